This is an optimization exercise on Yosys and OpenROAD, whose aim is small area, a short achievable clock period and few clock cycles, not a production implementation. At most, simulation tests tie the RTL to the original design; equivalence was not proved. Runs are listed by start time; runs that overlapped did not see each other's results, and the first one shown may already differ from the original design. The series may have gaps, and a smaller design here may also do less where the tests do not look. For runs 5, 7, 21 and 28, only the layout was checked, not whether the RTL still works. Power is estimated from default activity; no workload was simulated.

[flow/design.v]
`default_nettype none
package ems_pkg;
  localparam int COORD_W     = 16;                   
  localparam int EXTRA_FRAC  = 6;                    
  localparam int POINT_W     = 22;                   
  localparam int DELTA_W     = 35;                   
  localparam int MAX_DEPTH   = 6;                    
  localparam int DIFF_W      = COORD_W + 1;          
  localparam int SQ_W        = 2 * COORD_W;          
  localparam int SUM_W       = SQ_W + 1;             
  localparam int THR_W       = DELTA_W + 2 * MAX_DEPTH;
  localparam int DEPTH_W     = $clog2(MAX_DEPTH + 1);
  localparam int CNT_W       = MAX_DEPTH + 1;        
  localparam int SHIFT_W     = $clog2(EXTRA_FRAC + 1);
  localparam logic [DELTA_W-1:0] DELTA_RESET = DELTA_W'(4096);
  localparam logic [3:0] OP_LOAD   = 4'd0;
  localparam logic [3:0] OP_DIFF   = 4'd1;
  localparam logic [3:0] OP_SQX    = 4'd2;
  localparam logic [3:0] OP_SQY    = 4'd3;
  localparam logic [3:0] OP_INIT   = 4'd4;
  localparam logic [3:0] OP_TEST   = 4'd5;
  localparam logic [3:0] OP_CAP    = 4'd6;
  localparam logic [3:0] OP_DEEPEN = 4'd7;
  localparam logic [3:0] OP_SETUP  = 4'd8;
  localparam logic [3:0] OP_EMIT   = 4'd9;
  localparam logic [2:0] COND_NEVER     = 3'd0;
  localparam logic [2:0] COND_ALWAYS    = 3'd1;
  localparam logic [2:0] COND_IN_FIRE   = 3'd2;
  localparam logic [2:0] COND_FIT       = 3'd3;
  localparam logic [2:0] COND_KMAX      = 3'd4;
  localparam logic [2:0] COND_LAST_FIRE = 3'd5;
  localparam int NUM_STEPS = 10;
  localparam int STEP_W    = $clog2(NUM_STEPS);
  localparam logic [STEP_W-1:0] STEP_LOAD   = STEP_W'(0);
  localparam logic [STEP_W-1:0] STEP_DIFF   = STEP_W'(1);
  localparam logic [STEP_W-1:0] STEP_SQX    = STEP_W'(2);
  localparam logic [STEP_W-1:0] STEP_SQY    = STEP_W'(3);
  localparam logic [STEP_W-1:0] STEP_INIT   = STEP_W'(4);
  localparam logic [STEP_W-1:0] STEP_TEST   = STEP_W'(5);
  localparam logic [STEP_W-1:0] STEP_CAP    = STEP_W'(6);
  localparam logic [STEP_W-1:0] STEP_DEEPEN = STEP_W'(7);
  localparam logic [STEP_W-1:0] STEP_SETUP  = STEP_W'(8);
  localparam logic [STEP_W-1:0] STEP_EMIT   = STEP_W'(9);
  localparam int CTL_W    = 4 + 3 + 1 + STEP_W;
  localparam int CTL_TGT  = 0;
  localparam int CTL_HOLD = STEP_W;
  localparam int CTL_COND = STEP_W + 1;
  localparam int CTL_OP   = STEP_W + 4;
  localparam int STAT_W        = 5;
  localparam int STAT_LAST     = 0;
  localparam int STAT_KMAX     = 1;
  localparam int STAT_FIT      = 2;
  localparam int STAT_OUT_FIRE = 3;
  localparam int STAT_IN_FIRE  = 4;
  function automatic logic [CTL_W-1:0] ems_rom(input logic [STEP_W-1:0] step);
    logic [CTL_W-1:0] w;
    unique case (step)
      STEP_LOAD:   w = {OP_LOAD, COND_IN_FIRE, 1'b1, STEP_DIFF};
      STEP_DIFF:   w = {OP_DIFF, COND_NEVER, 1'b0, STEP_LOAD};
      STEP_SQX:    w = {OP_SQX, COND_NEVER, 1'b0, STEP_LOAD};
      STEP_SQY:    w = {OP_SQY, COND_NEVER, 1'b0, STEP_LOAD};
      STEP_INIT:   w = {OP_INIT, COND_NEVER, 1'b0, STEP_LOAD};
      STEP_TEST:   w = {OP_TEST, COND_FIT, 1'b0, STEP_SETUP};
      STEP_CAP:    w = {OP_CAP, COND_KMAX, 1'b0, STEP_SETUP};
      STEP_DEEPEN: w = {OP_DEEPEN, COND_ALWAYS, 1'b0, STEP_TEST};
      STEP_SETUP:  w = {OP_SETUP, COND_NEVER, 1'b0, STEP_LOAD};
      STEP_EMIT:   w = {OP_EMIT, COND_LAST_FIRE, 1'b1, STEP_LOAD};
      default:     w = {OP_LOAD, COND_ALWAYS, 1'b0, STEP_LOAD};
    endcase
    ems_rom = w;
  endfunction
endpackage
`default_nettype wire
`default_nettype none
import ems_pkg::*;
module ems_sequencer (
  input  wire logic              clk_i,
  input  wire logic              rst_ni,
  input  wire logic [STAT_W-1:0] stat_i,
  output logic [CTL_W-1:0]       ctl_o
);
  logic [STEP_W-1:0] pc_q, pc_d;
  logic              take;
  logic [2:0]        cond;
  logic              hold;
  logic [STEP_W-1:0] target;
  assign ctl_o  = ems_pkg::ems_rom(pc_q);
  assign cond   = ctl_o[CTL_COND +: 3];
  assign hold   = ctl_o[CTL_HOLD];
  assign target = ctl_o[CTL_TGT +: STEP_W];
  always_comb begin
    unique case (cond)
      COND_NEVER:     take = 1'b0;
      COND_ALWAYS:    take = 1'b1;
      COND_IN_FIRE:   take = stat_i[STAT_IN_FIRE];
      COND_FIT:       take = stat_i[STAT_FIT];
      COND_KMAX:      take = stat_i[STAT_KMAX];
      COND_LAST_FIRE: take = stat_i[STAT_OUT_FIRE] & stat_i[STAT_LAST];
      default:        take = 1'b1;
    endcase
    if (take) begin
      pc_d = target;
    end else if (hold) begin
      pc_d = pc_q;
    end else begin
      pc_d = pc_q + STEP_W'(1);
    end
  end
  always_ff @(posedge clk_i or negedge rst_ni) begin
    if (!rst_ni) begin
      pc_q <= STEP_LOAD;
    end else begin
      pc_q <= pc_d;
    end
  end
endmodule
`default_nettype wire
`default_nettype none
import ems_pkg::*;
module ems_datapath (
  input  wire logic                      clk_i,
  input  wire logic                      rst_ni,
  input  wire logic [CTL_W-1:0]          ctl_i,
  output logic [STAT_W-1:0]              stat_o,
  input  wire logic                      cfg_we_i,
  input  wire logic [DELTA_W-1:0]        cfg_wdata_i,
  input  wire logic                      in_valid_i,
  output logic                           in_ready_o,
  input  wire logic signed [COORD_W-1:0] start_x_i,
  input  wire logic signed [COORD_W-1:0] start_y_i,
  input  wire logic signed [COORD_W-1:0] end_x_i,
  input  wire logic signed [COORD_W-1:0] end_y_i,
  output logic                           out_valid_o,
  input  wire logic                      out_ready_i,
  output logic signed [POINT_W-1:0]      point_x_o,
  output logic signed [POINT_W-1:0]      point_y_o,
  output logic                           last_point_o,
  output logic                           depth_capped_o
);
  logic [3:0]                op;
  logic                      kmax;
  assign op = ctl_i[CTL_OP +: 4];
  logic [DELTA_W-1:0]        delta_q;
  logic signed [COORD_W-1:0] sx_q, sy_q, ex_q, ey_q;
  logic signed [DIFF_W-1:0]  dx_q, dy_q;
  logic [COORD_W-1:0]        ax_q, ay_q;
  logic [SQ_W-1:0]           sqx_q, sqy_q;
  logic [SUM_W-1:0]          sum_q;
  logic [THR_W-1:0]          thr_q;
  logic [DEPTH_W-1:0]        k_q;
  logic                      cap_q;
  logic signed [POINT_W-1:0] px_q, py_q, stx_q, sty_q;
  logic [CNT_W-1:0]          cnt_q;
  logic                      in_fire, out_fire;
  logic [SHIFT_W-1:0]        sh;
  logic signed [POINT_W-1:0] stx_d, sty_d;
  logic [COORD_W-1:0]        sq_arg;
  assign in_ready_o  = (op == OP_LOAD);
  assign out_valid_o = (op == OP_EMIT);
  assign in_fire     = in_valid_i & in_ready_o;
  assign out_fire    = out_valid_o & out_ready_i;
  assign kmax                  = (k_q == DEPTH_W'(MAX_DEPTH));
  assign stat_o[STAT_IN_FIRE]  = in_fire;
  assign stat_o[STAT_OUT_FIRE] = out_fire;
  assign stat_o[STAT_FIT]      = (THR_W'(sum_q) <= thr_q);
  assign stat_o[STAT_KMAX]     = kmax;
  assign stat_o[STAT_LAST]     = (cnt_q == CNT_W'(1));
  assign point_x_o      = px_q;
  assign point_y_o      = py_q;
  assign last_point_o   = (cnt_q == CNT_W'(1));
  assign depth_capped_o = cap_q;
  assign sh    = SHIFT_W'(EXTRA_FRAC) - SHIFT_W'(k_q);
  assign stx_d = POINT_W'(dx_q) <<< sh;
  assign sty_d = POINT_W'(dy_q) <<< sh;
  assign sq_arg = (op == OP_SQX) ? ax_q : ay_q;
  always_ff @(posedge clk_i or negedge rst_ni) begin
    if (!rst_ni) begin
      delta_q <= DELTA_RESET;
    end else if (cfg_we_i) begin
      delta_q <= cfg_wdata_i;
    end
  end
  always_ff @(posedge clk_i or negedge rst_ni) begin
    if (!rst_ni) begin
      cap_q <= 1'b0;
      cnt_q <= '0;
      k_q   <= '0;
    end else begin
      unique case (op)
        OP_INIT: begin
          cap_q <= 1'b0;
          k_q   <= '0;
        end
        OP_CAP:    cap_q <= kmax;
        OP_DEEPEN: k_q   <= k_q + DEPTH_W'(1);
        OP_SETUP:  cnt_q <= CNT_W'(1) << k_q;
        OP_EMIT: begin
          if (out_fire) begin
            cnt_q <= cnt_q - CNT_W'(1);
          end
        end
        default: ;
      endcase
    end
  end
  always_ff @(posedge clk_i) begin
    case (op)
      OP_LOAD: begin
        if (in_fire) begin
          sx_q <= start_x_i;
          sy_q <= start_y_i;
          ex_q <= end_x_i;
          ey_q <= end_y_i;
        end
      end
      OP_DIFF: begin
        dx_q <= DIFF_W'(ex_q) - DIFF_W'(sx_q);
        dy_q <= DIFF_W'(ey_q) - DIFF_W'(sy_q);
        ax_q <= (ex_q >= sx_q) ? COORD_W'(ex_q - sx_q) : COORD_W'(sx_q - ex_q);
        ay_q <= (ey_q >= sy_q) ? COORD_W'(ey_q - sy_q) : COORD_W'(sy_q - ey_q);
      end
      OP_SQX: sqx_q <= SQ_W'(sq_arg) * SQ_W'(sq_arg);
      OP_SQY: sqy_q <= SQ_W'(sq_arg) * SQ_W'(sq_arg);
      OP_INIT: begin
        sum_q <= SUM_W'(sqx_q) + SUM_W'(sqy_q);
        thr_q <= THR_W'(delta_q);
      end
      OP_DEEPEN: thr_q <= thr_q << 2;
      OP_SETUP: begin
        stx_q <= stx_d;
        sty_q <= sty_d;
        px_q  <= (POINT_W'(sx_q) <<< EXTRA_FRAC) + stx_d;
        py_q  <= (POINT_W'(sy_q) <<< EXTRA_FRAC) + sty_d;
      end
      OP_EMIT: begin
        if (out_fire) begin
          px_q <= px_q + stx_q;
          py_q <= py_q + sty_q;
        end
      end
      default: ;
    endcase
  end
endmodule
`default_nettype wire
`default_nettype none
import ems_pkg::*;
module edge_midpoint_subdivider (
  input  wire logic                      clk_i,
  input  wire logic                      rst_ni,
  input  wire logic                      cfg_we_i,
  input  wire logic [DELTA_W-1:0]        cfg_wdata_i,
  input  wire logic                      edge_valid_i,
  output logic                           edge_ready_o,
  input  wire logic signed [COORD_W-1:0] edge_start_x_i,
  input  wire logic signed [COORD_W-1:0] edge_start_y_i,
  input  wire logic signed [COORD_W-1:0] edge_end_x_i,
  input  wire logic signed [COORD_W-1:0] edge_end_y_i,
  output logic                           point_valid_o,
  input  wire logic                      point_ready_i,
  output logic signed [POINT_W-1:0]      point_x_o,
  output logic signed [POINT_W-1:0]      point_y_o,
  output logic                           point_last_o,
  output logic                           point_capped_o
);
  logic [CTL_W-1:0]  ctl;
  logic [STAT_W-1:0] stat;
  ems_sequencer u_seq (
    .clk_i  (clk_i),
    .rst_ni (rst_ni),
    .stat_i (stat),
    .ctl_o  (ctl)
  );
  ems_datapath u_dp (
    .clk_i          (clk_i),
    .rst_ni         (rst_ni),
    .ctl_i          (ctl),
    .stat_o         (stat),
    .cfg_we_i       (cfg_we_i),
    .cfg_wdata_i    (cfg_wdata_i),
    .in_valid_i     (edge_valid_i),
    .in_ready_o     (edge_ready_o),
    .start_x_i      (edge_start_x_i),
    .start_y_i      (edge_start_y_i),
    .end_x_i        (edge_end_x_i),
    .end_y_i        (edge_end_y_i),
    .out_valid_o    (point_valid_o),
    .out_ready_i    (point_ready_i),
    .point_x_o      (point_x_o),
    .point_y_o      (point_y_o),
    .last_point_o   (point_last_o),
    .depth_capped_o (point_capped_o)
  );
endmodule
`default_nettype wire
[flow/run.sh]
#!/bin/bash
# synth_recipe.tcl (not shown) runs the flow's synth.tcl, then flattens the netlist and writes it again
# the make line also repeats each setting of config.mk as NAME=value (left out here)
make -C /OpenROAD-flow-scripts/flow DESIGN_CONFIG=/design/flow/config.mk WORK_HOME=/design/flow/orfs CLKGATE_MAP_FILE= SYNTH_SCRIPT=/design/flow/synth_recipe.tcl finish
[flow/config.mk]
export PLATFORM = sky130hd
export DESIGN_NAME = edge_midpoint_subdivider
export DESIGN_NICKNAME = edge_midpoint_subdivider
export VERILOG_FILES = /design/flow/design.v
export SDC_FILE = /design/flow/constraint.sdc
export NUM_CORES = 4
export LEC_CHECK = 0
export CAP_MARGIN = 20
export CORE_MARGIN = 2
export CORE_UTILIZATION = 40
export PLACE_DENSITY = 0.6
export SLEW_MARGIN = 20
[flow/constraint.sdc]
create_clock -name core_clock -period 9.0 [get_ports {clk_i}]
set_input_delay 1.8000 -clock core_clock [delete_from_list [all_inputs] [get_ports {clk_i}]]
set_output_delay 1.8000 -clock core_clock [all_outputs]
set_load 0.01 [all_outputs]
==> results.tsv, run 1 <==
metric	value	unit
status	no timing/DRC/antenna violations	
synth.distinct_cells	79	
min-delay-path-class	reg -> reg	
ys_warn_count	2	
fin_cells	4194	
cts_buffer_depth	3	
period_minus_slack	8.47	ns
vias	21700	
ant_nets	0	
routedWlPerCell	17.5	µm
via_per_inst	5.17	
arrival	8.82	ns
cts_resized	0	
grt_pass1_wl	116000	µm
reg2reg_depth	26	
crit_buf_inv	8	
ys_seq_elements	408	
dieArea	79700	µm²
rsz0062_at_grt	no	
placed_area	33800	µm²
ctsHoldBuffers	0	
numPortBuffers	151	
fp.dieH	282	µm
synthCells	2963	
finalCritPeriodShare	94.1	%
hp-start	u_dp.delta_q[23]	
fin_area	35400	µm²
ys.flop_type	edfxtp_1	
multi_input_area	17300	µm²
finalSetupTns	0	ns
rrSetupSlack	0.53	ns
cp_data_required_time	9.35	ns
route.detailed.drc	0	
layout-drive-gt1-share	7.13	%
synth-edff-count	358	
reg2reg_from	u_seq.pc_q[1]	
path_max_fanout	21	
min_path_cells	1	
grt_max_degree	82	
seqCellArea	12000	µm²
maxCapViolCount	0	
min_to	u_dp.delta_q[23]	
finalMaxSlewViolations	0	
final.fill_count	7306	
final.setup_skew	0.0544	ns
syn_avg_cell_area	10.5	µm²
clock_latency	0.62	ns
area_growth	14.2	%
path_class	reg -> reg	
syn-num-nets	3547	
cp_slowest_cell	mux2i_1	
ys_async_sr_fraction	12.3	%
tightest_slew	1.06	ns
grt_overflow	0	
start_kind	register	
final_core_util	45.9	%
grtUsageTotal	18.6	%
setup.worst_path.start	u_seq.pc_q[1]	
clk_pin_slew	0.06	ns
diodes	0	
core	77100	µm²
relSlewSlack	29.6	%
critPathMaxStageDelay	0.59	ns
wl	73300	µm
ioPinCount	152	
hpwl	56900	µm
critPathMostFrequentCell	inv_1	
start_util	40.2	%
grt_pass1_vias	21500	
dr.pass1.iters	6	
synth_area	31000	µm²
finalHoldViolCount	0	
finalSetupViolations	0	
crit_family	adder cells	
r2r_end	u_dp.sqy_q[31]	
gp_congestion	0.848	
cts.sinks	408	
placed_cells	4103	
fp-row-count	102	
die_x	282	µm
fmax	0.118	GHz
drt_iter0_markers	1413	
yosysSeqAreaShare	38.7	%
cts_tree	done	
cts_buffers	50	
cts_htree_levels	2	
cts_root_buf	clkbuf_16	
antenna_found_initial	1	
cts_setup_buffers	0	
worstSetupEndpointType	register	
nets	3699	
## routing by layer
layer	track usage, %	wire length [µm]	vias up
li1	-	-	10600
met1	25.9	34000	10500
met2	30.1	33800	473
met3	2.95	3900	102
met4	4.98	1600	0
met5	0	0	-
## sequential cells by signal, indices dropped and copies added, names as in the netlist, 22 cells and up
signal,cells
u_dp.delta_q,35
u_dp.sqy_q,31
u_dp.sty_q,22
u_dp.py_q,22
u_dp.sqx_q,31
u_dp.sum_q,33
u_dp.stx_q,22
u_dp.px_q,22
u_dp.thr_q,47
## metrics by stage
step / hold slack (ns) / worst slack, ns
final: 0.506 / 0.535
after CTS: 0.510 / 0.479
after floorplan: 0.461 / 0.413
after global routing: 0.524 / 0.0546
after detailed placement: 0.490 / 0.466
after global placement: 0.486 / 0.739
## Yosys cell counts (53+ instances only)
cell type	number	area share, %
fa_1	172	11
nor2_1	224	2.7
edfxtp_1	358	35
clkbuf_1	65	0.79
o21ai_0	163	2.6
ha_1	308	12
a21o_1	86	2.1
nand2_1	245	3.0
inv_1	387	4.7
mux2_2	75	2.7
a21oi_1	133	2.1
xnor2_1	106	3.0
mux2i_1	53	1.7
## cell type report
type,instances,share of cell area (%)
Clock buffer,64,3.71
Sequential cell,408,33.9
Clock inverter,27,0.866
Multi-Input combinational cell,2077,48.7
Timing Repair Buffer,182,4.91
Inverter,396,4.20
Tap cell,1040,3.68
## worst max path at each step
stage	to	slack (ns)	depth (start not counted)
3_3_place_gp	u_dp.sqx_q[31]	0.74	23
6_report	u_dp.sqy_q[31]	0.53	26
2_1_floorplan	u_dp.sqx_q[31]	0.41	26
3_5_place_dp	u_dp.sqx_q[31]	0.47	23
4_1_cts	u_dp.sqy_q[31]	0.48	23
5_1_grt	u_dp.sqy_q[31]	0.05	26
## logic make-up after synthesis
logic type	Yosys count	synth area share, %
adders and majority gates	480	23.5
and+or+nand+nor	712	10.4
xor gates and xnor gates	156	4.41
DFF	408	38.7
muxes	132	4.73
buffers and inverters	478	5.83
AOI/OAI and AO/OA	597	12.4
## placed cells by master (no fill, tap or decap), types with 15 or more instances in the layout
| cell type | netlist | final |
|---|---|---|
| mux2_2 | 75 | 75 |
| nand2_1 | 245 | 245 |
| xnor2_1 | 106 | 106 |
| buf_4 | 1 | 31 |
| a211oi_1 | 26 | 26 |
| nor3_1 | 46 | 45 |
| o21ai_0 | 163 | 163 |
| nand2b_1 | 16 | 15 |
| nand4_1 | 17 | 17 |
| clkdlybuf4s50_1 | 0 | 150 |
| o21a_1 | 21 | 21 |
| a21oi_1 | 133 | 132 |
| ha_1 | 308 | 307 |
| and2_1 | 25 | 24 |
| clkbuf_16 | 0 | 50 |
| dfrtp_1 | 49 | 49 |
| a31oi_1 | 26 | 26 |
| a21o_1 | 86 | 86 |
| nor2b_1 | 32 | 32 |
| xor2_1 | 50 | 50 |
| nor2_1 | 224 | 224 |
| fa_1 | 172 | 172 |
| edfxtp_1 | 358 | 358 |
| o31ai_1 | 19 | 19 |
| mux2i_1 | 53 | 52 |
| nand3_1 | 40 | 39 |
| o21bai_1 | 21 | 21 |
| inv_1 | 387 | 386 |
Testbench counts, summed over its fixed seeds: cycles 30,146.
Power of run 1 is left out: the tool's default activity adds up to more than one toggle a clock period on the data nets, which glitch-free logic cannot reach.
==> run 2, diff against run 1 <==
==> flow/design.v (replaced) <==
`default_nettype none
package ems_pkg;
  localparam int COORD_W     = 16;                   
  localparam int EXTRA_FRAC  = 6;                    
  localparam int POINT_W     = 22;                   
  localparam int DELTA_W     = 35;                   
  localparam int MAX_DEPTH   = 6;                    
  localparam int DIFF_W      = COORD_W + 1;          
  localparam int SQ_W        = 2 * COORD_W;          
  localparam int SUM_W       = SQ_W + 1;             
  localparam int DEPTH_W     = $clog2(MAX_DEPTH + 1);
  localparam int STEP_W      = DIFF_W + EXTRA_FRAC;  
  localparam int REM_W       = MAX_DEPTH;            
  localparam logic [DELTA_W-1:0] DELTA_RESET = DELTA_W'(4096);
endpackage
`default_nettype wire
`default_nettype none
module ems_sq_tree (
  input  wire logic [15:0] u,
  input  wire logic        g,
  output logic [31:0]       s_o,
  output logic [31:0]       c_o
);
  wire t0 = u[0] & u[1];
  wire t1 = u[0] & u[2];
  wire t2 = u[0] & u[3];
  wire t3 = u[0] & u[4];
  wire t4 = u[0] & u[5];
  wire t5 = u[0] & u[6];
  wire t6 = u[0] & u[7];
  wire t7 = u[0] & u[8];
  wire t8 = u[0] & u[9];
  wire t9 = u[0] & u[10];
  wire t10 = u[0] & u[11];
  wire t11 = u[0] & u[12];
  wire t12 = u[0] & u[13];
  wire t13 = u[0] & u[14];
  wire t14 = u[0] & u[15];
  wire t15 = g & u[0];
  wire t16 = u[1] & u[2];
  wire t17 = u[1] & u[3];
  wire t18 = u[1] & u[4];
  wire t19 = u[1] & u[5];
  wire t20 = u[1] & u[6];
  wire t21 = u[1] & u[7];
  wire t22 = u[1] & u[8];
  wire t23 = u[1] & u[9];
  wire t24 = u[1] & u[10];
  wire t25 = u[1] & u[11];
  wire t26 = u[1] & u[12];
  wire t27 = u[1] & u[13];
  wire t28 = u[1] & u[14];
  wire t29 = u[1] & u[15];
  wire t30 = g & u[1];
  wire t31 = u[2] & u[3];
  wire t32 = u[2] & u[4];
  wire t33 = u[2] & u[5];
  wire t34 = u[2] & u[6];
  wire t35 = u[2] & u[7];
  wire t36 = u[2] & u[8];
  wire t37 = u[2] & u[9];
  wire t38 = u[2] & u[10];
  wire t39 = u[2] & u[11];
  wire t40 = u[2] & u[12];
  wire t41 = u[2] & u[13];
  wire t42 = u[2] & u[14];
  wire t43 = u[2] & u[15];
  wire t44 = g & u[2];
  wire t45 = u[3] & u[4];
  wire t46 = u[3] & u[5];
  wire t47 = u[3] & u[6];
  wire t48 = u[3] & u[7];
  wire t49 = u[3] & u[8];
  wire t50 = u[3] & u[9];
  wire t51 = u[3] & u[10];
  wire t52 = u[3] & u[11];
  wire t53 = u[3] & u[12];
  wire t54 = u[3] & u[13];
  wire t55 = u[3] & u[14];
  wire t56 = u[3] & u[15];
  wire t57 = g & u[3];
  wire t58 = u[4] & u[5];
  wire t59 = u[4] & u[6];
  wire t60 = u[4] & u[7];
  wire t61 = u[4] & u[8];
  wire t62 = u[4] & u[9];
  wire t63 = u[4] & u[10];
  wire t64 = u[4] & u[11];
  wire t65 = u[4] & u[12];
  wire t66 = u[4] & u[13];
  wire t67 = u[4] & u[14];
  wire t68 = u[4] & u[15];
  wire t69 = g & u[4];
  wire t70 = u[5] & u[6];
  wire t71 = u[5] & u[7];
  wire t72 = u[5] & u[8];
  wire t73 = u[5] & u[9];
  wire t74 = u[5] & u[10];
  wire t75 = u[5] & u[11];
  wire t76 = u[5] & u[12];
  wire t77 = u[5] & u[13];
  wire t78 = u[5] & u[14];
  wire t79 = u[5] & u[15];
  wire t80 = g & u[5];
  wire t81 = u[6] & u[7];
  wire t82 = u[6] & u[8];
  wire t83 = u[6] & u[9];
  wire t84 = u[6] & u[10];
  wire t85 = u[6] & u[11];
  wire t86 = u[6] & u[12];
  wire t87 = u[6] & u[13];
  wire t88 = u[6] & u[14];
  wire t89 = u[6] & u[15];
  wire t90 = g & u[6];
  wire t91 = u[7] & u[8];
  wire t92 = u[7] & u[9];
  wire t93 = u[7] & u[10];
  wire t94 = u[7] & u[11];
  wire t95 = u[7] & u[12];
  wire t96 = u[7] & u[13];
  wire t97 = u[7] & u[14];
  wire t98 = u[7] & u[15];
  wire t99 = g & u[7];
  wire t100 = u[8] & u[9];
  wire t101 = u[8] & u[10];
  wire t102 = u[8] & u[11];
  wire t103 = u[8] & u[12];
  wire t104 = u[8] & u[13];
  wire t105 = u[8] & u[14];
  wire t106 = u[8] & u[15];
  wire t107 = g & u[8];
  wire t108 = u[9] & u[10];
  wire t109 = u[9] & u[11];
  wire t110 = u[9] & u[12];
  wire t111 = u[9] & u[13];
  wire t112 = u[9] & u[14];
  wire t113 = u[9] & u[15];
  wire t114 = g & u[9];
  wire t115 = u[10] & u[11];
  wire t116 = u[10] & u[12];
  wire t117 = u[10] & u[13];
  wire t118 = u[10] & u[14];
  wire t119 = u[10] & u[15];
  wire t120 = g & u[10];
  wire t121 = u[11] & u[12];
  wire t122 = u[11] & u[13];
  wire t123 = u[11] & u[14];
  wire t124 = u[11] & u[15];
  wire t125 = g & u[11];
  wire t126 = u[12] & u[13];
  wire t127 = u[12] & u[14];
  wire t128 = u[12] & u[15];
  wire t129 = g & u[12];
  wire t130 = u[13] & u[14];
  wire t131 = u[13] & u[15];
  wire t132 = g & u[13];
  wire t133 = u[14] & u[15];
  wire t134 = g & u[14];
  wire t135 = g & u[15];
  wire t136 = t14 ^ t28;
  wire t137 = t14 & t28;
  wire t138 = t8 ^ t22;
  wire t139 = t8 & t22;
  wire t140 = t9 ^ t23;
  wire t141 = t9 & t23;
  wire t142 = t10 ^ t24 ^ t37;
  wire t143 = (t10 & t24) | (t10 & t37) | (t24 & t37);
  wire t144 = t49 ^ t60;
  wire t145 = t49 & t60;
  wire t146 = t11 ^ t25 ^ t38;
  wire t147 = (t11 & t25) | (t11 & t38) | (t25 & t38);
  wire t148 = t50 ^ t61;
  wire t149 = t50 & t61;
  wire t150 = t12 ^ t26 ^ t39;
  wire t151 = (t12 & t26) | (t12 & t39) | (t26 & t39);
  wire t152 = t51 ^ t62 ^ t72;
  wire t153 = (t51 & t62) | (t51 & t72) | (t62 & t72);
  wire t154 = t81 ^ u[7];
  wire t155 = t81 & u[7];
  wire t156 = t13 ^ t27 ^ t40;
  wire t157 = (t13 & t27) | (t13 & t40) | (t27 & t40);
  wire t158 = t52 ^ t63 ^ t73;
  wire t159 = (t52 & t63) | (t52 & t73) | (t63 & t73);
  wire t160 = t82 ^ t134;
  wire t161 = t82 & t134;
  wire t162 = t136 ^ t41 ^ t53;
  wire t163 = (t136 & t41) | (t136 & t53) | (t41 & t53);
  wire t164 = t64 ^ t74 ^ t83;
  wire t165 = (t64 & t74) | (t64 & t83) | (t74 & t83);
  wire t166 = t91 ^ u[8] ^ t135;
  wire t167 = (t91 & u[8]) | (t91 & t135) | (u[8] & t135);
  wire t168 = t137 ^ t29 ^ t42;
  wire t169 = (t137 & t29) | (t137 & t42) | (t29 & t42);
  wire t170 = t54 ^ t65 ^ t75;
  wire t171 = (t54 & t65) | (t54 & t75) | (t65 & t75);
  wire t172 = t84 ^ t92;
  wire t173 = t84 & t92;
  wire t174 = t43 ^ t55 ^ t66;
  wire t175 = (t43 & t55) | (t43 & t66) | (t55 & t66);
  wire t176 = t76 ^ t85 ^ t93;
  wire t177 = (t76 & t85) | (t76 & t93) | (t85 & t93);
  wire t178 = t100 ^ u[9];
  wire t179 = t100 & u[9];
  wire t180 = t56 ^ t67 ^ t77;
  wire t181 = (t56 & t67) | (t56 & t77) | (t67 & t77);
  wire t182 = t86 ^ t94;
  wire t183 = t86 & t94;
  wire t184 = t68 ^ t78 ^ t87;
  wire t185 = (t68 & t78) | (t68 & t87) | (t78 & t87);
  wire t186 = t95 ^ t102;
  wire t187 = t95 & t102;
  wire t188 = t79 ^ t88;
  wire t189 = t79 & t88;
  wire t190 = t89 ^ t97;
  wire t191 = t89 & t97;
  wire t192 = t4 ^ t18;
  wire t193 = t4 & t18;
  wire t194 = t5 ^ t19;
  wire t195 = t5 & t19;
  wire t196 = t6 ^ t20 ^ t33;
  wire t197 = (t6 & t20) | (t6 & t33) | (t20 & t33);
  wire t198 = t45 ^ u[4];
  wire t199 = t45 & u[4];
  wire t200 = t7 ^ t21 ^ t34;
  wire t201 = (t7 & t21) | (t7 & t34) | (t21 & t34);
  wire t202 = t46 ^ t107;
  wire t203 = t46 & t107;
  wire t204 = t138 ^ t35 ^ t47;
  wire t205 = (t138 & t35) | (t138 & t47) | (t35 & t47);
  wire t206 = t58 ^ u[5] ^ t114;
  wire t207 = (t58 & u[5]) | (t58 & t114) | (u[5] & t114);
  wire t208 = t139 ^ t140 ^ t36;
  wire t209 = (t139 & t140) | (t139 & t36) | (t140 & t36);
  wire t210 = t48 ^ t59 ^ t120;
  wire t211 = (t48 & t59) | (t48 & t120) | (t59 & t120);
  wire t212 = t141 ^ t142 ^ t144;
  wire t213 = (t141 & t142) | (t141 & t144) | (t142 & t144);
  wire t214 = t70 ^ u[6] ^ t125;
  wire t215 = (t70 & u[6]) | (t70 & t125) | (u[6] & t125);
  wire t216 = t143 ^ t145 ^ t146;
  wire t217 = (t143 & t145) | (t143 & t146) | (t145 & t146);
  wire t218 = t148 ^ t71 ^ t129;
  wire t219 = (t148 & t71) | (t148 & t129) | (t71 & t129);
  wire t220 = t147 ^ t149 ^ t150;
  wire t221 = (t147 & t149) | (t147 & t150) | (t149 & t150);
  wire t222 = t152 ^ t154 ^ t132;
  wire t223 = (t152 & t154) | (t152 & t132) | (t154 & t132);
  wire t224 = t151 ^ t153 ^ t155;
  wire t225 = (t151 & t153) | (t151 & t155) | (t153 & t155);
  wire t226 = t156 ^ t158 ^ t160;
  wire t227 = (t156 & t158) | (t156 & t160) | (t158 & t160);
  wire t228 = t157 ^ t159 ^ t161;
  wire t229 = (t157 & t159) | (t157 & t161) | (t159 & t161);
  wire t230 = t162 ^ t164 ^ t166;
  wire t231 = (t162 & t164) | (t162 & t166) | (t164 & t166);
  wire t232 = t163 ^ t165 ^ t167;
  wire t233 = (t163 & t165) | (t163 & t167) | (t165 & t167);
  wire t234 = t168 ^ t170 ^ t172;
  wire t235 = (t168 & t170) | (t168 & t172) | (t170 & t172);
  wire t236 = t169 ^ t171 ^ t173;
  wire t237 = (t169 & t171) | (t169 & t173) | (t171 & t173);
  wire t238 = t174 ^ t176 ^ t178;
  wire t239 = (t174 & t176) | (t174 & t178) | (t176 & t178);
  wire t240 = t175 ^ t177 ^ t179;
  wire t241 = (t175 & t177) | (t175 & t179) | (t177 & t179);
  wire t242 = t180 ^ t182 ^ t101;
  wire t243 = (t180 & t182) | (t180 & t101) | (t182 & t101);
  wire t244 = t181 ^ t183 ^ t184;
  wire t245 = (t181 & t183) | (t181 & t184) | (t183 & t184);
  wire t246 = t186 ^ t108 ^ u[10];
  wire t247 = (t186 & t108) | (t186 & u[10]) | (t108 & u[10]);
  wire t248 = t185 ^ t187 ^ t188;
  wire t249 = (t185 & t187) | (t185 & t188) | (t187 & t188);
  wire t250 = t96 ^ t103 ^ t109;
  wire t251 = (t96 & t103) | (t96 & t109) | (t103 & t109);
  wire t252 = t189 ^ t190 ^ t104;
  wire t253 = (t189 & t190) | (t189 & t104) | (t190 & t104);
  wire t254 = t110 ^ t115 ^ u[11];
  wire t255 = (t110 & t115) | (t110 & u[11]) | (t115 & u[11]);
  wire t256 = t191 ^ t98 ^ t105;
  wire t257 = (t191 & t98) | (t191 & t105) | (t98 & t105);
  wire t258 = t111 ^ t116;
  wire t259 = t111 & t116;
  wire t260 = t106 ^ t112 ^ t117;
  wire t261 = (t106 & t112) | (t106 & t117) | (t112 & t117);
  wire t262 = t121 ^ u[12];
  wire t263 = t121 & u[12];
  wire t264 = t113 ^ t118;
  wire t265 = t113 & t118;
  wire t266 = t119 ^ t123;
  wire t267 = t119 & t123;
  wire t268 = t2 ^ t16;
  wire t269 = t2 & t16;
  wire t270 = t3 ^ t17;
  wire t271 = t3 & t17;
  wire t272 = t192 ^ t31 ^ u[3];
  wire t273 = (t192 & t31) | (t192 & u[3]) | (t31 & u[3]);
  wire t274 = t193 ^ t194 ^ t32;
  wire t275 = (t193 & t194) | (t193 & t32) | (t194 & t32);
  wire t276 = t195 ^ t196 ^ t198;
  wire t277 = (t195 & t196) | (t195 & t198) | (t196 & t198);
  wire t278 = t197 ^ t199 ^ t200;
  wire t279 = (t197 & t199) | (t197 & t200) | (t199 & t200);
  wire t280 = t201 ^ t203 ^ t204;
  wire t281 = (t201 & t203) | (t201 & t204) | (t203 & t204);
  wire t282 = t205 ^ t207 ^ t208;
  wire t283 = (t205 & t207) | (t205 & t208) | (t207 & t208);
  wire t284 = t209 ^ t211 ^ t212;
  wire t285 = (t209 & t211) | (t209 & t212) | (t211 & t212);
  wire t286 = t213 ^ t215 ^ t216;
  wire t287 = (t213 & t215) | (t213 & t216) | (t215 & t216);
  wire t288 = t217 ^ t219 ^ t220;
  wire t289 = (t217 & t219) | (t217 & t220) | (t219 & t220);
  wire t290 = t221 ^ t223 ^ t224;
  wire t291 = (t221 & t223) | (t221 & t224) | (t223 & t224);
  wire t292 = t225 ^ t227 ^ t228;
  wire t293 = (t225 & t227) | (t225 & t228) | (t227 & t228);
  wire t294 = t229 ^ t231 ^ t232;
  wire t295 = (t229 & t231) | (t229 & t232) | (t231 & t232);
  wire t296 = t233 ^ t235 ^ t236;
  wire t297 = (t233 & t235) | (t233 & t236) | (t235 & t236);
  wire t298 = t237 ^ t239 ^ t240;
  wire t299 = (t237 & t239) | (t237 & t240) | (t239 & t240);
  wire t300 = t241 ^ t243 ^ t244;
  wire t301 = (t241 & t243) | (t241 & t244) | (t243 & t244);
  wire t302 = t245 ^ t247 ^ t248;
  wire t303 = (t245 & t247) | (t245 & t248) | (t247 & t248);
  wire t304 = t249 ^ t251 ^ t252;
  wire t305 = (t249 & t251) | (t249 & t252) | (t251 & t252);
  wire t306 = t253 ^ t255 ^ t256;
  wire t307 = (t253 & t255) | (t253 & t256) | (t255 & t256);
  wire t308 = t257 ^ t259 ^ t260;
  wire t309 = (t257 & t259) | (t257 & t260) | (t259 & t260);
  wire t310 = t261 ^ t263 ^ t264;
  wire t311 = (t261 & t263) | (t261 & t264) | (t263 & t264);
  wire t312 = t265 ^ t266 ^ t126;
  wire t313 = (t265 & t266) | (t265 & t126) | (t266 & t126);
  wire t314 = t267 ^ t124;
  wire t315 = t267 & t124;
  wire t316 = t128 ^ t130;
  wire t317 = t128 & t130;
  wire t318 = t0 ^ u[1];
  wire t319 = t0 & u[1];
  wire t320 = t1 ^ t44;
  wire t321 = t1 & t44;
  wire t322 = t268 ^ u[2] ^ t57;
  wire t323 = (t268 & u[2]) | (t268 & t57) | (u[2] & t57);
  wire t324 = t269 ^ t270 ^ t69;
  wire t325 = (t269 & t270) | (t269 & t69) | (t270 & t69);
  wire t326 = t271 ^ t272 ^ t80;
  wire t327 = (t271 & t272) | (t271 & t80) | (t272 & t80);
  wire t328 = t273 ^ t274 ^ t90;
  wire t329 = (t273 & t274) | (t273 & t90) | (t274 & t90);
  wire t330 = t275 ^ t276 ^ t99;
  wire t331 = (t275 & t276) | (t275 & t99) | (t276 & t99);
  wire t332 = t277 ^ t278 ^ t202;
  wire t333 = (t277 & t278) | (t277 & t202) | (t278 & t202);
  wire t334 = t279 ^ t280 ^ t206;
  wire t335 = (t279 & t280) | (t279 & t206) | (t280 & t206);
  wire t336 = t281 ^ t282 ^ t210;
  wire t337 = (t281 & t282) | (t281 & t210) | (t282 & t210);
  wire t338 = t283 ^ t284 ^ t214;
  wire t339 = (t283 & t284) | (t283 & t214) | (t284 & t214);
  wire t340 = t285 ^ t286 ^ t218;
  wire t341 = (t285 & t286) | (t285 & t218) | (t286 & t218);
  wire t342 = t287 ^ t288 ^ t222;
  wire t343 = (t287 & t288) | (t287 & t222) | (t288 & t222);
  wire t344 = t289 ^ t290 ^ t226;
  wire t345 = (t289 & t290) | (t289 & t226) | (t290 & t226);
  wire t346 = t291 ^ t292 ^ t230;
  wire t347 = (t291 & t292) | (t291 & t230) | (t292 & t230);
  wire t348 = t293 ^ t294 ^ t234;
  wire t349 = (t293 & t294) | (t293 & t234) | (t294 & t234);
  wire t350 = t295 ^ t296 ^ t238;
  wire t351 = (t295 & t296) | (t295 & t238) | (t296 & t238);
  wire t352 = t297 ^ t298 ^ t242;
  wire t353 = (t297 & t298) | (t297 & t242) | (t298 & t242);
  wire t354 = t299 ^ t300 ^ t246;
  wire t355 = (t299 & t300) | (t299 & t246) | (t300 & t246);
  wire t356 = t301 ^ t302 ^ t250;
  wire t357 = (t301 & t302) | (t301 & t250) | (t302 & t250);
  wire t358 = t303 ^ t304 ^ t254;
  wire t359 = (t303 & t304) | (t303 & t254) | (t304 & t254);
  wire t360 = t305 ^ t306 ^ t258;
  wire t361 = (t305 & t306) | (t305 & t258) | (t306 & t258);
  wire t362 = t307 ^ t308 ^ t262;
  wire t363 = (t307 & t308) | (t307 & t262) | (t308 & t262);
  wire t364 = t309 ^ t310 ^ t122;
  wire t365 = (t309 & t310) | (t309 & t122) | (t310 & t122);
  wire t366 = t311 ^ t312 ^ u[13];
  wire t367 = (t311 & t312) | (t311 & u[13]) | (t312 & u[13]);
  wire t368 = t313 ^ t314 ^ t127;
  wire t369 = (t313 & t314) | (t313 & t127) | (t314 & t127);
  wire t370 = t315 ^ t316 ^ u[14];
  wire t371 = (t315 & t316) | (t315 & u[14]) | (t316 & u[14]);
  wire t372 = t317 ^ t131;
  wire t373 = t317 & t131;
  wire t374 = t133 ^ u[15];
  wire t375 = t133 & u[15];
  assign s_o = {t375, t373, t371, t369, t367, t365, t363, t361, t359, t357, t355, t353, t351, t349, t347, t345, t343, t341, t339, t337, t335, t333, t331, t329, t327, t325, t323, t321, t319, t318, t15, u[0]};
  assign c_o = {1'b0, t374, t372, t370, t368, t366, t364, t362, t360, t358, t356, t354, t352, t350, t348, t346, t344, t342, t340, t338, t336, t334, t332, t330, t328, t326, t324, t322, t320, t30, 1'b0, g};
endmodule
`default_nettype wire
`default_nettype none
import ems_pkg::*;
module edge_midpoint_subdivider (
  input  wire logic                      clk_i,
  input  wire logic                      rst_ni,
  input  wire logic                      cfg_we_i,
  input  wire logic [DELTA_W-1:0]        cfg_wdata_i,
  input  wire logic                      edge_valid_i,
  output logic                           edge_ready_o,
  input  wire logic signed [COORD_W-1:0] edge_start_x_i,
  input  wire logic signed [COORD_W-1:0] edge_start_y_i,
  input  wire logic signed [COORD_W-1:0] edge_end_x_i,
  input  wire logic signed [COORD_W-1:0] edge_end_y_i,
  output logic                           point_valid_o,
  input  wire logic                      point_ready_i,
  output logic signed [POINT_W-1:0]      point_x_o,
  output logic signed [POINT_W-1:0]      point_y_o,
  output logic                           point_last_o,
  output logic                           point_capped_o
);
  logic [DELTA_W-1:0] delta_q;
  always_ff @(posedge clk_i or negedge rst_ni) begin
    if (!rst_ni) begin
      delta_q <= DELTA_RESET;
    end else if (cfg_we_i) begin
      delta_q <= cfg_wdata_i;
    end
  end
  logic a_v, b_v, b_ph, c_v, c_lp, e_v;
  logic a_mv, b_load, b_mv, c_done, c_hand, e_free, fire;
  logic fit;
  logic [DEPTH_W-1:0] c_k;
  logic e_last;
  assign fire   = e_v & point_ready_i;
  assign e_free = ~e_v | (e_last & point_ready_i);
  assign c_done = fit | (c_k == DEPTH_W'(MAX_DEPTH));
  assign c_hand = c_v & ~c_lp & c_done & e_free;
  assign b_mv   = b_v & b_ph & (~c_v | c_hand);
  assign b_load = ~b_v | b_mv;
  assign a_mv   = a_v & b_load;
  assign edge_ready_o = ~a_v;
  always_ff @(posedge clk_i or negedge rst_ni) begin
    if (!rst_ni) begin
      a_v  <= 1'b0;
      b_v  <= 1'b0;
      b_ph <= 1'b0;
      c_v  <= 1'b0;
      c_lp <= 1'b0;
      e_v  <= 1'b0;
    end else begin
      a_v <= a_v ? ~a_mv : edge_valid_i;
      if (b_load) begin
        b_v  <= a_v;
        b_ph <= 1'b0;
      end else if (b_v) begin
        b_ph <= 1'b1;
      end
      if (b_mv) begin
        c_v <= 1'b1;
      end else if (c_hand) begin
        c_v <= 1'b0;
      end
      c_lp <= b_mv;
      if (c_hand) begin
        e_v <= 1'b1;
      end else if (fire & e_last) begin
        e_v <= 1'b0;
      end
    end
  end
  logic signed [COORD_W-1:0] a_sx, a_sy, a_ex, a_ey;
  always_ff @(posedge clk_i) begin
    if (!a_v) begin
      a_sx <= edge_start_x_i;
      a_sy <= edge_start_y_i;
      a_ex <= edge_end_x_i;
      a_ey <= edge_end_y_i;
    end
  end
  logic signed [DIFF_W-1:0] a_dx, a_dy;
  logic [COORD_W-1:0]       b_ux, b_uy;    
  logic                     b_gx, b_gy;    
  logic signed [COORD_W-1:0] b_sx, b_sy;
  assign a_dx = DIFF_W'(a_ex) - DIFF_W'(a_sx);
  assign a_dy = DIFF_W'(a_ey) - DIFF_W'(a_sy);
  always_ff @(posedge clk_i) begin
    if (b_load) begin
      b_sx <= a_sx;
      b_sy <= a_sy;
      b_ux <= a_dx[COORD_W-1:0] ^ {COORD_W{a_dx[DIFF_W-1]}};
      b_uy <= a_dy[COORD_W-1:0] ^ {COORD_W{a_dy[DIFF_W-1]}};
      b_gx <= a_dx[DIFF_W-1];
      b_gy <= a_dy[DIFF_W-1];
    end else if (!b_ph) begin
      b_ux <= b_uy;
      b_uy <= b_ux;
      b_gx <= b_gy;
      b_gy <= b_gx;
    end
  end
  logic [SQ_W-1:0] sq_s, sq_c, s1_q, c1_q;
  logic            q_x;
  ems_sq_tree u_sq (
    .u   (b_ux),
    .g   (b_gx),
    .s_o (sq_s),
    .c_o (sq_c)
  );
  always_ff @(posedge clk_i) begin
    s1_q <= sq_s;
    c1_q <= sq_c;
  end
  always_ff @(posedge clk_i or negedge rst_ni) begin
    if (!rst_ni) begin
      q_x <= 1'b0;
    end else begin
      q_x <= b_v & ~b_ph & ~b_load;
    end
  end
  logic [SQ_W-1:0]  acc_q;
  logic [SUM_W-1:0] sum2;
  assign sum2 = SUM_W'(c_lp ? acc_q : '0) + SUM_W'(s1_q) + SUM_W'(c1_q);
  always_ff @(posedge clk_i) begin
    if (q_x) begin
      acc_q <= sum2[SQ_W-1:0];
    end
  end
  logic signed [COORD_W-1:0] c_sx, c_sy;
  logic signed [STEP_W-1:0]  c_stx, c_sty;
  logic [SUM_W-1:0]          c_l;
  logic                      c_st;
  logic signed [DIFF_W-1:0]  b_dx, b_dy;
  assign b_dx = {b_gy, b_uy ^ {COORD_W{b_gy}}};
  assign b_dy = {b_gx, b_ux ^ {COORD_W{b_gx}}};
  assign fit = ({{(DELTA_W - SUM_W){1'b0}}, c_l, c_st} <= {delta_q, 1'b0});
  always_ff @(posedge clk_i) begin
    if (b_mv) begin
      c_sx  <= b_sx;
      c_sy  <= b_sy;
      c_stx <= {b_dx, {EXTRA_FRAC{1'b0}}};
      c_sty <= {b_dy, {EXTRA_FRAC{1'b0}}};
    end else if (c_v && !c_lp && !c_done) begin
      c_stx <= c_stx >>> 1;
      c_sty <= c_sty >>> 1;
    end
  end
  always_ff @(posedge clk_i or negedge rst_ni) begin
    if (!rst_ni) begin
      c_k <= '0;
    end else if (b_mv) begin
      c_k <= '0;
    end else if (c_v && !c_lp && !c_done) begin
      c_k <= c_k + DEPTH_W'(1);
    end
  end
  always_ff @(posedge clk_i) begin
    if (c_lp) begin
      c_l  <= sum2;
      c_st <= 1'b0;
    end else if (c_v && !c_done) begin
      c_l  <= c_l >> 2;
      c_st <= c_st | c_l[1] | c_l[0];
    end
  end
  logic signed [POINT_W-1:0] px_q, py_q, stx_q, sty_q;
  logic signed [POINT_W-1:0] nstx, nsty, npx, npy;
  logic [REM_W-1:0]          rem_q;
  logic                      cap_q;
  assign nstx = c_stx[POINT_W-1:0];
  assign nsty = c_sty[POINT_W-1:0];
  assign npx  = {c_sx, {EXTRA_FRAC{1'b0}}} + nstx;
  assign npy  = {c_sy, {EXTRA_FRAC{1'b0}}} + nsty;
  always_ff @(posedge clk_i) begin
    if (c_hand) begin
      px_q  <= npx;
      py_q  <= npy;
      stx_q <= nstx;
      sty_q <= nsty;
      rem_q <= REM_W'((1 << c_k) - 1);
      cap_q <= ~fit;
    end else if (fire) begin
      px_q  <= px_q + stx_q;
      py_q  <= py_q + sty_q;
      rem_q <= rem_q - REM_W'(1);
    end
  end
  always_ff @(posedge clk_i or negedge rst_ni) begin
    if (!rst_ni) begin
      e_last <= 1'b0;
    end else if (c_hand) begin
      e_last <= (c_k == '0);
    end else if (fire) begin
      e_last <= (rem_q == REM_W'(1));
    end
  end
  assign point_valid_o  = e_v;
  assign point_x_o      = px_q;
  assign point_y_o      = py_q;
  assign point_last_o   = e_last;
  assign point_capped_o = cap_q;
endmodule
`default_nettype wire
==> results.tsv, run 2 <==
metric	value	unit
reg2reg_from	c_lp	
grt_use_met1	22.6	%
regMostFlops	delta_q	
synth_area_leaders	edfxtp_1 39%, ha_1 9.9%, fa_1 8.9%	
arrival	5.27	ns
synth_xor_area_share	5.59	%
syn_avg_cell_area	11.9	µm²
grt_pass1_vias	18100	
yosysTopAreaCell	edfxtp_1	
synth.most_common_cell	edfxtp_1	
ys.flop_type	edfxtp_1	
ioPinCount	152	
finalHoldViolCount	0	
yosysSeqAreaShare	48.4	%
cts_resized	0	
cts_tree	done	
final.setup_skew	0.0694	ns
dieArea	71000	µm²
vias	17400	
grt_overflow	0	
fp-row-count	96	
synth.distinct_cells	74	
ys_seq_elements	477	
via_per_inst	5.13	
setup.worst_path.start	c_lp	
use_met3	2.33	%
nets	2912	
area_growth	15.0	%
yosys.area_share.simple	9.64	%
fp.dieH	267	µm
ys_warn_count	1	
core	68500	µm²
dr.pass1.iters	5	
routedWlPerCell	17.3	µm
cts_root_buf	clkbuf_16	
holdWs	0.413	ns
cts_setup_buffers	0	
rsz0062_at_grt	no	
finalMaxSlewViolations	0	
ir_worst_vdd	0.160	mV
relSlewSlack	33.7	%
layout-drive-gt1-share	7.64	%
cts_buffer_depth	3	
ant_nets	0	
grt_max_degree	86	
syn-num-nets	2764	
final_common_cell	edfxtp_1	
synth_compound_area_share	9.75	%
synth_common_cells	356 x edfxtp_1, 219 x ha_1, 216 x inv_1, 156 x nand2_1, 122 x fa_1	
grtUsageTotal	16.9	%
numPortBuffers	151	
finalSetupTns	0	ns
fin_cells	3395	
synth.area.mux_share	3.61	%
ctsHoldBuffers	0	
largest_reg_flops	35	
finalSetupViolations	0	
start_kind	register	
start_util	40.3	%
grt_busiest_layer	met2	
ys_async_sr_fraction	9.64	%
worstSetupEndpointType	register	
route.detailed.drc	0	
fmax	0.202	GHz
synth_area	27600	µm²
synth_comb_area_leader	adder cells	
grt_pass1_wl	95400	µm
final_core_util	46.3	%
synth.top_cell.area_share	38.8	%
period_minus_slack	4.95	ns
cts_htree_levels	2	
die_x	267	µm
finalCritPeriodShare	55.0	%
hp-start	a_sy[5]	
wl	58900	µm
leakagePower	13.0	nW
cp_data_required_time	9.32	ns
path_class	reg -> reg	
hpwl	43200	µm
status	no timing/DRC/antenna violations	
layout_common_cells	356 x edfxtp_1, 219 x ha_1, 215 x inv_1	
cts_buffers	54	
power.total	0.00710	W
synth_fa_ha_area_share	18.8	%
antenna_found_initial	0	
reg2reg_depth	14	
diodes	0	
drt_iter0_markers	951	
biggestRegsByFlops	delta_q x35, c_l x33	
synthCells	2319	
gr-usage-met2	28.7	%
placed_cells	3293	
power.density	224	nW/µm²
gp_congestion	0.858	
clock_latency	0.63	ns
min_path_cells	0	
path_max_fanout	69	
synth-edff-count	356	
maxCapViolCount	0	
min-delay-path-class	reg -> reg	
clk_pin_slew	0.06	ns
tightest_slew	0.995	ns
cts.sinks	477	
## run 2: changes by cell type after synthesis, sizes merged, moves of 75 or more
cell,delta
and2,+93
dfxtp,+75
ha,-89
inv,-171
nand2,-89
nor2,-120
## run 2: cells by family (layout without fill, tap and decap cells)
logic type      count (synthesis)  count (layout)
flops                         477             477
compound gates                414             414
xor+xnor                      176             176
buf+inv                       288             482
simple gates                  533             533
mux                            90              90
fa+ha+maj                     341             341
## run 2: worst paths after layout
path	endpoint	slack (ns)
setup reg to reg	c_l[27]	4.05
hold reg to reg	b_sy[5]	0.41
max in group asynchronous	a_v	7.18
hold / removal	b_sy[5]	0.41
setup / recovery	c_l[27]	4.05
min in group asynchronous	delta_q[3]	1.29
## run 2: metrics by stage
step,cell area (µm²),setup WS (ns)
detailed placement,30000,3.88
CTS,31700,4.05
global placement,30000,3.91
finish,31700,4.05
global route,31700,3.67
floorplan,27600,3.98
## run 2: worst max-delay path, cell delays in order (launching register included)
cell and delay [ns]:
dfrtp_2 0.40, buf_4 0.58, and2_1 0.24, fa_1 0.46, fa_1 0.49, a211oi_1 0.25
nor2_1 0.11, o31ai_1 0.35, a31oi_1 0.27, o41ai_1 0.46, o2111ai_1 0.31, nand2_1 0.19
nand2_1 0.08, xor2_1 0.16, mux2_2 0.27
## run 2: power by group
part | internal (W) | switching (W) | total, W
Combinational | 0.000941 | 0.00106 | 0.00200
Sequential | 0.00274 | 0.000210 | 0.00295
Clock | 0.00124 | 0.000920 | 0.00216
## run 2: area by class of cell
class / count / area, µm²
clock buffers: 70 / 1490
repair buffers: 163 / 1590
fillers: 6200 / 36800
flip-flops and latches: 477 / 13300
inverters: 217 / 815
clock inverters: 32 / 274
well taps: 882 / 1100
multi-input cells: 1554 / 13100
## run 2: routing by layer
metal,routed length (µm),up-vias
met5,0,-
met4,1390,0
met3,2180,82
met2,28800,288
met1,26500,8618
li1,-,8414
Testbench counts for the RTL of run 2, summed over its fixed seeds: cycles 16,976.
==> run 3, diff against run 2 <==
--- a/flow/config.mk
+++ b/flow/config.mk
@@ -9,4 +9,5 @@
 export CORE_MARGIN = 2
 export CORE_UTILIZATION = 40
 export PLACE_DENSITY = 0.6
+export SETUP_SLACK_MARGIN = 5
 export SLEW_MARGIN = 20
==> results.tsv, run 3 <==
metric	value	unit
finalHoldViolCount	0	
finalMaxSlewViolations	0	
leakagePower	13.2	nW
path_class	in -> reg	
final.setup_skew	0.0526	ns
area_growth	16.3	%
largest_reg_flops	35	
drt_iter0_markers	1043	
grtUsageTotal	17.2	%
clock_latency	0.64	ns
yosysSeqAreaShare	48.4	%
holdWs	0.418	ns
vias	17600	
synth.distinct_cells	74	
hpwl	43500	µm
synth.top_cell.area_share	38.8	%
synth-edff-count	356	
cts_buffer_depth	3	
dieArea	71000	µm²
cts_buffers	53	
nets	2933	
syn-num-nets	2764	
layout-drive-gt1-share	8.84	%
start_util	40.3	%
synthCells	2319	
cts_tree	done	
finalCritPeriodShare	43.3	%
synth_area	27600	µm²
ys_async_sr_fraction	9.64	%
clk_pin_slew	0.06	ns
dp_slack	3.89	ns
synth_common_cells	356 x edfxtp_1, 219 x ha_1, 216 x inv_1, 156 x nand2_1, 122 x fa_1	
final.fill_count	6126	
power.density	222	nW/µm²
core	68500	µm²
cts_htree_levels	2	
fp-row-count	96	
synth_area_leaders	edfxtp_1 39%, ha_1 9.9%, fa_1 8.9%	
routedWlPerCell	17.8	µm
period_minus_slack	3.90	ns
dr.pass1.iters	5	
ant_nets	0	
fp.dieH	267	µm
via_per_inst	5.15	
grt_overflow	0	
power.total	0.00712	W
cp_data_required_time	9.34	ns
syn_avg_cell_area	11.9	µm²
ioPinCount	152	
numPortBuffers	151	
ys_warn_count	1	
die_x	267	µm
maxCapViolCount	0	
finalSetupTns	0	ns
regMostFlops	delta_q	
synth.most_common_cell	edfxtp_1	
relSlewSlack	37.8	%
cts_root_buf	clkbuf_16	
antenna_found_initial	1	
wl	61000	µm
grt_pass1_wl	97200	µm
min-delay-path-class	reg -> reg	
path_max_fanout	38	
biggestRegsByFlops	delta_q x35, c_l x33	
ys.flop_type	edfxtp_1	
ir_worst_vdd	0.160	mV
grt_max_degree	87	
yosysTopAreaCell	edfxtp_1	
route.detailed.drc	0	
final_common_cell	edfxtp_1	
rsz0062_at_grt	no	
worst_slack	5.10	ns
finalSetupViolations	0	
gp_congestion	0.839	
arrival	4.24	ns
grt_pass1_vias	18500	
fmax	0.257	GHz
start_kind	input port	
worstSetupEndpointType	register	
layout_common_cells	356 x edfxtp_1, 218 x ha_1, 214 x inv_1	
status	no timing/DRC/antenna violations	
ys_seq_elements	477	
cts.sinks	477	
tightest_slew	0.933	ns
fin_cells	3416	
placed_cells	3296	
-- run 3: cell count changes in the layout (fill, tap and decap cells not counted), sizes merged --
cell | before | now
buf | 14 | 31
bufbuf | 0 | 1
bufinv | 2 | 1
clkbuf | 70 | 78
clkinv | 23 | 16
clkinvlp | 1 | 4
diode | 0 | 1
inv | 223 | 220
or2 | 10 | 11
or3 | 9 | 10
-- run 3: metal layers --
metal  GRT usage (%)  part of all wire [%]
met5               0                     0
met4            5.86                   2.9
met3            2.26                   4.5
met2            29.1                    48
met1            22.8                    44
-- run 3: cell type report --
| type | instances | area (µm²) | area share, % |
|---|---|---|---|
| clock inverters | 24 | 200 | 0.624 |
| clock buffers | 76 | 1530 | 4.76 |
| inverters | 217 | 818 | 2.55 |
| diodes | 1 | 2.50 | 0.00780 |
| repair buffers | 183 | 1850 | 5.77 |
| multi-input cells | 1556 | 13200 | 41.2 |
| flip-flops and latches | 477 | 13300 | 41.6 |
| well taps | 882 | 1100 | 3.44 |
-- run 3: logic make-up after synthesis --
logic type | Yosys count | synth area share, %
flip-flops | 477 | 48.4
AO/OA/AOI/OAI | 414 | 9.75
adder cells (fa/ha/maj) | 341 | 18.8
AND/OR/NAND/NOR | 533 | 9.64
multiplexers | 90 | 3.61
XOR/XNOR | 176 | 5.59
buffers and inverters | 288 | 4.21
-- run 3: timing repair --
item,in CTS,in global routing
pin swaps,7,10
setup buffers,5,10
setup endpoints to repair,136,89
gates resized for setup,25,15
hold buffers,0,0
gates cloned,2,2
-- run 3: power breakdown --
group	internal, W	leakage (nW)	switching [W]
Combinational	0.000961	7.88	0.00108
Sequential	0.00274	4.44	0.000208
Clock	0.00122	0.841	0.000910
Total	0.00492	13.2	0.00220
-- run 3: worst paths after layout --
check                              startpoint          to  slack (ns)  cells after the start
min in group asynchronous              rst_ni  delta_q[6]        1.32                      2
worst min-delay path                 b_sx[10]    c_sx[10]        0.42                      0
max in group asynchronous              rst_ni        c_lp        7.19                      2
worst max register to register        c_l[20]    px_q[11]        5.14                     13
worst max-delay path            point_ready_i     b_sx[3]        5.10                      7
worst min register to register       b_sx[10]    c_sx[10]        0.42                      0
-- run 3: critical path: stages --
cell             delay (ns)
clkdlybuf4s50_1        0.42
a21boi_1               0.68
o31ai_4                0.18
a21boi_4               0.18
clkbuf_8               0.33
clkinvlp_4             0.27
buf_4                  0.29
-- run 3: stage by stage --
step	instance area, µm²	utilization [%]
2_1_floorplan	27600	-
3_3_place_gp	30000	43.8
3_5_place_dp	30000	43.8
4_1_cts	31900	46.6
5_1_grt	32100	46.8
6_report	32100	46.8
==> run 4, diff against run 3 <==
==> flow/flow/run.sh (new file) <==
#!/bin/bash
# The standard layout, with repair_timing aiming for a larger setup margin.
set -euo pipefail
bash standard.sh SETUP_SLACK_MARGIN=6.0 finish > standard_make.log 2>&1
==> flow/standard.sh (new file) <==
#!/bin/bash
# synth_recipe.tcl (not shown) runs the flow's synth.tcl, then flattens the netlist and writes it again
# the make line also repeats each setting of config.mk as NAME=value (left out here)
make -C /OpenROAD-flow-scripts/flow DESIGN_CONFIG=/design/flow/config.mk WORK_HOME=/design/flow/orfs CLKGATE_MAP_FILE= SYNTH_SCRIPT=/design/flow/synth_recipe.tcl "${@:-finish}"
--- a/flow/config.mk
+++ b/flow/config.mk
@@ -9,5 +9,4 @@
 export CORE_MARGIN = 2
 export CORE_UTILIZATION = 40
 export PLACE_DENSITY = 0.6
-export SETUP_SLACK_MARGIN = 5
 export SLEW_MARGIN = 20
removed: flow/run.sh
==> results.tsv, run 4 <==
metric	value	unit
cts_buffer_depth	3	
cp_data_required_time	9.34	ns
synth_area_leaders	edfxtp_1 39%, ha_1 9.9%, fa_1 8.9%	
finalHoldViolCount	0	
crit_buf_inv	2	
grtUsageTotal	20.4	%
ys_warn_count	1	
area_growth	33.6	%
start_util	40.3	%
cts_root_buf	clkbuf_16	
grt_pass1_wl	112000	µm
synth-edff-count	356	
clk_pin_slew	0.06	ns
biggestRegsByFlops	delta_q x35, c_l x33	
synth.distinct_cells	74	
final.setup_skew	0.0382	ns
synth_area	27600	µm²
regMostFlops	delta_q	
synth_common_cells	356 x edfxtp_1, 219 x ha_1, 216 x inv_1, 156 x nand2_1, 122 x fa_1	
grt_use_met1	26.7	%
fp-row-count	96	
start_kind	register	
layout_common_cells	356 x edfxtp_1, 208 x inv_1, 200 x ha_1	
power.density	216	nW/µm²
layout-drive-gt1-share	26.4	%
period_minus_slack	3.88	ns
syn-num-nets	2764	
critPathMostFrequentCell	fa_2	
finalSetupTns	0	ns
cts_tree	done	
hpwl	43800	µm
syn_avg_cell_area	11.9	µm²
finalMaxSlewViolations	0	
worstSetupEndpointType	register	
use_met3	2.78	%
wl	74700	µm
rsz0062_at_grt	yes	
largest_reg_flops	35	
numPortBuffers	151	
p_comb_share	34.8	%
relSlewSlack	37.4	%
ioPinCount	152	
yosysTopAreaCell	edfxtp_1	
finalSetupViolations	0	
path_max_fanout	8	
cts.sinks	477	
cp_slowest_cell	fa_2	
cts_htree_levels	2	
fp.dieH	267	µm
grt_busiest_layer	met2	
dr.pass1.iters	5	
maxCapViolCount	0	
hp-start	b_sx[10]	
clock_latency	0.62	ns
nets	3205	
critPathMaxStageDelay	0.45	ns
placed_cells	3293	
path_class	reg -> reg	
final_common_cell	edfxtp_1	
intPower	0.00540	W
tightest_slew	0.938	ns
grt_overflow	0	
arrival	4.22	ns
dieArea	71000	µm²
finalCritPeriodShare	43.1	%
worstPathCellList	clkbuf_16, and2_4, fa_2, fa_2, a211oi_2, nor2_2, o31ai_4, a31oi_4, o41ai_2, buf_4, o2111ai_4, a31oi_1, xnor2_1, mux2_4	
grt_pass1_vias	20000	
ant_nets	0	
reg2reg_from	c_lp	
synthCells	2319	
ys.flop_type	edfxtp_1	
yosysSeqAreaShare	48.4	%
status	no timing/DRC/antenna violations	
setup.worst_path.start	c_lp	
gp_congestion	0.817	
leakagePower	15.5	nW
p_sw_share	32.0	%
final_core_util	53.8	%
antenna_found_initial	1	
route.detailed.drc	0	
routedWlPerCell	20.3	µm
min-delay-path-class	reg -> reg	
synth.most_common_cell	edfxtp_1	
synth.top_cell.area_share	38.8	%
ir_worst_vdd	0.181	mV
crit_family	compound AO/OA/AOI/OAI gates	
fmax	0.258	GHz
drt_iter0_markers	1221	
vias	19400	
p_sw	0.00254	W
ys_async_sr_fraction	9.64	%
via_per_inst	5.25	
seqPwrFrac	37.2	%
die_x	267	µm
grt_max_degree	68	
clockPowerShare	28.0	%
core	68500	µm²
gr-usage-met2	34.6	%
fin_cells	3686	
diodes	0	
cts_buffers	52	
ys_seq_elements	477	
-- run 4: cell counts after synthesis --
Identical to the previous run, type by type.
-- run 4: worst paths after layout --
path / end / cells after the start / slack (ns)
worst max register to register: c_l[25] / 14 / 5.12
worst min register to register: c_sx[10] / 0 / 0.41
min in group asynchronous: delta_q[10] / 2 / 1.31
worst min-delay path: c_sx[10] / 0 / 0.41
worst max-delay path: c_l[25] / 14 / 5.12
max in group asynchronous: e_v / 2 / 7.18
-- run 4: power groups by stage --
| stage | clock network [W] | registers, W | logic (W) |
|---|---|---|---|
| final | 0.00222 | 0.00296 | 0.00276 |
| after floorplan | 0 | 0.00295 | 0.00143 |
| after CTS | 0.00226 | 0.00294 | 0.00241 |
| after global placement | 0 | 0.00300 | 0.00200 |
| after detailed placement | 0 | 0.00301 | 0.00205 |
| after global routing | 0.00235 | 0.00298 | 0.00302 |
-- run 4: timing repair --
item / in CTS / in global routing
setup endpoints to repair: 524 / 502
hold buffers: 0 / 0
hold endpoints to repair: 0 / 0
pin swaps: 96 / 87
cloned: 47 / 16
gates resized for setup: 415 / 209
setup buffers: 179 / 53
-- run 4: metal layers --
metal	wire, µm	up-vias
li1	-	9043
met1	31400	9645
met2	36800	515
met3	3850	166
met4	2630	0
met5	0	-
-- run 4: final cells by class --
type	count	area, µm²
Clock inverter	25	290
Timing Repair inverter	4	43.8
Inverter	217	835
Multi-Input combinational cell	1567	14600
Sequential cell	477	13300
Clock buffer	73	1510
Fill cell	5616	31600
Tap cell	882	1100
Timing Repair Buffer	441	5110
-- run 4: kinds of logic after synthesis --
family                   count (synthesis)  synth area share (%)
buffers and inverters                  288                  4.21
adder cells (fa/ha/maj)                341                  18.8
AND/OR/NAND/NOR                        533                  9.64
flip-flops                             477                  48.4
AO/OA/AOI/OAI                          414                  9.75
XOR/XNOR                               176                  5.59
multiplexers                            90                  3.61
-- run 4: per-stage QoR --
stage                     worst slack (ns)  hold slack [ns]  area, µm²  power (W)
after floorplan                       5.22            0.400      27900    0.00438
after global placement                4.10            0.406      30200    0.00500
after detailed placement              4.03            0.405      30200    0.00506
after CTS                             5.25            0.416      35300    0.00761
after global routing                  5.02            0.435      36800    0.00836
final                                 5.12            0.414      36800    0.00794
==> run 5, diff against run 4 <==
--- a/flow/design.v
+++ b/flow/design.v
@@ -521,11 +521,16 @@
     end
   end
   logic [SQ_W-1:0]  acc_q;
+  logic [SQ_W-1:0]  r3_s, r3_c;
   logic [SUM_W-1:0] sum2;
-  assign sum2 = SUM_W'(c_lp ? acc_q : '0) + SUM_W'(s1_q) + SUM_W'(c1_q);
+  assign r3_s = acc_q ^ s1_q ^ c1_q;
+  assign r3_c = (acc_q & s1_q) | (acc_q & c1_q) | (s1_q & c1_q);
+  assign sum2 = SUM_W'(r3_s) + {r3_c, 1'b0};
   always_ff @(posedge clk_i) begin
     if (q_x) begin
       acc_q <= sum2[SQ_W-1:0];
+    end else if (c_lp || !b_v) begin
+      acc_q <= '0;
     end
   end
   logic signed [COORD_W-1:0] c_sx, c_sy;
==> flow/run.sh (new file) <==
#!/bin/bash
# synth_recipe.tcl (not shown) runs the flow's synth.tcl, then flattens the netlist and writes it again
# the make line also repeats each setting of config.mk as NAME=value (left out here)
make -C /OpenROAD-flow-scripts/flow DESIGN_CONFIG=/design/flow/config.mk WORK_HOME=/design/flow/orfs CLKGATE_MAP_FILE= SYNTH_SCRIPT=/design/flow/synth_recipe.tcl finish
--- a/flow/config.mk
+++ b/flow/config.mk
@@ -9,4 +9,5 @@
 export CORE_MARGIN = 2
 export CORE_UTILIZATION = 40
 export PLACE_DENSITY = 0.6
+export SETUP_SLACK_MARGIN = 5
 export SLEW_MARGIN = 20
removed: flow/flow/run.sh
removed: flow/standard.sh
==> results.tsv, run 5 <==
metric	value	unit
min-delay-path-class	reg -> reg	
dr.pass1.iters	5	
worstSetupEndpointType	register	
path_max_fanout	4	
use_met3	2.50	%
rrSetupSlack	5.20	ns
vias	17600	
arrival	4.16	ns
dieArea	70700	µm²
ioPinCount	152	
synth.distinct_cells	74	
path_class	reg -> reg	
final_core_util	47.1	%
layout_common_cells	356 x edfxtp_1, 219 x inv_1, 219 x ha_1	
diodes	0	
period_minus_slack	3.80	ns
syn_avg_cell_area	11.7	µm²
cts_tree	done	
status	no timing/DRC/antenna violations	
tightest_slew	0.977	ns
ant_nets	0	
cts.sinks	477	
min_to	c_sx[4]	
fmax	0.263	GHz
grt_use_met1	23.1	%
finalSetupTns	0	ns
synth_area_leaders	edfxtp_1 39%, ha_1 10%, fa_1 8.9%	
finalHoldViolCount	0	
maxCapViolCount	0	
fp.dieH	266	µm
placed_area	29900	µm²
synth_area	27400	µm²
grt_overflow	0	
synthCells	2352	
grtUsageTotal	17.5	%
cts_root_buf	clkbuf_16	
wl	61400	µm
yosysSeqAreaShare	48.7	%
start_util	40.6	%
grt_busiest_layer	met2	
numPortBuffers	151	
grt_pass1_wl	98100	µm
ys.flop_type	edfxtp_1	
hpwl	45700	µm
area_growth	16.0	%
largest_reg_flops	35	
relSlewSlack	34.8	%
gr-usage-met2	29.8	%
fin_area	31800	µm²
drt_iter0_markers	960	
die_x	266	µm
yosysTopAreaCell	edfxtp_1	
synth_common_cells	356 x edfxtp_1, 220 x inv_1, 219 x ha_1, 183 x nand2_1, 122 x fa_1	
grt_max_degree	68	
routedWlPerCell	17.9	µm
clk_pin_slew	0.06	ns
finalMaxSlewViolations	0	
ys_async_sr_fraction	9.64	%
cp_data_required_time	9.35	ns
antenna_found_initial	1	
finalSetupViolations	0	
fp-row-count	95	
ys_seq_elements	477	
cts_buffers	52	
ctsHoldBuffers	0	
regMostFlops	delta_q	
synth.most_common_cell	edfxtp_1	
hp-start	b_sx[4]	
synth.top_cell.area_share	39.0	%
reg2reg_depth	11	
reg2reg_from	acc_q[10]	
setup.worst_path.start	acc_q[10]	
syn-num-nets	2797	
final_common_cell	edfxtp_1	
synth-edff-count	356	
rsz0062_at_grt	no	
biggestRegsByFlops	delta_q x35, c_l x33	
via_per_inst	5.15	
core	67500	µm²
ys_warn_count	1	
start_kind	register	
gp_congestion	0.836	
grt_pass1_vias	18300	
clock_latency	0.62	ns
finalCritPeriodShare	42.3	%
r2r_end	c_l[30]	
layout-drive-gt1-share	6.23	%
cts_buffer_depth	3	
nets	2953	
cts_htree_levels	2	
min_path_cells	0	
final.setup_skew	0.0552	ns
route.detailed.drc	0	
run 5: changes by cell type after synthesis, moves of 9 or more:
| cell | before | now |
|---|---|---|
| buf_2 | 16 | 7 |
| mux2_2 | 60 | 28 |
| nand2_1 | 156 | 183 |
| nand3_1 | 30 | 18 |
| nor2_1 | 104 | 120 |
| o21ai_0 | 96 | 121 |
run 5: worst max path at each step:
stage | to | slack, ns | cells after the start
5_1_grt | b_uy[1] | 5.00 | 12
2_1_floorplan | b_gx | 4.91 | 7
3_5_place_dp | b_uy[2] | 3.59 | 10
6_report | c_l[30] | 5.20 | 11
3_3_place_gp | b_gx | 3.72 | 10
4_1_cts | b_ux[7] | 5.00 | 11
run 5: area by class of cell:
type / instances / area (µm²)
Tap cell: 873 / 1090
Clock inverter: 29 / 378
Fill cell: 6034 / 35700
Inverter: 223 / 850
Multi-Input combinational cell: 1587 / 13000
Clock buffer: 69 / 1440
Timing Repair Buffer: 167 / 1670
Sequential cell: 477 / 13300
run 5: stage by stage:
| step | hold WS (ns) | setup WS (ns) | cells |
|---|---|---|---|
| floorplan | 0.400 | 4.91 | 2352 |
| global placement | 0.407 | 3.72 | 3323 |
| detailed placement | 0.405 | 3.59 | 3323 |
| CTS | 0.419 | 5.00 | 3422 |
| global route | 0.427 | 5.00 | 3425 |
| finish | 0.418 | 5.20 | 3425 |
run 5: cells by family (layout without fill, tap and decap cells):
group / after synthesis / after routing / share of synthesized area (%)
muxes: 51 / 51 / 2.00
and+or+nand+nor: 551 / 552 / 9.71
xor gates and xnor gates: 175 / 175 / 5.59
AOI/OAI and AO/OA: 468 / 468 / 11.0
DFF: 477 / 477 / 48.7
adders and majority gates: 341 / 341 / 18.9
buffers and inverters: 289 / 488 / 4.09
run 5: metal layers:
layer / share of wire [%] / up-vias / routed length [µm]
met3: 3.8 / 106 / 2330
li1: - / 8548 / -
met5: 0 / - / 0
met2: 48 / 316 / 29500
met4: 2.8 / 0 / 1690
met1: 45 / 8657 / 27800
run 5: critical path, stage by stage (launching register included):
cell and delay, ns:
edfxtp_1 0.41, fa_1 0.45, ha_1 0.36, nand3_1 0.17, a2111oi_2 0.52, a221oi_4 0.15, and3_1 0.21, o311a_1 0.37
o31ai_2 0.32, a31oi_1 0.16, xnor2_1 0.16, mux2_2 0.26
run 5: what timing repair did:
action                                  4_1_cts  5_1_grt
cloned                                        1        0
gates resized for setup                       5       11
pin swaps                                     0        1
endpoints found under the setup margin      172      144
setup buffers                                 0        3
Power of run 5 is not shown: default switching activity piles up to over one toggle a cycle in this logic, so the estimate is an artifact.
==> run 6, diff against run 5 <==
--- a/flow/design.v
+++ b/flow/design.v
@@ -402,6 +402,157 @@
 endmodule
 `default_nettype wire
 `default_nettype none
+module ems_cmp_le (
+  input  wire logic [35:0] a,
+  input  wire logic [35:0] b,
+  output logic        le_o
+);
+  wire c0 = ~a[0] & b[0];
+  wire c1 = ~(a[0] ^ b[0]);
+  wire c2 = ~a[1] & b[1];
+  wire c3 = ~(a[1] ^ b[1]);
+  wire c4 = ~a[2] & b[2];
+  wire c5 = ~(a[2] ^ b[2]);
+  wire c6 = ~a[3] & b[3];
+  wire c7 = ~(a[3] ^ b[3]);
+  wire c8 = ~a[4] & b[4];
+  wire c9 = ~(a[4] ^ b[4]);
+  wire c10 = ~a[5] & b[5];
+  wire c11 = ~(a[5] ^ b[5]);
+  wire c12 = ~a[6] & b[6];
+  wire c13 = ~(a[6] ^ b[6]);
+  wire c14 = ~a[7] & b[7];
+  wire c15 = ~(a[7] ^ b[7]);
+  wire c16 = ~a[8] & b[8];
+  wire c17 = ~(a[8] ^ b[8]);
+  wire c18 = ~a[9] & b[9];
+  wire c19 = ~(a[9] ^ b[9]);
+  wire c20 = ~a[10] & b[10];
+  wire c21 = ~(a[10] ^ b[10]);
+  wire c22 = ~a[11] & b[11];
+  wire c23 = ~(a[11] ^ b[11]);
+  wire c24 = ~a[12] & b[12];
+  wire c25 = ~(a[12] ^ b[12]);
+  wire c26 = ~a[13] & b[13];
+  wire c27 = ~(a[13] ^ b[13]);
+  wire c28 = ~a[14] & b[14];
+  wire c29 = ~(a[14] ^ b[14]);
+  wire c30 = ~a[15] & b[15];
+  wire c31 = ~(a[15] ^ b[15]);
+  wire c32 = ~a[16] & b[16];
+  wire c33 = ~(a[16] ^ b[16]);
+  wire c34 = ~a[17] & b[17];
+  wire c35 = ~(a[17] ^ b[17]);
+  wire c36 = ~a[18] & b[18];
+  wire c37 = ~(a[18] ^ b[18]);
+  wire c38 = ~a[19] & b[19];
+  wire c39 = ~(a[19] ^ b[19]);
+  wire c40 = ~a[20] & b[20];
+  wire c41 = ~(a[20] ^ b[20]);
+  wire c42 = ~a[21] & b[21];
+  wire c43 = ~(a[21] ^ b[21]);
+  wire c44 = ~a[22] & b[22];
+  wire c45 = ~(a[22] ^ b[22]);
+  wire c46 = ~a[23] & b[23];
+  wire c47 = ~(a[23] ^ b[23]);
+  wire c48 = ~a[24] & b[24];
+  wire c49 = ~(a[24] ^ b[24]);
+  wire c50 = ~a[25] & b[25];
+  wire c51 = ~(a[25] ^ b[25]);
+  wire c52 = ~a[26] & b[26];
+  wire c53 = ~(a[26] ^ b[26]);
+  wire c54 = ~a[27] & b[27];
+  wire c55 = ~(a[27] ^ b[27]);
+  wire c56 = ~a[28] & b[28];
+  wire c57 = ~(a[28] ^ b[28]);
+  wire c58 = ~a[29] & b[29];
+  wire c59 = ~(a[29] ^ b[29]);
+  wire c60 = ~a[30] & b[30];
+  wire c61 = ~(a[30] ^ b[30]);
+  wire c62 = ~a[31] & b[31];
+  wire c63 = ~(a[31] ^ b[31]);
+  wire c64 = ~a[32] & b[32];
+  wire c65 = ~(a[32] ^ b[32]);
+  wire c66 = ~a[33] & b[33];
+  wire c67 = ~(a[33] ^ b[33]);
+  wire c68 = ~a[34] & b[34];
+  wire c69 = ~(a[34] ^ b[34]);
+  wire c70 = ~a[35] & b[35];
+  wire c71 = ~(a[35] ^ b[35]);
+  wire c72 = c2 | (c3 & c0);
+  wire c73 = c3 & c1;
+  wire c74 = c6 | (c7 & c4);
+  wire c75 = c7 & c5;
+  wire c76 = c10 | (c11 & c8);
+  wire c77 = c11 & c9;
+  wire c78 = c14 | (c15 & c12);
+  wire c79 = c15 & c13;
+  wire c80 = c18 | (c19 & c16);
+  wire c81 = c19 & c17;
+  wire c82 = c22 | (c23 & c20);
+  wire c83 = c23 & c21;
+  wire c84 = c26 | (c27 & c24);
+  wire c85 = c27 & c25;
+  wire c86 = c30 | (c31 & c28);
+  wire c87 = c31 & c29;
+  wire c88 = c34 | (c35 & c32);
+  wire c89 = c35 & c33;
+  wire c90 = c38 | (c39 & c36);
+  wire c91 = c39 & c37;
+  wire c92 = c42 | (c43 & c40);
+  wire c93 = c43 & c41;
+  wire c94 = c46 | (c47 & c44);
+  wire c95 = c47 & c45;
+  wire c96 = c50 | (c51 & c48);
+  wire c97 = c51 & c49;
+  wire c98 = c54 | (c55 & c52);
+  wire c99 = c55 & c53;
+  wire c100 = c58 | (c59 & c56);
+  wire c101 = c59 & c57;
+  wire c102 = c62 | (c63 & c60);
+  wire c103 = c63 & c61;
+  wire c104 = c66 | (c67 & c64);
+  wire c105 = c67 & c65;
+  wire c106 = c70 | (c71 & c68);
+  wire c107 = c71 & c69;
+  wire c108 = c74 | (c75 & c72);
+  wire c109 = c75 & c73;
+  wire c110 = c78 | (c79 & c76);
+  wire c111 = c79 & c77;
+  wire c112 = c82 | (c83 & c80);
+  wire c113 = c83 & c81;
+  wire c114 = c86 | (c87 & c84);
+  wire c115 = c87 & c85;
+  wire c116 = c90 | (c91 & c88);
+  wire c117 = c91 & c89;
+  wire c118 = c94 | (c95 & c92);
+  wire c119 = c95 & c93;
+  wire c120 = c98 | (c99 & c96);
+  wire c121 = c99 & c97;
+  wire c122 = c102 | (c103 & c100);
+  wire c123 = c103 & c101;
+  wire c124 = c106 | (c107 & c104);
+  wire c125 = c107 & c105;
+  wire c126 = c110 | (c111 & c108);
+  wire c127 = c111 & c109;
+  wire c128 = c114 | (c115 & c112);
+  wire c129 = c115 & c113;
+  wire c130 = c118 | (c119 & c116);
+  wire c131 = c119 & c117;
+  wire c132 = c122 | (c123 & c120);
+  wire c133 = c123 & c121;
+  wire c134 = c128 | (c129 & c126);
+  wire c135 = c129 & c127;
+  wire c136 = c132 | (c133 & c130);
+  wire c137 = c133 & c131;
+  wire c138 = c136 | (c137 & c134);
+  wire c139 = c137 & c135;
+  wire c140 = c124 | (c125 & c138);
+  wire c141 = c125 & c139;
+  assign le_o = c140 | c141;
+endmodule
+`default_nettype wire
+`default_nettype none
 import ems_pkg::*;
 module edge_midpoint_subdivider (
   input  wire logic                      clk_i,
@@ -430,15 +581,20 @@
     end
   end
   logic a_v, b_v, b_ph, c_v, c_lp, e_v;
-  logic a_mv, b_load, b_mv, c_done, c_hand, e_free, fire;
+  logic a_mv, b_load, b_mv, c_done, c_hand, fire;
   logic fit;
   logic [DEPTH_W-1:0] c_k;
   logic e_last;
-  assign fire   = e_v & point_ready_i;
-  assign e_free = ~e_v | (e_last & point_ready_i);
-  assign c_done = fit | (c_k == DEPTH_W'(MAX_DEPTH));
-  assign c_hand = c_v & ~c_lp & c_done & e_free;
-  assign b_mv   = b_v & b_ph & (~c_v | c_hand);
+  logic c_ok, c_hand0, c_hand1, b_mv0, b_mv1;
+  assign fire    = e_v & point_ready_i;
+  assign c_done  = fit | (c_k == DEPTH_W'(MAX_DEPTH));
+  assign c_ok    = c_v & ~c_lp & c_done;
+  assign c_hand0 = c_ok & ~e_v;              
+  assign c_hand1 = c_ok & e_v & e_last;      
+  assign c_hand  = c_hand0 | (c_hand1 & point_ready_i);
+  assign b_mv0   = b_v & b_ph & (~c_v | c_hand0);
+  assign b_mv1   = b_v & b_ph & c_hand1;
+  assign b_mv    = b_mv0 | (b_mv1 & point_ready_i);
   assign b_load = ~b_v | b_mv;
   assign a_mv   = a_v & b_load;
   assign edge_ready_o = ~a_v;
@@ -540,7 +696,11 @@
   logic signed [DIFF_W-1:0]  b_dx, b_dy;
   assign b_dx = {b_gy, b_uy ^ {COORD_W{b_gy}}};
   assign b_dy = {b_gx, b_ux ^ {COORD_W{b_gx}}};
-  assign fit = ({{(DELTA_W - SUM_W){1'b0}}, c_l, c_st} <= {delta_q, 1'b0});
+  ems_cmp_le u_fit (
+    .a    ({{(DELTA_W - SUM_W){1'b0}}, c_l, c_st}),
+    .b    ({delta_q, 1'b0}),
+    .le_o (fit)
+  );
   always_ff @(posedge clk_i) begin
     if (b_mv) begin
       c_sx  <= b_sx;
==> results.tsv, run 6 <==
metric	value	unit
status	no timing/DRC/antenna violations	
finalSetupTns	0	ns
core	68700	µm²
synth.top_cell.area_share	38.5	%
largest_reg_flops	35	
hpwl	44900	µm
dr.pass1.iters	5	
cp_data_required_time	9.28	ns
final_common_cell	edfxtp_1	
worstPathCellList	ha_1, a21o_1, a21o_1, a221oi_2, a21boi_1, a311oi_4, a211oi_4, and3b_2, buf_6, or2_2	
ys.flop_type	edfxtp_1	
cts_root_buf	clkbuf_16	
ys_seq_elements	477	
grt_overflow	0	
numPortBuffers	151	
synth_fa_ha_area_share	18.7	%
multi_input_area	13400	µm²
fp-row-count	96	
ant_nets	0	
grt_max_degree	85	
synth_common_cells	356 x edfxtp_1, 219 x ha_1, 210 x inv_1, 148 x nand2_1, 135 x a21oi_1	
ys_warn_count	1	
tightest_slew	1.10	ns
synthCells	2338	
biggestRegsByFlops	delta_q x35, c_l x33	
cts_buffers	52	
period_minus_slack	3.84	ns
finalMaxSlewViolations	0	
gp_congestion	0.830	
finalSetupViolations	0	
clock_latency	0.64	ns
grt_pass1_wl	98400	µm
via_per_inst	5.09	
finalHoldViolCount	0	
path_class	reg -> reg	
yosys.area_share.simple	9.42	%
routedWlPerCell	17.8	µm
reg2reg_depth	10	
min_path_cells	0	
path_max_fanout	50	
synth.area.mux_share	3.88	%
maxCapViolCount	0	
crit_cells	10	
critPathMaxStageDelay	0.50	ns
rsz0062_at_grt	yes	
route.detailed.drc	0	
seqCellArea	13300	µm²
final.setup_skew	0.0703	ns
cp_slowest_cell	or2_2	
grtUsageTotal	17.4	%
cts_tree	done	
die_x	267	µm
synth-edff-count	356	
area_growth	15.7	%
synth_comb_area_leader	adder cells	
worstSetupEndpointType	register	
antenna_found_initial	0	
nets	2940	
cts.sinks	477	
cts_htree_levels	2	
cts_buffer_depth	3	
fmax	0.261	GHz
relSlewSlack	26.8	%
wl	61900	µm
grt_pass1_vias	18300	
fp.dieH	267	µm
synth_compound_area_share	10.5	%
diodes	0	
ys_async_sr_fraction	9.64	%
ctsHoldBuffers	0	
regMostFlops	delta_q	
start_util	40.4	%
synth.most_common_cell	edfxtp_1	
layout-drive-gt1-share	7.49	%
vias	17700	
critPathMostFrequentCell	a21o_1	
yosysTopAreaCell	edfxtp_1	
synth_area	27800	µm²
clk_pin_slew	0.06	ns
crit_family	compound AO/OA/AOI/OAI gates	
syn_avg_cell_area	11.9	µm²
min-delay-path-class	reg -> reg	
finalCritPeriodShare	42.6	%
dieArea	71500	µm²
syn-num-nets	2783	
drt_iter0_markers	1062	
synth.distinct_cells	85	
synth_xor_area_share	5.43	%
crit_buf_inv	1	
start_kind	register	
synth_area_leaders	edfxtp_1 39%, ha_1 9.9%, fa_1 8.8%	
yosysSeqAreaShare	48.1	%
ioPinCount	152	
arrival	4.11	ns
final.fill_count	6238	
layout_common_cells	356 x edfxtp_1, 219 x ha_1, 208 x inv_1	
[run 6: changes by cell type after synthesis, moves of 11 or more]
cell and delta:
a31oi_1 -11, clkbuf_1 -11, mux2_2 +30, o21ai_0 -36
xnor2_1 -11, a21oi_1 +18, mux2_1 +20, a21o_1 -14
nand2_1 -35
[run 6: timing repair]
item / 4_1_cts / 5_1_grt
setup buffers: 2 / 0
endpoints found under the setup margin: 222 / 120
resized for setup: 12 / 8
gates cloned: 2 / 1
hold endpoints to repair: 0 / 0
pin swaps: 1 / 1
[run 6: final cells by class]
class                   count  share of cell area, %
inverters                 211                   2.49
flip-flops and latches    477                   41.6
multi-input cells        1587                   41.8
well taps                 931                   3.63
repair buffers            166                   5.11
clock inverters            22                  0.912
clock buffers              75                   4.54
[run 6: metrics by stage]
stage	std cells	area, µm²	util [%]	hold slack (ns)	setup slack (ns)
after floorplan	2338	27800	-	0.400	5.19
after global placement	3367	30200	44.0	0.407	4.07
after detailed placement	3367	30200	44.0	0.406	4.04
after CTS	3468	32100	46.7	0.421	5.00
after global routing	3469	32100	46.7	0.430	4.94
final	3469	32100	46.7	0.419	5.16
[run 6: worst paths after layout]
path / slack [ns] / from / endpoint
hold reg to reg: 0.42 / b_sx[10] / c_sx[10]
hold / removal: 0.42 / b_sx[10] / c_sx[10]
min in group asynchronous: 1.30 / rst_ni / b_ph
setup reg to reg: 5.16 / delta_q[20] / c_sty[16]
setup / recovery: 5.16 / delta_q[20] / c_sty[16]
max in group asynchronous: 7.19 / rst_ni / c_lp
[run 6: cell families (layout without fill, tap and decap cells)]
family,after synthesis,in the layout
AOI/OAI and AO/OA,449,449
xor gates and xnor gates,169,169
adders and majority gates,341,341
buffers and inverters,277,474
DFF,477,477
muxes,98,98
and+or+nand+nor,527,530
[run 6: worst reg2reg max path, stage by stage (launching register included)]
cell and delay (ns):
dfrtp_1 0.38, ha_1 0.31, a21o_1 0.19, a21o_1 0.19, a221oi_2 0.35, a21boi_1 0.33
a311oi_4 0.10, a211oi_4 0.45, and3b_2 0.27, buf_6 0.39, or2_2 0.53
[run 6: layer usage]
metal  GRT usage, %  routed length (µm)  up-vias
met5              0                   0        -
met3           2.31                2400       85
met4           4.38                1220        0
li1               -                   -     8560
met2           29.2               29400      340
met1           23.7               28800     8672
Testbench counts for the RTL of run 6, summed over its fixed seeds: cycles 16,976.
Power of run 6 is not shown: the default activity estimate is doubtful for this run.
==> run 7, diff against run 6 <==
--- a/flow/design.v
+++ b/flow/design.v
@@ -581,20 +581,15 @@
     end
   end
   logic a_v, b_v, b_ph, c_v, c_lp, e_v;
-  logic a_mv, b_load, b_mv, c_done, c_hand, fire;
+  logic a_mv, b_load, b_mv, c_done, c_hand, e_free, fire;
   logic fit;
   logic [DEPTH_W-1:0] c_k;
   logic e_last;
-  logic c_ok, c_hand0, c_hand1, b_mv0, b_mv1;
-  assign fire    = e_v & point_ready_i;
-  assign c_done  = fit | (c_k == DEPTH_W'(MAX_DEPTH));
-  assign c_ok    = c_v & ~c_lp & c_done;
-  assign c_hand0 = c_ok & ~e_v;              
-  assign c_hand1 = c_ok & e_v & e_last;      
-  assign c_hand  = c_hand0 | (c_hand1 & point_ready_i);
-  assign b_mv0   = b_v & b_ph & (~c_v | c_hand0);
-  assign b_mv1   = b_v & b_ph & c_hand1;
-  assign b_mv    = b_mv0 | (b_mv1 & point_ready_i);
+  assign fire   = e_v & point_ready_i;
+  assign e_free = ~e_v | (e_last & point_ready_i);
+  assign c_done = fit | (c_k == DEPTH_W'(MAX_DEPTH));
+  assign c_hand = c_v & ~c_lp & c_done & e_free;
+  assign b_mv   = b_v & b_ph & (~c_v | (c_v & ~c_lp & c_done & ~e_v));
   assign b_load = ~b_v | b_mv;
   assign a_mv   = a_v & b_load;
   assign edge_ready_o = ~a_v;
==> results.tsv, run 7 <==
metric	value	unit
routedWlPerCell	17.7	µm
final_common_cell	edfxtp_1	
grt_pass1_vias	18300	
final.fill_count	6124	
layout-drive-gt1-share	7.47	%
synth_xor_area_share	5.50	%
synth_common_cells	356 x edfxtp_1, 219 x ha_1, 212 x inv_1, 171 x nand2_1, 122 x fa_1	
fmax	0.266	GHz
path_max_fanout	37	
syn-num-nets	2802	
arrival	4.21	ns
regMostFlops	delta_q	
cp_data_required_time	9.45	ns
area_growth	15.7	%
min-delay-path-class	reg -> reg	
start_kind	register	
hpwl	45500	µm
status	no timing/DRC/antenna violations	
numPortBuffers	151	
synth_area	27700	µm²
route.detailed.drc	0	
synth-edff-count	356	
synth.distinct_cells	79	
grtUsageTotal	17.4	%
wl	61800	µm
synth_compound_area_share	10.3	%
grt_pass1_wl	98300	µm
maxCapViolCount	0	
layout_common_cells	356 x edfxtp_1, 219 x ha_1, 211 x inv_1	
rsz0062_at_grt	yes	
grt_max_degree	86	
clock_latency	0.63	ns
nets	2957	
cts.sinks	477	
path_class	reg -> reg	
relSlewSlack	31.9	%
ioPinCount	152	
die_x	267	µm
biggestRegsByFlops	delta_q x35, c_l x33	
period_minus_slack	3.76	ns
finalSetupTns	0	ns
cts_buffers	53	
syn_avg_cell_area	11.8	µm²
yosysTopAreaCell	edfxtp_1	
largest_reg_flops	35	
ys.flop_type	edfxtp_1	
ys_seq_elements	477	
fp-row-count	96	
cts_buffer_depth	3	
finalHoldViolCount	0	
yosys.area_share.simple	10.3	%
synth_fa_ha_area_share	18.7	%
synth_area_leaders	edfxtp_1 39%, ha_1 9.9%, fa_1 8.8%	
worstSetupEndpointType	register	
ys_async_sr_fraction	9.64	%
synth.area.mux_share	2.97	%
cts_tree	done	
dieArea	71400	µm²
finalSetupViolations	0	
ant_nets	0	
tightest_slew	1.02	ns
antenna_found_initial	0	
gp_congestion	0.826	
via_per_inst	5.09	
clk_pin_slew	0.06	ns
grt_overflow	0	
core	68600	µm²
final.setup_skew	0.0603	ns
dr.pass1.iters	5	
start_util	40.4	%
fp.dieH	267	µm
synth.most_common_cell	edfxtp_1	
cts_htree_levels	2	
synthCells	2357	
vias	17700	
synth.top_cell.area_share	38.6	%
drt_iter0_markers	1034	
finalMaxSlewViolations	0	
cts_root_buf	clkbuf_16	
diodes	0	
yosysSeqAreaShare	48.2	%
finalCritPeriodShare	41.7	%
synth_comb_area_leader	adder cells	
ys_warn_count	1	
ctsHoldBuffers	0	
run 7: cell count changes in the layout (fill, tap and decap cells not counted), moves of 6 or more:
cell | previous run | this run
xnor2_1 | 94 | 107
nand2_1 | 147 | 171
nor3_1 | 26 | 44
nand3_1 | 22 | 36
nor2_1 | 115 | 95
o21ai_0 | 84 | 115
nand2b_1 | 24 | 15
a31oi_1 | 8 | 15
o21ai_1 | 22 | 4
a21oi_1 | 134 | 118
xor2_1 | 73 | 67
o211ai_1 | 7 | 13
mux2_1 | 20 | 3
a211oi_1 | 18 | 12
run 7: cell type report:
type                       count  area [µm²]  area share [%]
clock buffer                  82        1620            5.05
clock inverter                18         198           0.617
inverter                     214         808            2.52
multi-input combinational   1599       13300            41.4
sequential                   477       13300            41.6
tap                          931        1160            3.63
timing repair buffer         167        1640            5.12
run 7: through the flow:
step                      area [µm²]  worst slack [ns]  instances  hold slack (ns)  utilization (%)
after floorplan                27700              5.46       2357            0.400                -
after global placement         30200              4.55       3386            0.407             44.0
after detailed placement       30200              4.49       3386            0.406             44.0
after CTS                      32000              5.07       3487            0.420             46.7
after global routing           32100              4.96       3488            0.422             46.7
final                          32100              5.24       3488            0.421             46.7
run 7: what timing repair did:
item	4_1_cts	5_1_grt
setup endpoints to repair	94	113
setup buffers	0	1
pin swaps	0	1
resized for setup	5	5
gates cloned	1	0
run 7: cell families (layout without fill, tap and decap cells):
logic type,after synthesis,in the layout
and+or+nand+nor,569,570
DFF,477,477
AOI/OAI and AO/OA,440,440
adders and majority gates,341,341
buffers and inverters,282,481
xor gates and xnor gates,174,174
muxes,74,74
run 7: final timing paths:
path                                  from        to  slack, ns  cells past startpoint
worst max-delay path            delta_q[1]  px_q[14]       5.24                     11
worst min-delay path               b_sx[4]   c_sx[4]       0.42                      0
worst max register to register  delta_q[1]  px_q[14]       5.24                     11
worst min register to register     b_sx[4]   c_sx[4]       0.42                      0
max in group asynchronous           rst_ni      c_lp       7.14                      2
min in group asynchronous           rst_ni       a_v       1.29                      2
run 7: critical path: stages, from the launching register on:
cell and delay (ns):
dfrtp_1 0.38, ha_1 0.31, and4b_1 0.19, a211o_1 0.28, a221oi_2 0.29, o22ai_2 0.17
o311ai_4 0.52, nand2b_4 0.38, inv_2 0.25, buf_6 0.29, or3_1 0.40, o21ai_0 0.09
run 7: metal layers:
metal  track usage (%)  vias to the layer above  wire length, µm
li1                  -                     8623                -
met1              22.7                     8674            27500
met2              29.4                      335            29500
met3              2.45                      109             2430
met4              6.62                        0             2280
met5                 0                        -                0
Power of run 7 is not shown: the default activity estimate is doubtful for this run.
==> run 8, diff against run 7 <==
--- a/flow/design.v
+++ b/flow/design.v
@@ -581,15 +581,20 @@
     end
   end
   logic a_v, b_v, b_ph, c_v, c_lp, e_v;
-  logic a_mv, b_load, b_mv, c_done, c_hand, e_free, fire;
+  logic a_mv, b_load, b_mv, c_done, c_hand, fire;
   logic fit;
   logic [DEPTH_W-1:0] c_k;
   logic e_last;
-  assign fire   = e_v & point_ready_i;
-  assign e_free = ~e_v | (e_last & point_ready_i);
-  assign c_done = fit | (c_k == DEPTH_W'(MAX_DEPTH));
-  assign c_hand = c_v & ~c_lp & c_done & e_free;
-  assign b_mv   = b_v & b_ph & (~c_v | (c_v & ~c_lp & c_done & ~e_v));
+  logic c_ok, c_hand0, c_hand1, b_mv0, b_mv1;
+  assign fire    = e_v & point_ready_i;
+  assign c_done  = fit | (c_k == DEPTH_W'(MAX_DEPTH));
+  assign c_ok    = c_v & ~c_lp & c_done;
+  assign c_hand0 = c_ok & ~e_v;              
+  assign c_hand1 = c_ok & e_v & e_last;      
+  assign c_hand  = c_hand0 | (c_hand1 & point_ready_i);
+  assign b_mv0   = b_v & b_ph & (~c_v | c_hand0);
+  assign b_mv1   = b_v & b_ph & c_hand1;
+  assign b_mv    = b_mv0 | (b_mv1 & point_ready_i);
   assign b_load = ~b_v | b_mv;
   assign a_mv   = a_v & b_load;
   assign edge_ready_o = ~a_v;
==> flow/flow/run.sh (new file) <==
#!/bin/bash
# The standard layout, with repair_timing aiming for a larger setup margin.
set -euo pipefail
bash standard.sh SETUP_SLACK_MARGIN=6.0 finish > standard_make.log 2>&1
==> flow/standard.sh (new file) <==
#!/bin/bash
# synth_recipe.tcl (not shown) runs the flow's synth.tcl, then flattens the netlist and writes it again
# the make line also repeats each setting of config.mk as NAME=value (left out here)
make -C /OpenROAD-flow-scripts/flow DESIGN_CONFIG=/design/flow/config.mk WORK_HOME=/design/flow/orfs CLKGATE_MAP_FILE= SYNTH_SCRIPT=/design/flow/synth_recipe.tcl "${@:-finish}"
removed: flow/run.sh
==> results.tsv, run 8 <==
metric	value	unit
die_x	267	µm
crit_family	compound AO/OA/AOI/OAI gates	
synthCells	2338	
synth_area	27800	µm²
synth.most_common_cell	edfxtp_1	
worstSetupEndpointType	register	
ioPinCount	152	
finalSetupTns	0	ns
final_core_util	53.3	%
dieArea	71500	µm²
layout-drive-gt1-share	25.8	%
cp_slowest_cell	or4b_4	
finalCritPeriodShare	37.7	%
ys_seq_elements	477	
core	68700	µm²
cts_buffers	53	
maxCapViolCount	0	
via_per_inst	5.23	
layout_common_cells	356 x edfxtp_1, 194 x inv_1, 194 x ha_1	
path_class	reg -> reg	
status	no timing/DRC/antenna violations	
clk_pin_slew	0.06	ns
period_minus_slack	3.39	ns
grt_max_degree	74	
cts_root_buf	clkbuf_16	
numPortBuffers	151	
ys.flop_type	edfxtp_1	
dr.pass1.iters	5	
regMostFlops	delta_q	
arrival	3.76	ns
vias	19400	
ys_async_sr_fraction	9.64	%
nets	3188	
area_growth	31.9	%
grt_pass1_vias	19500	
fp-row-count	96	
diodes	0	
drt_iter0_markers	1617	
rsz0062_at_grt	yes	
critPathMaxStageDelay	0.65	ns
grtUsageTotal	20.1	%
hpwl	44700	µm
grt_pass1_wl	111000	µm
tightest_slew	0.990	ns
synth_area_leaders	edfxtp_1 39%, ha_1 9.9%, fa_1 8.8%	
start_util	40.4	%
finalHoldViolCount	0	
final.fill_count	5761	
largest_reg_flops	35	
cts.sinks	477	
synth_common_cells	356 x edfxtp_1, 219 x ha_1, 210 x inv_1, 148 x nand2_1, 135 x a21oi_1	
cts_tree	done	
crit_buf_inv	3	
yosysTopAreaCell	edfxtp_1	
fmax	0.295	GHz
cp_data_required_time	9.36	ns
min-delay-path-class	reg -> reg	
yosysSeqAreaShare	48.1	%
syn-num-nets	2783	
synth.distinct_cells	85	
synth-edff-count	356	
gp_congestion	0.840	
ys_warn_count	1	
start_kind	register	
relSlewSlack	34.0	%
clock_latency	0.63	ns
synth.top_cell.area_share	38.5	%
ant_nets	0	
holdWs	0.417	ns
biggestRegsByFlops	delta_q x35, c_l x33	
worstPathCellList	ha_4, nand2_4, o21ai_4, a41oi_2, a211o_1, a311oi_4, a211oi_4, buf_12, buf_6, buf_8, or4b_4, nor3_2, a21oi_2	
cts_buffer_depth	3	
finalMaxSlewViolations	0	
cts_htree_levels	2	
route.detailed.drc	0	
grt_overflow	0	
antenna_found_initial	0	
routedWlPerCell	20.2	µm
finalSetupViolations	0	
final.setup_skew	0.0326	ns
syn_avg_cell_area	11.9	µm²
wl	75300	µm
final_common_cell	edfxtp_1	
path_max_fanout	6	
fp.dieH	267	µm
ctsHoldBuffers	0	
run 8: changes by cell type in the layout (fill, tap and decap cells not counted), moves of 23 or more:
cell and delta:
nand2_1 -40, buf_2 +44, buf_6 +42, buf_12 +25, mux2_4 +37, clkdlybuf4s50_1 -48
xnor2_1 -27, o21ai_1 +26, buf_4 +120, ha_4 +23, o21ai_0 -51, a21oi_2 +26
ha_1 -25
run 8: layout make-up:
cell class	instances	area, µm²	area share [%]
timing repair buffer	390	4230	11.5
timing repair inverter	1	7.51	0.0205
clock inverter	35	382	1.04
multi-input combinational	1609	15200	41.5
tap	931	1160	3.18
inverter	211	807	2.20
sequential	477	13300	36.4
clock buffer	65	1500	4.09
run 8: timing repair:
item                       4_1_cts  5_1_grt
setup endpoints to repair      504      483
resized for setup              367      246
pin swaps                       82      113
setup buffers                  142       58
gates cloned                    37       19
run 8: logic make-up after synthesis:
kind of cell / Yosys count / share of synthesized area, %
adder cells (fa/ha/maj): 341 / 18.7
flip-flops: 477 / 48.1
AO/OA/AOI/OAI: 449 / 10.5
buffers and inverters: 277 / 4.03
XOR/XNOR: 169 / 5.43
AND/OR/NAND/NOR: 527 / 9.42
multiplexers: 98 / 3.88
run 8: final timing paths:
check	depth (start not counted)	slack (ns)	end	startpoint
max in group asynchronous	2	7.21	c_lp	rst_ni
max reg2reg	13	5.61	rem_q[2]	delta_q[10]
max	13	5.61	rem_q[2]	delta_q[10]
min in group asynchronous	2	1.28	delta_q[32]	rst_ni
min reg2reg	0	0.42	c_sx[10]	b_sx[10]
min	0	0.42	c_sx[10]	b_sx[10]
run 8: metal layers:
metal / routed length [µm] / GRT usage [%] / vias up
met4: 1580 / 4.89 / 0
met3: 4350 / 2.57 / 109
li1: - / - / 9126
met2: 36900 / 34.4 / 586
met1: 32500 / 27.1 / 9617
met5: 0 / 0 / -
run 8: through the flow:
step	instance area, µm²	std cells	setup WS [ns]
after global routing	36600	3719	5.51
after detailed placement	30400	3363	4.09
after CTS	34800	3642	5.60
after global placement	30400	3363	4.20
final	36600	3719	5.61
after floorplan	28100	2338	5.65
Testbench counts for the RTL of run 8, summed over its fixed seeds: cycles 16,976.
Power of run 8 is not shown: the default activity estimate is doubtful for this run.
==> run 9, diff against run 8 <==
==> flow/flow/run.sh (replaced) <==
#!/bin/bash
# The standard layout, with repair_timing aiming for a larger setup margin.
set -euo pipefail
bash standard.sh SETUP_SLACK_MARGIN=5.5 finish > standard_make.log 2>&1
==> results.tsv, run 9 <==
metric	value	unit
status	no timing/DRC/antenna violations	
finalHoldViolCount	0	
cp_data_required_time	9.48	ns
tightest_slew	0.890	ns
fp-row-count	96	
worst_slack	5.57	ns
synth_area_leaders	edfxtp_1 39%, ha_1 9.9%, fa_1 8.8%	
regMostFlops	delta_q	
grt_max_degree	81	
ys_async_sr_fraction	9.64	%
final_core_util	47.8	%
relSlewSlack	40.5	%
finalCritPeriodShare	38.1	%
ant_nets	0	
synth.top_cell.area_share	38.5	%
yosysSeqAreaShare	48.1	%
cts.sinks	477	
grt_pass1_wl	97800	µm
synth.distinct_cells	85	
synth.most_common_cell	edfxtp_1	
placed_area	30200	µm²
biggestRegsByFlops	delta_q x35, c_l x33	
synth-edff-count	356	
grt_busiest_layer	met2	
grt_use_met1	23.4	%
finalSetupTns	0	ns
use_met3	3.01	%
cts_htree_levels	2	
final_common_cell	edfxtp_1	
fp.dieH	267	µm
grtUsageTotal	17.3	%
dp_slack	3.92	ns
rsz0062_at_grt	yes	
start_util	40.4	%
min-delay-path-class	reg -> reg	
cp_slowest_cell	edfxtp_1	
fin_area	32800	µm²
dieArea	71500	µm²
nets	2973	
path_max_fanout	18	
grt_pass1_vias	18100	
wl	62400	µm
route.detailed.drc	0	
start_kind	register	
cts_tree	done	
worstPathCellList	and2_1, ha_1, inv_1, fa_1, fa_1, fa_1, inv_1, fa_1	
yosysTopAreaCell	edfxtp_1	
ys_warn_count	1	
via_per_inst	5.08	
largest_reg_flops	35	
diodes	0	
finalMaxSlewViolations	0	
finalSetupViolations	0	
worstSetupEndpointType	register	
layout_common_cells	356 x edfxtp_1, 216 x ha_1, 208 x inv_1	
gp_congestion	0.837	
routedWlPerCell	17.8	µm
synthCells	2338	
period_minus_slack	3.43	ns
cts_buffers	53	
vias	17800	
layout-drive-gt1-share	9.79	%
synth_area	27800	µm²
critPathMostFrequentCell	fa_1	
synth_common_cells	356 x edfxtp_1, 219 x ha_1, 210 x inv_1, 148 x nand2_1, 135 x a21oi_1	
syn-num-nets	2783	
area_growth	18.2	%
core	68700	µm²
critPathMaxStageDelay	0.67	ns
crit_buf_inv	2	
ioPinCount	152	
die_x	267	µm
syn_avg_cell_area	11.9	µm²
maxCapViolCount	0	
antenna_found_initial	1	
fmax	0.291	GHz
final.setup_skew	0.0256	ns
clk_pin_slew	0.06	ns
cts_buffer_depth	3	
cts_root_buf	clkbuf_16	
crit_family	adder cells	
dr.pass1.iters	5	
grt_overflow	0	
arrival	3.92	ns
hpwl	44400	µm
drt_iter0_markers	959	
clock_latency	0.62	ns
ys.flop_type	edfxtp_1	
ys_seq_elements	477	
numPortBuffers	151	
gr-usage-met2	28.4	%
path_class	reg -> reg	
==> run 9: metrics by stage <==
stage          cells  hold slack [ns]
2_1_floorplan   2338            0.400
3_3_place_gp    3366            0.411
3_5_place_dp    3366            0.407
4_1_cts         3484            0.421
5_1_grt         3504            0.425
6_report        3504            0.421
==> run 9: cells by family (layout without fill, tap and decap cells) <==
| kind of cell | after synthesis | count (layout) | synth area share, % |
|---|---|---|---|
| simple gates | 527 | 533 | 9.42 |
| flops | 477 | 477 | 48.1 |
| compound gates | 449 | 449 | 10.5 |
| mux | 98 | 98 | 3.88 |
| fa+ha+maj | 341 | 341 | 18.7 |
| xor+xnor | 169 | 169 | 5.43 |
| buf+inv | 277 | 506 | 4.03 |
==> run 9: cell type report <==
cell class                      instances  area (µm²)
Clock inverter                         29         299
Timing Repair Buffer                  195        2110
Sequential cell                       477       13300
Multi-Input combinational cell       1590       13600
Tap cell                              931        1160
Clock buffer                           71        1500
Fill cell                            6094       35900
Inverter                              211         803
==> run 9: path summary, 6_finish.rpt <==
check | endpoint | slack [ns] | cells after the start | start
hold / removal | c_sx[7] | 0.42 | 0 | b_sx[7]
setup reg to reg | c1_q[17] | 5.57 | 8 | b_ux[15]
setup / recovery | c1_q[17] | 5.57 | 8 | b_ux[15]
hold reg to reg | c_sx[7] | 0.42 | 0 | b_sx[7]
max in group asynchronous | q_x | 7.21 | 2 | rst_ni
min in group asynchronous | delta_q[32] | 1.28 | 2 | rst_ni
==> run 9: routing by layer <==
| metal | routed length (µm) | up-vias |
|---|---|---|
| li1 | - | 8647 |
| met1 | 28500 | 8701 |
| met2 | 29500 | 365 |
| met3 | 3000 | 94 |
| met4 | 1490 | 0 |
| met5 | 0 | - |
==> run 9: repair_timing <==
item	4_1_cts	5_1_grt
cloned	6	8
resized for setup	37	40
hold buffers	0	0
setup buffers	12	12
setup endpoints to repair	361	293
pin swaps	4	14
==> run 9: worst reg2reg max path, stage by stage (launching register included) <==
cell and delay, ns:
edfxtp_1 0.67, and2_1 0.30, ha_1 0.29, inv_1 0.06
fa_1 0.51, fa_1 0.46, fa_1 0.51, inv_1 0.05
fa_1 0.45
Power of run 9 is not shown: the default activity estimate is doubtful for this run.
==> run 10, diff against run 9 <==
==> flow/flow/run.sh (replaced) <==
#!/bin/bash
# The standard layout, with the ports buffered by buf_4 rather than the
# flow's default pick, and repair_timing aiming for a larger setup margin.
set -euo pipefail
bash standard.sh SETUP_SLACK_MARGIN=5.5 "BUFFER_PORTS_ARGS=-buffer_cell sky130_fd_sc_hd__buf_4" finish > standard_make.log 2>&1
==> results.tsv, run 10 <==
metric	value	unit
fp-row-count	96	
antenna_found_initial	3	
dr.pass1.iters	5	
status	no timing/DRC/antenna violations	
synth.most_common_cell	edfxtp_1	
final_common_cell	edfxtp_1	
grt_overflow	0	
clock_latency	0.61	ns
numPortBuffers	151	
grt_pass1_wl	98300	µm
start_util	40.4	%
ys_seq_elements	477	
route.detailed.drc	0	
cts_root_buf	clkbuf_16	
ioPinCount	152	
biggestRegsByFlops	delta_q x35, c_l x33	
syn_avg_cell_area	11.9	µm²
synth_common_cells	356 x edfxtp_1, 219 x ha_1, 210 x inv_1, 148 x nand2_1, 135 x a21oi_1	
finalSetupTns	0	ns
grt_max_degree	82	
synth.top_cell.area_share	38.5	%
finalHoldViolCount	0	
regMostFlops	delta_q	
grt_pass1_vias	18100	
layout-drive-gt1-share	15.5	%
critPathMaxStageDelay	0.45	ns
reg2reg_depth	11	
synthCells	2338	
finalMaxSlewViolations	0	
die_x	267	µm
via_per_inst	5.15	
nets	2974	
fin_cells	3504	
largest_reg_flops	35	
path_class	reg -> reg	
cp_slowest_cell	fa_1	
synth.distinct_cells	85	
path_max_fanout	4	
cts_htree_levels	2	
ys_async_sr_fraction	9.64	%
gp_congestion	0.844	
layout_common_cells	356 x edfxtp_1, 214 x ha_1, 208 x inv_1	
vias	18000	
dieArea	71500	µm²
area_growth	17.1	%
worstPathCellList	fa_1, ha_1, a21oi_1, o21ai_0, a21oi_1, a21oi_4, a211o_1, o21a_1, a41oi_2, nor3_1, a211o_1	
maxCapViolCount	0	
worstSetupEndpointType	register	
start_kind	register	
clk_pin_slew	0.06	ns
grtUsageTotal	17.5	%
yosysSeqAreaShare	48.1	%
tightest_slew	0.871	ns
final.setup_skew	0.0201	ns
yosysTopAreaCell	edfxtp_1	
cts.sinks	477	
drt_iter0_markers	1265	
routedWlPerCell	18.4	µm
wl	64400	µm
holdWs	0.415	ns
synth_area_leaders	edfxtp_1 39%, ha_1 9.9%, fa_1 8.8%	
ant_nets	0	
min_path_cells	0	
fp.dieH	267	µm
cts_buffer_depth	3	
placed_cells	3364	
cts_buffers	54	
relSlewSlack	41.9	%
synth_area	27800	µm²
ys.flop_type	edfxtp_1	
cts_tree	done	
arrival	3.76	ns
min-delay-path-class	reg -> reg	
synth-edff-count	356	
ys_warn_count	1	
finalSetupViolations	0	
cp_data_required_time	9.34	ns
finalCritPeriodShare	38.0	%
fmax	0.292	GHz
hpwl	45500	µm
core	68700	µm²
syn-num-nets	2783	
period_minus_slack	3.42	ns
rsz0062_at_grt	yes	
-- run 10: changes by cell type in the layout (fill, tap and decap cells not counted), sizes merged --
| cell | before | now |
|---|---|---|
| dlymetal6s2s | 1 | 0 |
| clkdlybuf4s50 | 145 | 0 |
| clkinvlp | 4 | 2 |
| diode | 0 | 1 |
| dlygate4sd2 | 4 | 0 |
| nand2 | 151 | 149 |
| clkinv | 20 | 18 |
| inv | 213 | 214 |
| bufbuf | 3 | 1 |
| clkbuf | 76 | 75 |
| buf | 37 | 190 |
| bufinv | 3 | 7 |
-- run 10: per-stage QoR --
stage,util [%],instance area (µm²),worst slack (ns)
5_1_grt,47.3,32500,5.45
3_3_place_gp,43.5,29900,4.17
3_5_place_dp,43.5,29900,4.13
4_1_cts,46.6,32000,5.49
2_1_floorplan,-,27800,5.50
6_report,47.3,32500,5.58
-- run 10: timing repair --
| action | 4_1_cts | 5_1_grt |
|---|---|---|
| resized for setup | 32 | 35 |
| gates cloned | 5 | 6 |
| hold endpoints to repair | 0 | 0 |
| hold buffers | 0 | 0 |
| setup endpoints to repair | 340 | 237 |
| pin swaps | 6 | 14 |
| setup buffers | 8 | 20 |
-- run 10: path summary, 6_finish.rpt --
kind                                from           to  slack [ns]
worst max-delay path            acc_q[9]      c_l[32]        5.58
worst min-delay path            b_sx[10]     c_sx[10]        0.42
worst max register to register  acc_q[9]      c_l[32]        5.58
worst min register to register  b_sx[10]     c_sx[10]        0.42
max in group asynchronous         rst_ni         c_lp        7.25
min in group asynchronous         rst_ni  delta_q[28]        1.25
-- run 10: cell type report --
type | instances | area, µm²
multi-input combinational | 1588 | 13600
tap | 931 | 1160
clock inverter | 29 | 368
clock buffer | 70 | 1510
fill | 6267 | 36200
timing repair inverter | 1 | 8.76
timing repair buffer | 196 | 1710
inverter | 211 | 812
antenna | 1 | 2.50
sequential | 477 | 13300
-- run 10: cell families after synthesis --
family / after synthesis / share of synthesized area, %
AO/OA/AOI/OAI: 449 / 10.5
XOR/XNOR: 169 / 5.43
adder cells (fa/ha/maj): 341 / 18.7
buffers and inverters: 277 / 4.03
flip-flops: 477 / 48.1
multiplexers: 98 / 3.88
AND/OR/NAND/NOR: 527 / 9.42
-- run 10: critical path: cells and delay by family (launching register included) --
kind	cells	cell delay [ns]
AOI/OAI and AO/OA	8	1.90
adders and majority gates	2	0.79
DFF	1	0.38
and+or+nand+nor	1	0.09
-- run 10: per-layer routing --
metal	wire length, µm	global-route usage [%]	vias up
met5	0	0	-
met3	3190	2.62	84
li1	-	-	8641
met2	30600	29.1	417
met4	1300	4.59	0
met1	29300	23.9	8907
Power of run 10 is not shown: the default activity estimate is doubtful for this run.
==> run 11, diff against run 10 <==
==> flow/flow/run.sh (replaced) <==
#!/bin/bash
# The standard layout, with the ports buffered by buf_4 rather than the
# flow's default pick, and repair_timing aiming for a larger setup margin.
set -euo pipefail
bash standard.sh SETUP_SLACK_MARGIN=5.8 "BUFFER_PORTS_ARGS=-buffer_cell sky130_fd_sc_hd__buf_4"  finish > standard_make.log 2>&1
==> results.tsv, run 11 <==
metric	value	unit
final_common_cell	edfxtp_1	
critPathMostFrequentCell	buf_12	
multi_input_area	14800	µm²
cts_root_buf	clkbuf_16	
reg2reg_depth	15	
placed_cells	3363	
ioPinCount	152	
seqCellArea	13300	µm²
cp_data_required_time	9.35	ns
via_per_inst	5.26	
maxCapViolCount	0	
period_minus_slack	3.39	ns
grtUsageTotal	20.0	%
die_x	267	µm
layout_common_cells	356 x edfxtp_1, 221 x buf_4, 203 x inv_1	
finalCritPeriodShare	37.7	%
ctsHoldBuffers	0	
clock_latency	0.62	ns
worstPathCellList	inv_1, ha_2, inv_2, fa_2, a211oi_2, o21bai_1, o22ai_2, o31ai_4, o41a_1, nand2_2, a31oi_4, buf_12, buf_12, xor2_1, mux2_4	
dr.pass1.iters	5	
nets	3092	
syn_avg_cell_area	11.9	µm²
grt_pass1_vias	19500	
drt_iter0_markers	1352	
fp.dieH	267	µm
crit_buf_inv	4	
synth_common_cells	356 x edfxtp_1, 219 x ha_1, 210 x inv_1, 148 x nand2_1, 135 x a21oi_1	
numPortBuffers	151	
grt_overflow	0	
finalHoldViolCount	0	
synthCells	2338	
min_path_cells	0	
layout-drive-gt1-share	24.8	%
finalSetupTns	0	ns
start_kind	register	
cts_htree_levels	2	
antenna_found_initial	0	
finalSetupViolations	0	
diodes	0	
regMostFlops	delta_q	
routedWlPerCell	20.0	µm
clk_pin_slew	0.06	ns
start_util	40.4	%
fin_cells	3623	
route.detailed.drc	0	
ys_async_sr_fraction	9.64	%
ant_nets	0	
biggestRegsByFlops	delta_q x35, c_l x33	
worstSetupEndpointType	register	
arrival	3.74	ns
synth.distinct_cells	85	
hpwl	45500	µm
synth-edff-count	356	
finalMaxSlewViolations	0	
ys.flop_type	edfxtp_1	
relSlewSlack	31.4	%
cts_tree	done	
crit_cells	15	
min-delay-path-class	reg -> reg	
syn-num-nets	2783	
cts_buffers	53	
final.setup_skew	0.0296	ns
yosysTopAreaCell	edfxtp_1	
wl	72300	µm
path_max_fanout	8	
cts_buffer_depth	3	
ys_warn_count	1	
synth.top_cell.area_share	38.5	%
critPathMaxStageDelay	0.42	ns
gp_congestion	0.828	
ys_seq_elements	477	
largest_reg_flops	35	
path_class	reg -> reg	
core	68700	µm²
cts.sinks	477	
synth.most_common_cell	edfxtp_1	
status	no timing/DRC/antenna violations	
rsz0062_at_grt	yes	
cp_slowest_cell	o41a_1	
area_growth	26.2	%
synth_area	27800	µm²
final.fill_count	5935	
synth_area_leaders	edfxtp_1 39%, ha_1 9.9%, fa_1 8.8%	
fp-row-count	96	
fmax	0.295	GHz
grt_pass1_wl	111000	µm
crit_family	compound AO/OA/AOI/OAI gates	
dieArea	71500	µm²
tightest_slew	1.03	ns
rrSetupSlack	5.61	ns
grt_max_degree	73	
yosysSeqAreaShare	48.1	%
vias	19100	
## run 11: cell counts after synthesis
No cell type changed its count.
## run 11: layout make-up
cell class,instances,share of cell area [%]
multi-input cells,1601,42.1
repair buffers,301,8.91
clock buffers,77,4.39
flip-flops and latches,477,38.1
inverters,211,2.32
clock inverters,23,0.807
well taps,931,3.32
repair inverters,2,0.0464
## run 11: routing by layer
metal | global-route usage [%] | part of all wire (%)
met3 | 2.75 | 5.1
met1 | 26.7 | 44
met5 | 0 | 0
met4 | 5.93 | 3.0
met2 | 33.7 | 48
## run 11: path summary, 6_finish.rpt
path                       startpoint          end
max in group asynchronous      rst_ni         c_lp
setup / recovery              a_ex[0]      b_ux[0]
hold / removal               b_sx[10]     c_sx[10]
hold reg to reg              b_sx[10]     c_sx[10]
min in group asynchronous      rst_ni  delta_q[29]
setup reg to reg              a_ex[0]      b_ux[0]
## run 11: cell families (layout without fill, tap and decap cells)
group | count (synthesis) | count (layout) | share of synthesized area, %
buf+inv | 277 | 614 | 4.03
flops | 477 | 477 | 48.1
xor+xnor | 169 | 169 | 5.43
fa+ha+maj | 341 | 341 | 18.7
mux | 98 | 98 | 3.88
simple gates | 527 | 544 | 9.42
compound gates | 449 | 449 | 10.5
## run 11: timing repair
action | 4_1_cts | 5_1_grt
setup buffers | 82 | 33
pin swaps | 57 | 78
resized for setup | 192 | 150
setup endpoints to repair | 406 | 445
endpoints found under the hold margin | 0 | 0
cloned | 35 | 9
## run 11: per-stage QoR
step	util, %	hold WS, ns	area [µm²]	setup slack (ns)
after floorplan	-	0.400	27800	5.65
after global placement	43.5	0.406	29900	4.52
after detailed placement	43.5	0.405	29900	4.46
after CTS	49.4	0.418	33900	5.63
after global routing	51.0	0.430	35000	5.52
final	51.0	0.416	35000	5.61
Power of run 11 is not shown: the default activity estimate is doubtful for this run.
==> run 12, diff against run 11 <==
==> flow/design.v (replaced) <==
`default_nettype none
package ems_pkg;
  localparam int COORD_W     = 16;                   
  localparam int EXTRA_FRAC  = 6;                    
  localparam int POINT_W     = 22;                   
  localparam int DELTA_W     = 35;                   
  localparam int MAX_DEPTH   = 6;                    
  localparam int DIFF_W      = COORD_W + 1;          
  localparam int SQ_W        = 2 * COORD_W;          
  localparam int SUM_W       = SQ_W + 1;             
  localparam int DEPTH_W     = $clog2(MAX_DEPTH + 1);
  localparam int STEP_W      = DIFF_W + EXTRA_FRAC;  
  localparam int REM_W       = MAX_DEPTH;            
  localparam logic [DELTA_W-1:0] DELTA_RESET = DELTA_W'(4096);
endpackage
`default_nettype wire
`default_nettype none
module ems_sq_tree (
  input  wire logic [16:0] d,
  output logic [32:0]       s_o,
  output logic [32:0]       c_o
);
  wire t0 = d[0] & d[1];
  wire t1 = d[0] & d[2];
  wire t2 = d[0] & d[3];
  wire t3 = d[0] & d[4];
  wire t4 = d[0] & d[5];
  wire t5 = d[0] & d[6];
  wire t6 = d[0] & d[7];
  wire t7 = d[0] & d[8];
  wire t8 = d[0] & d[9];
  wire t9 = d[0] & d[10];
  wire t10 = d[0] & d[11];
  wire t11 = d[0] & d[12];
  wire t12 = d[0] & d[13];
  wire t13 = d[0] & d[14];
  wire t14 = d[0] & d[15];
  wire t15 = ~(d[16] & d[0]);
  wire t16 = d[1] & d[2];
  wire t17 = d[1] & d[3];
  wire t18 = d[1] & d[4];
  wire t19 = d[1] & d[5];
  wire t20 = d[1] & d[6];
  wire t21 = d[1] & d[7];
  wire t22 = d[1] & d[8];
  wire t23 = d[1] & d[9];
  wire t24 = d[1] & d[10];
  wire t25 = d[1] & d[11];
  wire t26 = d[1] & d[12];
  wire t27 = d[1] & d[13];
  wire t28 = d[1] & d[14];
  wire t29 = d[1] & d[15];
  wire t30 = ~(d[16] & d[1]);
  wire t31 = d[2] & d[3];
  wire t32 = d[2] & d[4];
  wire t33 = d[2] & d[5];
  wire t34 = d[2] & d[6];
  wire t35 = d[2] & d[7];
  wire t36 = d[2] & d[8];
  wire t37 = d[2] & d[9];
  wire t38 = d[2] & d[10];
  wire t39 = d[2] & d[11];
  wire t40 = d[2] & d[12];
  wire t41 = d[2] & d[13];
  wire t42 = d[2] & d[14];
  wire t43 = d[2] & d[15];
  wire t44 = ~(d[16] & d[2]);
  wire t45 = d[3] & d[4];
  wire t46 = d[3] & d[5];
  wire t47 = d[3] & d[6];
  wire t48 = d[3] & d[7];
  wire t49 = d[3] & d[8];
  wire t50 = d[3] & d[9];
  wire t51 = d[3] & d[10];
  wire t52 = d[3] & d[11];
  wire t53 = d[3] & d[12];
  wire t54 = d[3] & d[13];
  wire t55 = d[3] & d[14];
  wire t56 = d[3] & d[15];
  wire t57 = ~(d[16] & d[3]);
  wire t58 = d[4] & d[5];
  wire t59 = d[4] & d[6];
  wire t60 = d[4] & d[7];
  wire t61 = d[4] & d[8];
  wire t62 = d[4] & d[9];
  wire t63 = d[4] & d[10];
  wire t64 = d[4] & d[11];
  wire t65 = d[4] & d[12];
  wire t66 = d[4] & d[13];
  wire t67 = d[4] & d[14];
  wire t68 = d[4] & d[15];
  wire t69 = ~(d[16] & d[4]);
  wire t70 = d[5] & d[6];
  wire t71 = d[5] & d[7];
  wire t72 = d[5] & d[8];
  wire t73 = d[5] & d[9];
  wire t74 = d[5] & d[10];
  wire t75 = d[5] & d[11];
  wire t76 = d[5] & d[12];
  wire t77 = d[5] & d[13];
  wire t78 = d[5] & d[14];
  wire t79 = d[5] & d[15];
  wire t80 = ~(d[16] & d[5]);
  wire t81 = d[6] & d[7];
  wire t82 = d[6] & d[8];
  wire t83 = d[6] & d[9];
  wire t84 = d[6] & d[10];
  wire t85 = d[6] & d[11];
  wire t86 = d[6] & d[12];
  wire t87 = d[6] & d[13];
  wire t88 = d[6] & d[14];
  wire t89 = d[6] & d[15];
  wire t90 = ~(d[16] & d[6]);
  wire t91 = d[7] & d[8];
  wire t92 = d[7] & d[9];
  wire t93 = d[7] & d[10];
  wire t94 = d[7] & d[11];
  wire t95 = d[7] & d[12];
  wire t96 = d[7] & d[13];
  wire t97 = d[7] & d[14];
  wire t98 = d[7] & d[15];
  wire t99 = ~(d[16] & d[7]);
  wire t100 = d[8] & d[9];
  wire t101 = d[8] & d[10];
  wire t102 = d[8] & d[11];
  wire t103 = d[8] & d[12];
  wire t104 = d[8] & d[13];
  wire t105 = d[8] & d[14];
  wire t106 = d[8] & d[15];
  wire t107 = ~(d[16] & d[8]);
  wire t108 = d[9] & d[10];
  wire t109 = d[9] & d[11];
  wire t110 = d[9] & d[12];
  wire t111 = d[9] & d[13];
  wire t112 = d[9] & d[14];
  wire t113 = d[9] & d[15];
  wire t114 = ~(d[16] & d[9]);
  wire t115 = d[10] & d[11];
  wire t116 = d[10] & d[12];
  wire t117 = d[10] & d[13];
  wire t118 = d[10] & d[14];
  wire t119 = d[10] & d[15];
  wire t120 = ~(d[16] & d[10]);
  wire t121 = d[11] & d[12];
  wire t122 = d[11] & d[13];
  wire t123 = d[11] & d[14];
  wire t124 = d[11] & d[15];
  wire t125 = ~(d[16] & d[11]);
  wire t126 = d[12] & d[13];
  wire t127 = d[12] & d[14];
  wire t128 = d[12] & d[15];
  wire t129 = ~(d[16] & d[12]);
  wire t130 = d[13] & d[14];
  wire t131 = d[13] & d[15];
  wire t132 = ~(d[16] & d[13]);
  wire t133 = d[14] & d[15];
  wire t134 = ~(d[16] & d[14]);
  wire t135 = ~(d[16] & d[15]);
  wire t136 = t10 ^ t24;
  wire t137 = t10 & t24;
  wire t138 = t11 ^ t25;
  wire t139 = t11 & t25;
  wire t140 = t12 ^ t26 ^ t39;
  wire t141 = (t12 & t26) | (t12 & t39) | (t26 & t39);
  wire t142 = t51 ^ t62;
  wire t143 = t51 & t62;
  wire t144 = t13 ^ t27 ^ t40;
  wire t145 = (t13 & t27) | (t13 & t40) | (t27 & t40);
  wire t146 = t52 ^ t63;
  wire t147 = t52 & t63;
  wire t148 = t14 ^ t28 ^ t41;
  wire t149 = (t14 & t28) | (t14 & t41) | (t28 & t41);
  wire t150 = t53 ^ t64 ^ t74;
  wire t151 = (t53 & t64) | (t53 & t74) | (t64 & t74);
  wire t152 = t83 ^ t91;
  wire t153 = t83 & t91;
  wire t154 = t15 ^ t29 ^ t42;
  wire t155 = (t15 & t29) | (t15 & t42) | (t29 & t42);
  wire t156 = t54 ^ t65 ^ t75;
  wire t157 = (t54 & t65) | (t54 & t75) | (t65 & t75);
  wire t158 = t84 ^ t92 ^ 1'b1;
  wire t159 = (t84 & t92) | (t84 & 1'b1) | (t92 & 1'b1);
  wire t160 = t30 ^ t43 ^ t55;
  wire t161 = (t30 & t43) | (t30 & t55) | (t43 & t55);
  wire t162 = t66 ^ t76 ^ t85;
  wire t163 = (t66 & t76) | (t66 & t85) | (t76 & t85);
  wire t164 = t93 ^ t100 ^ d[9];
  wire t165 = (t93 & t100) | (t93 & d[9]) | (t100 & d[9]);
  wire t166 = t44 ^ t56 ^ t67;
  wire t167 = (t44 & t56) | (t44 & t67) | (t56 & t67);
  wire t168 = t77 ^ t86 ^ t94;
  wire t169 = (t77 & t86) | (t77 & t94) | (t86 & t94);
  wire t170 = t57 ^ t68 ^ t78;
  wire t171 = (t57 & t68) | (t57 & t78) | (t68 & t78);
  wire t172 = t87 ^ t95 ^ t102;
  wire t173 = (t87 & t95) | (t87 & t102) | (t95 & t102);
  wire t174 = t69 ^ t79 ^ t88;
  wire t175 = (t69 & t79) | (t69 & t88) | (t79 & t88);
  wire t176 = t80 ^ t89 ^ t97;
  wire t177 = (t80 & t89) | (t80 & t97) | (t89 & t97);
  wire t178 = t6 ^ t20;
  wire t179 = t6 & t20;
  wire t180 = t7 ^ t21;
  wire t181 = t7 & t21;
  wire t182 = t8 ^ t22 ^ t35;
  wire t183 = (t8 & t22) | (t8 & t35) | (t22 & t35);
  wire t184 = t47 ^ t58;
  wire t185 = t47 & t58;
  wire t186 = t9 ^ t23 ^ t36;
  wire t187 = (t9 & t23) | (t9 & t36) | (t23 & t36);
  wire t188 = t48 ^ t59;
  wire t189 = t48 & t59;
  wire t190 = t136 ^ t37 ^ t49;
  wire t191 = (t136 & t37) | (t136 & t49) | (t37 & t49);
  wire t192 = t60 ^ t70 ^ d[6];
  wire t193 = (t60 & t70) | (t60 & d[6]) | (t70 & d[6]);
  wire t194 = t137 ^ t138 ^ t38;
  wire t195 = (t137 & t138) | (t137 & t38) | (t138 & t38);
  wire t196 = t50 ^ t61 ^ t71;
  wire t197 = (t50 & t61) | (t50 & t71) | (t61 & t71);
  wire t198 = t139 ^ t140 ^ t142;
  wire t199 = (t139 & t140) | (t139 & t142) | (t140 & t142);
  wire t200 = t72 ^ t81 ^ d[7];
  wire t201 = (t72 & t81) | (t72 & d[7]) | (t81 & d[7]);
  wire t202 = t141 ^ t143 ^ t144;
  wire t203 = (t141 & t143) | (t141 & t144) | (t143 & t144);
  wire t204 = t146 ^ t73 ^ t82;
  wire t205 = (t146 & t73) | (t146 & t82) | (t73 & t82);
  wire t206 = t145 ^ t147 ^ t148;
  wire t207 = (t145 & t147) | (t145 & t148) | (t147 & t148);
  wire t208 = t150 ^ t152 ^ d[8];
  wire t209 = (t150 & t152) | (t150 & d[8]) | (t152 & d[8]);
  wire t210 = t149 ^ t151 ^ t153;
  wire t211 = (t149 & t151) | (t149 & t153) | (t151 & t153);
  wire t212 = t154 ^ t156 ^ t158;
  wire t213 = (t154 & t156) | (t154 & t158) | (t156 & t158);
  wire t214 = t155 ^ t157 ^ t159;
  wire t215 = (t155 & t157) | (t155 & t159) | (t157 & t159);
  wire t216 = t160 ^ t162 ^ t164;
  wire t217 = (t160 & t162) | (t160 & t164) | (t162 & t164);
  wire t218 = t161 ^ t163 ^ t165;
  wire t219 = (t161 & t163) | (t161 & t165) | (t163 & t165);
  wire t220 = t166 ^ t168 ^ t101;
  wire t221 = (t166 & t168) | (t166 & t101) | (t168 & t101);
  wire t222 = t167 ^ t169 ^ t170;
  wire t223 = (t167 & t169) | (t167 & t170) | (t169 & t170);
  wire t224 = t172 ^ t108 ^ d[10];
  wire t225 = (t172 & t108) | (t172 & d[10]) | (t108 & d[10]);
  wire t226 = t171 ^ t173 ^ t174;
  wire t227 = (t171 & t173) | (t171 & t174) | (t173 & t174);
  wire t228 = t96 ^ t103 ^ t109;
  wire t229 = (t96 & t103) | (t96 & t109) | (t103 & t109);
  wire t230 = t175 ^ t176 ^ t104;
  wire t231 = (t175 & t176) | (t175 & t104) | (t176 & t104);
  wire t232 = t110 ^ t115 ^ d[11];
  wire t233 = (t110 & t115) | (t110 & d[11]) | (t115 & d[11]);
  wire t234 = t177 ^ t90 ^ t98;
  wire t235 = (t177 & t90) | (t177 & t98) | (t90 & t98);
  wire t236 = t105 ^ t111 ^ t116;
  wire t237 = (t105 & t111) | (t105 & t116) | (t111 & t116);
  wire t238 = t99 ^ t106 ^ t112;
  wire t239 = (t99 & t106) | (t99 & t112) | (t106 & t112);
  wire t240 = t117 ^ t121 ^ d[12];
  wire t241 = (t117 & t121) | (t117 & d[12]) | (t121 & d[12]);
  wire t242 = t107 ^ t113 ^ t118;
  wire t243 = (t107 & t113) | (t107 & t118) | (t113 & t118);
  wire t244 = t114 ^ t119 ^ t123;
  wire t245 = (t114 & t119) | (t114 & t123) | (t119 & t123);
  wire t246 = t4 ^ t18;
  wire t247 = t4 & t18;
  wire t248 = t5 ^ t19;
  wire t249 = t5 & t19;
  wire t250 = t178 ^ t33 ^ t45;
  wire t251 = (t178 & t33) | (t178 & t45) | (t33 & t45);
  wire t252 = t179 ^ t180 ^ t34;
  wire t253 = (t179 & t180) | (t179 & t34) | (t180 & t34);
  wire t254 = t181 ^ t182 ^ t184;
  wire t255 = (t181 & t182) | (t181 & t184) | (t182 & t184);
  wire t256 = t183 ^ t185 ^ t186;
  wire t257 = (t183 & t185) | (t183 & t186) | (t185 & t186);
  wire t258 = t187 ^ t189 ^ t190;
  wire t259 = (t187 & t189) | (t187 & t190) | (t189 & t190);
  wire t260 = t191 ^ t193 ^ t194;
  wire t261 = (t191 & t193) | (t191 & t194) | (t193 & t194);
  wire t262 = t195 ^ t197 ^ t198;
  wire t263 = (t195 & t197) | (t195 & t198) | (t197 & t198);
  wire t264 = t199 ^ t201 ^ t202;
  wire t265 = (t199 & t201) | (t199 & t202) | (t201 & t202);
  wire t266 = t203 ^ t205 ^ t206;
  wire t267 = (t203 & t205) | (t203 & t206) | (t205 & t206);
  wire t268 = t207 ^ t209 ^ t210;
  wire t269 = (t207 & t209) | (t207 & t210) | (t209 & t210);
  wire t270 = t211 ^ t213 ^ t214;
  wire t271 = (t211 & t213) | (t211 & t214) | (t213 & t214);
  wire t272 = t215 ^ t217 ^ t218;
  wire t273 = (t215 & t217) | (t215 & t218) | (t217 & t218);
  wire t274 = t219 ^ t221 ^ t222;
  wire t275 = (t219 & t221) | (t219 & t222) | (t221 & t222);
  wire t276 = t223 ^ t225 ^ t226;
  wire t277 = (t223 & t225) | (t223 & t226) | (t225 & t226);
  wire t278 = t227 ^ t229 ^ t230;
  wire t279 = (t227 & t229) | (t227 & t230) | (t229 & t230);
  wire t280 = t231 ^ t233 ^ t234;
  wire t281 = (t231 & t233) | (t231 & t234) | (t233 & t234);
  wire t282 = t235 ^ t237 ^ t238;
  wire t283 = (t235 & t237) | (t235 & t238) | (t237 & t238);
  wire t284 = t239 ^ t241 ^ t242;
  wire t285 = (t239 & t241) | (t239 & t242) | (t241 & t242);
  wire t286 = t243 ^ t244 ^ t126;
  wire t287 = (t243 & t244) | (t243 & t126) | (t244 & t126);
  wire t288 = t245 ^ t120 ^ t124;
  wire t289 = (t245 & t120) | (t245 & t124) | (t120 & t124);
  wire t290 = t125 ^ t128 ^ t130;
  wire t291 = (t125 & t128) | (t125 & t130) | (t128 & t130);
  wire t292 = t2 ^ t16;
  wire t293 = t2 & t16;
  wire t294 = t3 ^ t17;
  wire t295 = t3 & t17;
  wire t296 = t246 ^ t31 ^ d[3];
  wire t297 = (t246 & t31) | (t246 & d[3]) | (t31 & d[3]);
  wire t298 = t247 ^ t248 ^ t32;
  wire t299 = (t247 & t248) | (t247 & t32) | (t248 & t32);
  wire t300 = t249 ^ t250 ^ d[4];
  wire t301 = (t249 & t250) | (t249 & d[4]) | (t250 & d[4]);
  wire t302 = t251 ^ t252 ^ t46;
  wire t303 = (t251 & t252) | (t251 & t46) | (t252 & t46);
  wire t304 = t253 ^ t254 ^ d[5];
  wire t305 = (t253 & t254) | (t253 & d[5]) | (t254 & d[5]);
  wire t306 = t255 ^ t256 ^ t188;
  wire t307 = (t255 & t256) | (t255 & t188) | (t256 & t188);
  wire t308 = t257 ^ t258 ^ t192;
  wire t309 = (t257 & t258) | (t257 & t192) | (t258 & t192);
  wire t310 = t259 ^ t260 ^ t196;
  wire t311 = (t259 & t260) | (t259 & t196) | (t260 & t196);
  wire t312 = t261 ^ t262 ^ t200;
  wire t313 = (t261 & t262) | (t261 & t200) | (t262 & t200);
  wire t314 = t263 ^ t264 ^ t204;
  wire t315 = (t263 & t264) | (t263 & t204) | (t264 & t204);
  wire t316 = t265 ^ t266 ^ t208;
  wire t317 = (t265 & t266) | (t265 & t208) | (t266 & t208);
  wire t318 = t267 ^ t268 ^ t212;
  wire t319 = (t267 & t268) | (t267 & t212) | (t268 & t212);
  wire t320 = t269 ^ t270 ^ t216;
  wire t321 = (t269 & t270) | (t269 & t216) | (t270 & t216);
  wire t322 = t271 ^ t272 ^ t220;
  wire t323 = (t271 & t272) | (t271 & t220) | (t272 & t220);
  wire t324 = t273 ^ t274 ^ t224;
  wire t325 = (t273 & t274) | (t273 & t224) | (t274 & t224);
  wire t326 = t275 ^ t276 ^ t228;
  wire t327 = (t275 & t276) | (t275 & t228) | (t276 & t228);
  wire t328 = t277 ^ t278 ^ t232;
  wire t329 = (t277 & t278) | (t277 & t232) | (t278 & t232);
  wire t330 = t279 ^ t280 ^ t236;
  wire t331 = (t279 & t280) | (t279 & t236) | (t280 & t236);
  wire t332 = t281 ^ t282 ^ t240;
  wire t333 = (t281 & t282) | (t281 & t240) | (t282 & t240);
  wire t334 = t283 ^ t284 ^ t122;
  wire t335 = (t283 & t284) | (t283 & t122) | (t284 & t122);
  wire t336 = t285 ^ t286 ^ d[13];
  wire t337 = (t285 & t286) | (t285 & d[13]) | (t286 & d[13]);
  wire t338 = t287 ^ t288 ^ t127;
  wire t339 = (t287 & t288) | (t287 & t127) | (t288 & t127);
  wire t340 = t289 ^ t290 ^ d[14];
  wire t341 = (t289 & t290) | (t289 & d[14]) | (t290 & d[14]);
  wire t342 = t291 ^ t129 ^ t131;
  wire t343 = (t291 & t129) | (t291 & t131) | (t129 & t131);
  wire t344 = t132 ^ t133 ^ d[15];
  wire t345 = (t132 & t133) | (t132 & d[15]) | (t133 & d[15]);
  assign s_o = {t135, t345, t343, t341, t339, t337, t335, t333, t331, t329, t327, t325, t323, t321, t319, t317, t315, t313, t311, t309, t307, t305, t303, t301, t299, t297, t295, t293, t292, t1, t0, 1'b0, d[0]};
  assign c_o = {d[16], t134, t344, t342, t340, t338, t336, t334, t332, t330, t328, t326, t324, t322, t320, t318, t316, t314, t312, t310, t308, t306, t304, t302, t300, t298, t296, t294, d[2], 1'b0, d[1], 1'b0, 1'b0};
endmodule
`default_nettype wire
`default_nettype none
module ems_cmp_le (
  input  wire logic [35:0] a,
  input  wire logic [35:0] b,
  output logic        le_o
);
  wire c0 = ~a[0] & b[0];
  wire c1 = ~(a[0] ^ b[0]);
  wire c2 = ~a[1] & b[1];
  wire c3 = ~(a[1] ^ b[1]);
  wire c4 = ~a[2] & b[2];
  wire c5 = ~(a[2] ^ b[2]);
  wire c6 = ~a[3] & b[3];
  wire c7 = ~(a[3] ^ b[3]);
  wire c8 = ~a[4] & b[4];
  wire c9 = ~(a[4] ^ b[4]);
  wire c10 = ~a[5] & b[5];
  wire c11 = ~(a[5] ^ b[5]);
  wire c12 = ~a[6] & b[6];
  wire c13 = ~(a[6] ^ b[6]);
  wire c14 = ~a[7] & b[7];
  wire c15 = ~(a[7] ^ b[7]);
  wire c16 = ~a[8] & b[8];
  wire c17 = ~(a[8] ^ b[8]);
  wire c18 = ~a[9] & b[9];
  wire c19 = ~(a[9] ^ b[9]);
  wire c20 = ~a[10] & b[10];
  wire c21 = ~(a[10] ^ b[10]);
  wire c22 = ~a[11] & b[11];
  wire c23 = ~(a[11] ^ b[11]);
  wire c24 = ~a[12] & b[12];
  wire c25 = ~(a[12] ^ b[12]);
  wire c26 = ~a[13] & b[13];
  wire c27 = ~(a[13] ^ b[13]);
  wire c28 = ~a[14] & b[14];
  wire c29 = ~(a[14] ^ b[14]);
  wire c30 = ~a[15] & b[15];
  wire c31 = ~(a[15] ^ b[15]);
  wire c32 = ~a[16] & b[16];
  wire c33 = ~(a[16] ^ b[16]);
  wire c34 = ~a[17] & b[17];
  wire c35 = ~(a[17] ^ b[17]);
  wire c36 = ~a[18] & b[18];
  wire c37 = ~(a[18] ^ b[18]);
  wire c38 = ~a[19] & b[19];
  wire c39 = ~(a[19] ^ b[19]);
  wire c40 = ~a[20] & b[20];
  wire c41 = ~(a[20] ^ b[20]);
  wire c42 = ~a[21] & b[21];
  wire c43 = ~(a[21] ^ b[21]);
  wire c44 = ~a[22] & b[22];
  wire c45 = ~(a[22] ^ b[22]);
  wire c46 = ~a[23] & b[23];
  wire c47 = ~(a[23] ^ b[23]);
  wire c48 = ~a[24] & b[24];
  wire c49 = ~(a[24] ^ b[24]);
  wire c50 = ~a[25] & b[25];
  wire c51 = ~(a[25] ^ b[25]);
  wire c52 = ~a[26] & b[26];
  wire c53 = ~(a[26] ^ b[26]);
  wire c54 = ~a[27] & b[27];
  wire c55 = ~(a[27] ^ b[27]);
  wire c56 = ~a[28] & b[28];
  wire c57 = ~(a[28] ^ b[28]);
  wire c58 = ~a[29] & b[29];
  wire c59 = ~(a[29] ^ b[29]);
  wire c60 = ~a[30] & b[30];
  wire c61 = ~(a[30] ^ b[30]);
  wire c62 = ~a[31] & b[31];
  wire c63 = ~(a[31] ^ b[31]);
  wire c64 = ~a[32] & b[32];
  wire c65 = ~(a[32] ^ b[32]);
  wire c66 = ~a[33] & b[33];
  wire c67 = ~(a[33] ^ b[33]);
  wire c68 = ~a[34] & b[34];
  wire c69 = ~(a[34] ^ b[34]);
  wire c70 = ~a[35] & b[35];
  wire c71 = ~(a[35] ^ b[35]);
  wire c72 = c2 | (c3 & c0);
  wire c73 = c3 & c1;
  wire c74 = c6 | (c7 & c4);
  wire c75 = c7 & c5;
  wire c76 = c10 | (c11 & c8);
  wire c77 = c11 & c9;
  wire c78 = c14 | (c15 & c12);
  wire c79 = c15 & c13;
  wire c80 = c18 | (c19 & c16);
  wire c81 = c19 & c17;
  wire c82 = c22 | (c23 & c20);
  wire c83 = c23 & c21;
  wire c84 = c26 | (c27 & c24);
  wire c85 = c27 & c25;
  wire c86 = c30 | (c31 & c28);
  wire c87 = c31 & c29;
  wire c88 = c34 | (c35 & c32);
  wire c89 = c35 & c33;
  wire c90 = c38 | (c39 & c36);
  wire c91 = c39 & c37;
  wire c92 = c42 | (c43 & c40);
  wire c93 = c43 & c41;
  wire c94 = c46 | (c47 & c44);
  wire c95 = c47 & c45;
  wire c96 = c50 | (c51 & c48);
  wire c97 = c51 & c49;
  wire c98 = c54 | (c55 & c52);
  wire c99 = c55 & c53;
  wire c100 = c58 | (c59 & c56);
  wire c101 = c59 & c57;
  wire c102 = c62 | (c63 & c60);
  wire c103 = c63 & c61;
  wire c104 = c66 | (c67 & c64);
  wire c105 = c67 & c65;
  wire c106 = c70 | (c71 & c68);
  wire c107 = c71 & c69;
  wire c108 = c74 | (c75 & c72);
  wire c109 = c75 & c73;
  wire c110 = c78 | (c79 & c76);
  wire c111 = c79 & c77;
  wire c112 = c82 | (c83 & c80);
  wire c113 = c83 & c81;
  wire c114 = c86 | (c87 & c84);
  wire c115 = c87 & c85;
  wire c116 = c90 | (c91 & c88);
  wire c117 = c91 & c89;
  wire c118 = c94 | (c95 & c92);
  wire c119 = c95 & c93;
  wire c120 = c98 | (c99 & c96);
  wire c121 = c99 & c97;
  wire c122 = c102 | (c103 & c100);
  wire c123 = c103 & c101;
  wire c124 = c106 | (c107 & c104);
  wire c125 = c107 & c105;
  wire c126 = c110 | (c111 & c108);
  wire c127 = c111 & c109;
  wire c128 = c114 | (c115 & c112);
  wire c129 = c115 & c113;
  wire c130 = c118 | (c119 & c116);
  wire c131 = c119 & c117;
  wire c132 = c122 | (c123 & c120);
  wire c133 = c123 & c121;
  wire c134 = c128 | (c129 & c126);
  wire c135 = c129 & c127;
  wire c136 = c132 | (c133 & c130);
  wire c137 = c133 & c131;
  wire c138 = c136 | (c137 & c134);
  wire c139 = c137 & c135;
  wire c140 = c124 | (c125 & c138);
  wire c141 = c125 & c139;
  assign le_o = c140 | c141;
endmodule
`default_nettype wire
`default_nettype none
import ems_pkg::*;
module edge_midpoint_subdivider (
  input  wire logic                      clk_i,
  input  wire logic                      rst_ni,
  input  wire logic                      cfg_we_i,
  input  wire logic [DELTA_W-1:0]        cfg_wdata_i,
  input  wire logic                      edge_valid_i,
  output logic                           edge_ready_o,
  input  wire logic signed [COORD_W-1:0] edge_start_x_i,
  input  wire logic signed [COORD_W-1:0] edge_start_y_i,
  input  wire logic signed [COORD_W-1:0] edge_end_x_i,
  input  wire logic signed [COORD_W-1:0] edge_end_y_i,
  output logic                           point_valid_o,
  input  wire logic                      point_ready_i,
  output logic signed [POINT_W-1:0]      point_x_o,
  output logic signed [POINT_W-1:0]      point_y_o,
  output logic                           point_last_o,
  output logic                           point_capped_o
);
  logic [DELTA_W-1:0] delta_q;
  always_ff @(posedge clk_i or negedge rst_ni) begin
    if (!rst_ni) begin
      delta_q <= DELTA_RESET;
    end else if (cfg_we_i) begin
      delta_q <= cfg_wdata_i;
    end
  end
  logic a_v, b_v, b_ph, c_v, c_lp, e_v;
  logic a_mv, b_load, b_mv, c_done, c_hand, fire;
  logic fit;
  logic [DEPTH_W-1:0] c_k;
  logic e_last;
  logic c_ok, c_hand0, c_hand1, b_mv0, b_mv1;
  assign fire    = e_v & point_ready_i;
  assign c_done  = fit | (c_k == DEPTH_W'(MAX_DEPTH));
  assign c_ok    = c_v & ~c_lp & c_done;
  assign c_hand0 = c_ok & ~e_v;              
  assign c_hand1 = c_ok & e_v & e_last;      
  assign c_hand  = c_hand0 | (c_hand1 & point_ready_i);
  assign b_mv0   = b_v & b_ph & (~c_v | c_hand0);
  assign b_mv1   = b_v & b_ph & c_hand1;
  assign b_mv    = b_mv0 | (b_mv1 & point_ready_i);
  assign b_load = ~b_v | b_mv;
  assign a_mv   = a_v & b_load;
  assign edge_ready_o = ~a_v;
  always_ff @(posedge clk_i or negedge rst_ni) begin
    if (!rst_ni) begin
      a_v  <= 1'b0;
      b_v  <= 1'b0;
      b_ph <= 1'b0;
      c_v  <= 1'b0;
      c_lp <= 1'b0;
      e_v  <= 1'b0;
    end else begin
      a_v <= a_v ? ~a_mv : edge_valid_i;
      if (b_load) begin
        b_v  <= a_v;
        b_ph <= 1'b0;
      end else if (b_v) begin
        b_ph <= 1'b1;
      end
      if (b_mv) begin
        c_v <= 1'b1;
      end else if (c_hand) begin
        c_v <= 1'b0;
      end
      c_lp <= b_mv;
      if (c_hand) begin
        e_v <= 1'b1;
      end else if (fire & e_last) begin
        e_v <= 1'b0;
      end
    end
  end
  logic signed [COORD_W-1:0] a_sx, a_sy, a_ex, a_ey;
  always_ff @(posedge clk_i) begin
    if (!a_v) begin
      a_sx <= edge_start_x_i;
      a_sy <= edge_start_y_i;
      a_ex <= edge_end_x_i;
      a_ey <= edge_end_y_i;
    end
  end
  logic signed [DIFF_W-1:0]  a_dx, a_dy;
  logic signed [DIFF_W-1:0]  b_dx, b_dy;    
  logic signed [COORD_W-1:0] b_sx, b_sy;
  assign a_dx = DIFF_W'(a_ex) - DIFF_W'(a_sx);
  assign a_dy = DIFF_W'(a_ey) - DIFF_W'(a_sy);
  always_ff @(posedge clk_i) begin
    if (b_load) begin
      b_sx <= a_sx;
      b_sy <= a_sy;
      b_dx <= a_dx;
      b_dy <= a_dy;
    end else if (!b_ph) begin
      b_dx <= b_dy;
      b_dy <= b_dx;
    end
  end
  logic [SUM_W-1:0] sq_s, sq_c, s1_q, c1_q;
  logic            q_x;
  ems_sq_tree u_sq (
    .d   (b_dx),
    .s_o (sq_s),
    .c_o (sq_c)
  );
  always_ff @(posedge clk_i) begin
    s1_q <= sq_s;
    c1_q <= sq_c;
  end
  always_ff @(posedge clk_i or negedge rst_ni) begin
    if (!rst_ni) begin
      q_x <= 1'b0;
    end else begin
      q_x <= b_v & ~b_ph & ~b_load;
    end
  end
  logic [SUM_W-1:0] acc_q;
  logic [SUM_W-1:0] r3_s, r3_c;
  logic [SUM_W-1:0] sum2;
  assign r3_s = acc_q ^ s1_q ^ c1_q;
  assign r3_c = (acc_q & s1_q) | (acc_q & c1_q) | (s1_q & c1_q);
  assign sum2 = r3_s + {r3_c[SUM_W-2:0], 1'b0};
  always_ff @(posedge clk_i) begin
    if (q_x) begin
      acc_q <= sum2;
    end else if (c_lp || !b_v) begin
      acc_q <= '0;
    end
  end
  logic signed [COORD_W-1:0] c_sx, c_sy;
  logic signed [STEP_W-1:0]  c_stx, c_sty;
  logic [SUM_W-1:0]          c_l;
  logic                      c_st;
  ems_cmp_le u_fit (
    .a    ({{(DELTA_W - SUM_W){1'b0}}, c_l, c_st}),
    .b    ({delta_q, 1'b0}),
    .le_o (fit)
  );
  always_ff @(posedge clk_i) begin
    if (b_mv) begin
      c_sx  <= b_sx;
      c_sy  <= b_sy;
      c_stx <= {b_dy, {EXTRA_FRAC{1'b0}}};
      c_sty <= {b_dx, {EXTRA_FRAC{1'b0}}};
    end else if (c_v && !c_lp && !c_done) begin
      c_stx <= c_stx >>> 1;
      c_sty <= c_sty >>> 1;
    end
  end
  always_ff @(posedge clk_i or negedge rst_ni) begin
    if (!rst_ni) begin
      c_k <= '0;
    end else if (b_mv) begin
      c_k <= '0;
    end else if (c_v && !c_lp && !c_done) begin
      c_k <= c_k + DEPTH_W'(1);
    end
  end
  always_ff @(posedge clk_i) begin
    if (c_lp) begin
      c_l  <= sum2;
      c_st <= 1'b0;
    end else if (c_v && !c_done) begin
      c_l  <= c_l >> 2;
      c_st <= c_st | c_l[1] | c_l[0];
    end
  end
  logic signed [POINT_W-1:0] px_q, py_q, stx_q, sty_q;
  logic signed [POINT_W-1:0] nstx, nsty, npx, npy;
  logic [REM_W-1:0]          rem_q;
  logic                      cap_q;
  assign nstx = c_stx[POINT_W-1:0];
  assign nsty = c_sty[POINT_W-1:0];
  assign npx  = {c_sx, {EXTRA_FRAC{1'b0}}} + nstx;
  assign npy  = {c_sy, {EXTRA_FRAC{1'b0}}} + nsty;
  always_ff @(posedge clk_i) begin
    if (c_hand) begin
      px_q  <= npx;
      py_q  <= npy;
      stx_q <= nstx;
      sty_q <= nsty;
      rem_q <= REM_W'((1 << c_k) - 1);
      cap_q <= ~fit;
    end else if (fire) begin
      px_q  <= px_q + stx_q;
      py_q  <= py_q + sty_q;
      rem_q <= rem_q - REM_W'(1);
    end
  end
  always_ff @(posedge clk_i or negedge rst_ni) begin
    if (!rst_ni) begin
      e_last <= 1'b0;
    end else if (c_hand) begin
      e_last <= (c_k == '0);
    end else if (fire) begin
      e_last <= (rem_q == REM_W'(1));
    end
  end
  assign point_valid_o  = e_v;
  assign point_x_o      = px_q;
  assign point_y_o      = py_q;
  assign point_last_o   = e_last;
  assign point_capped_o = cap_q;
endmodule
`default_nettype wire
==> flow/flow/run.sh (replaced) <==
#!/bin/bash
# The standard layout, with the ports buffered by buf_4 rather than the
# flow's default pick, and repair_timing aiming for a larger setup margin.
set -euo pipefail
bash standard.sh SETUP_SLACK_MARGIN=5.5 "BUFFER_PORTS_ARGS=-buffer_cell sky130_fd_sc_hd__buf_4" finish > standard_make.log 2>&1
==> results.tsv, run 12 <==
metric	value	unit
path_max_fanout	4	
die_x	265	µm
cts_buffer_depth	3	
syn_avg_cell_area	11.8	µm²
layout_common_cells	357 x edfxtp_1, 223 x inv_1, 196 x ha_1	
path_class	reg -> reg	
ant_nets	0	
final_common_cell	edfxtp_1	
period_minus_slack	3.42	ns
ioPinCount	152	
diodes	0	
cp_slowest_cell	or4b_2	
ys.flop_type	edfxtp_1	
crit_family	simple AND/OR/NAND/NOR gates	
clock_latency	0.63	ns
gp_congestion	0.866	
cts_tree	done	
grt_pass1_vias	18200	
vias	17700	
synth.most_common_cell	edfxtp_1	
cts_htree_levels	2	
syn-num-nets	2737	
finalCritPeriodShare	38.0	%
tightest_slew	0.890	ns
dr.pass1.iters	5	
drt_iter0_markers	1104	
final.setup_skew	0.0401	ns
reg2reg_depth	10	
clk_pin_slew	0.06	ns
cp_data_required_time	9.35	ns
synth.distinct_cells	74	
finalSetupViolations	0	
synth_common_cells	357 x edfxtp_1, 226 x inv_1, 199 x ha_1, 138 x nand2_1, 129 x a21oi_1	
ys_seq_elements	478	
layout-drive-gt1-share	16.1	%
grt_pass1_wl	98900	µm
ys_async_sr_fraction	9.62	%
route.detailed.drc	0	
numPortBuffers	151	
area_growth	16.3	%
nets	2901	
arrival	3.77	ns
ys_warn_count	1	
maxCapViolCount	0	
status	no timing/DRC/antenna violations	
worstPathCellList	fa_1, ha_1, o21ai_2, o21ai_1, nand3_1, a31oi_1, or4b_2, a31oi_2, xnor2_1, mux2_2	
r2r_end	c_l[19]	
crit_buf_inv	0	
finalMaxSlewViolations	0	
cts_root_buf	clkbuf_16	
start_util	40.5	%
biggestRegsByFlops	delta_q x35, acc_q x33, c_l x33	
synth_area	27200	µm²
yosysTopAreaCell	edfxtp_1	
finalSetupTns	0	ns
rsz0062_at_grt	yes	
fp.dieH	265	µm
routedWlPerCell	18.5	µm
min-delay-path-class	reg -> reg	
hp-start	b_sy[4]	
grt_overflow	0	
synthCells	2316	
synth.top_cell.area_share	39.4	%
regMostFlops	delta_q	
grt_max_degree	87	
start_kind	register	
hpwl	45300	µm
cts.sinks	478	
synth_area_leaders	edfxtp_1 39%, ha_1 9.1%, fa_1 8.7%	
rrSetupSlack	5.58	ns
reg2reg_from	acc_q[4]	
relSlewSlack	40.6	%
wl	63100	µm
largest_reg_flops	35	
core	67300	µm²
grtUsageTotal	17.8	%
worstSetupEndpointType	register	
min_to	c_sy[4]	
via_per_inst	5.19	
finalHoldViolCount	0	
fmax	0.292	GHz
critPathMaxStageDelay	0.65	ns
yosysSeqAreaShare	49.1	%
antenna_found_initial	0	
cts_buffers	55	
fp-row-count	95	
dieArea	70200	µm²
min_path_cells	0	
synth-edff-count	357	
[run 12: cell count changes after synthesis, moves of 14 or more]
cell     change
xor2_1      -27
mux2_2      +26
ha_1        -20
mux2_1      -20
o21ai_1     -20
xnor2_1     -17
inv_1       +16
and2_1      +14
[run 12: worst max path at each step]
stage                  startpoint            to  slack, ns  cells past startpoint
finish                   acc_q[4]       c_l[19]       5.58                     10
global route             acc_q[4]       c_l[19]       5.44                     10
CTS                      b_dx[13]      c1_q[19]       5.44                      8
detailed placement  point_ready_i     c_stx[14]       4.21                      9
global placement    point_ready_i      c_stx[6]       4.24                      9
floorplan                     a_v  edge_ready_o       5.51                      1
[run 12: through the flow]
| step | util, % | std cells | setup slack (ns) | instance area (µm²) | hold slack [ns] |
|---|---|---|---|---|---|
| floorplan | - | 2316 | 5.51 | 27300 | 0.346 |
| global placement | 43.6 | 3279 | 4.24 | 29300 | 0.406 |
| detailed placement | 43.6 | 3279 | 4.21 | 29300 | 0.405 |
| CTS | 46.7 | 3386 | 5.44 | 31400 | 0.407 |
| global route | 47.1 | 3400 | 5.44 | 31700 | 0.412 |
| finish | 47.1 | 3400 | 5.58 | 31700 | 0.403 |
[run 12: timing repair]
item,in CTS,in global routing
hold buffers,0,0
gates cloned,2,4
setup endpoints to repair,397,148
gates resized for setup,31,28
setup buffers,1,10
pin swaps,4,10
[run 12: per-layer routing]
metal  vias up  GRT usage (%)  routed length, µm
li1       8526              -                  -
met1      8634           25.9              30400
met2       400           27.8              28300
met3        90           2.71               2950
met4         0           4.84               1390
met5         -              0                  0
[run 12: logic make-up (layout without fill, tap and decap cells)]
group | count (synthesis) | count (layout) | share of synthesized area [%]
compound gates | 439 | 439 | 10.4
fa+ha+maj | 317 | 317 | 17.8
flops | 478 | 478 | 49.1
xor+xnor | 123 | 123 | 3.96
mux | 109 | 109 | 4.39
simple gates | 551 | 555 | 10.1
buf+inv | 299 | 506 | 4.19
[run 12: layout make-up]
| type | instances | area (µm²) |
|---|---|---|
| Timing Repair Buffer | 174 | 1410 |
| Clock inverter | 33 | 347 |
| Inverter | 228 | 888 |
| Fill cell | 6007 | 35600 |
| Tap cell | 873 | 1090 |
| Sequential cell | 478 | 13400 |
| Multi-Input combinational cell | 1543 | 13000 |
| Clock buffer | 71 | 1560 |
Testbench counts for the RTL of run 12, summed over its fixed seeds: cycles 16,976.
Power of run 12 is not shown: the default activity estimate is doubtful for this run.
==> run 13, diff against run 12 <==
==> flow/flow/run.sh (replaced) <==
#!/bin/bash
# The standard layout, with the ports buffered by buf_4 rather than the
# flow's default pick, and repair_timing aiming for a larger setup margin.
set -euo pipefail
bash standard.sh SETUP_SLACK_MARGIN=5.7 "BUFFER_PORTS_ARGS=-buffer_cell sky130_fd_sc_hd__buf_4" finish > standard_make.log 2>&1
==> results.tsv, run 13 <==
metric	value	unit
status	no timing/DRC/antenna violations	
critPathMaxStageDelay	0.71	ns
finalSetupTns	0	ns
cts_buffer_depth	3	
rsz0062_at_grt	yes	
core	67300	µm²
min-delay-path-class	reg -> reg	
grtUsageTotal	18.8	%
diodes	0	
synth_xor_area_share	3.96	%
tightest_slew	0.907	ns
yosysSeqAreaShare	49.1	%
yosys.area_share.simple	10.1	%
fp-row-count	95	
synth_compound_area_share	10.4	%
ant_nets	0	
antenna_found_initial	1	
route.detailed.drc	0	
largest_reg_flops	35	
synth_common_cells	357 x edfxtp_1, 226 x inv_1, 199 x ha_1, 138 x nand2_1, 129 x a21oi_1	
biggestRegsByFlops	delta_q x35, acc_q x33, c_l x33	
dieArea	70200	µm²
synth.top_cell.area_share	39.4	%
rrSetupSlack	5.65	ns
numPortBuffers	151	
syn-num-nets	2737	
clock_latency	0.62	ns
area_growth	19.8	%
finalHoldViolCount	0	
layout-drive-gt1-share	19.2	%
grt_overflow	0	
cts_root_buf	clkbuf_16	
synth.distinct_cells	74	
ys_warn_count	1	
period_minus_slack	3.35	ns
finalMaxSlewViolations	0	
dr.pass1.iters	5	
finalCritPeriodShare	37.3	%
ctsHoldBuffers	0	
fmax	0.298	GHz
ys.flop_type	edfxtp_1	
routedWlPerCell	19.8	µm
synth_area_leaders	edfxtp_1 39%, ha_1 9.1%, fa_1 8.7%	
layout_common_cells	357 x edfxtp_1, 221 x inv_1, 207 x buf_4	
synth_area	27200	µm²
cp_slowest_cell	o41ai_1	
ioPinCount	152	
die_x	265	µm
ys_async_sr_fraction	9.62	%
path_max_fanout	4	
synth.most_common_cell	edfxtp_1	
nets	2959	
syn_avg_cell_area	11.8	µm²
grt_pass1_vias	18500	
drt_iter0_markers	1365	
start_kind	register	
ys_seq_elements	478	
grt_max_degree	66	
cp_data_required_time	9.47	ns
synth-edff-count	357	
start_util	40.5	%
worstPathCellList	inv_1, ha_1, nor2b_1, o31a_1, nor4_1, o31ai_1, a41oi_1, a21oi_1, o41ai_1, mux2_2	
regMostFlops	delta_q	
yosysTopAreaCell	edfxtp_1	
gp_congestion	0.841	
vias	18400	
arrival	3.82	ns
relSlewSlack	39.3	%
synth_comb_area_leader	adder cells	
worstSetupEndpointType	register	
wl	68300	µm
cts_buffers	54	
synthCells	2316	
finalSetupViolations	0	
clk_pin_slew	0.06	ns
cts_htree_levels	2	
via_per_inst	5.32	
fp.dieH	265	µm
hpwl	46400	µm
grt_pass1_wl	103000	µm
final_common_cell	edfxtp_1	
path_class	reg -> reg	
cts_tree	done	
maxCapViolCount	0	
synth_fa_ha_area_share	17.8	%
cts.sinks	478	
synth.area.mux_share	4.39	%
final.setup_skew	0.0349	ns
==> run 13: cell counts after synthesis <==
No cell type changed its count.
==> run 13: repair_timing <==
item                       CTS  global route
pin swaps                    9            24
setup endpoints to repair  425           235
gates resized for setup     58            71
cloned                       5             8
setup buffers               25            39
==> run 13: metal layers <==
layer,vias to the layer above,global-route usage (%),part of all wire [%]
li1,8657,-,-
met4,0,5.13,2.5
met3,101,2.89,6.0
met5,-,0,0
met1,9116,26.2,45
met2,513,30.4,47
==> run 13: cells by family after synthesis <==
kind of cell / after synthesis
compound gates: 439
xor+xnor: 123
fa+ha+maj: 317
buf+inv: 299
flops: 478
mux: 109
simple gates: 551
==> run 13: through the flow <==
stage	setup slack, ns	cells	area [µm²]	hold slack (ns)	utilization [%]
3_5_place_dp	4.51	3278	29300	0.405	43.6
5_1_grt	5.58	3457	32600	0.420	48.5
3_3_place_gp	4.57	3278	29300	0.404	43.6
6_report	5.65	3457	32600	0.416	48.5
2_1_floorplan	5.58	2316	27300	0.346	-
4_1_cts	5.69	3410	31800	0.418	47.3
==> run 13: cell type report <==
class | instances | area [µm²]
clock buffer | 70 | 1530
clock inverter | 32 | 375
fill | 5892 | 34700
inverter | 228 | 876
multi-input combinational | 1543 | 13300
sequential | 478 | 13400
tap | 873 | 1090
timing repair buffer | 232 | 2030
timing repair inverter | 1 | 7.51
==> run 13: worst max-delay path, delay by kind of cell (launching register included) <==
kind / cells / cell delay [ns]
and+or+nand+nor: 2 / 0.45
muxes: 1 / 0.29
DFF: 1 / 0.39
buffers and inverters: 1 / 0.06
adders and majority gates: 1 / 0.35
AOI/OAI and AO/OA: 5 / 1.67
==> run 13: path summary, 6_finish.rpt <==
kind	start	end	cells past startpoint
hold reg to reg	b_sy[14]	c_sy[14]	0
setup / recovery	a_sy[2]	b_dy[16]	10
min in group asynchronous	rst_ni	c_lp	1
hold / removal	b_sy[14]	c_sy[14]	0
setup reg to reg	a_sy[2]	b_dy[16]	10
max in group asynchronous	rst_ni	q_x	1
Power of run 13 is not shown: the default activity estimate is doubtful for this run.
==> run 14, diff against run 13 <==
--- a/flow/config.mk
+++ b/flow/config.mk
@@ -8,6 +8,7 @@
 export CAP_MARGIN = 20
 export CORE_MARGIN = 2
 export CORE_UTILIZATION = 40
+export CTS_BUF_LIST = sky130_fd_sc_hd__clkbuf_4
 export PLACE_DENSITY = 0.6
 export SETUP_SLACK_MARGIN = 5
 export SLEW_MARGIN = 20
==> results.tsv, run 14 <==
metric	value	unit
arrival	1.61	ns
path_class	reg -> out	
cts_tree	done	
ys_warn_count	1	
crit_family	flip-flops	
layout-drive-gt1-share	24.4	%
crit_buf_inv	2	
synth.most_common_cell	edfxtp_1	
clock_latency	0.94	ns
yosysSeqAreaShare	49.1	%
synth.top_cell.area_share	39.4	%
route.detailed.drc	0	
grtUsageTotal	19.3	%
die_x	265	µm
fp.dieH	265	µm
fp-row-count	95	
grt_pass1_wl	105000	µm
area_growth	21.1	%
ant_nets	0	
gp_congestion	0.841	
grt_pass1_vias	19300	
tightest_slew	0.900	ns
relSlewSlack	39.8	%
cp_data_required_time	7.20	ns
synth.distinct_cells	74	
core	67300	µm²
nets	3078	
final_common_cell	edfxtp_1	
ioPinCount	152	
final.fill_count	5974	
vias	18900	
worstPathCellList	clkinvlp_4, buf_6	
cts.sinks	478	
dr.pass1.iters	7	
maxCapViolCount	0	
start_kind	register	
hpwl	46400	µm
ys_seq_elements	478	
regMostFlops	delta_q	
finalSetupViolations	0	
clk_pin_slew	0.06	ns
cts_buffers	134	
final.setup_skew	0.0554	ns
worstSetupEndpointType	primary output	
min-delay-path-class	reg -> reg	
layout_common_cells	357 x edfxtp_1, 222 x inv_1, 202 x clkbuf_4	
critPathMaxStageDelay	0.40	ns
period_minus_slack	3.41	ns
rrSetupSlack	5.72	ns
cp_slowest_cell	dfrtp_1	
antenna_found_initial	2	
yosysTopAreaCell	edfxtp_1	
rsz0062_at_grt	yes	
synth_area	27200	µm²
synth_area_leaders	edfxtp_1 39%, ha_1 9.1%, fa_1 8.7%	
start_util	40.5	%
cts_buffer_depth	3	
synthCells	2316	
synth_common_cells	357 x edfxtp_1, 226 x inv_1, 199 x ha_1, 138 x nand2_1, 129 x a21oi_1	
via_per_inst	5.22	
syn-num-nets	2737	
finalMaxSlewViolations	0	
grt_overflow	0	
cts_htree_levels	4	
numPortBuffers	151	
cts_root_buf	clkbuf_4	
routedWlPerCell	18.8	µm
status	no timing/DRC/antenna violations	
path_max_fanout	2	
biggestRegsByFlops	delta_q x35, acc_q x33, c_l x33	
fmax	0.293	GHz
finalSetupTns	0	ns
largest_reg_flops	35	
dieArea	70200	µm²
wl	68300	µm
finalCritPeriodShare	37.9	%
ys_async_sr_fraction	9.62	%
syn_avg_cell_area	11.8	µm²
holdWs	0.415	ns
synth-edff-count	357	
grt_max_degree	66	
finalHoldViolCount	0	
drt_iter0_markers	1402	
ys.flop_type	edfxtp_1	
run 14: cell types whose count changed in the layout (fill, tap and decap cells not counted), moves of 5 or more:
cell and change:
buf_6 +47, clkbuf_16 -59, clkbuf_1 -8, mux2_4 +10, buf_4 -6, mux2_2 -10, clkbuf_4 +202, clkbuf_8 -5
clkinv_1 +7
run 14: per-stage QoR:
step	worst slack [ns]	area [µm²]	instances	utilization [%]
after floorplan	5.58	27300	2316	-
after CTS	5.43	32100	3577	47.8
after global routing	5.46	33000	3628	49.0
after global placement	4.57	29300	3278	43.6
final	5.59	33000	3628	49.0
after detailed placement	4.51	29300	3278	43.6
run 14: logic make-up (layout without fill, tap and decap cells):
logic type,count (synthesis),count (layout),share of synthesized area [%]
AO/OA/AOI/OAI,439,439,10.4
XOR/XNOR,123,123,3.96
adder cells (fa/ha/maj),317,317,17.8
buffers and inverters,299,733,4.19
flip-flops,478,478,49.1
multiplexers,109,109,4.39
other,0,1,0
AND/OR/NAND/NOR,551,555,10.1
run 14: what timing repair did:
action                     4_1_cts  5_1_grt
gates resized for setup        108       77
gates cloned                     6        7
setup buffers                   60       43
hold endpoints to repair         0        0
setup endpoints to repair      477      294
hold buffers                     0        0
pin swaps                       22       30
run 14: final cells by class:
cell class                      instances  area, µm²  area share [%]
Clock buffer                          202       1520            4.60
Multi-Input combinational cell       1543      13400            40.6
Inverter                              228        876            2.66
Antenna cell                            1       2.50         0.00759
Timing Repair Buffer                  271       2470            7.50
Clock inverter                         31        249           0.755
Timing Repair inverter                  1       7.51          0.0228
Sequential cell                       478      13400            40.6
Tap cell                              873       1090            3.31
run 14: metal layers:
metal  vias up  routed length [µm]  global-route usage [%]
met3       108                3870                    4.30
li1       8978                   -                       -
met1      9325               30700                    25.8
met4         0                1630                    6.72
met5         -                   0                       0
met2       512               32100                    30.8
run 14: path summary, 6_finish.rpt:
| kind | startpoint | cells after the start | to |
|---|---|---|---|
| worst max-delay path | a_v | 2 | edge_ready_o |
| worst min-delay path | b_sx[1] | 0 | c_sx[1] |
| worst max register to register | acc_q[2] | 10 | c_l[28] |
| worst min register to register | b_sx[1] | 0 | c_sx[1] |
| max in group asynchronous | rst_ni | 1 | e_v |
| min in group asynchronous | rst_ni | 1 | delta_q[32] |
Power of run 14 is not shown: the default activity estimate is doubtful for this run.
==> run 15, diff against run 14 <==
--- a/flow/config.mk
+++ b/flow/config.mk
@@ -8,7 +8,7 @@
 export CAP_MARGIN = 20
 export CORE_MARGIN = 2
 export CORE_UTILIZATION = 40
-export CTS_BUF_LIST = sky130_fd_sc_hd__clkbuf_4
+export CTS_BUF_LIST = sky130_fd_sc_hd__clkbuf_8
 export PLACE_DENSITY = 0.6
 export SETUP_SLACK_MARGIN = 5
 export SLEW_MARGIN = 20
==> results.tsv, run 15 <==
metric	value	unit
dr.pass1.iters	7	
ys_async_sr_fraction	9.62	%
drt-met1-wl	30700	µm
clk_pin_slew	0.06	ns
gp_congestion	0.841	
fp.dieH	265	µm
tightest_slew	0.895	ns
endpoint	acc_q[26]	
synthCells	2316	
grt_pass1_wl	104000	µm
worstPathCellList	fa_1, ha_4, and3_4, and3_1, a211oi_4, or3_4, nand2_1, a211oi_4, nor4bb_1, a211o_1	
wl_met2	31900	µm
fin_area	32400	µm²
synth_area	27200	µm²
worstSetupEndpointType	register	
ys_warn_count	1	
antenna_found_initial	2	
placed_area	29300	µm²
route.detailed.drc	0	
ys.flop_type	edfxtp_1	
wl_met3	4170	µm
dr.max_layer_used	met4	
drt_iter0_markers	1436	
grtUsageTotal	18.9	%
critPathMaxStageDelay	0.58	ns
synth_common_cells	357 x edfxtp_1, 226 x inv_1, 199 x ha_1, 138 x nand2_1, 129 x a21oi_1	
final.fill_count	5943	
syn-num-nets	2737	
status	no timing/DRC/antenna violations	
reg2reg_depth	10	
hpwl	46400	µm
synth_area_leaders	edfxtp_1 39%, ha_1 9.1%, fa_1 8.7%	
largest_reg_flops	35	
wl	68300	µm
fp-row-count	95	
syn_avg_cell_area	11.8	µm²
regMostFlops	delta_q	
layout-drive-gt1-share	19.6	%
final_core_util	48.1	%
start_util	40.5	%
grt_max_degree	66	
cts_htree_levels	3	
dieArea	70200	µm²
via_per_inst	5.25	
cp_data_required_time	9.39	ns
synth-edff-count	357	
finalCritPeriodShare	36.4	%
cts_buffers	85	
layout_common_cells	357 x edfxtp_1, 253 x inv_1, 202 x buf_4	
routedWlPerCell	19.4	µm
cp_slowest_cell	fa_1	
min-delay-path-class	reg -> reg	
cts_tree	done	
fmax	0.305	GHz
critPathMostFrequentCell	a211oi_4	
area_growth	18.9	%
path_max_fanout	5	
maxCapViolCount	0	
synth.most_common_cell	edfxtp_1	
setup.worst_path.start	acc_q[9]	
clock_latency	0.68	ns
vias	18400	
reg2reg_from	acc_q[9]	
grt_pass1_vias	18700	
ioPinCount	152	
final_common_cell	edfxtp_1	
cts_root_buf	clkbuf_8	
final.setup_skew	0.0445	ns
arrival	3.67	ns
r2r_end	acc_q[26]	
yosysTopAreaCell	edfxtp_1	
core	67300	µm²
path_class	reg -> reg	
finalSetupViolations	0	
cts.sinks	478	
finalHoldViolCount	0	
period_minus_slack	3.28	ns
ys_seq_elements	478	
rrSetupSlack	5.72	ns
nets	2985	
cts_buffer_depth	3	
synth.top_cell.area_share	39.4	%
biggestRegsByFlops	delta_q x35, acc_q x33, c_l x33	
finalSetupTns	0	ns
relSlewSlack	40.1	%
numPortBuffers	151	
ant_nets	0	
finalMaxSlewViolations	0	
synth.distinct_cells	74	
start_kind	register	
die_x	265	µm
grt_overflow	0	
rsz0062_at_grt	yes	
ctsHoldBuffers	0	
fin_cells	3511	
placed_cells	3278	
yosysSeqAreaShare	49.1	%
==> run 15: cell counts after synthesis <==
Identical to the previous run, type by type.
==> run 15: repair_timing <==
action / in CTS / in global routing
gates cloned: 6 / 7
setup buffers: 24 / 35
setup endpoints to repair: 423 / 228
gates resized for setup: 61 / 72
pin swaps: 12 / 25
==> run 15: per-stage QoR <==
stage | hold slack (ns) | worst slack, ns
2_1_floorplan | 0.346 | 5.58
6_report | 0.414 | 5.72
4_1_cts | 0.393 | 5.71
5_1_grt | 0.402 | 5.61
3_3_place_gp | 0.404 | 4.57
3_5_place_dp | 0.405 | 4.51
==> run 15: area by class of cell <==
cell class                      count  area [µm²]  area share (%)
Clock buffer                       93        1280            3.95
Timing Repair Buffer              227        2010            6.21
Clock inverter                     67         419            1.29
Multi-Input combinational cell   1543       13300            41.1
Timing Repair inverter              1        7.51          0.0232
Inverter                          228         876            2.70
Sequential cell                   478       13400            41.3
Antenna cell                        1        2.50         0.00773
Tap cell                          873        1090            3.37
==> run 15: logic make-up (layout without fill, tap and decap cells) <==
family	Yosys count	in the layout	share of synthesized area [%]
compound gates	439	439	10.4
xor+xnor	123	123	3.96
fa+ha+maj	317	317	17.8
buf+inv	299	616	4.19
flops	478	478	49.1
mux	109	109	4.39
other cells	0	1	0
simple gates	551	555	10.1
==> run 15: how the worst min path moves through the flow <==
stage | startpoint | end | slack [ns] | depth (start not counted)
final | b_sx[6] | c_sx[6] | 0.41 | 0
after global routing | b_sx[6] | c_sx[6] | 0.40 | 0
after CTS | b_sx[6] | c_sx[6] | 0.39 | 0
after detailed placement | b_sx[9] | c_sx[9] | 0.40 | 0
after global placement | b_sx[5] | c_sx[5] | 0.40 | 0
after floorplan | b_dx[2] | c1_q[4] | 0.35 | 0
==> run 15: per-layer routing <==
metal	vias to the layer above	global-route usage (%)
met5	-	0
met3	96	3.48
met1	9077	26.0
met4	0	6.08
li1	8731	-
met2	525	30.5
==> run 15: worst max-delay path, delay by kind of cell (launching register included) <==
kind / cells / cell delay (ns)
AOI/OAI and AO/OA: 3 / 0.93
and+or+nand+nor: 5 / 0.89
adders and majority gates: 2 / 0.82
DFF: 1 / 0.38
Power of run 15 is not shown: the default activity estimate is doubtful for this run.
==> run 16, diff against run 15 <==
==> flow/flow/run.sh (replaced) <==
#!/bin/bash
# The standard layout, with the ports buffered by buf_4 rather than the
# flow's default pick, and repair_timing aiming for a larger setup margin.
set -euo pipefail
bash standard.sh SETUP_SLACK_MARGIN=5.9 "BUFFER_PORTS_ARGS=-buffer_cell sky130_fd_sc_hd__buf_4" finish > standard_make.log 2>&1
==> results.tsv, run 16 <==
metric	value	unit
status	no timing/DRC/antenna violations	
arrival	3.71	ns
finalSetupViolations	0	
clk_pin_slew	0.06	ns
wl	72500	µm
clock_latency	0.70	ns
finalSetupTns	0	ns
finalCritPeriodShare	36.7	%
hpwl	45400	µm
path_class	reg -> reg	
layout_common_cells	357 x edfxtp_1, 250 x inv_1, 219 x buf_4	
synth.distinct_cells	74	
final_common_cell	edfxtp_1	
cp_data_required_time	9.41	ns
route.detailed.drc	0	
nets	3093	
drt_iter0_markers	1498	
final_core_util	51.2	%
start_kind	register	
syn-num-nets	2737	
ctsHoldBuffers	0	
synthCells	2316	
final.setup_skew	0.0366	ns
regMostFlops	delta_q	
synth-edff-count	357	
cts_htree_levels	3	
synth_area	27200	µm²
placed_cells	3278	
period_minus_slack	3.30	ns
ant_nets	0	
cts_tree	done	
cts.sinks	478	
grt_pass1_wl	109000	µm
fmax	0.303	GHz
biggestRegsByFlops	delta_q x35, acc_q x33, c_l x33	
ys_async_sr_fraction	9.62	%
routedWlPerCell	20.1	µm
start_util	40.5	%
yosysTopAreaCell	edfxtp_1	
r2r_end	c_l[32]	
vias	19300	
ys_seq_elements	478	
path_max_fanout	4	
cts_root_buf	clkbuf_8	
tightest_slew	0.919	ns
gp_congestion	0.851	
min_path_cells	0	
dieArea	70200	µm²
synth.top_cell.area_share	39.4	%
ys_warn_count	1	
syn_avg_cell_area	11.8	µm²
numPortBuffers	151	
core	67300	µm²
grtUsageTotal	19.9	%
grt_pass1_vias	19600	
synth_common_cells	357 x edfxtp_1, 226 x inv_1, 199 x ha_1, 138 x nand2_1, 129 x a21oi_1	
min-delay-path-class	reg -> reg	
fp-row-count	95	
yosysSeqAreaShare	49.1	%
relSlewSlack	38.7	%
critPathMostFrequentCell	a211oi_4	
maxCapViolCount	0	
worstSetupEndpointType	register	
worstPathCellList	fa_1, ha_4, o21ai_4, a221oi_4, a211oi_4, or3_4, a211oi_4, nor4bb_2, nor3_2, buf_4, nor3b_2	
synth.most_common_cell	edfxtp_1	
ys.flop_type	edfxtp_1	
fp.dieH	265	µm
via_per_inst	5.33	
layout-drive-gt1-share	24.9	%
rrSetupSlack	5.70	ns
holdWs	0.418	ns
die_x	265	µm
area_growth	26.5	%
synth_area_leaders	edfxtp_1 39%, ha_1 9.1%, fa_1 8.7%	
hp-start	b_sx[2]	
critPathMaxStageDelay	0.51	ns
grt_overflow	0	
cts_buffer_depth	3	
rsz0062_at_grt	yes	
finalMaxSlewViolations	0	
cts_buffers	86	
grt_max_degree	66	
min_to	c_sx[2]	
finalHoldViolCount	0	
antenna_found_initial	2	
largest_reg_flops	35	
reg2reg_from	acc_q[4]	
final.fill_count	5878	
cp_slowest_cell	fa_1	
ioPinCount	152	
dr.pass1.iters	5	
fin_cells	3616	
reg2reg_depth	11	
run 16: cell types whose count changed in the layout (fill, tap and decap cells not counted), moves of 6 or more:
cell | before | now
buf_12 | 10 | 18
buf_8 | 0 | 8
buf_4 | 202 | 219
buf_6 | 6 | 63
buf_16 | 2 | 11
mux2_2 | 60 | 44
clkinv_2 | 14 | 7
mux2_4 | 24 | 40
ha_4 | 9 | 15
ha_1 | 186 | 180
run 16: through the flow:
| step | area, µm² | worst slack, ns |
|---|---|---|
| detailed placement | 29400 | 4.25 |
| floorplan | 27400 | 5.71 |
| global placement | 29400 | 4.33 |
| CTS | 33100 | 5.72 |
| finish | 34500 | 5.70 |
| global route | 34500 | 5.56 |
run 16: metal layers:
| layer | vias to the layer above | global-route usage (%) | wire [µm] | share of wire, % |
|---|---|---|---|---|
| met5 | - | 0 | 0 | 0 |
| li1 | 8932 | - | - | - |
| met1 | 9496 | 27.0 | 31900 | 44 |
| met2 | 684 | 31.9 | 33300 | 46 |
| met4 | 0 | 7.02 | 2320 | 3.2 |
| met3 | 144 | 3.65 | 4980 | 6.9 |
run 16: final cells by class:
cell class | count | area, µm² | share of cell area (%)
Antenna cell | 2 | 5.00 | 0.0145
Multi-Input combinational cell | 1542 | 13800 | 40.1
Sequential cell | 478 | 13400 | 38.8
Timing Repair Buffer | 332 | 3480 | 10.1
Timing Repair inverter | 4 | 46.3 | 0.134
Inverter | 228 | 893 | 2.59
Clock buffer | 94 | 1290 | 3.75
Clock inverter | 63 | 458 | 1.33
Tap cell | 873 | 1090 | 3.17
run 16: repair_timing:
| action | CTS | global route |
|---|---|---|
| pin swaps | 42 | 66 |
| cloned | 17 | 14 |
| gates resized for setup | 168 | 151 |
| setup buffers | 100 | 48 |
| setup endpoints to repair | 479 | 356 |
run 16: kinds of logic (layout without fill, tap and decap cells):
family                     Yosys count  after routing  synth area share, %
xor gates and xnor gates           123            123                 3.96
AOI/OAI and AO/OA                  439            439                 10.4
other                                0              2                    0
DFF                                478            478                 49.1
and+or+nand+nor                    551            554                 10.1
buffers and inverters              299            721                 4.19
adders and majority gates          317            317                 17.8
muxes                              109            109                 4.39
run 16: critical path: cells and delay by family (launching register included):
family          cells  cell delay [ns]
compound gates      4             0.82
fa+ha+maj           2             0.82
buf+inv             1             0.15
flops               1             0.40
simple gates        4             0.84
run 16: worst max path at each step:
stage	start	to	cells past startpoint
6_report	acc_q[4]	c_l[32]	11
5_1_grt	acc_q[15]	c_l[32]	11
4_1_cts	a_v	edge_ready_o	2
3_5_place_dp	point_ready_i	c_sty[15]	10
3_3_place_gp	point_ready_i	c_sty[15]	10
2_1_floorplan	point_ready_i	b_sx[0]	6
Power of run 16 is not shown: the default activity estimate is doubtful for this run.
==> run 17, diff against run 16 <==
==> flow/flow/run.sh (replaced) <==
#!/bin/bash
# The standard layout, with the ports buffered by buf_4 rather than the
# flow's default pick, and repair_timing aiming for a larger setup margin.
set -euo pipefail
bash standard.sh SETUP_SLACK_MARGIN=5.8 "BUFFER_PORTS_ARGS=-buffer_cell sky130_fd_sc_hd__buf_4" finish > standard_make.log 2>&1
==> results.tsv, run 17 <==
metric	value	unit
status	no timing/DRC/antenna violations	
cts_buffers	84	
final.setup_skew	0.0548	ns
synth_area	27200	µm²
hpwl	46700	µm
dieArea	70200	µm²
synth_fa_ha_area_share	17.8	%
rsz0062_at_grt	yes	
finalCritPeriodShare	37.6	%
cts_buffer_depth	3	
worstSetupEndpointType	primary output	
finalHoldViolCount	0	
ant_nets	0	
ys_async_sr_fraction	9.62	%
nets	3011	
final_common_cell	edfxtp_1	
clk_pin_slew	0.06	ns
drt_iter0_markers	1312	
grt_pass1_vias	18700	
regMostFlops	delta_q	
fmax	0.296	GHz
synth_xor_area_share	3.96	%
antenna_found_initial	3	
start_util	40.5	%
area_growth	20.5	%
grt_max_degree	64	
ys_seq_elements	478	
ctsHoldBuffers	0	
cts_htree_levels	3	
cts_root_buf	clkbuf_8	
ys.flop_type	edfxtp_1	
numPortBuffers	151	
synth.most_common_cell	edfxtp_1	
grt_pass1_wl	106000	µm
grtUsageTotal	19.5	%
hp-start	b_sy[4]	
placed_area	29300	µm²
yosysSeqAreaShare	49.1	%
cts_tree	done	
cts.sinks	478	
synth_common_cells	357 x edfxtp_1, 226 x inv_1, 199 x ha_1, 138 x nand2_1, 129 x a21oi_1	
gp_congestion	0.876	
yosys.area_share.simple	10.1	%
arrival	1.58	ns
synth-edff-count	357	
cp_data_required_time	7.20	ns
maxCapViolCount	0	
via_per_inst	5.27	
routedWlPerCell	19.9	µm
route.detailed.drc	0	
tightest_slew	0.875	ns
layout_common_cells	357 x edfxtp_1, 250 x inv_1, 224 x buf_4	
grt_overflow	0	
yosysTopAreaCell	edfxtp_1	
synthCells	2316	
largest_reg_flops	35	
period_minus_slack	3.38	ns
ys_warn_count	1	
wl	70500	µm
finalSetupTns	0	ns
min_path_cells	0	
setup.worst_path.start	a_v	
path_max_fanout	2	
synth_area_leaders	edfxtp_1 39%, ha_1 9.1%, fa_1 8.7%	
finalMaxSlewViolations	0	
min-delay-path-class	reg -> reg	
finalSetupViolations	0	
layout-drive-gt1-share	21.1	%
synth.area.mux_share	4.39	%
reg2reg_depth	10	
syn_avg_cell_area	11.8	µm²
fp-row-count	95	
start_kind	register	
synth.distinct_cells	74	
synth.top_cell.area_share	39.4	%
vias	18600	
synth_compound_area_share	10.4	%
clock_latency	0.70	ns
core	67300	µm²
biggestRegsByFlops	delta_q x35, acc_q x33, c_l x33	
ioPinCount	152	
rrSetupSlack	5.74	ns
fin_area	32800	µm²
holdWs	0.417	ns
synth_comb_area_leader	adder cells	
syn-num-nets	2737	
path_class	reg -> out	
reg2reg_from	acc_q[11]	
die_x	265	µm
relSlewSlack	41.4	%
dr.pass1.iters	5	
fp.dieH	265	µm
run 17: repair_timing:
action / in CTS / in global routing
resized for setup: 82 / 101
gates cloned: 9 / 7
setup buffers: 59 / 23
pin swaps: 27 / 35
endpoints found under the setup margin: 437 / 253
run 17: layout make-up:
type | count | area [µm²]
well taps | 873 | 1090
flip-flops and latches | 478 | 13400
fillers | 5958 | 34500
repair inverters | 2 | 18.8
repair buffers | 253 | 2230
clock buffers | 90 | 1240
clock inverters | 67 | 355
inverters | 228 | 890
multi-input cells | 1543 | 13600
diodes | 2 | 5.00
run 17: path summary, 6_finish.rpt:
kind                                 to
max                        edge_ready_o
min                             c_sy[4]
max reg2reg                   acc_q[30]
min reg2reg                     c_sy[4]
max in group asynchronous           q_x
min in group asynchronous   delta_q[13]
run 17: layer usage:
metal,part of all wire (%),track usage (%)
met5,0,0
met4,2.0,5.80
met3,6.8,3.72
met2,45,29.7
met1,47,28.1
run 17: cells by family (layout without fill, tap and decap cells):
group,count (synthesis),count (layout)
buffers and inverters,299,640
flip-flops,478,478
AO/OA/AOI/OAI,439,440
adder cells (fa/ha/maj),317,317
multiplexers,109,109
AND/OR/NAND/NOR,551,554
XOR/XNOR,123,123
other,0,2
run 17: stage by stage:
stage	setup slack (ns)	util, %	std cells
after detailed placement	4.34	43.6	3279
final	5.62	48.8	3536
after floorplan	5.56	-	2316
after CTS	5.55	47.7	3504
after global placement	4.39	43.6	3279
after global routing	5.54	48.8	3535
run 17: worst max-delay path: stages, from the launching register on:
cell	delay, ns
dfrtp_1	0.40
clkinvlp_4	0.27
buf_6	0.22
Power of run 17 is not shown: the default activity estimate is doubtful for this run.
==> run 18, diff against run 17 <==
==> flow/flow/run.sh (replaced) <==
#!/bin/bash
# The standard layout, with the ports buffered by buf_4 rather than the
# flow's default pick, and repair_timing aiming for a larger setup margin.
set -euo pipefail
bash standard.sh SETUP_SLACK_MARGIN=5.7 "BUFFER_PORTS_ARGS=-buffer_cell sky130_fd_sc_hd__buf_4" finish > standard_make.log 2>&1
--- a/flow/config.mk
+++ b/flow/config.mk
@@ -7,8 +7,8 @@
 export LEC_CHECK = 0
 export CAP_MARGIN = 20
 export CORE_MARGIN = 2
-export CORE_UTILIZATION = 40
+export CORE_UTILIZATION = 70
 export CTS_BUF_LIST = sky130_fd_sc_hd__clkbuf_8
-export PLACE_DENSITY = 0.6
+export PLACE_DENSITY = 0.85
 export SETUP_SLACK_MARGIN = 5
 export SLEW_MARGIN = 20
==> results.tsv, run 18 <==
metric	value	unit
crit_buf_inv	0	
synth_area	27200	µm²
synthCells	2316	
layout_common_cells	357 x edfxtp_1, 256 x inv_1, 197 x buf_4	
core	38600	µm²
syn_avg_cell_area	11.8	µm²
final_common_cell	edfxtp_1	
ant_nets	0	
synth.top_cell.area_share	39.4	%
synth.distinct_cells	74	
synth_common_cells	357 x edfxtp_1, 226 x inv_1, 199 x ha_1, 138 x nand2_1, 129 x a21oi_1	
ys_async_sr_fraction	9.62	%
regMostFlops	delta_q	
clk_pin_slew	0.07	ns
biggestRegsByFlops	delta_q x35, acc_q x33, c_l x33	
relSlewSlack	21.0	%
path_class	reg -> reg	
finalSetupViolations	0	
cp_slowest_cell	fa_1	
dr.pass1.iters	8	
start_util	70.6	%
worstSetupEndpointType	register	
grt_max_degree	85	
finalHoldViolCount	0	
ys_warn_count	1	
yosysSeqAreaShare	49.1	%
multi_input_area	13200	µm²
clock_latency	0.65	ns
via_per_inst	6.21	
ctsHoldBuffers	0	
rsz0062_at_grt	yes	
routedWlPerCell	21.8	µm
cp_data_required_time	9.39	ns
ioPinCount	152	
maxCapViolCount	0	
synth-edff-count	357	
fmax	0.298	GHz
yosysTopAreaCell	edfxtp_1	
finalCritPeriodShare	37.3	%
diodes	0	
hpwl	44100	µm
wl	68100	µm
ys.flop_type	edfxtp_1	
grt_pass1_wl	102000	µm
numPortBuffers	151	
finalSetupTns	0	ns
grt_pass1_vias	19100	
cts_htree_levels	3	
tightest_slew	1.19	ns
worstPathCellList	fa_1, ha_2, and3_1, and3_1, a22oi_2, nor3_2, a211o_1, a21oi_2, xnor2_2, mux2_2	
nets	2962	
critPathMostFrequentCell	and3_1	
gp_congestion	0.922	
path_max_fanout	6	
ys_seq_elements	478	
route.detailed.drc	0	
die_x	201	µm
vias	19400	
fp-row-count	72	
cts_buffer_depth	3	
drt_iter0_markers	2358	
cts_buffers	76	
critPathMaxStageDelay	0.56	ns
seqCellArea	13400	µm²
arrival	3.75	ns
layout-drive-gt1-share	18.0	%
cts.sinks	478	
crit_family	adder cells	
cts_tree	done	
final.setup_skew	0.0443	ns
period_minus_slack	3.36	ns
largest_reg_flops	35	
status	no timing/DRC/antenna violations	
grtUsageTotal	32.3	%
dieArea	40500	µm²
antenna_found_initial	2	
synth.most_common_cell	edfxtp_1	
final_core_util	81.2	%
synth_area_leaders	edfxtp_1 39%, ha_1 9.1%, fa_1 8.7%	
final.fill_count	2067	
area_growth	15.0	%
syn-num-nets	2737	
finalMaxSlewViolations	0	
min-delay-path-class	reg -> reg	
cts_root_buf	clkbuf_8	
grt_overflow	0	
start_kind	register	
fp.dieH	201	µm
[run 18: cell counts after synthesis]
No cell type changed its count.
[run 18: cell families (layout without fill, tap and decap cells)]
group	count (synthesis)	in the layout	share of synthesized area, %
AND/OR/NAND/NOR	551	556	10.1
flip-flops	478	478	49.1
AO/OA/AOI/OAI	439	439	10.4
adder cells (fa/ha/maj)	317	317	17.8
buffers and inverters	299	582	4.19
XOR/XNOR	123	123	3.96
multiplexers	109	109	4.39
[run 18: routing by layer]
metal  global-route usage, %  wire [µm]
met3                    6.15       6800
met2                    49.9      31200
met5                       0         13
met1                    46.3      27400
met4                    11.7       2640
[run 18: final timing paths]
kind                           start     endpoint  slack [ns]  cells past startpoint
min in group asynchronous     rst_ni   delta_q[7]        1.18                      1
min reg2reg                 b_sx[13]     c_sx[13]        0.41                      0
min                         b_sx[13]     c_sx[13]        0.41                      0
max                        acc_q[19]      c_l[29]        5.64                     10
max reg2reg                acc_q[19]      c_l[29]        5.64                     10
max in group asynchronous     rst_ni  delta_q[26]        7.42                      1
[run 18: cell type report]
cell class | instances | share of cell area, %
sequential | 478 | 42.7
multi-input combinational | 1544 | 42.3
timing repair buffer | 212 | 5.66
clock buffer | 79 | 3.47
inverter | 228 | 2.80
tap | 518 | 2.07
clock inverter | 62 | 0.983
timing repair inverter | 1 | 0.0240
[run 18: what timing repair did]
| item | in CTS | in global routing |
|---|---|---|
| pin swaps | 10 | 16 |
| gates cloned | 8 | 3 |
| setup buffers | 20 | 26 |
| setup endpoints to repair | 367 | 237 |
| gates resized for setup | 54 | 48 |
[run 18: per-stage QoR]
step	worst slack, ns	area (µm²)	std cells	hold slack (ns)
global route	5.57	31300	3122	0.425
CTS	5.63	30800	3093	0.416
finish	5.64	31300	3122	0.410
detailed placement	4.50	28900	2924	0.405
global placement	4.54	28900	2924	0.404
floorplan	5.58	27300	2316	0.346
[run 18: worst register-to-register path: stages, from the launching register on]
cell and delay (ns):
edfxtp_1 0.43, fa_1 0.56, ha_2 0.36, and3_1 0.23, and3_1 0.20, a22oi_2 0.30, nor3_2 0.10, a211o_1 0.32
a21oi_2 0.20, xnor2_2 0.12, mux2_2 0.28
Power of run 18 is not shown: the default activity estimate is doubtful for this run.
==> run 19, diff against run 18 <==
--- a/flow/config.mk
+++ b/flow/config.mk
@@ -7,8 +7,10 @@
 export LEC_CHECK = 0
 export CAP_MARGIN = 20
 export CORE_MARGIN = 2
-export CORE_UTILIZATION = 70
-export CTS_BUF_LIST = sky130_fd_sc_hd__clkbuf_8
-export PLACE_DENSITY = 0.85
+export CORE_UTILIZATION = 55
+export CTS_BUF_LIST = sky130_fd_sc_hd__clkbuf_16
+export CTS_CLUSTER_DIAMETER = 60
+export CTS_CLUSTER_SIZE = 40
+export PLACE_DENSITY = 0.75
 export SETUP_SLACK_MARGIN = 5
 export SLEW_MARGIN = 20
==> results.tsv, run 19 <==
metric	value	unit
area_growth	15.3	%
cp_data_required_time	9.33	ns
regMostFlops	delta_q	
gp_congestion	0.896	
cts_buffer_depth	3	
worstPathCellList	fa_1, ha_4, o21ai_4, a221oi_4, a211oi_4, or3_4, a211oi_4, nor4bb_4, nor3_2, and3b_1	
clk_pin_slew	0.12	ns
grtUsageTotal	24.7	%
synthCells	2316	
dieArea	51300	µm²
rsz0062_at_grt	yes	
finalHoldViolCount	0	
grt_pass1_vias	18000	
yosysTopAreaCell	edfxtp_1	
grt_pass1_wl	98100	µm
relSlewSlack	39.0	%
worstSetupEndpointType	register	
fmax	0.300	GHz
grt_max_degree	71	
cts_htree_levels	2	
synth-edff-count	357	
cts_tree	done	
start_util	55.6	%
cts_root_buf	clkbuf_16	
largest_reg_flops	35	
grt_overflow	0	
cts_buffers	38	
path_class	reg -> reg	
ys_async_sr_fraction	9.62	%
clock_latency	0.61	ns
final.setup_skew	0.0759	ns
synth.most_common_cell	edfxtp_1	
layout_common_cells	357 x edfxtp_1, 224 x inv_1, 198 x buf_4	
status	no timing/DRC/antenna violations	
crit_buf_inv	0	
ys_warn_count	1	
yosysSeqAreaShare	49.1	%
diodes	0	
finalCritPeriodShare	37.1	%
finalSetupTns	0	ns
layout-drive-gt1-share	17.3	%
tightest_slew	0.911	ns
core	49000	µm²
cp_slowest_cell	fa_1	
cts.sinks	478	
start_kind	register	
ys.flop_type	edfxtp_1	
synth_area_leaders	edfxtp_1 39%, ha_1 9.1%, fa_1 8.7%	
path_max_fanout	4	
critPathMostFrequentCell	a211oi_4	
synth_common_cells	357 x edfxtp_1, 226 x inv_1, 199 x ha_1, 138 x nand2_1, 129 x a21oi_1	
syn_avg_cell_area	11.8	µm²
maxCapViolCount	0	
die_x	227	µm
ys_seq_elements	478	
final_common_cell	edfxtp_1	
dr.pass1.iters	6	
setup.worst_path.start	acc_q[4]	
min-delay-path-class	reg -> reg	
ioPinCount	152	
wl	64500	µm
reg2reg_from	acc_q[4]	
fp.dieH	227	µm
numPortBuffers	151	
hpwl	44100	µm
synth.distinct_cells	74	
nets	2925	
hp-start	b_sx[3]	
syn-num-nets	2737	
arrival	3.67	ns
finalMaxSlewViolations	0	
vias	18400	
ant_nets	0	
drt_iter0_markers	1796	
final.fill_count	3585	
routedWlPerCell	20.2	µm
period_minus_slack	3.34	ns
synth.top_cell.area_share	39.4	%
finalSetupViolations	0	
critPathMaxStageDelay	0.51	ns
crit_family	simple AND/OR/NAND/NOR gates	
fp-row-count	81	
biggestRegsByFlops	delta_q x35, acc_q x33, c_l x33	
synth_area	27200	µm²
antenna_found_initial	0	
route.detailed.drc	0	
via_per_inst	5.76	
## run 19: cell count changes in the layout (fill, tap and decap cells not counted), moves of 4 or more
cell       previous run  this run
inv_1               256       224
a21oi_2               7         3
a21oi_1             120       125
inv_12                0         8
clkbuf_8             79         2
clkbuf_16             2        42
clkinv_1             18         1
clkinv_8              1         8
## run 19: logic make-up (layout without fill, tap and decap cells)
logic type | count (synthesis) | in the layout | synth area share, %
compound gates | 439 | 439 | 10.4
xor+xnor | 123 | 123 | 3.96
fa+ha+maj | 317 | 317 | 17.8
buf+inv | 299 | 512 | 4.19
flops | 478 | 478 | 49.1
mux | 109 | 109 | 4.39
simple gates | 551 | 554 | 10.1
## run 19: cell type report
class,count,area [µm²],share of cell area (%)
multi-input cells,1542,13200,41.9
repair inverters,1,7.51,0.0239
inverters,228,880,2.80
clock buffers,38,951,3.03
flip-flops and latches,478,13400,42.6
well taps,664,831,2.64
clock inverters,30,400,1.27
repair buffers,215,1810,5.77
## run 19: per-layer routing
layer  routed length (µm)  global-route usage (%)  up-vias
met1                28600                    36.2     9083
met4                 1640                    6.64        0
li1                     -                       -     8558
met2                29600                    38.9      672
met5                    0                       0        -
met3                 4670                    3.37       94
## run 19: worst paths after layout
path                       slack [ns]           to  cells past startpoint
min in group asynchronous        1.21  delta_q[10]                      1
max in group asynchronous        7.30          q_x                      1
max reg2reg                      5.66    acc_q[32]                     10
min                              0.42      c_sx[3]                      0
max                              5.66    acc_q[32]                     10
min reg2reg                      0.42      c_sx[3]                      0
## run 19: repair_timing
item                                    in CTS  in global routing
resized for setup                           39                 42
pin swaps                                    9                 12
gates cloned                                 5                  4
hold buffers                                 0                  0
endpoints found under the setup margin     376                198
setup buffers                               39                 13
## run 19: through the flow
stage	cell area (µm²)	cells	hold slack, ns	setup slack (ns)	utilization (%)
final	31400	3196	0.421	5.66	64.2
after global routing	31400	3196	0.420	5.58	64.2
after CTS	31000	3179	0.415	5.66	63.2
after detailed placement	29000	3067	0.405	4.44	59.3
after global placement	29000	3067	0.406	4.51	59.3
after floorplan	27300	2316	0.346	5.58	-
Power of run 19 is not shown: the default activity estimate is doubtful for this run.
==> run 20, diff against run 19 <==
--- a/flow/config.mk
+++ b/flow/config.mk
@@ -8,9 +8,7 @@
 export CAP_MARGIN = 20
 export CORE_MARGIN = 2
 export CORE_UTILIZATION = 55
-export CTS_BUF_LIST = sky130_fd_sc_hd__clkbuf_16
-export CTS_CLUSTER_DIAMETER = 60
-export CTS_CLUSTER_SIZE = 40
+export CTS_BUF_LIST = sky130_fd_sc_hd__clkbuf_8
 export PLACE_DENSITY = 0.75
 export SETUP_SLACK_MARGIN = 5
 export SLEW_MARGIN = 20
==> results.tsv, run 20 <==
metric	value	unit
syn-num-nets	2737	
synthCells	2316	
cts_tree	done	
layout-drive-gt1-share	18.6	%
grt_overflow	0	
synth.top_cell.area_share	39.4	%
route.detailed.drc	0	
r2r_end	acc_q[32]	
layout_common_cells	357 x edfxtp_1, 250 x inv_1, 197 x buf_4	
critPathMostFrequentCell	a211oi_4	
fin_cells	3272	
routedWlPerCell	19.7	µm
final.setup_skew	0.0277	ns
cts_buffer_depth	3	
maxCapViolCount	0	
die_x	227	µm
synth_common_cells	357 x edfxtp_1, 226 x inv_1, 199 x ha_1, 138 x nand2_1, 129 x a21oi_1	
ys.flop_type	edfxtp_1	
synth-edff-count	357	
ys_async_sr_fraction	9.62	%
largest_reg_flops	35	
wl	64300	µm
dr.max_layer_used	met4	
ys_warn_count	1	
ys_seq_elements	478	
arrival	3.66	ns
ioPinCount	152	
grt_pass1_wl	98900	µm
clk_pin_slew	0.06	ns
rsz0062_at_grt	yes	
wl_met3	5130	µm
regMostFlops	delta_q	
wl_met2	29200	µm
finalHoldViolCount	0	
tightest_slew	0.917	ns
cts_root_buf	clkbuf_8	
reg2reg_from	acc_q[4]	
start_util	55.6	%
fp.dieH	227	µm
finalCritPeriodShare	36.1	%
finalMaxSlewViolations	0	
nets	2965	
hpwl	44100	µm
grtUsageTotal	25.0	%
synth.most_common_cell	edfxtp_1	
synth_area_leaders	edfxtp_1 39%, ha_1 9.1%, fa_1 8.7%	
finalSetupTns	0	ns
grt_max_degree	71	
cp_slowest_cell	fa_1	
setup.worst_path.start	acc_q[4]	
ant_nets	0	
yosysTopAreaCell	edfxtp_1	
cts_buffers	79	
grt_pass1_vias	18300	
core	49000	µm²
syn_avg_cell_area	11.8	µm²
start_kind	register	
relSlewSlack	38.7	%
dr.pass1.iters	5	
worstPathCellList	fa_1, ha_4, o21ai_4, a221oi_4, a211oi_4, or3_4, a211oi_4, nor4bb_4, nor3_2, and3b_1	
clock_latency	0.67	ns
path_class	reg -> reg	
gp_congestion	0.896	
min-delay-path-class	reg -> reg	
period_minus_slack	3.25	ns
final_common_cell	edfxtp_1	
drt-met1-wl	28400	µm
endpoint	acc_q[32]	
fmax	0.308	GHz
reg2reg_depth	10	
fp-row-count	81	
via_per_inst	5.70	
critPathMaxStageDelay	0.51	ns
cts.sinks	478	
cp_data_required_time	9.42	ns
worstSetupEndpointType	register	
status	no timing/DRC/antenna violations	
synth.distinct_cells	74	
antenna_found_initial	1	
placed_cells	3067	
final.fill_count	3535	
biggestRegsByFlops	delta_q x35, acc_q x33, c_l x33	
ctsHoldBuffers	0	
cts_htree_levels	3	
path_max_fanout	4	
area_growth	16.4	%
finalSetupViolations	0	
drt_iter0_markers	1637	
numPortBuffers	151	
dieArea	51300	µm²
yosysSeqAreaShare	49.1	%
rrSetupSlack	5.75	ns
vias	18700	
synth_area	27200	µm²
-- run 20: cell counts after synthesis --
No cell type changed its count.
-- run 20: final cells by class --
cell class / instances / area [µm²] / share of cell area [%]
Sequential cell: 478 / 13400 / 42.2
Multi-Input combinational cell: 1542 / 13200 / 41.7
Clock inverter: 58 / 377 / 1.19
Timing Repair inverter: 1 / 7.51 / 0.0237
Clock buffer: 86 / 1180 / 3.73
Inverter: 228 / 876 / 2.76
Antenna cell: 1 / 2.50 / 0.00790
Timing Repair Buffer: 214 / 1820 / 5.75
Tap cell: 664 / 831 / 2.62
-- run 20: per-layer routing --
layer  GRT usage, %  vias up
met5              0        -
met1           36.2     9162
met2           38.5      725
met3           4.19      110
met4           8.17        0
li1               -     8653
-- run 20: kinds of logic (layout without fill, tap and decap cells) --
logic type	Yosys count	in the layout	synth area share (%)
AND/OR/NAND/NOR	551	554	10.1
flip-flops	478	478	49.1
AO/OA/AOI/OAI	439	439	10.4
adder cells (fa/ha/maj)	317	317	17.8
buffers and inverters	299	587	4.19
XOR/XNOR	123	123	3.96
multiplexers	109	109	4.39
other	0	1	0
-- run 20: worst min path at each step --
stage / from / end / depth (start not counted)
2_1_floorplan: b_dx[2] / c1_q[4] / 0
3_3_place_gp: b_sx[14] / c_sx[14] / 0
3_5_place_dp: b_sx[14] / c_sx[14] / 0
4_1_cts: b_sx[0] / c_sx[0] / 0
5_1_grt: b_sx[7] / c_sx[7] / 0
6_report: b_sx[0] / c_sx[0] / 0
-- run 20: critical path: cells and delay by family, from the launching register on --
kind            cells  cell delay [ns]
compound gates      4             0.83
fa+ha+maj           2             0.82
flops               1             0.40
simple gates        4             0.96
-- run 20: metrics by stage --
step,setup WS [ns],utilization [%],hold WS [ns],area (µm²)
after CTS,5.70,63.7,0.415,31200
after global placement,4.51,59.3,0.406,29000
after detailed placement,4.44,59.3,0.405,29000
after floorplan,5.58,-,0.346,27300
final,5.75,64.7,0.413,31700
after global routing,5.63,64.7,0.431,31700
-- run 20: timing repair --
item                       in CTS  in global routing
resized for setup              44                 46
setup buffers                  25                 25
gates cloned                    6                  3
pin swaps                      10                 12
setup endpoints to repair     362                268
Power of run 20 is not shown: the default activity estimate is doubtful for this run.
==> run 21, diff against run 20 <==
--- a/flow/design.v
+++ b/flow/design.v
@@ -606,7 +606,7 @@
     end
   end
   logic signed [DIFF_W-1:0]  a_dx, a_dy;
-  logic signed [DIFF_W-1:0]  b_dx, b_dy;    
+  logic signed [DIFF_W-1:0]  b_dx, b_dy;
   logic signed [COORD_W-1:0] b_sx, b_sy;
   assign a_dx = DIFF_W'(a_ex) - DIFF_W'(a_sx);
   assign a_dy = DIFF_W'(a_ey) - DIFF_W'(a_sy);
@@ -616,15 +616,14 @@
       b_sy <= a_sy;
       b_dx <= a_dx;
       b_dy <= a_dy;
-    end else if (!b_ph) begin
-      b_dx <= b_dy;
-      b_dy <= b_dx;
     end
   end
+  logic signed [DIFF_W-1:0] sq_op;
+  assign sq_op = b_ph ? b_dy : b_dx;
   logic [SUM_W-1:0] sq_s, sq_c, s1_q, c1_q;
   logic            q_x;
   ems_sq_tree u_sq (
-    .d   (b_dx),
+    .d   (sq_op),
     .s_o (sq_s),
     .c_o (sq_c)
   );
@@ -665,8 +664,8 @@
     if (b_mv) begin
       c_sx  <= b_sx;
       c_sy  <= b_sy;
-      c_stx <= {b_dy, {EXTRA_FRAC{1'b0}}};
-      c_sty <= {b_dx, {EXTRA_FRAC{1'b0}}};
+      c_stx <= {b_dx, {EXTRA_FRAC{1'b0}}};
+      c_sty <= {b_dy, {EXTRA_FRAC{1'b0}}};
     end else if (c_v && !c_lp && !c_done) begin
       c_stx <= c_stx >>> 1;
       c_sty <= c_sty >>> 1;
==> results.tsv, run 21 <==
metric	value	unit
area_growth	23.2	%
ys.flop_type	edfxtp_1	
start_util	55.9	%
layout_common_cells	357 x edfxtp_1, 237 x inv_1, 233 x buf_4	
drt_iter0_markers	1789	
layout-drive-gt1-share	23.6	%
worst_slack	5.46	ns
wl	66300	µm
core	47800	µm²
critPathMostFrequentCell	buf_4	
hp-start	b_sy[13]	
numPortBuffers	151	
clock_latency	0.70	ns
finalCritPeriodShare	39.3	%
fp.dieH	224	µm
route.detailed.drc	0	
synth_area_leaders	edfxtp_1 40%, ha_1 9.3%, fa_1 8.8%	
rrSetupSlack	5.46	ns
grt_max_degree	68	
cts.sinks	478	
die_x	224	µm
fp-row-count	80	
synth.distinct_cells	68	
cts_htree_levels	3	
vias	19100	
synthCells	2278	
synth.most_common_cell	edfxtp_1	
grtUsageTotal	25.1	%
period_minus_slack	3.54	ns
cts_buffers	82	
via_per_inst	5.77	
regMostFlops	delta_q	
finalHoldViolCount	0	
cp_slowest_cell	fa_1	
finalSetupViolations	0	
finalSetupTns	0	ns
final.setup_skew	0.0440	ns
crit_family	compound AO/OA/AOI/OAI gates	
final.fill_count	3292	
clk_pin_slew	0.06	ns
worstSetupEndpointType	register	
dr.pass1.iters	9	
grt_overflow	0	
cp_data_required_time	9.43	ns
gp_congestion	0.876	
cts_root_buf	clkbuf_8	
syn-num-nets	2699	
dieArea	50400	µm²
status	no timing/DRC/antenna violations	
start_kind	register	
min_path_cells	0	
biggestRegsByFlops	delta_q x35, acc_q x33, c_l x33	
yosysTopAreaCell	edfxtp_1	
synth_common_cells	357 x edfxtp_1, 229 x inv_1, 212 x nor2_1, 199 x ha_1, 140 x nand2_1	
maxCapViolCount	0	
grt_pass1_wl	99400	µm
syn_avg_cell_area	11.7	µm²
path_max_fanout	5	
cts_tree	done	
rsz0062_at_grt	yes	
relSlewSlack	29.3	%
ys_warn_count	1	
crit_buf_inv	2	
ctsHoldBuffers	0	
antenna_found_initial	1	
worstPathCellList	fa_1, ha_4, buf_4, nand2_1, o21ai_0, o41ai_2, buf_4, nand4bb_4, a41oi_4, a21boi_2, o211a_1, nor3_2, and3b_2	
hpwl	41700	µm
arrival	3.97	ns
ys_seq_elements	478	
yosysSeqAreaShare	50.0	%
reg2reg_from	acc_q[17]	
tightest_slew	1.06	ns
cts_buffer_depth	3	
synth-edff-count	357	
min_to	c_sy[13]	
grt_pass1_vias	18700	
synth.top_cell.area_share	40.1	%
critPathMaxStageDelay	0.58	ns
ys_async_sr_fraction	9.62	%
nets	3041	
dp_slack	3.88	ns
final_common_cell	edfxtp_1	
ant_nets	0	
ioPinCount	152	
routedWlPerCell	20.1	µm
path_class	reg -> reg	
largest_reg_flops	35	
min-delay-path-class	reg -> reg	
fmax	0.283	GHz
finalMaxSlewViolations	0	
synth_area	26700	µm²
reg2reg_depth	13	
r2r_end	c_l[32]	
==> run 21: worst max-delay path by stage <==
stage / startpoint / end / slack (ns) / cells after the start
floorplan: point_ready_i / b_dx[0] / 5.27 / 6
global placement: point_ready_i / c_sty[17] / 3.94 / 8
detailed placement: point_ready_i / c_sty[20] / 3.88 / 8
CTS: acc_q[15] / c_l[32] / 5.54 / 11
global route: acc_q[17] / c_l[32] / 5.39 / 13
finish: acc_q[17] / c_l[32] / 5.46 / 13
==> run 21: what timing repair did <==
item                                    CTS  global route
endpoints found under the setup margin  388           318
gates resized for setup                 121           135
pin swaps                                40            62
setup buffers                            76            43
cloned                                   13            16
==> run 21: final cells by class <==
type	instances	area [µm²]	share of cell area (%)
multi-input combinational	1513	13100	39.9
inverter	231	923	2.80
timing repair buffer	312	3170	9.62
clock buffer	87	1200	3.64
clock inverter	60	333	1.01
antenna	2	5.00	0.0152
sequential	478	13400	40.6
timing repair inverter	2	22.5	0.0684
tap	615	769	2.34
==> run 21: per-layer routing <==
metal  global-route usage, %  up-vias  share of wire [%]
met5                       0        -                  0
met4                    8.16        0                3.0
met3                    5.03      162                8.8
met2                    40.4      879                 47
met1                    34.5     9255                 41
li1                        -     8759                  -
==> run 21: cells by family (layout without fill, tap and decap cells) <==
logic type,after synthesis,in the layout,share of synthesized area (%)
adders and majority gates,317,317,18.2
DFF,478,478,50.0
muxes,90,90,3.60
and+or+nand+nor,566,567,9.68
AOI/OAI and AO/OA,408,409,10.1
xor gates and xnor gates,130,130,4.26
buffers and inverters,289,692,4.17
other,0,2,0
==> run 21: metrics by stage <==
stage / hold WS [ns] / instances / utilization (%) / instance area, µm²
after floorplan: 0.400 / 2278 / - / 26900
after global placement: 0.404 / 3003 / 59.9 / 28700
after detailed placement: 0.405 / 3003 / 59.9 / 28700
after CTS: 0.408 / 3239 / 66.3 / 31700
after global routing: 0.428 / 3298 / 68.8 / 32900
final: 0.407 / 3300 / 68.8 / 32900
Power of run 21 is not shown: the default activity estimate is doubtful for this run.
==> run 22, diff against run 21 <==
--- a/flow/design.v
+++ b/flow/design.v
@@ -606,7 +606,7 @@
     end
   end
   logic signed [DIFF_W-1:0]  a_dx, a_dy;
-  logic signed [DIFF_W-1:0]  b_dx, b_dy;
+  logic signed [DIFF_W-1:0]  b_dx, b_dy;    
   logic signed [COORD_W-1:0] b_sx, b_sy;
   assign a_dx = DIFF_W'(a_ex) - DIFF_W'(a_sx);
   assign a_dy = DIFF_W'(a_ey) - DIFF_W'(a_sy);
@@ -616,14 +616,15 @@
       b_sy <= a_sy;
       b_dx <= a_dx;
       b_dy <= a_dy;
+    end else if (!b_ph) begin
+      b_dx <= b_dy;
+      b_dy <= b_dx;
     end
   end
-  logic signed [DIFF_W-1:0] sq_op;
-  assign sq_op = b_ph ? b_dy : b_dx;
   logic [SUM_W-1:0] sq_s, sq_c, s1_q, c1_q;
   logic            q_x;
   ems_sq_tree u_sq (
-    .d   (sq_op),
+    .d   (b_dx),
     .s_o (sq_s),
     .c_o (sq_c)
   );
@@ -664,8 +665,8 @@
     if (b_mv) begin
       c_sx  <= b_sx;
       c_sy  <= b_sy;
-      c_stx <= {b_dx, {EXTRA_FRAC{1'b0}}};
-      c_sty <= {b_dy, {EXTRA_FRAC{1'b0}}};
+      c_stx <= {b_dy, {EXTRA_FRAC{1'b0}}};
+      c_sty <= {b_dx, {EXTRA_FRAC{1'b0}}};
     end else if (c_v && !c_lp && !c_done) begin
       c_stx <= c_stx >>> 1;
       c_sty <= c_sty >>> 1;
--- a/flow/config.mk
+++ b/flow/config.mk
@@ -5,6 +5,7 @@
 export SDC_FILE = /design/flow/constraint.sdc
 export NUM_CORES = 4
 export LEC_CHECK = 0
+export ABC_AREA = 1
 export CAP_MARGIN = 20
 export CORE_MARGIN = 2
 export CORE_UTILIZATION = 55
==> results.tsv, run 22 <==
metric	value	unit
clk_pin_slew	0.06	ns
nets	3528	
tightest_slew	0.948	ns
path_max_fanout	2	
hpwl	47600	µm
maxCapViolCount	0	
worstPathCellList	clkinvlp_4, clkbuf_16, buf_6	
relSlewSlack	36.8	%
fp-row-count	83	
gr-usage-met2	41.0	%
finalCritPeriodShare	35.9	%
synth.distinct_cells	55	
start_util	55.3	%
grt_pass1_wl	110000	µm
fp.dieH	231	µm
reg2reg_depth	11	
cp_data_required_time	7.20	ns
grt_overflow	0	
clock_latency	0.67	ns
synthCells	2901	
grtUsageTotal	26.3	%
gp_congestion	0.919	
status	no timing/DRC/antenna violations	
syn-num-nets	3322	
ys_async_sr_fraction	9.62	%
biggestRegsByFlops	delta_q x35, acc_q x33, c_l x33	
cts_tree	done	
synth.top_cell.area_share	37.9	%
reg2reg_from	acc_q[4]	
ant_nets	0	
grt_max_degree	92	
dr.pass1.iters	7	
synth-edff-count	357	
critPathMaxStageDelay	0.39	ns
die_x	231	µm
synth.most_common_cell	nand2_1	
grt_busiest_layer	met2	
path_class	reg -> out	
ioPinCount	152	
hp-start	b_sx[5]	
grt_pass1_vias	20700	
layout_common_cells	691 x nand2_1, 479 x inv_1, 357 x edfxtp_1	
fmax	0.310	GHz
min_path_cells	0	
layout-drive-gt1-share	12.2	%
ys_warn_count	1	
dieArea	53200	µm²
placed_area	29900	µm²
synth_area	28300	µm²
finalSetupViolations	0	
cts_root_buf	clkbuf_8	
routedWlPerCell	18.0	µm
cts_buffer_depth	3	
worstSetupEndpointType	primary output	
final_common_cell	nand2_1	
cts_buffers	81	
arrival	1.43	ns
rrSetupSlack	5.85	ns
area_growth	13.8	%
regMostFlops	delta_q	
yosysSeqAreaShare	47.3	%
ctsHoldBuffers	0	
cts.sinks	478	
finalMaxSlewViolations	0	
wl	69500	µm
grt_use_met1	37.3	%
ys.flop_type	edfxtp_1	
finalHoldViolCount	0	
vias	21000	
cp_slowest_cell	dfrtp_1	
via_per_inst	5.45	
antenna_found_initial	1	
synth_area_leaders	edfxtp_1 38%, nand2_1 9.2%, ha_1 8.8%	
fin_area	32200	µm²
synth_common_cells	694 x nand2_1, 452 x inv_1, 357 x edfxtp_1, 199 x ha_1	
core	51100	µm²
drt_iter0_markers	1856	
use_met3	4.40	%
route.detailed.drc	0	
yosysTopAreaCell	edfxtp_1	
r2r_end	acc_q[21]	
start_kind	register	
period_minus_slack	3.23	ns
cts_htree_levels	3	
numPortBuffers	151	
finalSetupTns	0	ns
ys_seq_elements	478	
rsz0062_at_grt	no	
final.setup_skew	0.0545	ns
largest_reg_flops	35	
min_to	c_sx[5]	
syn_avg_cell_area	9.74	µm²
min-delay-path-class	reg -> reg	
run 22: cell count changes after synthesis, sizes merged, moves of 32 or more:
| cell | change |
|---|---|
| xor2 | +32 |
| mux2i | -40 |
| a22o | -35 |
| buf | +35 |
| nand2 | +569 |
| a21o | -33 |
| nor2 | -81 |
| inv | +224 |
| nand3 | +87 |
| o21ai | +74 |
run 22: timing repair:
action / 4_1_cts / 5_1_grt
gates resized for setup: 20 / 16
setup endpoints to repair: 333 / 194
gates cloned: 11 / 1
endpoints found under the hold margin: 0 / 0
pin swaps: 5 / 2
setup buffers: 24 / 3
run 22: layout make-up:
class,count,area [µm²]
well taps,680,851
flip-flops and latches,478,13400
repair buffers,199,1690
clock buffers,91,1250
inverters,454,1740
fillers,4110,18900
clock inverters,56,330
diodes,1,2.50
multi-input cells,1893,12900
run 22: per-layer routing:
| layer | wire, µm | up-vias |
|---|---|---|
| met4 | 2000 | 0 |
| met3 | 5670 | 142 |
| li1 | - | 9963 |
| met1 | 30600 | 10000 |
| met2 | 31200 | 865 |
| met5 | 0 | - |
run 22: kinds of logic after synthesis:
kind of cell             Yosys count  share of synthesized area (%)
multiplexers                      33                           1.32
buffers and inverters            538                           7.56
XOR/XNOR                         132                           4.09
AO/OA/AOI/OAI                    387                           7.68
flip-flops                       478                           47.3
adder cells (fa/ha/maj)          317                           17.2
AND/OR/NAND/NOR                 1016                           14.8
run 22: worst max path at each step:
stage                   from            to  cells after the start
6_report                 a_v  edge_ready_o                      3
3_3_place_gp   point_ready_i      b_dy[12]                     10
3_5_place_dp   point_ready_i      b_dx[13]                     10
2_1_floorplan  point_ready_i       px_q[1]                      6
4_1_cts                  a_v  edge_ready_o                      3
5_1_grt             acc_q[4]     acc_q[21]                     11
run 22: through the flow:
step | utilization, % | setup slack [ns] | std cells | hold slack [ns]
detailed placement | 58.6 | 4.18 | 3664 | 0.405
global placement | 58.6 | 4.25 | 3664 | 0.409
finish | 62.9 | 5.77 | 3852 | 0.422
CTS | 62.7 | 5.70 | 3846 | 0.425
global route | 62.9 | 5.70 | 3852 | 0.440
floorplan | - | 5.76 | 2901 | 0.346
run 22: worst max-delay path, delay by kind of cell (launching register included):
family | cells | cell delay [ns]
flops | 1 | 0.39
buf+inv | 3 | 0.39
Testbench counts for the RTL of run 22, summed over its fixed seeds: cycles 16,976.
Power of run 22 is left out: the tool's default activity adds up to more than one toggle a clock period on the data nets, which glitch-free logic cannot reach.
==> run 23, diff against run 22 <==
--- a/flow/config.mk
+++ b/flow/config.mk
@@ -5,11 +5,10 @@
 export SDC_FILE = /design/flow/constraint.sdc
 export NUM_CORES = 4
 export LEC_CHECK = 0
-export ABC_AREA = 1
 export CAP_MARGIN = 20
 export CORE_MARGIN = 2
 export CORE_UTILIZATION = 55
 export CTS_BUF_LIST = sky130_fd_sc_hd__clkbuf_8
-export PLACE_DENSITY = 0.75
+export PLACE_DENSITY = 0.65
 export SETUP_SLACK_MARGIN = 5
 export SLEW_MARGIN = 20
==> results.tsv, run 23 <==
metric	value	unit
status	no timing/DRC/antenna violations	
clock_latency	0.68	ns
routedWlPerCell	19.8	µm
grt_overflow	0	
cts_root_buf	clkbuf_8	
nets	2982	
grtUsageTotal	25.5	%
synth.area.mux_share	4.39	%
antenna_found_initial	1	
path_class	reg -> reg	
path_max_fanout	5	
synth_xor_area_share	3.96	%
vias	18400	
finalMaxSlewViolations	0	
fp-row-count	81	
cts_tree	done	
numPortBuffers	151	
final.setup_skew	0.0284	ns
yosysSeqAreaShare	49.1	%
maxCapViolCount	0	
final.fill_count	3741	
wl	65400	µm
synth.distinct_cells	74	
dieArea	51300	µm²
biggestRegsByFlops	delta_q x35, acc_q x33, c_l x33	
tightest_slew	0.910	ns
synth_comb_area_leader	adder cells	
grt_pass1_vias	18000	
rrSetupSlack	5.69	ns
cts_buffer_depth	3	
synth_common_cells	357 x edfxtp_1, 226 x inv_1, 199 x ha_1, 138 x nand2_1, 129 x a21oi_1	
cp_data_required_time	9.43	ns
layout_common_cells	357 x edfxtp_1, 249 x inv_1, 204 x buf_4	
fmax	0.302	GHz
worstSetupEndpointType	register	
synth-edff-count	357	
min-delay-path-class	reg -> reg	
grt_pass1_wl	99200	µm
synth_area	27200	µm²
ys_warn_count	1	
hp-start	b_sx[15]	
area_growth	17.2	%
route.detailed.drc	0	
arrival	3.74	ns
die_x	227	µm
core	49000	µm²
synth_fa_ha_area_share	17.8	%
yosys.area_share.simple	10.1	%
period_minus_slack	3.31	ns
dr.pass1.iters	5	
hpwl	44800	µm
synthCells	2316	
syn-num-nets	2737	
rsz0062_at_grt	yes	
final_common_cell	edfxtp_1	
finalHoldViolCount	0	
largest_reg_flops	35	
reg2reg_from	acc_q[9]	
synth_area_leaders	edfxtp_1 39%, ha_1 9.1%, fa_1 8.7%	
start_kind	register	
layout-drive-gt1-share	19.5	%
grt_max_degree	71	
finalSetupViolations	0	
cts.sinks	478	
start_util	55.6	%
ant_nets	0	
ioPinCount	152	
synth.most_common_cell	edfxtp_1	
relSlewSlack	37.8	%
via_per_inst	5.60	
syn_avg_cell_area	11.8	µm²
finalCritPeriodShare	36.8	%
clk_pin_slew	0.07	ns
cts_buffers	83	
drt_iter0_markers	1668	
ys_seq_elements	478	
synth.top_cell.area_share	39.4	%
finalSetupTns	0	ns
fp.dieH	227	µm
gp_congestion	0.867	
ctsHoldBuffers	0	
ys_async_sr_fraction	9.62	%
synth_compound_area_share	10.4	%
ys.flop_type	edfxtp_1	
regMostFlops	delta_q	
setup.worst_path.start	acc_q[9]	
cts_htree_levels	3	
yosysTopAreaCell	edfxtp_1	
-- run 23: final timing paths --
check                      cells after the start         end
max                                           10   acc_q[32]
min                                            0    c_sx[15]
max reg2reg                                   10   acc_q[32]
min reg2reg                                    0    c_sx[15]
max in group asynchronous                      1         q_x
min in group asynchronous                      1  delta_q[4]
-- run 23: area by class of cell --
type | count | area (µm²) | area share [%]
sequential | 478 | 13400 | 41.9
clock inverter | 61 | 343 | 1.07
inverter | 228 | 876 | 2.74
multi-input combinational | 1544 | 13300 | 41.7
timing repair inverter | 1 | 7.51 | 0.0235
tap | 664 | 831 | 2.60
antenna | 1 | 2.50 | 0.00784
timing repair buffer | 225 | 1920 | 6.00
clock buffer | 92 | 1270 | 3.97
-- run 23: kinds of logic (layout without fill, tap and decap cells) --
logic type / count (synthesis) / count (layout)
xor+xnor: 123 / 123
simple gates: 551 / 556
compound gates: 439 / 439
fa+ha+maj: 317 / 317
buf+inv: 299 / 607
other cells: 0 / 1
mux: 109 / 109
flops: 478 / 478
-- run 23: stage by stage --
stage / hold slack [ns] / util, % / cell area, µm² / setup slack (ns) / instances
after floorplan: 0.346 / - / 27300 / 5.58 / 2316
after global placement: 0.405 / 59.4 / 29100 / 4.31 / 3068
after detailed placement: 0.405 / 59.4 / 29100 / 4.27 / 3068
after CTS: 0.417 / 63.9 / 31300 / 5.63 / 3253
after global routing: 0.426 / 65.2 / 31900 / 5.57 / 3294
final: 0.415 / 65.2 / 31900 / 5.69 / 3294
-- run 23: per-layer routing --
layer,wire length (µm),vias up,track usage (%)
met5,0,-,0
met4,1360,0,7.47
met3,4530,99,5.03
met2,28400,629,36.9
met1,31100,9014,38.7
li1,-,8707,-
-- run 23: what timing repair did --
item / 4_1_cts / 5_1_grt
pin swaps: 18 / 30
setup buffers: 27 / 31
resized for setup: 62 / 51
gates cloned: 5 / 9
endpoints found under the setup margin: 363 / 294
-- run 23: worst max-delay path, cell delays in order, from the launching register on --
cell and delay, ns:
edfxtp_1 0.41, fa_1 0.52, ha_4 0.32, and3_4 0.18, and3b_1 0.21, a211oi_4 0.07
or3_4 0.44, a211oi_4 0.35, nor4bb_2 0.12, nor3_2 0.24, and3b_1 0.20
Power of run 23 is not shown: the default activity estimate is doubtful for this run.
==> run 24, diff against run 23 <==
==> flow/flow/run.sh (replaced) <==
#!/bin/bash
# The standard layout, with the ports buffered by buf_4 rather than the
# flow's default pick, and repair_timing aiming for a larger setup margin.
set -euo pipefail
bash standard.sh SETUP_SLACK_MARGIN=5.6 "BUFFER_PORTS_ARGS=-buffer_cell sky130_fd_sc_hd__buf_4" finish > standard_make.log 2>&1
--- a/flow/config.mk
+++ b/flow/config.mk
@@ -5,10 +5,11 @@
 export SDC_FILE = /design/flow/constraint.sdc
 export NUM_CORES = 4
 export LEC_CHECK = 0
+export ABC_AREA = 1
 export CAP_MARGIN = 20
 export CORE_MARGIN = 2
 export CORE_UTILIZATION = 55
 export CTS_BUF_LIST = sky130_fd_sc_hd__clkbuf_8
-export PLACE_DENSITY = 0.65
+export PLACE_DENSITY = 0.75
 export SETUP_SLACK_MARGIN = 5
 export SLEW_MARGIN = 20
==> results.tsv, run 24 <==
metric	value	unit
start_util	55.3	%
cts.sinks	478	
cts_buffer_depth	3	
routedWlPerCell	17.9	µm
ctsHoldBuffers	0	
antenna_found_initial	1	
synth-edff-count	357	
clk_pin_slew	0.06	ns
path_max_fanout	20	
die_x	231	µm
worst_slack	5.82	ns
drt_iter0_markers	1995	
final_core_util	62.8	%
vias	20800	
ys.flop_type	edfxtp_1	
setup.worst_path.start	delta_q[12]	
critPathMaxStageDelay	0.53	ns
synthCells	2901	
synth_area_leaders	edfxtp_1 38%, nand2_1 9.2%, ha_1 8.8%	
finalSetupTns	0	ns
tightest_slew	0.946	ns
yosysSeqAreaShare	47.3	%
cp_data_required_time	9.37	ns
ys_warn_count	1	
nets	3526	
final.setup_skew	0.0268	ns
synth_area	28300	µm²
clock_latency	0.67	ns
regMostFlops	delta_q	
relSlewSlack	36.9	%
r2r_end	b_dx[11]	
cts_root_buf	clkbuf_8	
status	no timing/DRC/antenna violations	
yosysTopAreaCell	edfxtp_1	
layout_common_cells	691 x nand2_1, 474 x inv_1, 357 x edfxtp_1	
biggestRegsByFlops	delta_q x35, acc_q x33, c_l x33	
cts_buffers	80	
gp_congestion	0.910	
fp.dieH	231	µm
min_to	c_sx[5]	
synth.most_common_cell	nand2_1	
rrSetupSlack	5.82	ns
path_class	reg -> reg	
fmax	0.315	GHz
reg2reg_depth	19	
cp_slowest_cell	dfstp_2	
ant_nets	0	
syn_avg_cell_area	9.74	µm²
dieArea	53200	µm²
final.fill_count	4094	
synth.top_cell.area_share	37.9	%
dp_slack	4.15	ns
hp-start	b_sx[5]	
grt_pass1_vias	20700	
finalCritPeriodShare	35.3	%
worstSetupEndpointType	register	
hpwl	48000	µm
synth_common_cells	694 x nand2_1, 452 x inv_1, 357 x edfxtp_1, 199 x ha_1	
grt_overflow	0	
fp-row-count	83	
reg2reg_from	delta_q[12]	
crit_family	simple AND/OR/NAND/NOR gates	
min_path_cells	0	
min-delay-path-class	reg -> reg	
largest_reg_flops	35	
finalSetupViolations	0	
crit_buf_inv	3	
cts_htree_levels	3	
critPathMostFrequentCell	nand2_1	
final_common_cell	nand2_1	
dr.pass1.iters	9	
maxCapViolCount	0	
wl	69000	µm
worstPathCellList	ha_1, nand2_1, nand2_1, nand2_1, nand2_1, a21oi_1, nand2_1, nand2_1, nand2_1, nand2_1, nand3_4, nand3_4, buf_16, nand2_8, nand2_8, nand2_8, clkinvlp_4, buf_12, nand2_4	
core	51100	µm²
numPortBuffers	151	
grt_pass1_wl	108000	µm
layout-drive-gt1-share	12.2	%
ioPinCount	152	
period_minus_slack	3.18	ns
start_kind	register	
arrival	3.55	ns
route.detailed.drc	0	
finalMaxSlewViolations	0	
syn-num-nets	3322	
area_growth	13.7	%
ys_async_sr_fraction	9.62	%
via_per_inst	5.41	
finalHoldViolCount	0	
grt_max_degree	92	
grtUsageTotal	25.7	%
ys_seq_elements	478	
cts_tree	done	
rsz0062_at_grt	no	
synth.distinct_cells	55	
==> run 24: cell count changes after synthesis, sizes merged, moves of 21 or more <==
| cell | before | now |
|---|---|---|
| a22o | 32 | 0 |
| and2 | 125 | 3 |
| buf | 18 | 50 |
| inv | 226 | 454 |
| mux2 | 84 | 33 |
| mux2i | 25 | 0 |
| nand2 | 138 | 709 |
| nand3 | 33 | 126 |
| o21a | 29 | 4 |
| o21ai | 95 | 156 |
| xnor2 | 77 | 56 |
| xor2 | 46 | 76 |
==> run 24: how the worst max path moves through the flow <==
stage | end | slack (ns) | depth (start not counted)
final | b_dx[11] | 5.82 | 19
after global routing | b_dy[1] | 5.60 | 20
after CTS | c1_q[16] | 5.61 | 8
after detailed placement | b_dx[13] | 4.15 | 10
after global placement | b_dx[13] | 4.25 | 10
after floorplan | px_q[0] | 5.61 | 6
==> run 24: final cells by class <==
type	count	area [µm²]	share of cell area, %
timing repair inverter	1	11.3	0.0351
timing repair buffer	196	1610	5.03
tap	680	851	2.65
antenna	1	2.50	0.00779
clock buffer	88	1210	3.77
multi-input combinational	1894	12900	40.2
sequential	478	13400	41.7
clock inverter	57	388	1.21
inverter	454	1740	5.41
==> run 24: what timing repair did <==
action / in CTS / in global routing
endpoints found under the setup margin: 266 / 266
pin swaps: 4 / 4
cloned: 7 / 5
resized for setup: 15 / 10
setup buffers: 5 / 19
==> run 24: kinds of logic (layout without fill, tap and decap cells) <==
logic type               count (synthesis)  in the layout  share of synthesized area, %
flip-flops                             478            478                          47.3
XOR/XNOR                               132            132                          4.09
adder cells (fa/ha/maj)                317            317                          17.2
AO/OA/AOI/OAI                          387            387                          7.68
AND/OR/NAND/NOR                       1016           1025                          14.8
multiplexers                            33             33                          1.32
other                                    0              1                             0
buffers and inverters                  538            796                          7.56
==> run 24: per-layer routing <==
layer,share of wire (%),track usage [%],vias up
met1,44,36.8,9887
met4,2.7,8.55,0
met3,8.3,4.74,137
met2,45,39.7,843
li1,-,-,9952
met5,0,0,-
==> run 24: through the flow <==
stage               std cells  hold slack, ns  instance area (µm²)
floorplan                2901           0.346                28300
global placement         3665           0.408                29900
detailed placement       3665           0.405                29900
CTS                      3822           0.414                31800
global route             3849           0.425                32100
finish                   3849           0.417                32100
==> run 24: worst register-to-register path, stage by stage (launching register included) <==
cell and delay (ns):
dfstp_2 0.53, ha_1 0.24, nand2_1 0.07, nand2_1 0.05, nand2_1 0.05, nand2_1 0.05
a21oi_1 0.19, nand2_1 0.09, nand2_1 0.06, nand2_1 0.09, nand2_1 0.12, nand3_4 0.18
nand3_4 0.19, buf_16 0.19, nand2_8 0.13, nand2_8 0.20, nand2_8 0.10, clkinvlp_4 0.11
buf_12 0.14, nand2_4 0.10
Power of run 24 is left out: the tool's default activity adds up to more than one toggle a clock period on the data nets, which glitch-free logic cannot reach.
==> run 25, diff against run 24 <==
==> flow/flow/run.sh (replaced) <==
#!/bin/bash
# The standard layout, with the ports buffered by buf_4 rather than the
# flow's default pick, and repair_timing aiming for a larger setup margin.
set -euo pipefail
bash standard.sh SETUP_SLACK_MARGIN=5.9 "BUFFER_PORTS_ARGS=-buffer_cell sky130_fd_sc_hd__buf_4" finish > standard_make.log 2>&1
==> results.tsv, run 25 <==
metric	value	unit
status	no timing/DRC/antenna violations	
clock_latency	0.68	ns
synth.most_common_cell	nand2_1	
r2r_end	c1_q[23]	
worstSetupEndpointType	primary output	
synth-edff-count	357	
period_minus_slack	3.26	ns
min-delay-path-class	reg -> reg	
ys.flop_type	edfxtp_1	
ys_async_sr_fraction	9.62	%
cts_root_buf	clkbuf_8	
cts_htree_levels	3	
finalCritPeriodShare	36.3	%
crit_buf_inv	3	
wl	70800	µm
ys_seq_elements	478	
cts.sinks	478	
path_class	reg -> out	
finalSetupViolations	0	
syn_avg_cell_area	9.74	µm²
fmax	0.306	GHz
syn-num-nets	3322	
numPortBuffers	151	
ant_nets	0	
rrSetupSlack	5.98	ns
gp_congestion	0.923	
grt_max_degree	92	
relSlewSlack	37.4	%
arrival	1.46	ns
grt_pass1_wl	110000	µm
synth.distinct_cells	55	
finalHoldViolCount	0	
ctsHoldBuffers	0	
die_x	231	µm
synth_common_cells	694 x nand2_1, 452 x inv_1, 357 x edfxtp_1, 199 x ha_1	
vias	21300	
critPathMaxStageDelay	0.40	ns
synthCells	2901	
fp-row-count	83	
dr.pass1.iters	5	
fp.dieH	231	µm
yosysSeqAreaShare	47.3	%
nets	3579	
grt_pass1_vias	21200	
path_max_fanout	2	
hpwl	48200	µm
reg2reg_from	b_dx[16]	
regMostFlops	delta_q	
core	51100	µm²
tightest_slew	0.939	ns
cts_buffer_depth	3	
cp_slowest_cell	dfrtp_1	
via_per_inst	5.44	
finalMaxSlewViolations	0	
min_path_cells	0	
synth_area_leaders	edfxtp_1 38%, nand2_1 9.2%, ha_1 8.8%	
crit_family	flip-flops	
grtUsageTotal	26.3	%
layout-drive-gt1-share	14.1	%
final.setup_skew	0.0428	ns
cts_buffers	83	
final_common_cell	nand2_1	
grt_overflow	0	
antenna_found_initial	0	
worstPathCellList	clkinvlp_4, clkbuf_16, buf_6	
area_growth	16.0	%
maxCapViolCount	0	
start_kind	register	
ys_warn_count	1	
cp_data_required_time	7.20	ns
clk_pin_slew	0.07	ns
biggestRegsByFlops	delta_q x35, acc_q x33, c_l x33	
finalSetupTns	0	ns
largest_reg_flops	35	
drt_iter0_markers	1888	
synth_area	28300	µm²
start_util	55.3	%
yosysTopAreaCell	edfxtp_1	
ioPinCount	152	
cts_tree	done	
synth.top_cell.area_share	37.9	%
routedWlPerCell	18.1	µm
route.detailed.drc	0	
reg2reg_depth	8	
dieArea	53200	µm²
min_to	c_sx[0]	
layout_common_cells	690 x nand2_1, 476 x inv_1, 357 x edfxtp_1	
rsz0062_at_grt	yes	
hp-start	b_sx[0]	
-- run 25: layout make-up --
type,count,area [µm²]
Clock buffer,91,1250
Antenna cell,1,2.50
Tap cell,680,851
Inverter,454,1730
Clock inverter,63,367
Multi-Input combinational cell,1893,13000
Sequential cell,478,13400
Timing Repair Buffer,248,2190
Fill cell,4031,18300
-- run 25: cell families after synthesis --
group,synth area share [%]
multiplexers,1.32
AND/OR/NAND/NOR,14.8
flip-flops,47.3
adder cells (fa/ha/maj),17.2
buffers and inverters,7.56
AO/OA/AOI/OAI,7.68
XOR/XNOR,4.09
-- run 25: worst reg2reg max path, cell delays in order, from the launching register on --
cell	delay [ns]
edfxtp_1	0.54
buf_4	0.18
nand2_1	0.07
fa_1	0.47
fa_1	0.56
inv_1	0.05
fa_1	0.50
inv_1	0.06
fa_1	0.45
-- run 25: timing repair --
| action | in CTS | in global routing |
|---|---|---|
| setup endpoints to repair | 302 | 328 |
| resized for setup | 45 | 34 |
| cloned | 9 | 4 |
| setup buffers | 42 | 34 |
| pin swaps | 4 | 3 |
-- run 25: worst max-delay path by stage --
stage | startpoint | end | cells after the start
finish | a_v | edge_ready_o | 3
global placement | point_ready_i | rem_q[1] | 9
detailed placement | point_ready_i | rem_q[1] | 9
CTS | a_v | edge_ready_o | 3
global route | a_v | edge_ready_o | 3
floorplan | b_dx[16] | c1_q[22] | 9
-- run 25: routing by layer --
metal	up-vias	wire length, µm	track usage, %
met5	-	25	0
met4	2	2230	9.13
met3	158	6010	5.10
met2	881	32000	41.0
met1	10200	30500	37.1
li1	10100	-	-
-- run 25: through the flow --
step | cells | setup WS, ns | hold slack (ns) | cell area (µm²) | util [%]
4_1_cts | 3868 | 5.70 | 0.416 | 32300 | 63.2
2_1_floorplan | 2901 | 5.91 | 0.346 | 28300 | -
3_3_place_gp | 3663 | 5.09 | 0.407 | 30000 | 58.6
6_report | 3908 | 5.74 | 0.412 | 32800 | 64.2
5_1_grt | 3907 | 5.66 | 0.428 | 32800 | 64.2
3_5_place_dp | 3663 | 5.01 | 0.406 | 30000 | 58.6
Power of run 25 is left out for the same reason.
==> run 26, diff against run 25 <==
==> flow/flow/run.sh (replaced) <==
#!/bin/bash
# The standard layout, with the ports buffered by buf_4 rather than the
# flow's default pick, and repair_timing aiming for a larger setup margin.
set -euo pipefail
bash standard.sh SETUP_SLACK_MARGIN=6.0 "BUFFER_PORTS_ARGS=-buffer_cell sky130_fd_sc_hd__buf_4" finish > standard_make.log 2>&1
==> results.tsv, run 26 <==
metric	value	unit
cts_buffers	81	
finalCritPeriodShare	36.2	%
syn_avg_cell_area	9.74	µm²
synth_area	28300	µm²
dp_slack	4.83	ns
cts_root_buf	clkbuf_8	
reg2reg_depth	9	
wl	70300	µm
synth.distinct_cells	55	
drt_iter0_markers	1947	
dr.pass1.iters	6	
gp_congestion	0.904	
fmax	0.307	GHz
final.setup_skew	0.0824	ns
yosysSeqAreaShare	47.3	%
ys.flop_type	edfxtp_1	
ys_seq_elements	478	
grt_overflow	0	
start_util	55.3	%
path_max_fanout	2	
ys_async_sr_fraction	9.62	%
antenna_found_initial	1	
cts_buffer_depth	3	
biggestRegsByFlops	delta_q x35, acc_q x33, c_l x33	
worstSetupEndpointType	primary output	
syn-num-nets	3322	
maxCapViolCount	0	
routedWlPerCell	17.9	µm
grt_max_degree	77	
grtUsageTotal	26.1	%
ant_nets	0	
grt_pass1_vias	20900	
regMostFlops	delta_q	
via_per_inst	5.37	
layout-drive-gt1-share	15.8	%
status	no timing/DRC/antenna violations	
start_kind	register	
ioPinCount	152	
yosysTopAreaCell	edfxtp_1	
synth_common_cells	694 x nand2_1, 452 x inv_1, 357 x edfxtp_1, 199 x ha_1	
clk_pin_slew	0.06	ns
final_common_cell	nand2_1	
synthCells	2901	
rsz0062_at_grt	yes	
path_class	reg -> out	
cts.sinks	478	
core	51100	µm²
route.detailed.drc	0	
synth.top_cell.area_share	37.9	%
min_path_cells	0	
finalSetupViolations	0	
worst_slack	5.75	ns
relSlewSlack	51.2	%
cts_htree_levels	3	
finalSetupTns	0	ns
vias	21200	
finalHoldViolCount	0	
cts_tree	done	
ys_warn_count	1	
layout_common_cells	683 x nand2_1, 474 x inv_1, 357 x edfxtp_1	
synth.most_common_cell	nand2_1	
holdWs	0.406	ns
numPortBuffers	151	
synth_area_leaders	edfxtp_1 38%, nand2_1 9.2%, ha_1 8.8%	
nets	3611	
period_minus_slack	3.25	ns
synth-edff-count	357	
clock_latency	0.71	ns
min-delay-path-class	reg -> reg	
arrival	1.45	ns
hpwl	47900	µm
dieArea	53200	µm²
area_growth	17.6	%
finalMaxSlewViolations	0	
die_x	231	µm
grt_pass1_wl	109000	µm
fp-row-count	83	
fp.dieH	231	µm
largest_reg_flops	35	
tightest_slew	0.731	ns
cp_data_required_time	7.20	ns
## run 26: cell counts after synthesis
No cell type changed its count.
## run 26: through the flow
step | std cells | area (µm²) | utilization (%)
2_1_floorplan | 2901 | 28300 | -
3_3_place_gp | 3665 | 30000 | 58.7
3_5_place_dp | 3665 | 30000 | 58.7
4_1_cts | 3890 | 32500 | 63.7
5_1_grt | 3939 | 33200 | 65.0
6_report | 3940 | 33200 | 65.0
## run 26: repair_timing
| action | 4_1_cts | 5_1_grt |
|---|---|---|
| setup buffers | 68 | 41 |
| endpoints found under the setup margin | 353 | 337 |
| pin swaps | 5 | 26 |
| resized for setup | 75 | 71 |
| hold buffers | 0 | 0 |
| endpoints found under the hold margin | 0 | 0 |
| cloned | 6 | 7 |
## run 26: cells by family after synthesis
| family | after synthesis | synth area share [%] |
|---|---|---|
| adders and majority gates | 317 | 17.2 |
| xor gates and xnor gates | 132 | 4.09 |
| muxes | 33 | 1.32 |
| DFF | 478 | 47.3 |
| AOI/OAI and AO/OA | 387 | 7.68 |
| buffers and inverters | 538 | 7.56 |
| and+or+nand+nor | 1016 | 14.8 |
## run 26: path summary, 6_finish.rpt
| path | from | to | slack [ns] |
|---|---|---|---|
| max | a_v | edge_ready_o | 5.75 |
| min | b_sx[1] | c_sx[1] | 0.41 |
| max reg2reg | b_dx[3] | c1_q[20] | 5.97 |
| min reg2reg | b_sx[1] | c_sx[1] | 0.41 |
| max in group asynchronous | rst_ni | a_v | 7.38 |
| min in group asynchronous | rst_ni | delta_q[10] | 1.16 |
## run 26: worst max-delay path, cell delays in order (launching register included)
cell        delay, ns
dfrtp_1          0.39
clkinvlp_4       0.12
clkbuf_16        0.16
buf_6            0.11
## run 26: cell type report
cell class              instances  area (µm²)
fillers                      3902       17900
repair buffers                281        2510
multi-input cells            1894       13200
well taps                     680         851
clock inverters                63         374
inverters                     454        1730
flip-flops and latches        478       13400
clock buffers                  88        1210
diodes                          2        5.00
## run 26: per-layer routing
| metal | vias up | wire length [µm] | GRT usage, % |
|---|---|---|---|
| met3 | 148 | 6050 | 4.48 |
| met4 | 0 | 1790 | 8.49 |
| met2 | 879 | 31800 | 40.8 |
| met1 | 10000 | 30700 | 37.2 |
| met5 | - | 0 | 0 |
| li1 | 10100 | - | - |
Power of run 26 is left out for the same reason.
==> run 27, diff against run 26 <==
==> flow/flow/run.sh (replaced) <==
#!/bin/bash
# The standard layout, with the ports buffered by buf_4 rather than the
# flow's default pick, and repair_timing aiming for a larger setup margin.
set -euo pipefail
bash standard.sh SETUP_SLACK_MARGIN=5.8 "BUFFER_PORTS_ARGS=-buffer_cell sky130_fd_sc_hd__buf_4" finish > standard_make.log 2>&1
==> results.tsv, run 27 <==
metric	value	unit
status	no timing/DRC/antenna violations	
ys_warn_count	1	
layout-drive-gt1-share	13.1	%
nets	3541	
crit_family	flip-flops	
regMostFlops	delta_q	
cts_tree	done	
synth.most_common_cell	nand2_1	
antenna_found_initial	0	
layout_common_cells	688 x nand2_1, 466 x inv_1, 357 x edfxtp_1	
area_growth	15.0	%
ioPinCount	152	
cts_buffer_depth	3	
min-delay-path-class	reg -> reg	
dieArea	53200	µm²
rsz0062_at_grt	yes	
fp.dieH	231	µm
ant_nets	0	
routedWlPerCell	17.8	µm
cts_htree_levels	3	
start_util	55.3	%
synth.distinct_cells	55	
path_max_fanout	2	
wl_met2	30300	µm
reg2reg_depth	8	
vias	20900	
fp-row-count	83	
min_path_cells	0	
fmax	0.317	GHz
holdWs	0.417	ns
grtUsageTotal	26.2	%
hpwl	47800	µm
cp_data_required_time	7.20	ns
final_core_util	63.6	%
synth_area_leaders	edfxtp_1 38%, nand2_1 9.2%, ha_1 8.8%	
tightest_slew	0.932	ns
synth.top_cell.area_share	37.9	%
maxCapViolCount	0	
route.detailed.drc	0	
ys_seq_elements	478	
wl	68700	µm
diodes	0	
gp_congestion	0.911	
cts_buffers	83	
ys_async_sr_fraction	9.62	%
core	51100	µm²
critPathMaxStageDelay	0.39	ns
crit_buf_inv	2	
ctsHoldBuffers	0	
syn_avg_cell_area	9.74	µm²
crit_cells	2	
relSlewSlack	37.8	%
final.setup_skew	0.0429	ns
clk_pin_slew	0.06	ns
drt_iter0_markers	2007	
grt_pass1_vias	20900	
worstSetupEndpointType	primary output	
synth-edff-count	357	
grt_max_degree	92	
via_per_inst	5.40	
path_class	reg -> out	
final_common_cell	nand2_1	
synth_common_cells	694 x nand2_1, 452 x inv_1, 357 x edfxtp_1, 199 x ha_1	
period_minus_slack	3.16	ns
start_kind	register	
arrival	1.36	ns
numPortBuffers	151	
finalSetupTns	0	ns
syn-num-nets	3322	
largest_reg_flops	35	
clock_latency	0.70	ns
finalMaxSlewViolations	0	
synth_area	28300	µm²
dr.max_layer_used	met4	
worstPathCellList	clkinvlp_4, buf_6	
cts.sinks	478	
cp_slowest_cell	dfrtp_1	
synthCells	2901	
wl_met3	5900	µm
biggestRegsByFlops	delta_q x35, acc_q x33, c_l x33	
finalCritPeriodShare	35.1	%
final.fill_count	4034	
finalSetupViolations	0	
cts_root_buf	clkbuf_8	
die_x	231	µm
yosysTopAreaCell	edfxtp_1	
drt-met1-wl	30200	µm
grt_overflow	0	
ys.flop_type	edfxtp_1	
finalHoldViolCount	0	
dr.pass1.iters	5	
yosysSeqAreaShare	47.3	%
grt_pass1_wl	109000	µm
run 27: metal layers:
layer | track usage [%] | vias to the layer above
met5 | 0.276 | -
met4 | 10.0 | 0
met3 | 5.18 | 170
met2 | 40.0 | 833
met1 | 37.2 | 9908
li1 | - | 9976
run 27: cell families after synthesis:
kind of cell    share of synthesized area [%]
simple gates                             14.8
mux                                      1.32
fa+ha+maj                                17.2
compound gates                           7.68
buf+inv                                  7.56
xor+xnor                                 4.09
flops                                    47.3
run 27: path summary, 6_finish.rpt:
check / to / slack (ns) / from
worst max-delay path: edge_ready_o / 5.84 / a_v
worst min-delay path: c_sx[15] / 0.42 / b_sx[15]
worst max register to register: c1_q[22] / 5.88 / b_dx[7]
worst min register to register: c_sx[15] / 0.42 / b_sx[15]
max in group asynchronous: delta_q[28] / 7.40 / rst_ni
min in group asynchronous: delta_q[11] / 1.14 / rst_ni
run 27: per-stage QoR:
stage                     area [µm²]  std cells  setup WS [ns]
after global routing           32500       3870           5.78
after global placement         30000       3664           4.49
after detailed placement       30000       3664           4.44
final                          32500       3870           5.84
after floorplan                28300       2901           5.87
after CTS                      32200       3856           5.80
run 27: layout make-up:
class / instances / area (µm²) / share of cell area [%]
Clock inverter: 65 / 542 / 1.67
Sequential cell: 478 / 13400 / 41.2
Clock buffer: 90 / 1240 / 3.81
Inverter: 454 / 1720 / 5.31
Multi-Input combinational cell: 1894 / 13000 / 40.0
Timing Repair Buffer: 209 / 1770 / 5.46
Tap cell: 680 / 851 / 2.62
run 27: what timing repair did:
item / in CTS / in global routing
setup endpoints to repair: 338 / 313
pin swaps: 5 / 4
setup buffers: 25 / 13
gates cloned: 12 / 0
resized for setup: 17 / 21
Power of run 27 is left out for the same reason.
==> run 28, diff against run 27 <==
--- a/flow/design.v
+++ b/flow/design.v
@@ -520,6 +520,163 @@
   wire c141 = c125 & c139;
   assign le_o = c140 | c141;
 endmodule
+module ems_cmp_le38 (
+  input  wire logic [37:0] a,
+  input  wire logic [37:0] b,
+  output logic        le_o
+);
+  wire c0 = ~a[0] & b[0];
+  wire c1 = ~(a[0] ^ b[0]);
+  wire c2 = ~a[1] & b[1];
+  wire c3 = ~(a[1] ^ b[1]);
+  wire c4 = ~a[2] & b[2];
+  wire c5 = ~(a[2] ^ b[2]);
+  wire c6 = ~a[3] & b[3];
+  wire c7 = ~(a[3] ^ b[3]);
+  wire c8 = ~a[4] & b[4];
+  wire c9 = ~(a[4] ^ b[4]);
+  wire c10 = ~a[5] & b[5];
+  wire c11 = ~(a[5] ^ b[5]);
+  wire c12 = ~a[6] & b[6];
+  wire c13 = ~(a[6] ^ b[6]);
+  wire c14 = ~a[7] & b[7];
+  wire c15 = ~(a[7] ^ b[7]);
+  wire c16 = ~a[8] & b[8];
+  wire c17 = ~(a[8] ^ b[8]);
+  wire c18 = ~a[9] & b[9];
+  wire c19 = ~(a[9] ^ b[9]);
+  wire c20 = ~a[10] & b[10];
+  wire c21 = ~(a[10] ^ b[10]);
+  wire c22 = ~a[11] & b[11];
+  wire c23 = ~(a[11] ^ b[11]);
+  wire c24 = ~a[12] & b[12];
+  wire c25 = ~(a[12] ^ b[12]);
+  wire c26 = ~a[13] & b[13];
+  wire c27 = ~(a[13] ^ b[13]);
+  wire c28 = ~a[14] & b[14];
+  wire c29 = ~(a[14] ^ b[14]);
+  wire c30 = ~a[15] & b[15];
+  wire c31 = ~(a[15] ^ b[15]);
+  wire c32 = ~a[16] & b[16];
+  wire c33 = ~(a[16] ^ b[16]);
+  wire c34 = ~a[17] & b[17];
+  wire c35 = ~(a[17] ^ b[17]);
+  wire c36 = ~a[18] & b[18];
+  wire c37 = ~(a[18] ^ b[18]);
+  wire c38 = ~a[19] & b[19];
+  wire c39 = ~(a[19] ^ b[19]);
+  wire c40 = ~a[20] & b[20];
+  wire c41 = ~(a[20] ^ b[20]);
+  wire c42 = ~a[21] & b[21];
+  wire c43 = ~(a[21] ^ b[21]);
+  wire c44 = ~a[22] & b[22];
+  wire c45 = ~(a[22] ^ b[22]);
+  wire c46 = ~a[23] & b[23];
+  wire c47 = ~(a[23] ^ b[23]);
+  wire c48 = ~a[24] & b[24];
+  wire c49 = ~(a[24] ^ b[24]);
+  wire c50 = ~a[25] & b[25];
+  wire c51 = ~(a[25] ^ b[25]);
+  wire c52 = ~a[26] & b[26];
+  wire c53 = ~(a[26] ^ b[26]);
+  wire c54 = ~a[27] & b[27];
+  wire c55 = ~(a[27] ^ b[27]);
+  wire c56 = ~a[28] & b[28];
+  wire c57 = ~(a[28] ^ b[28]);
+  wire c58 = ~a[29] & b[29];
+  wire c59 = ~(a[29] ^ b[29]);
+  wire c60 = ~a[30] & b[30];
+  wire c61 = ~(a[30] ^ b[30]);
+  wire c62 = ~a[31] & b[31];
+  wire c63 = ~(a[31] ^ b[31]);
+  wire c64 = ~a[32] & b[32];
+  wire c65 = ~(a[32] ^ b[32]);
+  wire c66 = ~a[33] & b[33];
+  wire c67 = ~(a[33] ^ b[33]);
+  wire c68 = ~a[34] & b[34];
+  wire c69 = ~(a[34] ^ b[34]);
+  wire c70 = ~a[35] & b[35];
+  wire c71 = ~(a[35] ^ b[35]);
+  wire c72 = ~a[36] & b[36];
+  wire c73 = ~(a[36] ^ b[36]);
+  wire c74 = ~a[37] & b[37];
+  wire c75 = ~(a[37] ^ b[37]);
+  wire c76 = c2 | (c3 & c0);
+  wire c77 = c3 & c1;
+  wire c78 = c6 | (c7 & c4);
+  wire c79 = c7 & c5;
+  wire c80 = c10 | (c11 & c8);
+  wire c81 = c11 & c9;
+  wire c82 = c14 | (c15 & c12);
+  wire c83 = c15 & c13;
+  wire c84 = c18 | (c19 & c16);
+  wire c85 = c19 & c17;
+  wire c86 = c22 | (c23 & c20);
+  wire c87 = c23 & c21;
+  wire c88 = c26 | (c27 & c24);
+  wire c89 = c27 & c25;
+  wire c90 = c30 | (c31 & c28);
+  wire c91 = c31 & c29;
+  wire c92 = c34 | (c35 & c32);
+  wire c93 = c35 & c33;
+  wire c94 = c38 | (c39 & c36);
+  wire c95 = c39 & c37;
+  wire c96 = c42 | (c43 & c40);
+  wire c97 = c43 & c41;
+  wire c98 = c46 | (c47 & c44);
+  wire c99 = c47 & c45;
+  wire c100 = c50 | (c51 & c48);
+  wire c101 = c51 & c49;
+  wire c102 = c54 | (c55 & c52);
+  wire c103 = c55 & c53;
+  wire c104 = c58 | (c59 & c56);
+  wire c105 = c59 & c57;
+  wire c106 = c62 | (c63 & c60);
+  wire c107 = c63 & c61;
+  wire c108 = c66 | (c67 & c64);
+  wire c109 = c67 & c65;
+  wire c110 = c70 | (c71 & c68);
+  wire c111 = c71 & c69;
+  wire c112 = c74 | (c75 & c72);
+  wire c113 = c75 & c73;
+  wire c114 = c78 | (c79 & c76);
+  wire c115 = c79 & c77;
+  wire c116 = c82 | (c83 & c80);
+  wire c117 = c83 & c81;
+  wire c118 = c86 | (c87 & c84);
+  wire c119 = c87 & c85;
+  wire c120 = c90 | (c91 & c88);
+  wire c121 = c91 & c89;
+  wire c122 = c94 | (c95 & c92);
+  wire c123 = c95 & c93;
+  wire c124 = c98 | (c99 & c96);
+  wire c125 = c99 & c97;
+  wire c126 = c102 | (c103 & c100);
+  wire c127 = c103 & c101;
+  wire c128 = c106 | (c107 & c104);
+  wire c129 = c107 & c105;
+  wire c130 = c110 | (c111 & c108);
+  wire c131 = c111 & c109;
+  wire c132 = c116 | (c117 & c114);
+  wire c133 = c117 & c115;
+  wire c134 = c120 | (c121 & c118);
+  wire c135 = c121 & c119;
+  wire c136 = c124 | (c125 & c122);
+  wire c137 = c125 & c123;
+  wire c138 = c128 | (c129 & c126);
+  wire c139 = c129 & c127;
+  wire c140 = c112 | (c113 & c130);
+  wire c141 = c113 & c131;
+  wire c142 = c134 | (c135 & c132);
+  wire c143 = c135 & c133;
+  wire c144 = c138 | (c139 & c136);
+  wire c145 = c139 & c137;
+  wire c146 = c144 | (c145 & c142);
+  wire c147 = c145 & c143;
+  wire c148 = c140 | (c141 & c146);
+  wire c149 = c141 & c147;
+  assign le_o = c148 | c149;
+endmodule
 `default_nettype wire
 `default_nettype none
 import ems_pkg::*;
@@ -551,7 +708,7 @@
   end
   logic a_v, b_v, b_ph, c_v, c_lp, e_v;
   logic a_mv, b_load, b_mv, c_done, c_hand, fire;
-  logic fit;
+  logic fit, fit1, dbl;
   logic [DEPTH_W-1:0] c_k;
   logic e_last;
   logic c_ok, c_hand0, c_hand1, b_mv0, b_mv1;
@@ -656,6 +813,12 @@
   logic signed [STEP_W-1:0]  c_stx, c_sty;
   logic [SUM_W-1:0]          c_l;
   logic                      c_st;
+  ems_cmp_le38 u_fit1 (
+    .a    ({{(DELTA_W + 2 - SUM_W){1'b0}}, c_l, c_st}),
+    .b    ({delta_q, 3'b000}),
+    .le_o (fit1)
+  );
+  assign dbl = ~fit1 & (c_k < DEPTH_W'(MAX_DEPTH - 1));
   ems_cmp_le u_fit (
     .a    ({{(DELTA_W - SUM_W){1'b0}}, c_l, c_st}),
     .b    ({delta_q, 1'b0}),
@@ -668,8 +831,8 @@
       c_stx <= {b_dy, {EXTRA_FRAC{1'b0}}};
       c_sty <= {b_dx, {EXTRA_FRAC{1'b0}}};
     end else if (c_v && !c_lp && !c_done) begin
-      c_stx <= c_stx >>> 1;
-      c_sty <= c_sty >>> 1;
+      c_stx <= dbl ? c_stx >>> 2 : c_stx >>> 1;
+      c_sty <= dbl ? c_sty >>> 2 : c_sty >>> 1;
     end
   end
   always_ff @(posedge clk_i or negedge rst_ni) begin
@@ -678,7 +841,7 @@
     end else if (b_mv) begin
       c_k <= '0;
     end else if (c_v && !c_lp && !c_done) begin
-      c_k <= c_k + DEPTH_W'(1);
+      c_k <= c_k + (dbl ? DEPTH_W'(2) : DEPTH_W'(1));
     end
   end
   always_ff @(posedge clk_i) begin
@@ -686,8 +849,8 @@
       c_l  <= sum2;
       c_st <= 1'b0;
     end else if (c_v && !c_done) begin
-      c_l  <= c_l >> 2;
-      c_st <= c_st | c_l[1] | c_l[0];
+      c_l  <= dbl ? c_l >> 4 : c_l >> 2;
+      c_st <= c_st | c_l[1] | c_l[0] | (dbl & (c_l[3] | c_l[2]));
     end
   end
   logic signed [POINT_W-1:0] px_q, py_q, stx_q, sty_q;
==> results.tsv, run 28 <==
metric	value	unit
status	no timing/DRC/antenna violations	
start_util	55.3	%
syn-num-nets	3606	
hpwl	52400	µm
ant_nets	0	
finalSetupViolations	0	
dr.pass1.iters	6	
grt_max_degree	67	
crit_family	flip-flops	
routedWlPerCell	18.0	µm
nets	3831	
fp.dieH	236	µm
fp-row-count	85	
synth_area_leaders	edfxtp_1 36%, nand2_1 9.9%, ha_1 9.5%	
arrival	1.37	ns
synth.top_cell.area_share	36.1	%
crit_buf_inv	1	
clk_pin_slew	0.06	ns
dp_slack	4.29	ns
tightest_slew	0.928	ns
synth.distinct_cells	57	
grt_pass1_vias	22900	
yosysTopAreaCell	edfxtp_1	
rsz0062_at_grt	yes	
ys_async_sr_fraction	9.62	%
clock_latency	0.68	ns
synth.most_common_cell	nand2_1	
core	53600	µm²
numPortBuffers	151	
finalHoldViolCount	0	
finalSetupTns	0	ns
dieArea	55800	µm²
die_x	236	µm
ys.flop_type	edfxtp_1	
final_common_cell	nand2_1	
finalCritPeriodShare	35.2	%
antenna_found_initial	1	
largest_reg_flops	35	
cts_htree_levels	3	
drt_iter0_markers	1962	
gr-usage-met2	42.2	%
grt_use_met1	37.1	%
period_minus_slack	3.17	ns
syn_avg_cell_area	9.40	µm²
grtUsageTotal	26.6	%
min-delay-path-class	reg -> reg	
relSlewSlack	38.0	%
layout-drive-gt1-share	12.4	%
start_kind	register	
worstSetupEndpointType	primary output	
cts_tree	done	
ctsHoldBuffers	0	
final.setup_skew	0.0420	ns
gp_congestion	0.927	
cts.sinks	478	
worst_slack	5.83	ns
synth_common_cells	786 x nand2_1, 499 x inv_1, 357 x edfxtp_1, 226 x ha_1, 164 x a21oi_1	
cts_buffer_depth	3	
maxCapViolCount	0	
worstPathCellList	buf_4	
synth_area	29700	µm²
route.detailed.drc	0	
yosysSeqAreaShare	45.1	%
via_per_inst	5.49	
cp_slowest_cell	edfxtp_1	
ioPinCount	152	
cts_buffers	83	
cp_data_required_time	7.20	ns
biggestRegsByFlops	delta_q x35, acc_q x33, c_l x33	
layout_common_cells	783 x nand2_1, 524 x inv_1, 357 x edfxtp_1	
regMostFlops	delta_q	
cts_root_buf	clkbuf_8	
ys_warn_count	1	
wl	74700	µm
critPathMaxStageDelay	0.49	ns
finalMaxSlewViolations	0	
path_class	reg -> out	
final.fill_count	4256	
use_met3	4.37	%
grt_busiest_layer	met2	
final_core_util	63.2	%
path_max_fanout	2	
fmax	0.316	GHz
ys_seq_elements	478	
synth-edff-count	357	
grt_overflow	0	
grt_pass1_wl	118000	µm
area_growth	14.1	%
synthCells	3157	
vias	22800	
[run 28: final timing paths]
path                          start             to  slack, ns  depth (start not counted)
hold / removal             b_sx[15]       c_sx[15]       0.42                          0
setup / recovery           py_q[20]  point_y_o[20]       5.83                          1
max in group asynchronous    rst_ni    delta_q[22]       7.31                          1
hold reg to reg            b_sx[15]       c_sx[15]       0.42                          0
setup reg to reg            c_l[32]        c_l[12]       5.86                          6
min in group asynchronous    rst_ni            a_v       1.18                          1
[run 28: what timing repair did]
| item | 4_1_cts | 5_1_grt |
|---|---|---|
| setup buffers | 38 | 19 |
| endpoints found under the setup margin | 358 | 300 |
| pin swaps | 5 | 5 |
| gates resized for setup | 21 | 24 |
| cloned | 7 | 6 |
[run 28: cells by family after synthesis]
group / synth area share [%]
buf+inv: 7.95
flops: 45.1
fa+ha+maj: 17.6
compound gates: 9.06
mux: 1.18
simple gates: 15.4
xor+xnor: 3.78
[run 28: layout make-up]
class | instances | area, µm² | area share (%)
Sequential cell | 478 | 13400 | 39.5
Timing Repair Buffer | 226 | 1850 | 5.46
Inverter | 502 | 1900 | 5.61
Tap cell | 696 | 871 | 2.57
Antenna cell | 1 | 2.50 | 0.00739
Multi-Input combinational cell | 2091 | 14200 | 42.0
Clock inverter | 63 | 360 | 1.06
Clock buffer | 92 | 1270 | 3.74
[run 28: per-layer routing]
layer  vias to the layer above  share of wire (%)
li1                      10900                  -
met1                     10800                 43
met2                       970                 46
met3                       147                8.2
met4                         0                2.9
met5                         -                  0
[run 28: through the flow]
stage / area (µm²) / std cells / hold WS [ns]
finish: 33900 / 4149 / 0.418
floorplan: 29700 / 3157 / 0.346
global route: 33900 / 4149 / 0.427
global placement: 31400 / 3923 / 0.406
CTS: 33500 / 4123 / 0.419
detailed placement: 31400 / 3923 / 0.405
Power of run 28 is left out for the same reason.
==> run 29, diff against run 28 <==
==> flow/design.v: back to that of run 12 <==
--- a/flow/config.mk
+++ b/flow/config.mk
@@ -8,8 +8,8 @@
 export ABC_AREA = 1
 export CAP_MARGIN = 20
 export CORE_MARGIN = 2
-export CORE_UTILIZATION = 55
+export CORE_UTILIZATION = 60
 export CTS_BUF_LIST = sky130_fd_sc_hd__clkbuf_8
-export PLACE_DENSITY = 0.75
+export PLACE_DENSITY = 0.8
 export SETUP_SLACK_MARGIN = 5
 export SLEW_MARGIN = 20
==> results.tsv, run 29 <==
metric	value	unit
dr.max_layer_used	met4	
synth_area_leaders	edfxtp_1 38%, nand2_1 9.2%, ha_1 8.8%	
fp-row-count	79	
maxCapViolCount	0	
antenna_found_initial	0	
wl_met3	6130	µm
wl	69700	µm
finalCritPeriodShare	36.0	%
syn-num-nets	3322	
ioPinCount	152	
final_common_cell	nand2_1	
cts.sinks	478	
clk_pin_slew	0.06	ns
synth.top_cell.area_share	37.9	%
yosysSeqAreaShare	47.3	%
rrSetupSlack	5.89	ns
drt_iter0_markers	2178	
biggestRegsByFlops	delta_q x35, acc_q x33, c_l x33	
path_class	reg -> out	
r2r_end	c1_q[20]	
seqCellArea	13400	µm²
endpoint	edge_ready_o	
min-delay-path-class	reg -> reg	
area_growth	13.8	%
grt_pass1_vias	21100	
ys_warn_count	1	
finalHoldViolCount	0	
reg2reg_from	b_dx[15]	
vias	21300	
synth_common_cells	694 x nand2_1, 452 x inv_1, 357 x edfxtp_1, 199 x ha_1	
grt_overflow	0	
start_util	60.7	%
cts_htree_levels	3	
start_kind	register	
ys_seq_elements	478	
cts_buffer_depth	3	
gp_congestion	0.917	
final.fill_count	3290	
layout_common_cells	691 x nand2_1, 470 x inv_1, 357 x edfxtp_1	
grt_pass1_wl	110000	µm
syn_avg_cell_area	9.74	µm²
arrival	1.44	ns
relSlewSlack	37.8	%
synthCells	2901	
multi_input_area	13000	µm²
routedWlPerCell	18.4	µm
rsz0062_at_grt	yes	
synth.distinct_cells	55	
grt_max_degree	92	
reg2reg_depth	8	
dr.pass1.iters	6	
finalSetupViolations	0	
die_x	221	µm
core	46600	µm²
regMostFlops	delta_q	
setup.worst_path.start	a_v	
diodes	0	
synth_area	28300	µm²
nets	3540	
ys_async_sr_fraction	9.62	%
finalSetupTns	0	ns
layout-drive-gt1-share	12.8	%
path_max_fanout	2	
clock_latency	0.69	ns
largest_reg_flops	35	
final_core_util	69.1	%
route.detailed.drc	0	
dieArea	48800	µm²
grtUsageTotal	28.4	%
via_per_inst	5.62	
final.setup_skew	0.0493	ns
yosysTopAreaCell	edfxtp_1	
drt-met1-wl	29500	µm
hp-start	b_sx[5]	
hpwl	47600	µm
ant_nets	0	
wl_met2	32100	µm
fmax	0.309	GHz
status	no timing/DRC/antenna violations	
tightest_slew	0.932	ns
cts_buffers	80	
ys.flop_type	edfxtp_1	
cp_data_required_time	7.20	ns
synth-edff-count	357	
worstSetupEndpointType	primary output	
fin_cells	3786	
finalMaxSlewViolations	0	
placed_cells	3591	
cts_root_buf	clkbuf_8	
synth.most_common_cell	nand2_1	
cts_tree	done	
fp.dieH	221	µm
period_minus_slack	3.24	ns
numPortBuffers	151	
## run 29: cell families (layout without fill, tap and decap cells)
logic type | Yosys count | after routing | synth area share, %
AND/OR/NAND/NOR | 1016 | 1026 | 14.8
buffers and inverters | 538 | 806 | 7.56
XOR/XNOR | 132 | 132 | 4.09
AO/OA/AOI/OAI | 387 | 387 | 7.68
flip-flops | 478 | 478 | 47.3
adder cells (fa/ha/maj) | 317 | 317 | 17.2
multiplexers | 33 | 33 | 1.32
## run 29: worst min path at each step
stage | to | slack (ns) | cells past startpoint
finish | c_sx[5] | 0.42 | 0
CTS | c_sx[5] | 0.42 | 0
floorplan | c1_q[2] | 0.35 | 0
global route | c_sx[5] | 0.42 | 0
detailed placement | c_sx[6] | 0.40 | 0
global placement | c_sx[1] | 0.41 | 0
## run 29: layout make-up
cell class / instances / share of cell area, %
Timing Repair Buffer: 210 / 5.54
Inverter: 454 / 5.35
Clock inverter: 55 / 1.07
Multi-Input combinational cell: 1895 / 40.4
Tap cell: 607 / 2.36
Sequential cell: 478 / 41.6
Clock buffer: 87 / 3.72
## run 29: metal layers
metal  vias up  track usage (%)
met4         0             8.72
met3       161             5.92
met5         -                0
li1       9986                -
met1     10200             39.9
met2       948             44.8
## run 29: repair_timing
item / CTS / global route
pin swaps: 6 / 1
cloned: 13 / 2
resized for setup: 20 / 15
hold buffers: 0 / 0
endpoints found under the setup margin: 343 / 289
setup buffers: 29 / 9
## run 29: critical path, cell delays in order (launching register included)
cell	delay, ns
dfrtp_1	0.40
clkinvlp_4	0.12
clkbuf_16	0.16
buf_6	0.11
## run 29: through the flow
| step | hold WS (ns) | area, µm² | worst slack (ns) |
|---|---|---|---|
| finish | 0.419 | 32200 | 5.76 |
| floorplan | 0.346 | 28300 | 5.87 |
| CTS | 0.418 | 32000 | 5.74 |
| global route | 0.423 | 32200 | 5.70 |
| detailed placement | 0.405 | 29900 | 4.43 |
| global placement | 0.407 | 29900 | 4.49 |
Testbench counts for the RTL of run 29, summed over its fixed seeds: cycles 16,976.
Power of run 29 is left out for the same reason.
==> run 30, diff against run 29 <==
==> flow/flow/run.sh (replaced) <==
#!/bin/bash
# The standard layout, with the ports buffered by buf_2 rather than the
# flow's default pick, and repair_timing aiming for a larger setup margin.
set -euo pipefail
bash standard.sh SETUP_SLACK_MARGIN=5.8 "BUFFER_PORTS_ARGS=-buffer_cell sky130_fd_sc_hd__buf_2" finish > standard_make.log 2>&1
--- a/flow/config.mk
+++ b/flow/config.mk
@@ -8,8 +8,8 @@
 export ABC_AREA = 1
 export CAP_MARGIN = 20
 export CORE_MARGIN = 2
-export CORE_UTILIZATION = 60
+export CORE_UTILIZATION = 55
 export CTS_BUF_LIST = sky130_fd_sc_hd__clkbuf_8
-export PLACE_DENSITY = 0.8
+export PLACE_DENSITY = 0.75
 export SETUP_SLACK_MARGIN = 5
 export SLEW_MARGIN = 20
==> results.tsv, run 30 <==
metric	value	unit
path_max_fanout	2	
core	51100	µm²
final.setup_skew	0.0395	ns
finalMaxSlewViolations	0	
start_kind	register	
synth.top_cell.area_share	37.9	%
syn_avg_cell_area	9.74	µm²
ys_async_sr_fraction	9.62	%
synth_common_cells	694 x nand2_1, 452 x inv_1, 357 x edfxtp_1, 199 x ha_1	
min-delay-path-class	reg -> reg	
layout_common_cells	691 x nand2_1, 475 x inv_1, 357 x edfxtp_1	
ctsHoldBuffers	0	
yosys.area_share.simple	14.8	%
arrival	1.36	ns
status	no timing/DRC/antenna violations	
yosysSeqAreaShare	47.3	%
biggestRegsByFlops	delta_q x35, acc_q x33, c_l x33	
dr.pass1.iters	6	
drt_iter0_markers	1922	
synth_area_leaders	edfxtp_1 38%, nand2_1 9.2%, ha_1 8.8%	
synth-edff-count	357	
hpwl	47500	µm
period_minus_slack	3.16	ns
clk_pin_slew	0.07	ns
clock_latency	0.71	ns
final_core_util	62.8	%
cts_root_buf	clkbuf_8	
multi_input_area	13000	µm²
grt_pass1_wl	109000	µm
r2r_end	c1_q[21]	
grt_max_degree	92	
wl	69900	µm
synth.distinct_cells	55	
holdWs	0.419	ns
fp.dieH	231	µm
yosysTopAreaCell	edfxtp_1	
layout-drive-gt1-share	13.0	%
cts_tree	done	
min_path_cells	0	
rsz0062_at_grt	yes	
grtUsageTotal	26.2	%
final_common_cell	nand2_1	
cts_buffers	83	
reg2reg_depth	8	
seqCellArea	13400	µm²
dieArea	53200	µm²
routedWlPerCell	18.1	µm
numPortBuffers	151	
tightest_slew	0.923	ns
syn-num-nets	3322	
antenna_found_initial	1	
route.detailed.drc	0	
maxCapViolCount	0	
largest_reg_flops	35	
grt_pass1_vias	20700	
relSlewSlack	38.5	%
area_growth	13.6	%
ys_warn_count	1	
min_to	c_sx[14]	
synth.most_common_cell	nand2_1	
ioPinCount	152	
synth_compound_area_share	7.68	%
synth_comb_area_leader	adder cells	
finalSetupViolations	0	
fp-row-count	83	
finalHoldViolCount	0	
synth_xor_area_share	4.09	%
fmax	0.316	GHz
ant_nets	0	
regMostFlops	delta_q	
vias	21000	
cp_data_required_time	7.20	ns
synth.area.mux_share	1.32	%
reg2reg_from	b_dx[7]	
ys_seq_elements	478	
worstSetupEndpointType	primary output	
synth_fa_ha_area_share	17.2	%
via_per_inst	5.43	
die_x	231	µm
synthCells	2901	
rrSetupSlack	5.89	ns
nets	3541	
final.fill_count	4075	
ys.flop_type	edfxtp_1	
synth_area	28300	µm²
finalSetupTns	0	ns
grt_overflow	0	
hp-start	b_sx[14]	
cts_buffer_depth	3	
path_class	reg -> out	
start_util	55.3	%
cts.sinks	478	
finalCritPeriodShare	35.1	%
gp_congestion	0.895	
cts_htree_levels	3	
run 30: metrics by stage:
stage	cell area [µm²]	instances	setup WS, ns
after floorplan	28300	2901	5.87
after global placement	29600	3663	4.48
after detailed placement	29600	3663	4.41
after CTS	31800	3848	5.79
after global routing	32100	3868	5.76
final	32100	3868	5.84
run 30: kinds of logic after synthesis:
logic type | count (synthesis)
mux | 33
simple gates | 1016
fa+ha+maj | 317
buf+inv | 538
xor+xnor | 132
flops | 478
compound gates | 387
run 30: critical path, cell delays in order, from the launching register on:
cell and delay (ns):
dfrtp_1 0.41, clkinvlp_4 0.14, buf_6 0.13
run 30: routing by layer:
layer	wire length [µm]	GRT usage, %	part of all wire, %
met5	0	0	0
met4	1820	8.59	2.6
met3	5900	4.34	8.4
met2	31500	40.8	45
met1	30700	37.6	44
run 30: what timing repair did:
action,4_1_cts,5_1_grt
endpoints found under the setup margin,349,308
pin swaps,4,3
setup buffers,24,15
resized for setup,16,27
gates cloned,9,3
run 30: cell type report:
| class | instances | area share (%) |
|---|---|---|
| multi-input cells | 1894 | 40.4 |
| well taps | 680 | 2.65 |
| repair buffers | 209 | 4.26 |
| clock inverters | 53 | 1.31 |
| flip-flops and latches | 478 | 41.7 |
| inverters | 454 | 5.42 |
| clock buffers | 99 | 4.24 |
| diodes | 1 | 0.00780 |
run 30: how the worst max path moves through the flow:
stage / start / endpoint / slack (ns) / cells past startpoint
floorplan: point_ready_i / px_q[0] / 5.87 / 6
global placement: point_ready_i / b_dx[12] / 4.48 / 10
detailed placement: point_ready_i / b_dx[12] / 4.41 / 10
CTS: c_l[30] / b_dy[8] / 5.79 / 19
global route: c_l[14] / b_dy[2] / 5.76 / 20
finish: a_v / edge_ready_o / 5.84 / 2
Power of run 30 is left out for the same reason.

what the ideal ports hide:
How much do the figures lean on ideal ports? The routed layouts below were timed once more, with nothing changed but the port constraints.
Step 1 (the two cells are an assumption about what drives the block):
set clk [get_ports {clk_i}]
set_driving_cell -lib_cell sky130_fd_sc_hd__clkbuf_16 $clk
set_driving_cell -lib_cell sky130_fd_sc_hd__buf_2 [delete_from_list [all_inputs] $clk]
Step 2 adds t to the input delays and takes it off the output delays; t is the mean of the earliest and latest rising clock arrival at the registers after step 1. Input paths then give back, and output paths get back, about the clock's delay inside the block.
a / b / c = ideal ports / drivers / drivers and shift; a / b = the first two.
run | t, ns | slack for setup (ns) | clock arrival spread, ns
run 1 | 0.657 | 0.535 / 0.535 / 0.535 | 0.057 / 0.057
run 2 | 0.659 | 4.047 / 4.047 / 3.885 | 0.070 / 0.070
run 3 | 0.670 | 5.104 / 5.136 / 4.466 | 0.054 / 0.054
run 4 | 0.660 | 5.117 / 5.117 / 5.009 | 0.039 / 0.040
run 5 | 0.652 | 5.196 / 5.196 / 4.695 | 0.055 / 0.056
run 6 | 0.662 | 5.163 / 5.163 / 4.754 | 0.072 / 0.071
run 7 | 0.660 | 5.243 / 5.243 / 4.866 | 0.063 / 0.063
run 8 | 0.673 | 5.607 / 5.607 / 5.001 | 0.033 / 0.032
run 9 | 0.665 | 5.567 / 5.513 / 5.038 | 0.026 / 0.026
run 10 | 0.653 | 5.578 / 5.578 / 5.173 | 0.020 / 0.020
run 11 | 0.659 | 5.606 / 5.606 / 5.254 | 0.030 / 0.029
run 12 | 0.665 | 5.580 / 5.580 / 5.221 | 0.043 / 0.043
run 13 | 0.657 | 5.646 / 5.646 / 5.447 | 0.038 / 0.037
run 14 | 0.967 | 5.585 / 5.530 / 5.405 | 0.063 / 0.064
run 15 | 0.719 | 5.721 / 5.721 / 5.353 | 0.044 / 0.044
run 16 | 0.742 | 5.699 / 5.699 / 5.408 | 0.037 / 0.037
run 17 | 0.728 | 5.620 / 5.565 / 5.463 | 0.055 / 0.055
run 18 | 0.679 | 5.643 / 5.643 / 5.334 | 0.045 / 0.045
run 19 | 0.626 | 5.662 / 5.662 / 5.373 | 0.076 / 0.076
run 20 | 0.708 | 5.754 / 5.728 / 5.398 | 0.028 / 0.028
run 21 | 0.730 | 5.462 / 5.462 / 5.462 | 0.045 / 0.045
run 22 | 0.703 | 5.771 / 5.715 / 5.507 | 0.055 / 0.055
run 23 | 0.722 | 5.690 / 5.645 / 5.395 | 0.029 / 0.029
run 24 | 0.710 | 5.824 / 5.824 / 5.411 | 0.029 / 0.029
run 25 | 0.718 | 5.737 / 5.683 / 5.595 | 0.047 / 0.048
run 26 | 0.726 | 5.746 / 5.689 / 5.562 | 0.082 / 0.082
run 27 | 0.737 | 5.842 / 5.786 / 5.577 | 0.046 / 0.046
run 28 | 0.726 | 5.831 / 5.771 / 5.474 | 0.045 / 0.045
run 29 | 0.721 | 5.764 / 5.706 / 5.482 | 0.049 / 0.050
run 30 | 0.744 | 5.837 / 5.781 / 5.502 | 0.041 / 0.042
After both steps setup and hold are still met in every run listed. For run 3, which loses most, drivers alone change the setup slack by +0.032 ns; drivers and shift together by -0.638 ns.
